From an optimization exercise on the open Yosys and OpenROAD flow, aimed at a short achievable clock period and few clock cycles per item; shortcuts taken in it are not production practice. At most, simulation tests tie the RTL to the original design; equivalence was not proved. Order is by start time. A run may have started before the one above it ended, and the first run may already hold edits. Not every run is shown, and edits may drop behaviour that the tests do not exercise. Only the layout flow was run in runs 4 to 9, 13, 14, 20 to 22 and 25 to 29; the RTL was not checked for function there. In runs 12 to 29 the design's own scripts or RTL, not TritonCTS, make the clock network. The clock port is modelled as an ideal driver, which makes a skipped or thinned clock tree look cheaper than it is; a real chip needs a root buffer or a tree.

`flow/config.mk`:
```
export PLATFORM = sky130hd
export DESIGN_NAME = dma_write_top
export DESIGN_NICKNAME = dma_write_top
export VERILOG_FILES = /design/flow/design.v
export SDC_FILE = /design/flow/constraint.sdc
export NUM_CORES = 4
export LEC_CHECK = 0
export CAP_MARGIN = 20
export CORE_MARGIN = 2
export CORE_UTILIZATION = 40
export SLEW_MARGIN = 20
```
`flow/constraint.sdc`:
```
create_clock -name core_clock -period 5.0 [get_ports {clk}]
set_input_delay 1.0000 -clock core_clock [delete_from_list [all_inputs] [get_ports {clk}]]
set_output_delay 1.0000 -clock core_clock [all_outputs]
set_load 0.01 [all_outputs]
```
`flow/design.v`:
```
package avalon_pkg;
    typedef logic [32-1:0] bus_word_t;
    typedef logic [31:0] bus_addr_t;           
    typedef logic [16-1:0] burst_cnt_t;  
    localparam int BYTES_PER_WORD = 32 / 8;
endpackage
package dma_pkg;
    typedef struct packed {
        logic [31:0] control;
        logic [31:0] pkt_begin;      
        logic [31:0] pkt_end;        
        logic [31:0] write_address;  
    } wr_desc_t;
    localparam int CTRL_IRQ_EN = 0;
    typedef enum logic [1:0] {
        st_idle,
        st_run,   
        st_done   
    } wr_state_t;
endpackage
module sync_fifo #(
    parameter int width = 32,
    parameter int depth_log2 = 4
) (
    input  logic     clk,
    input  logic     reset,
    input  logic     push,
    input  logic [width-1:0] din,
    output logic     full,
    input  logic     pop,
    output logic [width-1:0] dout,
    output logic     empty
);
    localparam int depth = 1 << depth_log2;
    logic [width-1:0]      mem [depth];
    logic [depth_log2-1:0] wr_ptr;
    logic [depth_log2-1:0] rd_ptr;
    logic [depth_log2:0]   count;  
    logic                  do_push;
    logic                  do_pop;
    assign full    = count[depth_log2];
    assign empty   = (count == '0);
    assign do_push = push && !full;  
    assign do_pop  = pop && !empty;
    always_ff @(posedge clk) begin
        if (!reset) begin
            wr_ptr <= '0;
            rd_ptr <= '0;
            count  <= '0;
        end else begin
            if (do_push) begin
                wr_ptr <= wr_ptr + 1'b1;
            end
            if (do_pop) begin
                rd_ptr <= rd_ptr + 1'b1;
            end
            case ({do_push, do_pop})
                2'b10:   count <= count + 1'b1;
                2'b01:   count <= count - 1'b1;
                default: count <= count;
            endcase
        end
    end
    always_ff @(posedge clk) begin
        if (do_push) begin
            mem[wr_ptr] <= din;
        end
        if (do_pop) begin
            dout <= mem[rd_ptr];
        end
    end
endmodule
module desc_dispatcher (
    input  logic              clk,
    input  logic              reset,
    input  logic              desc_empty,
    output logic              desc_pop,
    input  dma_pkg::wr_desc_t desc,
    input  logic              wr_busy,
    input  logic              wr_done,
    output logic              start,
    output dma_pkg::wr_desc_t start_desc,
    output logic [15:0]       xfer_count,
    output logic [15:0]       drop_count
);
    typedef enum logic [1:0] {
        disp_idle,
        disp_check,  
        disp_wait    
    } disp_state_t;
    disp_state_t state;
    logic [31:0] byte_len;
    logic        desc_ok;
    assign byte_len = desc.pkt_end - desc.pkt_begin;
    assign desc_ok = (desc.pkt_end > desc.pkt_begin)
                  && (desc.pkt_begin[1:0] == 2'b00)
                  && (desc.pkt_end[1:0] == 2'b00)
                  && (byte_len <= 255 * 4);
    assign desc_pop = (state == disp_idle) && !wr_busy && !desc_empty;
    assign start      = (state == disp_check) && desc_ok;
    assign start_desc = desc;
    always_ff @(posedge clk) begin
        if (!reset) begin
            state      <= disp_idle;
            xfer_count <= '0;
            drop_count <= '0;
        end else begin
            case (state)
                disp_idle: begin
                    if (desc_pop) begin
                        state <= disp_check;
                    end
                end
                disp_check: begin
                    if (desc_ok) begin
                        state <= disp_wait;
                    end else begin
                        drop_count <= drop_count + 16'd1;  
                        state      <= disp_idle;
                    end
                end
                disp_wait: begin
                    if (wr_done) begin
                        xfer_count <= xfer_count + 16'd1;
                        state      <= disp_idle;
                    end
                end
                default: state <= disp_idle;
            endcase
        end
    end
endmodule
module wr_burst_master (
    input  logic                  clk,
    input  logic                  reset,
    input  logic                  start,
    input  dma_pkg::wr_desc_t     start_desc,
    output logic                  busy,
    output logic                  done,
    output logic                  done_irq,
    output logic                  data_pop,
    input  logic                  data_empty,
    input  avalon_pkg::bus_word_t data_q,
    output avalon_pkg::bus_addr_t avm_address,
    output avalon_pkg::bus_word_t avm_writedata,
    output logic                  avm_write,
    output avalon_pkg::burst_cnt_t avm_burstcount,
    input  logic                  avm_waitrequest
);
    dma_pkg::wr_state_t   state;
    avalon_pkg::bus_addr_t   addr_q;
    avalon_pkg::burst_cnt_t  burst_q;
    avalon_pkg::burst_cnt_t  fetch_left;  
    avalon_pkg::burst_cnt_t  beats_left;  
    logic        irq_q;
    avalon_pkg::bus_word_t   hold_data;
    logic        hold_valid;
    logic        pend;        
    logic        accept;
    logic        move;
    logic [31:0] byte_len;
    avalon_pkg::burst_cnt_t  word_cnt;
    assign byte_len = start_desc.pkt_end - start_desc.pkt_begin;
    assign word_cnt = avalon_pkg::burst_cnt_t'(byte_len / avalon_pkg::BYTES_PER_WORD);
    assign avm_address    = addr_q;
    assign avm_burstcount = burst_q;
    assign avm_write      = hold_valid;
    assign avm_writedata  = hold_data;
    assign accept = hold_valid && !avm_waitrequest;
    assign move = pend && (!hold_valid || accept);
    assign data_pop = (state == dma_pkg::st_run) && (fetch_left != '0) && !data_empty
                   && (!pend || move);
    assign busy     = (state != dma_pkg::st_idle);
    assign done     = (state == dma_pkg::st_done);
    assign done_irq = done && irq_q;
    always_ff @(posedge clk) begin
        if (!reset) begin
            state      <= dma_pkg::st_idle;
            fetch_left <= '0;
            beats_left <= '0;
            irq_q      <= 1'b0;
            hold_valid <= 1'b0;
            pend       <= 1'b0;
        end else begin
            case (state)
                dma_pkg::st_idle: begin
                    if (start) begin
                        state      <= dma_pkg::st_run;
                        fetch_left <= word_cnt;
                        beats_left <= word_cnt;
                        irq_q      <= start_desc.control[dma_pkg::CTRL_IRQ_EN];
                    end
                end
                dma_pkg::st_run: begin
                    if (data_pop) begin
                        fetch_left <= fetch_left - 1'b1;
                    end
                    if (accept) begin
                        beats_left <= beats_left - 1'b1;
                        if (beats_left == avalon_pkg::burst_cnt_t'(1)) begin
                            state <= dma_pkg::st_done;  
                        end
                    end
                end
                dma_pkg::st_done: state <= dma_pkg::st_idle;
                default: state <= dma_pkg::st_idle;
            endcase
            if (move) begin
                hold_valid <= 1'b1;
            end else if (accept) begin
                hold_valid <= 1'b0;
            end
            if (data_pop) begin
                pend <= 1'b1;  
            end else if (move) begin
                pend <= 1'b0;
            end
        end
    end
    always_ff @(posedge clk) begin
        if ((state == dma_pkg::st_idle) && start) begin
            addr_q  <= start_desc.write_address;
            burst_q <= word_cnt;
        end
        if (move) begin
            hold_data <= data_q;
        end
    end
endmodule
module dma_write_top (
    input  logic                   clk,
    input  logic                   reset,
    input  logic                   desc_push,
    input  logic [31:0]            desc_control,
    input  logic [31:0]            desc_pkt_begin,
    input  logic [31:0]            desc_pkt_end,
    input  logic [31:0]            desc_write_address,
    output logic                   desc_full,
    input  logic                   data_push,
    input  avalon_pkg::bus_word_t  data_in,
    output logic                   data_full,
    output avalon_pkg::bus_addr_t  avm_address,
    output avalon_pkg::bus_word_t  avm_writedata,
    output logic                   avm_write,
    output avalon_pkg::burst_cnt_t avm_burstcount,
    input  logic                   avm_waitrequest,
    output logic                   busy,
    output logic                   done_irq,
    output logic [15:0]            xfer_count,
    output logic [15:0]            drop_count
);
    localparam int DQ = 8;  
    localparam int XQ = 8;  
    localparam int DQW = 3;  
    localparam int XQW = 3;  
    logic        di_v;
    logic        di_irq;
    logic [31:0] di_beg, di_end, di_adr;
    always_ff @(posedge clk) begin
        di_irq <= desc_control[dma_pkg::CTRL_IRQ_EN];
        di_beg <= desc_pkt_begin;
        di_end <= desc_pkt_end;
        di_adr <= desc_write_address;
        if (!reset) di_v <= 1'b0;
        else        di_v <= desc_push && !desc_full;
    end
    logic [10:0] lo_diff;
    logic [22:0] beg_hi_p1;
    assign lo_diff   = {1'b0, di_end[9:0]} - {1'b0, di_beg[9:0]};
    assign beg_hi_p1 = {1'b0, di_beg[31:10]} + 23'd1;
    logic        ck_v, ck_irq, ck_b, ck_al, ck_eq, ck_eq1, ck_nz, ck_one;
    logic [7:0]  ck_cnt;
    logic [31:0] ck_adr;
    always_ff @(posedge clk) begin
        ck_irq <= di_irq;
        ck_adr <= di_adr;
        ck_cnt <= lo_diff[9:2];
        ck_b   <= lo_diff[10];
        ck_al  <= (di_beg[1:0] == 2'b00) && (di_end[1:0] == 2'b00);
        ck_eq  <= (di_end[31:10] == di_beg[31:10]);
        ck_eq1 <= ({1'b0, di_end[31:10]} == beg_hi_p1);
        ck_nz  <= (lo_diff[9:2] != 8'd0);
        ck_one <= (lo_diff[9:2] == 8'd1);
        if (!reset) ck_v <= 1'b0;
        else        ck_v <= di_v;
    end
    logic ck_ok, dq_push, ck_drop;
    assign ck_ok   = ck_al && (ck_b ? ck_eq1 : (ck_eq && ck_nz));
    assign dq_push = ck_v && ck_ok;
    assign ck_drop = ck_v && !ck_ok;
    always_ff @(posedge clk) begin
        if (!reset)       drop_count <= 16'd0;
        else if (ck_drop) drop_count <= drop_count + 16'd1;
    end
    logic [31:0] dq_adr [DQ];
    logic [7:0]  dq_cnt [DQ];
    logic [DQ-1:0] dq_irq, dq_one;
    logic [DQ-1:0] dq_wp, dq_rp;    
    logic [DQW:0] dq_n;      
    logic        dq_ne;
    logic [DQW:0] d_occ;     
    logic [31:0] dh_adr;
    logic [7:0]  dh_cnt;
    logic        dh_irq, dh_one;
    always_comb begin
        dh_adr = '0;
        dh_cnt = '0;
        dh_irq = 1'b0;
        dh_one = 1'b0;
        for (int i = 0; i < DQ; i++) begin
            dh_adr = dh_adr | (dq_adr[i] & {32{dq_rp[i]}});
            dh_cnt = dh_cnt | (dq_cnt[i] & {8{dq_rp[i]}});
            dh_irq = dh_irq | (dq_irq[i] & dq_rp[i]);
            dh_one = dh_one | (dq_one[i] & dq_rp[i]);
        end
    end
    logic        xi_v;
    logic [31:0] xi_d;
    logic [31:0] xq_d [XQ];
    logic [XQ-1:0] xq_wp, xq_rp;
    logic [XQW:0] xq_n;
    logic        xq_ne;
    logic [XQW:0] x_occ;
    logic [31:0] xh_d;
    always_comb begin
        xh_d = '0;
        for (int i = 0; i < XQ; i++) xh_d = xh_d | (xq_d[i] & {32{xq_rp[i]}});
    end
    logic        cur_v, cur_irq, cur_last;
    logic [31:0] cur_adr;
    logic [7:0]  cur_cnt, cur_left;
    logic        sv, s_last, s_irq;
    logic [31:0] s_adr, s_d;
    logic [7:0]  s_cnt;
    logic        ov, o_last, o_irq;
    logic [31:0] o_adr, o_d;
    logic [7:0]  o_cnt;
    logic fire, load, hold, acc;
    assign fire = cur_v && xq_ne && !sv;
    assign load = dq_ne && (!cur_v || (fire && cur_last));
    assign hold = ov && avm_waitrequest;
    assign acc  = ov && !avm_waitrequest;
    always_ff @(posedge clk) begin
        for (int i = 0; i < DQ; i++) begin
            if (dq_push && dq_wp[i]) begin
                dq_adr[i] <= ck_adr;
                dq_cnt[i] <= ck_cnt;
                dq_irq[i] <= ck_irq;
                dq_one[i] <= ck_one;
            end
        end
    end
    logic [DQW:0] dq_n_nx, d_base;
    assign dq_n_nx = dq_n + {{DQW{1'b0}}, dq_push} - {{DQW{1'b0}}, load};
    assign d_base  = d_occ - {{DQW{1'b0}}, load} - {{DQW{1'b0}}, ck_drop};
    logic d_full_push, d_full_nopush, d_inc;
    assign d_full_push   = (d_base >= (DQW+1)'(DQ - 1));
    assign d_full_nopush = (d_base >= (DQW+1)'(DQ));
    assign d_inc         = desc_push && !desc_full;
    always_ff @(posedge clk) begin
        if (!reset) begin
            dq_wp     <= DQ'(1);
            dq_rp     <= DQ'(1);
            dq_n      <= '0;
            dq_ne     <= 1'b0;
            d_occ     <= '0;
            desc_full <= 1'b0;
        end else begin
            if (dq_push) dq_wp <= {dq_wp[DQ-2:0], dq_wp[DQ-1]};
            if (load)    dq_rp <= {dq_rp[DQ-2:0], dq_rp[DQ-1]};
            dq_n      <= dq_n_nx;
            dq_ne     <= (dq_n_nx != '0);
            d_occ     <= d_base + {{DQW{1'b0}}, d_inc};
            desc_full <= d_inc ? d_full_push : d_full_nopush;
        end
    end
    always_ff @(posedge clk) begin
        xi_d <= data_in;
        if (!reset) xi_v <= 1'b0;
        else        xi_v <= data_push && !data_full;
        for (int i = 0; i < XQ; i++) begin
            if (xi_v && xq_wp[i]) xq_d[i] <= xi_d;
        end
    end
    logic [XQW:0] xq_n_nx, x_base;
    assign xq_n_nx = xq_n + {{XQW{1'b0}}, xi_v} - {{XQW{1'b0}}, fire};
    assign x_base  = x_occ - {{XQW{1'b0}}, fire};
    logic x_full_push, x_full_nopush, x_inc;
    assign x_full_push   = (x_base >= (XQW+1)'(XQ - 1));
    assign x_full_nopush = (x_base >= (XQW+1)'(XQ));
    assign x_inc         = data_push && !data_full;
    always_ff @(posedge clk) begin
        if (!reset) begin
            xq_wp     <= XQ'(1);
            xq_rp     <= XQ'(1);
            xq_n      <= '0;
            xq_ne     <= 1'b0;
            x_occ     <= '0;
            data_full <= 1'b0;
        end else begin
            if (xi_v) xq_wp <= {xq_wp[XQ-2:0], xq_wp[XQ-1]};
            if (fire) xq_rp <= {xq_rp[XQ-2:0], xq_rp[XQ-1]};
            xq_n      <= xq_n_nx;
            xq_ne     <= (xq_n_nx != '0);
            x_occ     <= x_base + {{XQW{1'b0}}, x_inc};
            data_full <= x_inc ? x_full_push : x_full_nopush;
        end
    end
    always_ff @(posedge clk) begin
        if (load) begin
            cur_adr  <= dh_adr;
            cur_cnt  <= dh_cnt;
            cur_irq  <= dh_irq;
            cur_left <= dh_cnt;
            cur_last <= dh_one;
        end else if (fire) begin
            cur_left <= cur_left - 8'd1;
            cur_last <= (cur_left == 8'd2);
        end
        if (!reset) cur_v <= 1'b0;
        else        cur_v <= load || (cur_v && !(fire && cur_last));
    end
    always_ff @(posedge clk) begin
        if (!sv) begin
            s_d    <= xh_d;
            s_adr  <= cur_adr;
            s_cnt  <= cur_cnt;
            s_last <= cur_last;
            s_irq  <= cur_irq;
        end
        if (!reset) sv <= 1'b0;
        else        sv <= hold && (sv || fire);
    end
    always_ff @(posedge clk) begin
        if (!hold) begin
            o_d    <= sv ? s_d    : xh_d;
            o_adr  <= sv ? s_adr  : cur_adr;
            o_cnt  <= sv ? s_cnt  : cur_cnt;
            o_last <= sv ? s_last : cur_last;
            o_irq  <= sv ? s_irq  : cur_irq;
        end
        if (!reset) begin
            ov         <= 1'b0;
            busy       <= 1'b0;
            done_irq   <= 1'b0;
            xfer_count <= 16'd0;
        end else begin
            ov       <= hold || sv || fire;
            busy     <= hold || sv || fire || (cur_v && !(fire && cur_last)) || load;
            done_irq <= acc && o_last && o_irq;
            if (acc && o_last) xfer_count <= xfer_count + 16'd1;
        end
    end
    assign avm_write      = ov;
    assign avm_address    = o_adr;
    assign avm_writedata  = o_d;
    assign avm_burstcount = {8'd0, o_cnt};
endmodule
```
`flow/run.sh`:
```
#!/bin/bash
# synth_recipe.tcl (not shown) runs the flow's synth.tcl, then flattens the netlist and writes it again
# the make line also repeats each setting of config.mk as NAME=value (left out here)
make -C /OpenROAD-flow-scripts/flow DESIGN_CONFIG=/design/flow/config.mk WORK_HOME=/design/flow/orfs CLKGATE_MAP_FILE= SYNTH_SCRIPT=/design/flow/synth_recipe.tcl finish
```
==> run_results.csv, run 1 <==
group,metric,value,unit
setup_path,cp_data_arrival_time,3.98,ns
cts,clock_tree.buffer_depth,3,
floorplanning,start_util,40.5,%
timing,finalSetupTns,0,ns
cts,post_cts.resized_instances,0,
placement,placement.setup.worst_slack,1.51,ns
run_status,run_status,"complete, no violations",
timing,setup_violations,0,
synthesis,synth.yosys.seq_area_share,79.0,%
drt,ant_nets,0,
setup_path,crit_path_max_fanout,34,
timing,timing.fmax,292,MHz
drt,remaining_drc_errors,0,
cells_and_area,drive_above_1_share,12.5,%
synthesis,ys_async_sr_fraction,0,%
min_path,worstHoldStart,"di_adr[23]",
cts,clkLatencyLatePin,0.68,ns
cts,numClockSinks,1058,
cells_and_area,layout_top_registers,"dq_adr: 256 flops, xq_d: 256 flops, dq_cnt: 64 flops",
synthesis,synth_top_cell_by_area,"sky130_fd_sc_hd__edfxtp_1",
global_routing,grt_pass1_vias,20000,
placement,place.detailed.hpwl,45200,um
setup_path,timing.critical_path.from_type,"flop",
synthesis,synth.area.top_cells,"sky130_fd_sc_hd__edfxtp_1 60%, sky130_fd_sc_hd__dfxtp_1 19%, sky130_fd_sc_hd__a22oi_1 6.2%",
drt,via_per_inst,5.26,
flow_run,cap_violations,0,
floorplanning,die_width,303,um
timing,fin_ws,1.58,ns
global_routing,antenna_found_initial,2,
cts,htreeDepth,3,
drt,drt_first_pass_iters,5,
synthesis,ys.warnings.count,4,
drt,detailedRoute.firstIterationViolations,1419,
global_routing,pin_count_of_the_biggest_net_entering_global_routing,45,
cts,cts.hold.buffers_added,0,
timing,tightest_slew,1.09,ns
setup_path,timing.critical_path.required,5.55,ns
timing,grt_setup_unrepaired,"no",
setup_path,critical_path.reg2reg.startpoint,"sv",
timing,slew_viol_final,0,
cells_and_area,layout.filler_cells,7414,
cells_and_area,flow.area_growth_from_synthesis,20.6,%
global_routing,globalRouteTotalUtil,17.3,%
timing,clock-skew-final,0.0729,ns
synthesis,mappedNetlistArea,35900,sq um
floorplanning,floorplan.die.height,303,um
cts,cts.repair_timing.setup_buffer_count,0,
cts,cts.clk_slew.worst_paths,0.06,ns
synthesis,post_synth_inst_count,2194,
setup_path,critPathCaptureType,"flop",
timing,period_minus_slack,3.42,ns
min_path,hold_class,"reg2reg",
placement,port_buffers,242,
setup_path,criticalPathCategory,"reg2reg",
cts,ctsRootBufferMaster,"sky130_fd_sc_hd__clkbuf_16",
synthesis,synth_ff_type,"sky130_fd_sc_hd__edfxtp_1",
floorplanning,core.rowCount,109,
cts,cts_made_buffers,106,
floorplanning,coreArea,88600,sq um
drt,vias,19700,
placement,finalWeightedCongestion,0.777,
timing,final.period_utilization,68.4,%
synthesis,ys_top_cells_by_count,"716 x sky130_fd_sc_hd__edfxtp_1, 342 x sky130_fd_sc_hd__dfxtp_1, 297 x sky130_fd_sc_hd__a22oi_1, 92 x sky130_fd_sc_hd__nand4_1, 91 x sky130_fd_sc_hd__nand2_1",
synthesis,synth.distinct_cells,61,
cts,clock_tree_from_tritoncts,"built",
drt,routedWlPerCell,21.4,um
floorplanning,floorplan.die_area,92100,sq um
synthesis,synth_seq_cells,1058,
floorplanning,pin_count,282,
global_routing,grt_remaining_overflow,0,
synthesis,syn-mean-instance-area,16.4,sq um
synthesis,synthMostInstantiatedCell,"sky130_fd_sc_hd__edfxtp_1",
global_routing,grt_pass1_wl,120000,um
cells_and_area,seq_area,28400,sq um
timing,timing_hold_violations_final,0,
synthesis,synth_top_area_share,59.9,%
cells_and_area,multi_input_comb_area,6920,sq um
synthesis,synth_enable_flop_cells,716,
setup_path,critical_path.startpoint,"sv",
drt,detail_route.wirelength,79900,um
cells_and_area,final_net_count,2673,
timing,maxSlewHeadroom,27.5,%
## cell families (layout without fill, tap and decap cells)
family | after synthesis | count (layout) | share of synthesized area (%)
flops | 1058 | 1058 | 79.0
compound gates | 411 | 411 | 8.05
simple gates | 365 | 365 | 5.38
buf+inv | 166 | 533 | 1.84
mux | 80 | 80 | 2.49
xor+xnor | 79 | 79 | 1.97
fa+ha+maj | 34 | 34 | 1.25
other cells | 1 | 9 | 0.0105
## layout by cell type (no fill, tap or decap), types with 9 or more instances in the layout
master,synthesis,final
sky130_fd_sc_hd__xor2_1,37,37
sky130_fd_sc_hd__and2_1,22,14
sky130_fd_sc_hd__ha_1,31,31
sky130_fd_sc_hd__inv_1,52,43
sky130_fd_sc_hd__or3_1,11,11
sky130_fd_sc_hd__clkdlybuf4s50_1,0,242
sky130_fd_sc_hd__nand3_1,22,22
sky130_fd_sc_hd__bufinv_16,0,10
sky130_fd_sc_hd__buf_4,8,35
sky130_fd_sc_hd__dfxtp_2,0,16
sky130_fd_sc_hd__edfxtp_1,716,716
sky130_fd_sc_hd__xnor2_1,41,41
sky130_fd_sc_hd__o21ai_0,22,22
sky130_fd_sc_hd__clkbuf_16,0,109
sky130_fd_sc_hd__nand2_1,91,90
sky130_fd_sc_hd__inv_2,0,9
sky130_fd_sc_hd__clkbuf_8,0,9
sky130_fd_sc_hd__clkinv_2,0,23
sky130_fd_sc_hd__clkbuf_1,81,22
sky130_fd_sc_hd__nor2_1,61,61
sky130_fd_sc_hd__a21o_1,9,9
sky130_fd_sc_hd__dfxtp_1,342,325
sky130_fd_sc_hd__clkinv_1,2,18
sky130_fd_sc_hd__mux2_2,74,74
sky130_fd_sc_hd__a21oi_1,59,59
sky130_fd_sc_hd__nand4_1,92,92
sky130_fd_sc_hd__nor3_1,15,15
sky130_fd_sc_hd__and3_1,10,9
sky130_fd_sc_hd__a22oi_1,297,297
## path summary, 6_finish.rpt
path / endpoint / slack [ns] / cells past startpoint
setup / recovery: xq_ne / 1.58 / 11
hold reg to reg: ck_adr[23] / 0.33 / 0
setup reg to reg: xq_ne / 1.58 / 11
hold / removal: ck_adr[23] / 0.33 / 0
## routing by layer
layer | vias up | wire length [um] | global-route usage, %
li1 | 8990 | - | -
met1 | 9889 | 33000 | 22.0
met2 | 662 | 39900 | 29.7
met3 | 114 | 5150 | 3.33
met4 | 0 | 1810 | 5.45
met5 | - | 0 | 0
## worst max-delay path: stages, from the launching register on
cell,delay (ns)
sky130_fd_sc_hd__dfxtp_4,0.34
sky130_fd_sc_hd__buf_4,0.52
sky130_fd_sc_hd__or2_2,0.34
sky130_fd_sc_hd__clkinv_1,0.28
sky130_fd_sc_hd__ha_1,0.36
sky130_fd_sc_hd__inv_1,0.05
sky130_fd_sc_hd__ha_1,0.15
sky130_fd_sc_hd__inv_1,0.06
sky130_fd_sc_hd__fa_1,0.39
sky130_fd_sc_hd__xor2_1,0.18
sky130_fd_sc_hd__nor2_1,0.07
sky130_fd_sc_hd__or4_1,0.53
## stage by stage
step / hold WS [ns] / cell area [sq um] / std cells / utilization, %
after floorplan: 0.310 / 35900 / 2201 / -
after global placement: 0.312 / 39600 / 3531 / 44.7
after detailed placement: 0.312 / 39600 / 3531 / 44.7
after CTS: 0.326 / 43200 / 3733 / 48.8
after global routing: 0.327 / 43200 / 3734 / 48.8
final: 0.326 / 43200 / 3734 / 48.8
## cell type report
class / instances / share of cell area, %
sequential: 1058 / 65.6
timing repair buffer: 277 / 6.21
clock inverter: 62 / 1.57
multi-input combinational: 977 / 16.0
antenna: 1 / 0.00579
tap: 1165 / 3.37
clock buffer: 140 / 6.78
inverter: 54 / 0.469
Testbench counts, summed over its fixed seeds: cycles 34,223, items 2,400.
Power of run 1 is not shown: the default activity estimate is doubtful for this run.
==> run 2, diff against run 1 <==
--- a/flow/config.mk
+++ b/flow/config.mk
@@ -9,3 +9,4 @@
 export CORE_MARGIN = 2
 export CORE_UTILIZATION = 40
+export SETUP_SLACK_MARGIN = 3.0
 export SLEW_MARGIN = 20
==> run_results.csv, run 2 <==
group,metric,value,unit
cells_and_area,drive_above_1_share,25.9,%
global_routing,gr-usage-met1,24.3,%
cts,clock_tree.buffer_depth,3,
cts,numClockSinks,1058,
floorplanning,floorplan.die.height,303,um
floorplanning,floorplan.die_area,92100,sq um
synthesis,ys_top_cells_by_count,"716 x sky130_fd_sc_hd__edfxtp_1, 342 x sky130_fd_sc_hd__dfxtp_1, 297 x sky130_fd_sc_hd__a22oi_1, 92 x sky130_fd_sc_hd__nand4_1, 91 x sky130_fd_sc_hd__nand2_1",
floorplanning,die_width,303,um
min_path,hold_class,"reg2reg",
synthesis,synth_seq_cells,1058,
placement,finalWeightedCongestion,0.743,
setup_path,crit_path_max_fanout,4,
timing,setup_violations,0,
synthesis,synth_enable_flop_cells,716,
setup_path,worst_r2r_endpoint,"d_occ[2]",
timing,timing_hold_violations_final,0,
global_routing,globalRouteTotalUtil,19.1,%
cts,htreeDepth,3,
drt,remaining_drc_errors,0,
drt,vias,20800,
setup_path,timing.critical_path.required,5.56,ns
setup_path,crit_buf_inv,2,
global_routing,antenna_found_initial,0,
cells_and_area,layout_common_cells,"716 x sky130_fd_sc_hd__edfxtp_1, 297 x sky130_fd_sc_hd__a22oi_1, 273 x sky130_fd_sc_hd__dfxtp_1",
drt,ant_nets,0,
global_routing,met3_usage,3.58,%
setup_path,timing.critical_path.from_type,"flop",
global_routing,grt_remaining_overflow,0,
synthesis,syn-mean-instance-area,16.4,sq um
cells_and_area,final_net_count,2827,
synthesis,synth_ff_type,"sky130_fd_sc_hd__edfxtp_1",
min_path,worstHoldStart,"di_adr[18]",
cells_and_area,flow.area_growth_from_synthesis,29.1,%
min_path,endpoint_with_the_worst_hold_slack,"ck_adr[18]",
timing,tightest_slew,1.09,ns
cts,ctsRootBufferMaster,"sky130_fd_sc_hd__clkbuf_16",
drt,detail_route.wirelength,90500,um
timing,timing.fmax,404,MHz
global_routing,grt_pass1_wl,131000,um
timing,clock-skew-final,0.0487,ns
setup_path,critical-path-top-delay-family,"adder cells",
global_routing,top_usage_layer,"met2",
timing,finalSetupTns,0,ns
timing,final.period_utilization,49.5,%
synthesis,ys.warnings.count,4,
global_routing,global_route.usage.met2,32.9,%
floorplanning,coreArea,88600,sq um
flow_run,cap_violations,0,
timing,maxSlewHeadroom,27.0,%
synthesis,mappedNetlistArea,35900,sq um
global_routing,pin_count_of_the_biggest_net_entering_global_routing,77,
setup_path,setup.reg_to_reg.worst_slack,2.53,ns
cts,clkLatencyLatePin,0.70,ns
drt,drt_first_pass_iters,5,
synthesis,synth.distinct_cells,61,
cells_and_area,antenna_cells_inserted,0,
synthesis,ys_async_sr_fraction,0,%
drt,detailedRoute.firstIterationViolations,1700,
synthesis,synth_top_cell_by_area,"sky130_fd_sc_hd__edfxtp_1",
timing,slew_viol_final,0,
setup_path,crit_path_max_delay_cell_type,"sky130_fd_sc_hd__fa_1",
floorplanning,start_util,40.5,%
cts,cts_made_buffers,107,
cts,clock_tree_from_tritoncts,"built",
synthesis,synth_top_area_share,59.9,%
setup_path,critPathCaptureType,"flop",
timing,period_minus_slack,2.47,ns
min_path,holdPathStages,0,
floorplanning,pin_count,282,
setup_path,critical_path.reg2reg.startpoint,"cur_last",
placement,place.detailed.hpwl,44000,um
synthesis,synth.yosys.seq_area_share,79.0,%
global_routing,grt_pass1_vias,20800,
placement,port_buffers,242,
setup_path,critical_path_most_common_cell,"sky130_fd_sc_hd__ha_4",
cells_and_area,layout_top_registers,"dq_adr: 256 flops, xq_d: 256 flops, dq_cnt: 64 flops",
floorplanning,core.rowCount,109,
drt,routedWlPerCell,23.3,um
setup_path,timing.reg2reg.worst_path_depth,13,
synthesis,synthMostInstantiatedCell,"sky130_fd_sc_hd__edfxtp_1",
setup_path,series_of_cell_instances_along_the_critical_path,"nor2b_4 > nand2_2 > nand2_4 > nand2_8 > inv_12 > fa_1 > inv_2 > ha_4 > xor2_4 > ha_4 > ha_4 > xor2_1 > nor2_1",
synthesis,synth.area.top_cells,"sky130_fd_sc_hd__edfxtp_1 60%, sky130_fd_sc_hd__dfxtp_1 19%, sky130_fd_sc_hd__a22oi_1 6.2%",
synthesis,post_synth_inst_count,2194,
setup_path,crit_path_max_incr_delay,0.53,ns
cts,cts.clk_slew.worst_paths,0.06,ns
setup_path,cp_data_arrival_time,3.03,ns
timing,grt_setup_unrepaired,"yes",
run_status,run_status,"complete, no violations",
cells_and_area,most_frequent_standard_cell_in_the_layout_excluding_fill_and_tap_cells,"sky130_fd_sc_hd__edfxtp_1",
drt,via_per_inst,5.34,
setup_path,criticalPathCategory,"reg2reg",
## run 2: cell counts after synthesis
Identical to the previous run, type by type.
## run 2: final cells by class
cell class,count,area [sq um]
clock buffers,157,3090
inverters,54,272
flip-flops and latches,1058,28500
repair inverters,1,8.76
fillers,7045,42300
multi-input cells,978,7500
well taps,1165,1460
repair buffers,428,4990
clock inverters,45,517
## run 2: how the worst max path moves through the flow
stage                   from        to  slack (ns)  depth (start not counted)
floorplan           cur_last  d_occ[1]        2.33                         13
detailed placement        sv  d_occ[2]        1.47                         13
global route            ck_b  d_occ[2]        2.41                         11
CTS                     ck_b  d_occ[2]        2.45                         11
finish              cur_last  d_occ[2]        2.53                         13
global placement          sv  d_occ[2]        1.56                         13
## run 2: worst register-to-register path, cell delays in order, from the launching register on
cell and delay (ns):
sky130_fd_sc_hd__edfxtp_1 0.36, sky130_fd_sc_hd__nor2b_4 0.14, sky130_fd_sc_hd__nand2_2 0.08, sky130_fd_sc_hd__nand2_4 0.07
sky130_fd_sc_hd__nand2_8 0.10, sky130_fd_sc_hd__inv_12 0.05, sky130_fd_sc_hd__fa_1 0.54, sky130_fd_sc_hd__inv_2 0.06
sky130_fd_sc_hd__ha_4 0.29, sky130_fd_sc_hd__xor2_4 0.18, sky130_fd_sc_hd__ha_4 0.17, sky130_fd_sc_hd__ha_4 0.12
sky130_fd_sc_hd__xor2_1 0.14, sky130_fd_sc_hd__nor2_1 0.06
## run 2: per-stage QoR
step	area, sq um	setup slack (ns)	cells	hold WS (ns)	util (%)
6_report	46300	2.53	3886	0.312	52.3
3_5_place_dp	39800	1.47	3531	0.312	44.9
5_1_grt	46300	2.41	3886	0.331	52.3
2_1_floorplan	36100	2.33	2201	0.310	-
3_3_place_gp	39800	1.56	3531	0.310	44.9
4_1_cts	45500	2.45	3853	0.312	51.4
## run 2: metal layers
| layer | vias to the layer above | part of all wire (%) | wire [um] |
|---|---|---|---|
| met2 | 803 | 50 | 44900 |
| met5 | - | 0 | 0 |
| met3 | 168 | 7.1 | 6410 |
| met4 | 0 | 3.1 | 2810 |
| met1 | 10500 | 40 | 36400 |
| li1 | 9318 | - | - |
## run 2: cells by family after synthesis
kind of cell / count (synthesis) / share of synthesized area, %
flops: 1058 / 79.0
compound gates: 411 / 8.05
simple gates: 365 / 5.38
buf+inv: 166 / 1.84
mux: 80 / 2.49
xor+xnor: 79 / 1.97
fa+ha+maj: 34 / 1.25
other cells: 1 / 0.0105
## run 2: what timing repair did
item	in CTS	in global routing
endpoints found under the setup margin	669	475
hold buffers	0	0
gates cloned	38	15
setup buffers	82	18
gates resized for setup	696	64
pin swaps	32	30
Power of run 2 is not shown: the default activity estimate is doubtful for this run.
==> run 3, diff against run 2 <==
--- a/flow/config.mk
+++ b/flow/config.mk
@@ -6,4 +6,5 @@
 export NUM_CORES = 4
 export LEC_CHECK = 0
+export ABC_CLOCK_PERIOD_IN_PS = 1500
 export CAP_MARGIN = 20
 export CORE_MARGIN = 2
==> run_results.csv, run 3 <==
group,metric,value,unit
setup_path,timing.critical_path.required,5.56,ns
drt,via_per_inst,5.34,
cts,ctsRootBufferMaster,"sky130_fd_sc_hd__clkbuf_16",
min_path,hold_class,"reg2reg",
timing,clock-skew-final,0.0487,ns
global_routing,antenna_found_initial,0,
floorplanning,die_width,303,um
synthesis,synth_top_area_share,59.9,%
global_routing,grt_pass1_wl,131000,um
timing,timing_hold_violations_final,0,
drt,drt_first_pass_iters,5,
setup_path,critical_path_most_common_cell,"sky130_fd_sc_hd__ha_4",
cells_and_area,layout_top_registers,"dq_adr: 256 flops, xq_d: 256 flops, dq_cnt: 64 flops",
global_routing,globalRouteTotalUtil,19.1,%
cells_and_area,final_net_count,2827,
synthesis,post_synth_inst_count,2194,
cells_and_area,most_frequent_standard_cell_in_the_layout_excluding_fill_and_tap_cells,"sky130_fd_sc_hd__edfxtp_1",
synthesis,syn-mean-instance-area,16.4,sq um
timing,setup_violations,0,
synthesis,ys.warnings.count,4,
synthesis,synth_seq_cells,1058,
setup_path,cp_data_arrival_time,3.03,ns
floorplanning,start_util,40.5,%
cts,numClockSinks,1058,
timing,maxSlewHeadroom,27.0,%
cells_and_area,drive_above_1_share,25.9,%
synthesis,synth.distinct_cells,61,
timing,period_minus_slack,2.47,ns
cts,clkLatencyLatePin,0.70,ns
drt,routedWlPerCell,23.3,um
setup_path,crit_path_max_delay_cell_type,"sky130_fd_sc_hd__fa_1",
placement,place.detailed.hpwl,44000,um
floorplanning,floorplan.die_area,92100,sq um
setup_path,timing.reg2reg.worst_path_depth,13,
cts,cts.clk_slew.worst_paths,0.06,ns
drt,detail_route.wirelength,90500,um
min_path,holdPathStages,0,
synthesis,synth.yosys.seq_area_share,79.0,%
setup_path,crit_path_max_fanout,4,
setup_path,criticalPathCategory,"reg2reg",
cts,clock_tree_from_tritoncts,"built",
timing,finalHoldWorstSlack,0.312,ns
synthesis,synth_top_cell_by_area,"sky130_fd_sc_hd__edfxtp_1",
cells_and_area,finish.cell_count_without_fillers,3886,
global_routing,grt_remaining_overflow,0,
placement,port_buffers,242,
timing,slew_viol_final,0,
timing,final.period_utilization,49.5,%
cts,cts_made_buffers,107,
cts,clock_tree.buffer_depth,3,
setup_path,timing.critical_path.from_type,"flop",
setup_path,crit_path_max_incr_delay,0.53,ns
timing,tightest_slew,1.09,ns
drt,vias,20800,
synthesis,ys_top_cells_by_count,"716 x sky130_fd_sc_hd__edfxtp_1, 342 x sky130_fd_sc_hd__dfxtp_1, 297 x sky130_fd_sc_hd__a22oi_1, 92 x sky130_fd_sc_hd__nand4_1, 91 x sky130_fd_sc_hd__nand2_1",
setup_path,critPathCaptureType,"flop",
cells_and_area,antenna_cells_inserted,0,
cts,htreeDepth,3,
floorplanning,coreArea,88600,sq um
timing,finalSetupTns,0,ns
cells_and_area,flow.area_growth_from_synthesis,29.1,%
cells_and_area,layout_common_cells,"716 x sky130_fd_sc_hd__edfxtp_1, 297 x sky130_fd_sc_hd__a22oi_1, 273 x sky130_fd_sc_hd__dfxtp_1",
synthesis,ys_async_sr_fraction,0,%
drt,detailedRoute.firstIterationViolations,1700,
cells_and_area,layout.filler_cells,7045,
floorplanning,pin_count,282,
cells_and_area,utilization_of_the_core_after_routing,52.3,%
placement,finalWeightedCongestion,0.743,
synthesis,synthMostInstantiatedCell,"sky130_fd_sc_hd__edfxtp_1",
synthesis,synth_enable_flop_cells,716,
global_routing,grt_pass1_vias,20800,
flow_run,cap_violations,0,
drt,ant_nets,0,
floorplanning,core.rowCount,109,
global_routing,pin_count_of_the_biggest_net_entering_global_routing,77,
synthesis,synth_ff_type,"sky130_fd_sc_hd__edfxtp_1",
synthesis,synth.area.top_cells,"sky130_fd_sc_hd__edfxtp_1 60%, sky130_fd_sc_hd__dfxtp_1 19%, sky130_fd_sc_hd__a22oi_1 6.2%",
synthesis,mappedNetlistArea,35900,sq um
placement,number_of_cells_after_detailed_placement,3531,
run_status,run_status,"complete, no violations",
drt,remaining_drc_errors,0,
floorplanning,floorplan.die.height,303,um
timing,timing.fmax,404,MHz
setup_path,series_of_cell_instances_along_the_critical_path,"nor2b_4 > nand2_2 > nand2_4 > nand2_8 > inv_12 > fa_1 > inv_2 > ha_4 > xor2_4 > ha_4 > ha_4 > xor2_1 > nor2_1",
timing,grt_setup_unrepaired,"yes",
[run 3: per-layer routing]
metal  wire length, um  global-route usage [%]  vias up
met3              6410                    3.58      168
met1             36400                    24.3    10500
met4              2810                    6.55        0
li1                  -                       -     9318
met2             44900                    32.9      803
met5                 0                       0        -
[run 3: worst max-delay path, delay by kind of cell, from the launching register on]
family	cells	cell delay, ns
XOR/XNOR	2	0.32
adder cells (fa/ha/maj)	4	1.11
flip-flops	1	0.36
buffers and inverters	2	0.10
AND/OR/NAND/NOR	5	0.44
[run 3: cells by family after synthesis]
kind of cell             after synthesis  share of synthesized area (%)
other                                  1                         0.0105
buffers and inverters                166                           1.84
AND/OR/NAND/NOR                      365                           5.38
AO/OA/AOI/OAI                        411                           8.05
XOR/XNOR                              79                           1.97
flip-flops                          1058                           79.0
multiplexers                          80                           2.49
adder cells (fa/ha/maj)               34                           1.25
[run 3: metrics by stage]
stage,area (sq um),setup slack [ns]
floorplan,36100,2.33
detailed placement,39800,1.47
global placement,39800,1.56
global route,46300,2.41
finish,46300,2.53
CTS,45500,2.45
[run 3: path summary, 6_finish.rpt]
| check | endpoint | from | slack, ns |
|---|---|---|---|
| setup / recovery | d_occ[2] | cur_last | 2.53 |
| setup reg to reg | d_occ[2] | cur_last | 2.53 |
| hold reg to reg | ck_adr[18] | di_adr[18] | 0.31 |
| hold / removal | ck_adr[18] | di_adr[18] | 0.31 |
[run 3: timing repair]
action | CTS | global route
cloned | 38 | 15
setup buffers | 82 | 18
resized for setup | 696 | 64
pin swaps | 32 | 30
hold buffers | 0 | 0
endpoints found under the setup margin | 669 | 475
[run 3: final cells by class]
type	count	area, sq um	share of cell area (%)
clock buffer	157	3090	6.67
clock inverter	45	517	1.12
inverter	54	272	0.586
multi-input combinational	978	7500	16.2
sequential	1058	28500	61.5
tap	1165	1460	3.15
timing repair buffer	428	4990	10.8
timing repair inverter	1	8.76	0.0189
Power of run 3 is not shown: the default activity estimate is doubtful for this run.
==> run 4, diff against run 3 <==
--- a/flow/design.v
+++ b/flow/design.v
@@ -252,6 +252,4 @@
     localparam int DQ = 8;  
     localparam int XQ = 8;  
-    localparam int DQW = 3;  
-    localparam int XQW = 3;  
     logic        di_v;
     logic        di_irq;
@@ -266,41 +264,58 @@
     end
     logic [10:0] lo_diff;
-    logic [22:0] beg_hi_p1;
-    assign lo_diff   = {1'b0, di_end[9:0]} - {1'b0, di_beg[9:0]};
-    assign beg_hi_p1 = {1'b0, di_beg[31:10]} + 23'd1;
-    logic        ck_v, ck_irq, ck_b, ck_al, ck_eq, ck_eq1, ck_nz, ck_one;
-    logic [7:0]  ck_cnt;
-    logic [31:0] ck_adr;
-    always_ff @(posedge clk) begin
-        ck_irq <= di_irq;
-        ck_adr <= di_adr;
-        ck_cnt <= lo_diff[9:2];
-        ck_b   <= lo_diff[10];
-        ck_al  <= (di_beg[1:0] == 2'b00) && (di_end[1:0] == 2'b00);
-        ck_eq  <= (di_end[31:10] == di_beg[31:10]);
-        ck_eq1 <= ({1'b0, di_end[31:10]} == beg_hi_p1);
-        ck_nz  <= (lo_diff[9:2] != 8'd0);
-        ck_one <= (lo_diff[9:2] == 8'd1);
-        if (!reset) ck_v <= 1'b0;
-        else        ck_v <= di_v;
-    end
-    logic ck_ok, dq_push, ck_drop;
-    assign ck_ok   = ck_al && (ck_b ? ck_eq1 : (ck_eq && ck_nz));
-    assign dq_push = ck_v && ck_ok;
-    assign ck_drop = ck_v && !ck_ok;
+    assign lo_diff = {1'b0, di_end[9:0]} - {1'b0, di_beg[9:0]};
+    logic        c1_v, c1_irq, c1_b, c1_al, c1_eq;
+    logic [7:0]  c1_cnt;
+    logic [21:0] c1_end_hi;
+    logic [22:0] c1_beg_hi_p1;
+    logic [31:0] c1_adr;
+    always_ff @(posedge clk) begin
+        c1_irq       <= di_irq;
+        c1_adr       <= di_adr;
+        c1_cnt       <= lo_diff[9:2];
+        c1_b         <= lo_diff[10];
+        c1_al        <= (di_beg[1:0] == 2'b00) && (di_end[1:0] == 2'b00);
+        c1_eq        <= (di_end[31:10] == di_beg[31:10]);
+        c1_end_hi    <= di_end[31:10];
+        c1_beg_hi_p1 <= {1'b0, di_beg[31:10]} + 23'd1;
+        if (!reset) c1_v <= 1'b0;
+        else        c1_v <= di_v;
+    end
+    logic        c2_v, c2_ok, c2_irq, c2_one;
+    logic [7:0]  c2_cnt;
+    logic [31:0] c2_adr;
+    always_ff @(posedge clk) begin
+        c2_irq <= c1_irq;
+        c2_adr <= c1_adr;
+        c2_cnt <= c1_cnt;
+        c2_one <= (c1_cnt == 8'd1);
+        c2_ok  <= c1_al && (c1_b ? ({1'b0, c1_end_hi} == c1_beg_hi_p1)
+                                 : (c1_eq && (c1_cnt != 8'd0)));
+        if (!reset) c2_v <= 1'b0;
+        else        c2_v <= c1_v;
+    end
+    logic dq_push, c2_drop;
+    assign dq_push = c2_v && c2_ok;
+    assign c2_drop = c2_v && !c2_ok;
     always_ff @(posedge clk) begin
         if (!reset)       drop_count <= 16'd0;
-        else if (ck_drop) drop_count <= drop_count + 16'd1;
+        else if (c2_drop) drop_count <= drop_count + 16'd1;
     end
-    logic [31:0] dq_adr [DQ];
-    logic [7:0]  dq_cnt [DQ];
+    logic [31:0]   dq_adr [DQ];
+    logic [7:0]    dq_cnt [DQ];
     logic [DQ-1:0] dq_irq, dq_one;
     logic [DQ-1:0] dq_wp, dq_rp;    
-    logic [DQW:0] dq_n;      
-    logic        dq_ne;
-    logic [DQW:0] d_occ;     
+    logic [DQ-1:0] dq_n;            
+    logic [DQ-1:0] d_occ;           
+    logic [31:0]   xi_d;
+    logic          xi_v;
+    logic [31:0]   xq_d [XQ];
+    logic [XQ-1:0] xq_wp, xq_rp;
+    logic [XQ-1:0] xq_n;
+    logic [XQ-1:0] x_occ;
     logic [31:0] dh_adr;
     logic [7:0]  dh_cnt;
     logic        dh_irq, dh_one;
+    logic [31:0] xh_d;
     always_comb begin
         dh_adr = '0;
@@ -314,14 +329,4 @@
             dh_one = dh_one | (dq_one[i] & dq_rp[i]);
         end
-    end
-    logic        xi_v;
-    logic [31:0] xi_d;
-    logic [31:0] xq_d [XQ];
-    logic [XQ-1:0] xq_wp, xq_rp;
-    logic [XQW:0] xq_n;
-    logic        xq_ne;
-    logic [XQW:0] x_occ;
-    logic [31:0] xh_d;
-    always_comb begin
         xh_d = '0;
         for (int i = 0; i < XQ; i++) xh_d = xh_d | (xq_d[i] & {32{xq_rp[i]}});
@@ -337,6 +342,6 @@
     logic [7:0]  o_cnt;
     logic fire, load, hold, acc;
-    assign fire = cur_v && xq_ne && !sv;
-    assign load = dq_ne && (!cur_v || (fire && cur_last));
+    assign fire = cur_v && xq_n[0] && !sv;
+    assign load = dq_n[0] && (!cur_v || (fire && cur_last));
     assign hold = ov && avm_waitrequest;
     assign acc  = ov && !avm_waitrequest;
@@ -344,18 +349,21 @@
         for (int i = 0; i < DQ; i++) begin
             if (dq_push && dq_wp[i]) begin
-                dq_adr[i] <= ck_adr;
-                dq_cnt[i] <= ck_cnt;
-                dq_irq[i] <= ck_irq;
-                dq_one[i] <= ck_one;
+                dq_adr[i] <= c2_adr;
+                dq_cnt[i] <= c2_cnt;
+                dq_irq[i] <= c2_irq;
+                dq_one[i] <= c2_one;
             end
         end
     end
-    logic [DQW:0] dq_n_nx, d_base;
-    assign dq_n_nx = dq_n + {{DQW{1'b0}}, dq_push} - {{DQW{1'b0}}, load};
-    assign d_base  = d_occ - {{DQW{1'b0}}, load} - {{DQW{1'b0}}, ck_drop};
-    logic d_full_push, d_full_nopush, d_inc;
-    assign d_full_push   = (d_base >= (DQW+1)'(DQ - 1));
-    assign d_full_nopush = (d_base >= (DQW+1)'(DQ));
-    assign d_inc         = desc_push && !desc_full;
+    logic [DQ-1:0] d_base;
+    always_comb begin
+        case ({load, c2_drop})
+            2'b00:   d_base = d_occ;
+            2'b11:   d_base = {2'b00, d_occ[DQ-1:2]};
+            default: d_base = {1'b0, d_occ[DQ-1:1]};
+        endcase
+    end
+    logic d_inc;
+    assign d_inc = desc_push && !desc_full;
     always_ff @(posedge clk) begin
         if (!reset) begin
@@ -363,5 +371,4 @@
             dq_rp     <= DQ'(1);
             dq_n      <= '0;
-            dq_ne     <= 1'b0;
             d_occ     <= '0;
             desc_full <= 1'b0;
@@ -369,40 +376,42 @@
             if (dq_push) dq_wp <= {dq_wp[DQ-2:0], dq_wp[DQ-1]};
             if (load)    dq_rp <= {dq_rp[DQ-2:0], dq_rp[DQ-1]};
-            dq_n      <= dq_n_nx;
-            dq_ne     <= (dq_n_nx != '0);
-            d_occ     <= d_base + {{DQW{1'b0}}, d_inc};
-            desc_full <= d_inc ? d_full_push : d_full_nopush;
+            case ({dq_push, load})
+                2'b10:   dq_n <= {dq_n[DQ-2:0], 1'b1};
+                2'b01:   dq_n <= {1'b0, dq_n[DQ-1:1]};
+                default: dq_n <= dq_n;
+            endcase
+            d_occ     <= d_inc ? {d_base[DQ-2:0], 1'b1} : d_base;
+            desc_full <= d_inc ? d_base[DQ-2] : d_base[DQ-1];
         end
     end
+    logic x_inc;
+    assign x_inc = data_push && !data_full;
     always_ff @(posedge clk) begin
         xi_d <= data_in;
-        if (!reset) xi_v <= 1'b0;
-        else        xi_v <= data_push && !data_full;
         for (int i = 0; i < XQ; i++) begin
             if (xi_v && xq_wp[i]) xq_d[i] <= xi_d;
         end
     end
-    logic [XQW:0] xq_n_nx, x_base;
-    assign xq_n_nx = xq_n + {{XQW{1'b0}}, xi_v} - {{XQW{1'b0}}, fire};
-    assign x_base  = x_occ - {{XQW{1'b0}}, fire};
-    logic x_full_push, x_full_nopush, x_inc;
-    assign x_full_push   = (x_base >= (XQW+1)'(XQ - 1));
-    assign x_full_nopush = (x_base >= (XQW+1)'(XQ));
-    assign x_inc         = data_push && !data_full;
+    logic [XQ-1:0] x_base;
+    assign x_base = fire ? {1'b0, x_occ[XQ-1:1]} : x_occ;
     always_ff @(posedge clk) begin
         if (!reset) begin
+            xi_v      <= 1'b0;
             xq_wp     <= XQ'(1);
             xq_rp     <= XQ'(1);
             xq_n      <= '0;
-            xq_ne     <= 1'b0;
             x_occ     <= '0;
             data_full <= 1'b0;
         end else begin
+            xi_v <= x_inc;
             if (xi_v) xq_wp <= {xq_wp[XQ-2:0], xq_wp[XQ-1]};
             if (fire) xq_rp <= {xq_rp[XQ-2:0], xq_rp[XQ-1]};
-            xq_n      <= xq_n_nx;
-            xq_ne     <= (xq_n_nx != '0);
-            x_occ     <= x_base + {{XQW{1'b0}}, x_inc};
-            data_full <= x_inc ? x_full_push : x_full_nopush;
+            case ({xi_v, fire})
+                2'b10:   xq_n <= {xq_n[XQ-2:0], 1'b1};
+                2'b01:   xq_n <= {1'b0, xq_n[XQ-1:1]};
+                default: xq_n <= xq_n;
+            endcase
+            x_occ     <= x_inc ? {x_base[XQ-2:0], 1'b1} : x_base;
+            data_full <= x_inc ? x_base[XQ-2] : x_base[XQ-1];
         end
     end
@@ -432,4 +441,5 @@
         else        sv <= hold && (sv || fire);
     end
+    logic [15:0] xfer_p1;  
     always_ff @(posedge clk) begin
         if (!hold) begin
@@ -445,9 +455,13 @@
             done_irq   <= 1'b0;
             xfer_count <= 16'd0;
+            xfer_p1    <= 16'd1;
         end else begin
             ov       <= hold || sv || fire;
             busy     <= hold || sv || fire || (cur_v && !(fire && cur_last)) || load;
             done_irq <= acc && o_last && o_irq;
-            if (acc && o_last) xfer_count <= xfer_count + 16'd1;
+            if (acc && o_last) begin
+                xfer_count <= xfer_p1;
+                xfer_p1    <= xfer_p1 + 16'd1;
+            end
         end
     end
--- a/flow/config.mk
+++ b/flow/config.mk
@@ -6,8 +6,7 @@
 export NUM_CORES = 4
 export LEC_CHECK = 0
-export ABC_CLOCK_PERIOD_IN_PS = 1500
 export CAP_MARGIN = 20
 export CORE_MARGIN = 2
 export CORE_UTILIZATION = 40
-export SETUP_SLACK_MARGIN = 3.0
+export SETUP_SLACK_MARGIN = 3.5
 export SLEW_MARGIN = 20
==> run_results.csv, run 4 <==
group,metric,value,unit
synthesis,synth_top_cell_by_area,"sky130_fd_sc_hd__edfxtp_1",
synthesis,synth_seq_cells,1172,
cts,htreeDepth,3,
flow_run,cap_violations,0,
floorplanning,start_util,40.4,%
cts,cts.hold.buffers_added,0,
setup_path,critPathCaptureType,"primary output",
setup_path,series_of_cell_instances_along_the_critical_path,"buf_2",
setup_path,depth_of_the_critical_timing_path_with_buffers_and_inverters_included,1,
setup_path,timing.reg2reg.worst_path_depth,11,
min_path,hold_class,"reg2reg",
setup_path,crit_path_max_incr_delay,0.49,ns
global_routing,antenna_found_initial,4,
cells_and_area,antenna_cells_inserted,0,
drt,ant_nets,0,
synthesis,post_synth_inst_count,2369,
cts,clkLatencyLatePin,0.72,ns
timing,fin_ws,2.63,ns
floorplanning,die_width,314,um
timing,maxSlewHeadroom,58.0,%
floorplanning,pin_count,282,
cells_and_area,layout_top_registers,"dq_adr: 256 flops, xq_d: 256 flops, dq_cnt: 64 flops",
drt,via_per_inst,5.39,
setup_path,cp_data_arrival_time,1.37,ns
setup_path,cp-endpoint,"avm_burstcount[6]",
cts,clock_tree_from_tritoncts,"built",
timing,tightest_slew,0.629,ns
setup_path,crit_path_max_delay_cell_type,"sky130_fd_sc_hd__edfxtp_1",
synthesis,ys_async_sr_fraction,0,%
setup_path,critical_path.startpoint,"o_cnt[6]",
global_routing,globalRouteTotalUtil,19.7,%
synthesis,synth.distinct_cells,56,
cells_and_area,flow.area_growth_from_synthesis,32.2,%
synthesis,synth_enable_flop_cells,716,
cts,clock_tree.buffer_depth,3,
setup_path,setup.reg_to_reg.worst_slack,2.96,ns
floorplanning,core.rowCount,113,
floorplanning,coreArea,95000,sq um
synthesis,synth_top_area_share,56.0,%
placement,port_buffers,242,
drt,detailedRoute.firstIterationViolations,2168,
global_routing,grt_pass1_vias,23000,
timing,clock-skew-final,0.0401,ns
cts,ctsRootBufferMaster,"sky130_fd_sc_hd__clkbuf_16",
drt,routedWlPerCell,24.7,um
timing,grt_setup_unrepaired,"yes",
timing,timing.fmax,421,MHz
cells_and_area,utilization_of_the_core_after_routing,53.4,%
cts,cts.clk_slew.worst_paths,0.06,ns
cells_and_area,drive_above_1_share,31.1,%
drt,detail_route.wirelength,105000,um
drt,drt_first_pass_iters,6,
floorplanning,floorplan.die_area,98500,sq um
cts,cts_made_buffers,116,
cells_and_area,most_frequent_standard_cell_in_the_layout_excluding_fill_and_tap_cells,"sky130_fd_sc_hd__edfxtp_1",
synthesis,synth_ff_type,"sky130_fd_sc_hd__edfxtp_1",
drt,vias,23000,
setup_path,critical-path-top-delay-family,"flip-flops",
setup_path,timing.critical_path.from_type,"flop",
cells_and_area,layout.filler_cells,7489,
setup_path,crit_path_max_fanout,1,
setup_path,timing.critical_path.required,4.00,ns
placement,placement.setup.worst_slack,1.60,ns
placement,finalWeightedCongestion,0.771,
setup_path,crit_buf_inv,1,
synthesis,syn-mean-instance-area,16.2,sq um
setup_path,worst_r2r_endpoint,"d_occ[3]",
cts,numClockSinks,1172,
synthesis,synthMostInstantiatedCell,"sky130_fd_sc_hd__edfxtp_1",
timing,setup_violations,0,
setup_path,critical_path.reg2reg.startpoint,"sv",
drt,remaining_drc_errors,0,
global_routing,pin_count_of_the_biggest_net_entering_global_routing,57,
min_path,worstHoldStart,"c1_adr[14]",
run_status,run_status,"complete, no violations",
timing,slew_viol_final,0,
global_routing,grt_pass1_wl,144000,um
synthesis,ys.warnings.count,4,
placement,place.detailed.hpwl,46100,um
timing,timing_hold_violations_final,0,
synthesis,synth.area.top_cells,"sky130_fd_sc_hd__edfxtp_1 56%, sky130_fd_sc_hd__dfxtp_1 24%, sky130_fd_sc_hd__a22oi_1 5.9%",
timing,finalSetupTns,0,ns
cells_and_area,layout_common_cells,"716 x sky130_fd_sc_hd__edfxtp_1, 381 x sky130_fd_sc_hd__dfxtp_1, 235 x sky130_fd_sc_hd__a22oi_1",
global_routing,grt_remaining_overflow,0,
synthesis,synth.yosys.seq_area_share,79.8,%
setup_path,criticalPathCategory,"reg2out",
synthesis,ys_top_cells_by_count,"716 x sky130_fd_sc_hd__edfxtp_1, 456 x sky130_fd_sc_hd__dfxtp_1, 301 x sky130_fd_sc_hd__a22oi_1, 115 x sky130_fd_sc_hd__nand2_1, 100 x sky130_fd_sc_hd__nor2_1",
synthesis,mappedNetlistArea,38400,sq um
timing,final.period_utilization,47.5,%
floorplanning,floorplan.die.height,314,um
cells_and_area,final_net_count,3078,
timing,period_minus_slack,2.37,ns
## run 4: cell count changes after synthesis, sizes merged, moves of 7 or more
cell   previous run  this run
dfxtp           342       456
nor2             61       100
nand2            91       115
and2             22        10
ha               31        18
a21oi            60        83
xnor2            41        51
and3             10        17
inv              52        25
buf              29        41
xor2             37        51
## run 4: logic make-up (layout without fill, tap and decap cells)
kind of cell | count (synthesis) | in the layout | synth area share (%)
XOR/XNOR | 102 | 102 | 2.33
buffers and inverters | 147 | 726 | 1.56
flip-flops | 1172 | 1172 | 79.8
adder cells (fa/ha/maj) | 18 | 18 | 0.587
AO/OA/AOI/OAI | 431 | 431 | 7.80
multiplexers | 85 | 85 | 2.46
other | 1 | 8 | 0.00977
AND/OR/NAND/NOR | 413 | 452 | 5.48
## run 4: layout make-up
cell class,instances,area (sq um),share of cell area (%)
inverter,26,160,0.316
tap,1265,1580,3.12
multi-input combinational,1096,8870,17.5
clock buffer,167,3330,6.56
timing repair buffer,479,5410,10.7
sequential,1172,30800,60.7
timing repair inverter,4,71.3,0.141
clock inverter,50,523,1.03
## run 4: how the worst min path moves through the flow
stage / endpoint / slack (ns) / cells past startpoint
after global placement: c2_adr[13] / 0.31 / 0
final: c2_adr[14] / 0.32 / 0
after detailed placement: c2_adr[19] / 0.31 / 0
after global routing: c2_adr[14] / 0.33 / 0
after floorplan: c1_adr[0] / 0.31 / 0
after CTS: c2_adr[14] / 0.32 / 0
## run 4: what timing repair did
action | CTS | global route
setup endpoints to repair | 1088 | 557
setup buffers | 117 | 59
cloned | 51 | 24
pin swaps | 49 | 106
gates resized for setup | 752 | 273
endpoints found under the hold margin | 0 | 0
## run 4: metal layers
layer	vias up	global-route usage, %	share of wire [%]
li1	10200	-	-
met5	-	0	0.012
met4	2	7.42	3.5
met3	224	3.93	7.9
met2	1052	34.8	51
met1	11500	23.6	38
## run 4: stage by stage
step | hold WS [ns] | area (sq um) | std cells
2_1_floorplan | 0.310 | 38800 | 2376
3_3_place_gp | 0.312 | 42400 | 3791
3_5_place_dp | 0.312 | 42400 | 3791
4_1_cts | 0.325 | 48600 | 4176
5_1_grt | 0.328 | 50800 | 4259
6_report | 0.323 | 50800 | 4259
Power of run 4 is not shown: the default activity estimate is doubtful for this run.
==> run 5, diff against run 4 <==
--- a/flow/config.mk
+++ b/flow/config.mk
@@ -9,4 +9,4 @@
 export CORE_MARGIN = 2
 export CORE_UTILIZATION = 40
-export SETUP_SLACK_MARGIN = 3.5
+export SETUP_SLACK_MARGIN = 3.0
 export SLEW_MARGIN = 20
==> run_results.csv, run 5 <==
group,metric,value,unit
setup_path,timing.critical_path.from_type,"flop",
global_routing,pin_count_of_the_biggest_net_entering_global_routing,50,
timing,maxSlewHeadroom,26.9,%
cells_and_area,flow.area_growth_from_synthesis,20.9,%
setup_path,crit_path_max_delay_cell_type,"sky130_fd_sc_hd__edfxtp_1",
cells_and_area,most_frequent_standard_cell_in_the_layout_excluding_fill_and_tap_cells,"sky130_fd_sc_hd__edfxtp_1",
cells_and_area,final_net_count,2863,
drt,via_per_inst,5.17,
drt,detailedRoute.firstIterationViolations,1714,
synthesis,ys_top_cells_by_count,"716 x sky130_fd_sc_hd__edfxtp_1, 456 x sky130_fd_sc_hd__dfxtp_1, 301 x sky130_fd_sc_hd__a22oi_1, 115 x sky130_fd_sc_hd__nand2_1, 100 x sky130_fd_sc_hd__nor2_1",
setup_path,crit_path_max_fanout,1,
timing,finalSetupTns,0,ns
timing,final.period_utilization,48.3,%
cts,numClockSinks,1172,
synthesis,post_synth_inst_count,2369,
placement,number_of_cells_after_detailed_placement,3787,
cts,htreeDepth,3,
setup_path,crit_buf_inv,1,
drt,routedWlPerCell,21.3,um
global_routing,globalRouteTotalUtil,17.3,%
drt,vias,20900,
drt,detail_route.wirelength,86300,um
global_routing,grt_pass1_vias,21400,
setup_path,critical-path-top-delay-family,"flip-flops",
setup_path,criticalPathCategory,"reg2out",
timing,slew_viol_final,0,
synthesis,synth_top_cell_by_area,"sky130_fd_sc_hd__edfxtp_1",
global_routing,antenna_found_initial,2,
timing,finalHoldWorstSlack,0.322,ns
synthesis,synthMostInstantiatedCell,"sky130_fd_sc_hd__edfxtp_1",
synthesis,ys_async_sr_fraction,0,%
run_status,run_status,"complete, no violations",
cells_and_area,layout_common_cells,"716 x sky130_fd_sc_hd__edfxtp_1, 400 x sky130_fd_sc_hd__dfxtp_1, 301 x sky130_fd_sc_hd__a22oi_1",
setup_path,critPathCaptureType,"primary output",
floorplanning,coreArea,95000,sq um
global_routing,grt_pass1_wl,129000,um
timing,clock-skew-final,0.0613,ns
setup_path,critical_path.reg2reg.startpoint,"c2_v",
cts,cts_made_buffers,116,
synthesis,synth.yosys.seq_area_share,79.8,%
timing,period_minus_slack,2.42,ns
setup_path,crit_path_max_incr_delay,0.51,ns
synthesis,synth_enable_flop_cells,716,
synthesis,ys.warnings.count,4,
cts,clkLatencyLatePin,0.71,ns
min_path,hold_class,"reg2reg",
cells_and_area,layout_top_registers,"dq_adr: 256 flops, xq_d: 256 flops, dq_cnt: 64 flops",
cells_and_area,post-route-cell-area,46400,sq um
timing,tightest_slew,1.10,ns
drt,remaining_drc_errors,0,
synthesis,mappedNetlistArea,38400,sq um
cts,clock_tree_from_tritoncts,"built",
floorplanning,floorplan.die.height,314,um
global_routing,grt_remaining_overflow,0,
cts,cts.clk_slew.worst_paths,0.06,ns
setup_path,series_of_cell_instances_along_the_critical_path,"buf_2",
synthesis,synth_top_area_share,56.0,%
drt,drt_first_pass_iters,7,
placement,port_buffers,242,
floorplanning,pin_count,282,
cts,ctsRootBufferMaster,"sky130_fd_sc_hd__clkbuf_16",
setup_path,cp_data_arrival_time,1.42,ns
floorplanning,start_util,40.4,%
timing,grt_setup_unrepaired,"yes",
synthesis,synth_ff_type,"sky130_fd_sc_hd__edfxtp_1",
min_path,worstHoldStart,"c1_adr[8]",
flow_run,cap_violations,0,
placement,place.detailed.hpwl,46400,um
cells_and_area,drive_above_1_share,19.3,%
synthesis,synth_seq_cells,1172,
placement,dpl-instance-area,42200,sq um
floorplanning,floorplan.die_area,98500,sq um
floorplanning,core.rowCount,113,
drt,ant_nets,0,
synthesis,syn-mean-instance-area,16.2,sq um
setup_path,timing.critical_path.required,4.00,ns
timing,setup_violations,0,
synthesis,synth.area.top_cells,"sky130_fd_sc_hd__edfxtp_1 56%, sky130_fd_sc_hd__dfxtp_1 24%, sky130_fd_sc_hd__a22oi_1 5.9%",
timing,timing_hold_violations_final,0,
placement,finalWeightedCongestion,0.777,
setup_path,critical_path.startpoint,"o_d[27]",
synthesis,synth.distinct_cells,56,
cells_and_area,finish.cell_count_without_fillers,4047,
cts,clock_tree.buffer_depth,3,
timing,timing.fmax,414,MHz
floorplanning,die_width,314,um
cells_and_area,antenna_cells_inserted,0,
[run 5: cell counts after synthesis]
No cell type changed its count.
[run 5: routing by layer]
| metal | share of wire, % | global-route usage, % | wire length [um] | up-vias |
|---|---|---|---|---|
| met5 | 0.015 | 0 | 13 | - |
| met4 | 1.9 | 5.13 | 1670 | 2 |
| met3 | 5.6 | 3.36 | 4870 | 115 |
| met2 | 50 | 29.6 | 43100 | 581 |
| met1 | 42 | 22.2 | 36600 | 10600 |
| li1 | - | - | - | 9633 |
[run 5: worst register-to-register path, delay by kind of cell, from the launching register on]
kind | cells | cell delay, ns
DFF | 1 | 0.44
AOI/OAI and AO/OA | 2 | 0.19
and+or+nand+nor | 3 | 0.36
buffers and inverters | 3 | 0.45
adders and majority gates | 1 | 0.33
[run 5: final timing paths]
kind	slack [ns]	depth (start not counted)	endpoint
worst max-delay path	2.58	1	avm_writedata[27]
worst min-delay path	0.32	0	c2_adr[8]
worst max register to register	3.11	9	d_occ[6]
worst min register to register	0.32	0	c2_adr[8]
[run 5: cell type report]
class,count,area [sq um]
Fill cell,7992,48600
Sequential cell,1172,30700
Multi-Input combinational cell,1060,7360
Clock buffer,148,3260
Timing Repair Buffer,304,2630
Tap cell,1265,1580
Clock inverter,72,732
Inverter,26,136
[run 5: repair_timing]
item | in CTS | in global routing
pin swaps | 2 | 0
gates resized for setup | 565 | 16
endpoints found under the setup margin | 454 | 127
setup buffers | 28 | 9
cloned | 3 | 0
hold buffers | 0 | 0
[run 5: logic make-up after synthesis]
logic type / Yosys count / synth area share, %
XOR/XNOR: 102 / 2.33
adder cells (fa/ha/maj): 18 / 0.587
buffers and inverters: 147 / 1.56
multiplexers: 85 / 2.46
AND/OR/NAND/NOR: 413 / 5.48
AO/OA/AOI/OAI: 431 / 7.80
flip-flops: 1172 / 79.8
other: 1 / 0.00977
[run 5: stage by stage]
step	utilization (%)	setup slack [ns]
2_1_floorplan	-	2.96
3_3_place_gp	44.4	1.80
3_5_place_dp	44.4	1.75
4_1_cts	48.8	2.53
5_1_grt	48.9	2.55
6_report	48.9	2.58
Power of run 5 is not shown: the default activity estimate is doubtful for this run.
==> run 6, diff against run 5 <==
--- a/flow/design.v
+++ b/flow/design.v
@@ -250,6 +250,6 @@
     output logic [15:0]            drop_count
 );
-    localparam int DQ = 8;  
-    localparam int XQ = 8;  
+    localparam int DQ = 4;  
+    localparam int XQ = 4;  
     logic        di_v;
     logic        di_irq;
@@ -443,5 +443,11 @@
     logic [15:0] xfer_p1;  
     always_ff @(posedge clk) begin
-        if (!hold) begin
+        if (!reset) begin
+            o_d    <= '0;
+            o_adr  <= '0;
+            o_cnt  <= '0;
+            o_last <= 1'b0;
+            o_irq  <= 1'b0;
+        end else if (!hold) begin
             o_d    <= sv ? s_d    : xh_d;
             o_adr  <= sv ? s_adr  : cur_adr;
--- a/flow/config.mk
+++ b/flow/config.mk
@@ -9,4 +9,4 @@
 export CORE_MARGIN = 2
 export CORE_UTILIZATION = 40
-export SETUP_SLACK_MARGIN = 3.0
+export SETUP_SLACK_MARGIN = 3.5
 export SLEW_MARGIN = 20
==> run_results.csv, run 6 <==
group,metric,value,unit
run_status,run_status,"complete, no violations",
placement,place.detailed.hpwl,31700,um
timing,timing.fmax,472,MHz
synthesis,ys.warnings.count,4,
drt,drt_first_pass_iters,7,
setup_path,crit_buf_inv,1,
floorplanning,die_width,263,um
setup_path,critical-path-top-delay-family,"flip-flops",
setup_path,crit_path_max_delay_cell_type,"sky130_fd_sc_hd__dfxtp_4",
cells_and_area,most_frequent_standard_cell_in_the_layout_excluding_fill_and_tap_cells,"sky130_fd_sc_hd__dfxtp_1",
synthesis,post_synth_inst_count,1818,
timing,maxSlewHeadroom,61.6,%
timing,grt_setup_unrepaired,"yes",
synthesis,synth.yosys.seq_area_share,75.8,%
flow_run,cap_violations,0,
synthesis,synth_top_area_share,38.7,%
cts,cts.clk_slew.worst_paths,0.06,ns
timing,tightest_slew,0.576,ns
floorplanning,core.rowCount,95,
drt,remaining_drc_errors,0,
global_routing,grt_remaining_overflow,0,
global_routing,pin_count_of_the_biggest_net_entering_global_routing,45,
placement,port_buffers,242,
synthesis,ys_top_cells_by_count,"498 x sky130_fd_sc_hd__dfxtp_1, 346 x sky130_fd_sc_hd__edfxtp_1, 165 x sky130_fd_sc_hd__nand2_1, 146 x sky130_fd_sc_hd__a22oi_1, 76 x sky130_fd_sc_hd__mux2_2",
setup_path,criticalPathCategory,"reg2out",
setup_path,series_of_cell_instances_along_the_critical_path,"buf_6",
drt,detailedRoute.firstIterationViolations,939,
synthesis,synth_seq_cells,844,
setup_path,timing.reg2reg.worst_path_depth,10,
timing,timing_hold_violations_final,0,
cts,ctsRootBufferMaster,"sky130_fd_sc_hd__clkbuf_16",
setup_path,depth_of_the_critical_timing_path_with_buffers_and_inverters_included,1,
floorplanning,coreArea,66800,sq um
synthesis,ys_async_sr_fraction,0,%
cts,numClockSinks,844,
synthesis,synth_enable_flop_cells,346,
cells_and_area,drive_above_1_share,31.1,%
timing,clock-skew-final,0.0211,ns
drt,detail_route.wirelength,60900,um
synthesis,synth_ff_type,"sky130_fd_sc_hd__dfxtp_1",
cts,clock_tree.buffer_depth,3,
synthesis,syn-mean-instance-area,14.8,sq um
setup_path,timing.critical_path.required,4.00,ns
floorplanning,pin_count,282,
setup_path,timing.critical_path.from_type,"flop",
setup_path,crit_path_max_incr_delay,0.36,ns
floorplanning,floorplan.die_area,69200,sq um
min_path,hold_class,"reg2reg",
setup_path,setup.reg_to_reg.worst_slack,3.08,ns
cts,cts_made_buffers,87,
setup_path,critPathCaptureType,"primary output",
synthesis,synth.area.top_cells,"sky130_fd_sc_hd__edfxtp_1 39%, sky130_fd_sc_hd__dfxtp_1 37%, sky130_fd_sc_hd__a22oi_1 4.1%",
setup_path,cp_data_arrival_time,1.12,ns
global_routing,grt_pass1_vias,16100,
cts,clock_tree_from_tritoncts,"built",
global_routing,antenna_found_initial,2,
global_routing,grt_pass1_wl,90300,um
cells_and_area,flow.area_growth_from_synthesis,33.5,%
timing,final.period_utilization,42.4,%
synthesis,synth_top_cell_by_area,"sky130_fd_sc_hd__edfxtp_1",
cells_and_area,layout_common_cells,"364 x sky130_fd_sc_hd__dfxtp_1, 346 x sky130_fd_sc_hd__edfxtp_1, 163 x sky130_fd_sc_hd__nand2_1",
drt,via_per_inst,4.95,
cells_and_area,layout.filler_cells,5371,
cells_and_area,finish.cell_count_without_fillers,3165,
cts,htreeDepth,3,
min_path,holdPathStages,0,
placement,finalWeightedCongestion,0.786,
cells_and_area,antenna_cells_inserted,0,
drt,routedWlPerCell,19.3,um
synthesis,mappedNetlistArea,26900,sq um
setup_path,crit_path_max_fanout,2,
global_routing,globalRouteTotalUtil,16.8,%
synthesis,synth.distinct_cells,63,
timing,period_minus_slack,2.12,ns
floorplanning,floorplan.die.height,263,um
floorplanning,start_util,40.2,%
cells_and_area,layout_top_registers,"dq_adr: 128 flops, xq_d: 128 flops",
drt,ant_nets,0,
timing,setup_violations,0,
cells_and_area,final_net_count,2402,
drt,vias,15700,
placement,number_of_cells_after_detailed_placement,2865,
synthesis,synthMostInstantiatedCell,"sky130_fd_sc_hd__dfxtp_1",
cts,clkLatencyLatePin,0.64,ns
timing,slew_viol_final,0,
timing,finalSetupTns,0,ns
## run 6: cell types whose count changed after synthesis, moves of 42 or more
cell,delta
sky130_fd_sc_hd__a22o_1,+75
sky130_fd_sc_hd__a22oi_1,-155
sky130_fd_sc_hd__clkbuf_1,-47
sky130_fd_sc_hd__nand4_1,-77
sky130_fd_sc_hd__dfxtp_1,+42
sky130_fd_sc_hd__edfxtp_1,-370
sky130_fd_sc_hd__nand2_1,+50
## run 6: metrics by stage
step	cell area [sq um]	hold slack, ns	utilization (%)	setup slack [ns]
3_3_place_gp	30300	0.310	45.4	1.49
3_5_place_dp	30400	0.312	45.4	1.45
5_1_grt	35900	0.331	53.7	2.84
6_report	35900	0.324	53.7	2.88
2_1_floorplan	27400	0.310	-	3.06
4_1_cts	34800	0.326	52.1	2.83
## run 6: worst paths after layout
path | start | end
max | o_adr[3] | avm_address[3]
min | c1_adr[0] | c2_adr[0]
max reg2reg | sv | cur_cnt[0]
min reg2reg | c1_adr[0] | c2_adr[0]
## run 6: cell families (layout without fill, tap and decap cells)
family	Yosys count	count (layout)	share of synthesized area, %
flip-flops	844	844	75.8
AND/OR/NAND/NOR	347	349	6.20
AO/OA/AOI/OAI	312	312	8.52
buffers and inverters	111	576	1.87
XOR/XNOR	104	104	3.39
multiplexers	81	81	3.37
adder cells (fa/ha/maj)	18	18	0.838
other	1	8	0.0140
## run 6: per-layer routing
| metal | vias up | routed length, um | track usage [%] |
|---|---|---|---|
| met5 | - | 7 | 0 |
| met3 | 102 | 2940 | 3.22 |
| met2 | 401 | 30300 | 29.3 |
| met4 | 2 | 1650 | 6.18 |
| li1 | 7407 | - | - |
| met1 | 7741 | 26000 | 20.6 |
## run 6: worst reg2reg max path: cells and delay by family, from the launching register on
kind,cells,cell delay [ns]
AO/OA/AOI/OAI,1,0.08
buffers and inverters,7,0.86
flip-flops,1,0.36
AND/OR/NAND/NOR,2,0.35
## run 6: timing repair
| action | CTS | global route |
|---|---|---|
| pin swaps | 26 | 68 |
| hold buffers | 0 | 0 |
| setup buffers | 80 | 41 |
| gates cloned | 9 | 8 |
| setup endpoints to repair | 687 | 362 |
| hold endpoints to repair | 0 | 0 |
| gates resized for setup | 804 | 132 |
## run 6: area by class of cell
cell class	count	area, sq um	share of cell area [%]
sequential	844	20600	57.4
multi-input combinational	872	6840	19.1
timing repair buffer	384	4100	11.4
clock buffer	127	2510	7.00
tap	873	1090	3.04
clock inverter	35	497	1.38
inverter	24	135	0.377
timing repair inverter	6	105	0.293
Power of run 6 is not shown: the default activity estimate is doubtful for this run.
==> run 7, diff against run 6 <==
--- a/flow/config.mk
+++ b/flow/config.mk
@@ -9,4 +9,6 @@
 export CORE_MARGIN = 2
 export CORE_UTILIZATION = 40
+export CTS_CLUSTER_DIAMETER = 60
+export CTS_CLUSTER_SIZE = 24
 export SETUP_SLACK_MARGIN = 3.5
 export SLEW_MARGIN = 20
==> run_results.csv, run 7 <==
group,metric,value,unit
synthesis,ys.warnings.count,4,
cells_and_area,antenna_cells_inserted,0,
synthesis,synth_enable_flop_cells,346,
setup_path,crit_path_max_delay_cell_type,"sky130_fd_sc_hd__dfxtp_4",
cells_and_area,final_net_count,2384,
timing,fin_ws,2.88,ns
timing,final.period_utilization,42.5,%
cts,clock_tree.buffer_depth,3,
setup_path,crit_buf_inv,1,
setup_path,criticalPathCategory,"reg2out",
setup_path,cp_data_arrival_time,1.12,ns
drt,routedWlPerCell,19.6,um
synthesis,synth.area.top_cells,"sky130_fd_sc_hd__edfxtp_1 39%, sky130_fd_sc_hd__dfxtp_1 37%, sky130_fd_sc_hd__a22oi_1 4.1%",
cts,numClockSinks,844,
synthesis,synth.distinct_cells,63,
cts,clock_tree_from_tritoncts,"built",
floorplanning,coreArea,66800,sq um
drt,via_per_inst,4.98,
synthesis,mappedNetlistArea,26900,sq um
floorplanning,start_util,40.2,%
setup_path,timing.critical_path.from_type,"flop",
cells_and_area,drive_above_1_share,31.2,%
setup_path,crit_path_max_incr_delay,0.37,ns
synthesis,ys_top_cells_by_count,"498 x sky130_fd_sc_hd__dfxtp_1, 346 x sky130_fd_sc_hd__edfxtp_1, 165 x sky130_fd_sc_hd__nand2_1, 146 x sky130_fd_sc_hd__a22oi_1, 76 x sky130_fd_sc_hd__mux2_2",
timing,slew_viol_final,0,
setup_path,series_of_cell_instances_along_the_critical_path,"buf_6",
cts,htreeDepth,2,
global_routing,grt_remaining_overflow,0,
setup_path,critical-path-top-delay-family,"flip-flops",
synthesis,synth_top_area_share,38.7,%
timing,tightest_slew,0.605,ns
cts,ctsRootBufferMaster,"sky130_fd_sc_hd__clkbuf_16",
cells_and_area,most_frequent_standard_cell_in_the_layout_excluding_fill_and_tap_cells,"sky130_fd_sc_hd__dfxtp_1",
synthesis,ys_async_sr_fraction,0,%
global_routing,globalRouteTotalUtil,16.7,%
placement,port_buffers,242,
timing,maxSlewHeadroom,59.6,%
synthesis,synth_ff_type,"sky130_fd_sc_hd__dfxtp_1",
placement,placement.setup.worst_slack,1.45,ns
setup_path,crit_path_max_fanout,2,
placement,place.detailed.hpwl,31700,um
drt,remaining_drc_errors,0,
global_routing,antenna_found_initial,2,
timing,timing_hold_violations_final,0,
setup_path,timing.critical_path.required,4.00,ns
cts,cts_made_buffers,53,
drt,detail_route.wirelength,61200,um
cells_and_area,finish.cell_count_without_fillers,3119,
placement,finalWeightedCongestion,0.786,
cells_and_area,layout_top_registers,"dq_adr: 128 flops, xq_d: 128 flops",
timing,grt_setup_unrepaired,"yes",
cells_and_area,layout_common_cells,"362 x sky130_fd_sc_hd__dfxtp_1, 346 x sky130_fd_sc_hd__edfxtp_1, 155 x sky130_fd_sc_hd__nand2_1",
synthesis,post_synth_inst_count,1818,
cells_and_area,flow.area_growth_from_synthesis,30.5,%
drt,vias,15500,
drt,ant_nets,0,
run_status,run_status,"complete, no violations",
timing,period_minus_slack,2.12,ns
synthesis,synthMostInstantiatedCell,"sky130_fd_sc_hd__dfxtp_1",
floorplanning,floorplan.die_area,69200,sq um
drt,drt_first_pass_iters,4,
floorplanning,pin_count,282,
setup_path,critPathCaptureType,"primary output",
floorplanning,floorplan.die.height,263,um
drt,detailedRoute.firstIterationViolations,843,
placement,number_of_cells_after_detailed_placement,2865,
timing,finalSetupTns,0,ns
global_routing,grt_pass1_wl,90300,um
global_routing,pin_count_of_the_biggest_net_entering_global_routing,45,
flow_run,cap_violations,0,
timing,clock-skew-final,0.0169,ns
floorplanning,core.rowCount,95,
timing,timing.fmax,471,MHz
synthesis,synth_seq_cells,844,
cts,clkLatencyLatePin,0.63,ns
synthesis,synth_top_cell_by_area,"sky130_fd_sc_hd__edfxtp_1",
synthesis,synth.yosys.seq_area_share,75.8,%
cts,cts.clk_slew.worst_paths,0.09,ns
synthesis,syn-mean-instance-area,14.8,sq um
min_path,hold_class,"reg2reg",
timing,setup_violations,0,
floorplanning,die_width,263,um
global_routing,grt_pass1_vias,15800,
==> run 7: cell counts after synthesis <==
No cell type changed its count.
==> run 7: repair_timing <==
item,CTS,global route
setup buffers,89,45
hold buffers,0,0
endpoints found under the setup margin,687,400
pin swaps,38,88
resized for setup,821,160
gates cloned,11,9
==> run 7: path summary, 6_finish.rpt <==
check	from	to	slack [ns]	cells past startpoint
worst min-delay path	c1_adr[16]	c2_adr[16]	0.32	0
worst min register to register	c1_adr[16]	c2_adr[16]	0.32	0
worst max-delay path	o_adr[9]	avm_address[9]	2.88	1
worst max register to register	xq_n[0]	d_occ[2]	3.08	10
==> run 7: area by class of cell <==
type	count	area, sq um
timing repair inverter	4	53.8
inverter	24	135
clock buffer	69	1460
clock inverter	31	338
multi-input combinational	873	7030
fill	5435	31700
timing repair buffer	401	4360
sequential	844	20600
tap	873	1090
==> run 7: per-stage QoR <==
stage | utilization (%) | hold slack, ns | cell area [sq um]
final | 52.5 | 0.321 | 35100
after global routing | 52.5 | 0.324 | 35100
after CTS | 50.6 | 0.325 | 33800
after detailed placement | 45.4 | 0.312 | 30400
after global placement | 45.4 | 0.310 | 30300
after floorplan | - | 0.310 | 27400
==> run 7: cells by family after synthesis <==
logic type               Yosys count  share of synthesized area, %
XOR/XNOR                         104                          3.39
AO/OA/AOI/OAI                    312                          8.52
buffers and inverters            111                          1.87
AND/OR/NAND/NOR                  347                          6.20
adder cells (fa/ha/maj)           18                         0.838
flip-flops                       844                          75.8
multiplexers                      81                          3.37
other                              1                        0.0140
==> run 7: worst reg2reg max path: cells and delay by family, from the launching register on <==
family | cells | cell delay [ns]
AND/OR/NAND/NOR | 3 | 0.43
buffers and inverters | 1 | 0.13
adder cells (fa/ha/maj) | 1 | 0.19
AO/OA/AOI/OAI | 5 | 0.74
flip-flops | 1 | 0.32
==> run 7: layer usage <==
layer  part of all wire [%]  routed length (um)  track usage [%]
met3                    4.6                2800             2.97
met2                     49               30300             29.3
met1                     43               26300             21.0
met4                    2.9                1760             5.20
met5                  0.011                   7                0
Power of run 7 is not shown: the default activity estimate is doubtful for this run.
==> run 8, diff against run 7 <==
--- a/flow/config.mk
+++ b/flow/config.mk
@@ -8,7 +8,5 @@
 export CAP_MARGIN = 20
 export CORE_MARGIN = 2
-export CORE_UTILIZATION = 40
-export CTS_CLUSTER_DIAMETER = 60
-export CTS_CLUSTER_SIZE = 24
+export CORE_UTILIZATION = 70
 export SETUP_SLACK_MARGIN = 3.5
 export SLEW_MARGIN = 20
==> run_results.csv, run 8 <==
group,metric,value,unit
synthesis,mappedNetlistArea,26900,sq um
global_routing,pin_count_of_the_biggest_net_entering_global_routing,45,
global_routing,antenna_found_initial,15,
run_status,first-error,"[ERROR GRT-0232] Routing congestion too high. Check the congestion heatmap in the GUI.",
cts,cts.hold.buffers_added,0,
cts,clock_tree.buffer_depth,3,
floorplanning,die_width,200,um
synthesis,ys.warnings.count,4,
cts,numClockSinks,844,
floorplanning,floorplan.die.height,200,um
synthesis,syn-mean-instance-area,14.8,sq um
timing,repair-timing-grt-worst-ep,"avm_address[8]",
synthesis,synthMostInstantiatedCell,"sky130_fd_sc_hd__dfxtp_1",
cts,ctsRootBufferMaster,"sky130_fd_sc_hd__clkbuf_16",
synthesis,post_synth_inst_count,1818,
placement,number_of_cells_after_detailed_placement,2506,
synthesis,ys_async_sr_fraction,0,%
synthesis,synth_seq_cells,844,
floorplanning,start_util,71.2,%
synthesis,synth.yosys.seq_area_share,75.8,%
cts,htreeDepth,3,
synthesis,synth_ff_type,"sky130_fd_sc_hd__dfxtp_1",
placement,port_buffers,242,
synthesis,synth_enable_flop_cells,346,
floorplanning,core.rowCount,71,
global_routing,grt_remaining_overflow,73,
synthesis,synth.area.top_cells,"sky130_fd_sc_hd__edfxtp_1 39%, sky130_fd_sc_hd__dfxtp_1 37%, sky130_fd_sc_hd__a22oi_1 4.1%",
timing,timing.worst_endpoint.kind,"output port",
run_status,flow.stopped_at,"global routing (5_1_grt)",
synthesis,synth.distinct_cells,63,
floorplanning,pin_count,282,
synthesis,synth_top_cell_by_area,"sky130_fd_sc_hd__edfxtp_1",
synthesis,ys_top_cells_by_count,"498 x sky130_fd_sc_hd__dfxtp_1, 346 x sky130_fd_sc_hd__edfxtp_1, 165 x sky130_fd_sc_hd__nand2_1, 146 x sky130_fd_sc_hd__a22oi_1, 76 x sky130_fd_sc_hd__mux2_2",
synthesis,synth_top_area_share,38.7,%
placement,finalWeightedCongestion,0.796,
run_status,run_status,"aborted with a tool error",
cts,cts_made_buffers,75,
global_routing,globalRouteTotalUtil,78.3,%
placement,place.detailed.hpwl,29800,um
## run 8: cell counts after synthesis
Identical to the previous run, type by type.
## run 8: logic make-up after synthesis
| logic type | synth area share, % |
|---|---|
| DFF | 75.8 |
| and+or+nand+nor | 6.20 |
| AOI/OAI and AO/OA | 8.52 |
| buffers and inverters | 1.87 |
| xor gates and xnor gates | 3.39 |
| muxes | 3.37 |
| adders and majority gates | 0.838 |
| other | 0.0140 |
## run 8: worst max path at each step
stage / end / slack [ns] / cells after the start
floorplan: xfer_p1[9] / 3.06 / 5
CTS: avm_address[8] / 2.89 / 1
global placement: xfer_p1[5] / 1.86 / 5
detailed placement: xfer_p1[11] / 1.80 / 5
## run 8: timing repair
action                                 in CTS
setup buffers                              83
setup endpoints to repair                 672
endpoints found under the hold margin       0
gates cloned                               21
resized for setup                         814
pin swaps                                  34
## run 8: per-layer routing
| metal | GRT usage [%] | overflow |
|---|---|---|
| met5 | 41.6 | 0 |
| met4 | 77.4 | 22 |
| met3 | 67.7 | 6 |
| met2 | 92.2 | 44 |
| met1 | 76.9 | 1 |
## run 8: metrics by stage
step                      area, sq um  setup WS [ns]
after global placement          29900           1.86
after detailed placement        29900           1.80
after floorplan                 27400           3.06
after CTS                       34200           2.89
==> run 9, diff against run 8 <==
--- a/flow/config.mk
+++ b/flow/config.mk
@@ -8,5 +8,6 @@
 export CAP_MARGIN = 20
 export CORE_MARGIN = 2
-export CORE_UTILIZATION = 70
+export CORE_UTILIZATION = 40
+export CTS_BUF_LIST = sky130_fd_sc_hd__clkbuf_8
 export SETUP_SLACK_MARGIN = 3.5
 export SLEW_MARGIN = 20
==> run_results.csv, run 9 <==
group,metric,value,unit
cts,ctsRootBufferMaster,"sky130_fd_sc_hd__clkbuf_8",
drt,via_per_inst,4.93,
cells_and_area,drive_above_1_share,32.8,%
floorplanning,coreArea,66800,sq um
timing,period_minus_slack,2.26,ns
global_routing,antenna_found_initial,2,
min_path,hold_class,"reg2reg",
floorplanning,floorplan.die.height,263,um
placement,place.detailed.hpwl,31700,um
global_routing,gr-usage-met1,20.4,%
setup_path,timing.critical_path.from_type,"flop",
global_routing,top_usage_layer,"met2",
floorplanning,core.rowCount,95,
global_routing,pin_count_of_the_biggest_net_entering_global_routing,45,
cells_and_area,layout_common_cells,"360 x sky130_fd_sc_hd__dfxtp_1, 346 x sky130_fd_sc_hd__edfxtp_1, 161 x sky130_fd_sc_hd__clkbuf_8",
synthesis,synth.distinct_cells,63,
cts,clkLatencyLatePin,0.79,ns
synthesis,synth_ff_type,"sky130_fd_sc_hd__dfxtp_1",
synthesis,post_synth_inst_count,1818,
timing,tightest_slew,0.566,ns
drt,drt_first_pass_iters,5,
synthesis,mappedNetlistArea,26900,sq um
synthesis,syn-mean-instance-area,14.8,sq um
timing,timing.fmax,443,MHz
floorplanning,floorplan.die_area,69200,sq um
setup_path,crit_path_max_fanout,2,
cts,cts_made_buffers,138,
timing,setup_violations,0,
cells_and_area,flow.area_growth_from_synthesis,32.7,%
synthesis,ys_top_cells_by_count,"498 x sky130_fd_sc_hd__dfxtp_1, 346 x sky130_fd_sc_hd__edfxtp_1, 165 x sky130_fd_sc_hd__nand2_1, 146 x sky130_fd_sc_hd__a22oi_1, 76 x sky130_fd_sc_hd__mux2_2",
setup_path,critical-path-top-delay-family,"flip-flops",
setup_path,criticalPathCategory,"reg2out",
run_status,run_status,"complete, no violations",
floorplanning,die_width,263,um
synthesis,synth.area.top_cells,"sky130_fd_sc_hd__edfxtp_1 39%, sky130_fd_sc_hd__dfxtp_1 37%, sky130_fd_sc_hd__a22oi_1 4.1%",
drt,detail_route.wirelength,61400,um
drt,remaining_drc_errors,0,
timing,maxSlewHeadroom,62.3,%
synthesis,synth_enable_flop_cells,346,
drt,routedWlPerCell,18.8,um
floorplanning,start_util,40.2,%
cells_and_area,most_frequent_standard_cell_in_the_layout_excluding_fill_and_tap_cells,"sky130_fd_sc_hd__dfxtp_1",
timing,finalHoldWorstSlack,0.321,ns
timing,finalSetupTns,0,ns
synthesis,ys_async_sr_fraction,0,%
global_routing,grt_pass1_vias,16600,
synthesis,ys.warnings.count,4,
setup_path,cp_data_arrival_time,1.26,ns
global_routing,grt_pass1_wl,90800,um
setup_path,crit_path_max_incr_delay,0.36,ns
drt,detailedRoute.firstIterationViolations,937,
timing,grt_setup_unrepaired,"yes",
setup_path,crit_path_max_delay_cell_type,"sky130_fd_sc_hd__dfxtp_4",
cts,clock_tree_from_tritoncts,"built",
cells_and_area,final_net_count,2461,
global_routing,global_route.usage.met2,28.7,%
synthesis,synthMostInstantiatedCell,"sky130_fd_sc_hd__dfxtp_1",
cts,htreeDepth,4,
cells_and_area,layout_top_registers,"dq_adr: 128 flops, xq_d: 128 flops",
cts,clock_tree.buffer_depth,3,
drt,vias,16100,
placement,finalWeightedCongestion,0.786,
placement,port_buffers,242,
flow_run,cap_violations,0,
synthesis,synth.yosys.seq_area_share,75.8,%
timing,clock-skew-final,0.0337,ns
cts,cts.hold.buffers_added,0,
setup_path,series_of_cell_instances_along_the_critical_path,"buf_6",
cts,numClockSinks,844,
cts,cts.clk_slew.worst_paths,0.06,ns
timing,final.period_utilization,45.2,%
timing,slew_viol_final,0,
drt,ant_nets,0,
synthesis,synth_top_area_share,38.7,%
setup_path,crit_buf_inv,1,
global_routing,grt_remaining_overflow,0,
cells_and_area,layout.filler_cells,5490,
global_routing,globalRouteTotalUtil,16.9,%
synthesis,synth_top_cell_by_area,"sky130_fd_sc_hd__edfxtp_1",
global_routing,met3_usage,4.10,%
setup_path,timing.critical_path.required,4.00,ns
floorplanning,pin_count,282,
synthesis,synth_seq_cells,844,
setup_path,critPathCaptureType,"primary output",
timing,timing_hold_violations_final,0,
run 9: cell counts after synthesis:
No cell type changed its count.
run 9: kinds of logic after synthesis:
group / synth area share (%)
XOR/XNOR: 3.39
multiplexers: 3.37
AO/OA/AOI/OAI: 8.52
AND/OR/NAND/NOR: 6.20
other: 0.0140
buffers and inverters: 1.87
flip-flops: 75.8
adder cells (fa/ha/maj): 0.838
run 9: cell type report:
class / instances / area, sq um / area share [%]
Antenna cell: 1 / 2.50 / 0.00702
Clock inverter: 91 / 522 / 1.46
Multi-Input combinational cell: 872 / 6800 / 19.1
Inverter: 24 / 133 / 0.372
Clock buffer: 161 / 2220 / 6.21
Timing Repair inverter: 4 / 53.8 / 0.151
Sequential cell: 844 / 20600 / 57.8
Tap cell: 873 / 1090 / 3.06
Timing Repair Buffer: 394 / 4240 / 11.9
run 9: layer usage:
layer,vias up,part of all wire [%],wire [um]
met5,-,0,0
met4,0,3.0,1850
met3,127,5.1,3150
met2,437,50,30500
met1,7960,42,25900
li1,7568,-,-
run 9: metrics by stage:
stage | worst slack (ns) | instance area, sq um | util, % | cells
final | 2.74 | 35700 | 53.4 | 3264
after global routing | 2.66 | 35700 | 53.4 | 3264
after CTS | 2.65 | 34500 | 51.6 | 3201
after detailed placement | 1.45 | 30400 | 45.4 | 2865
after global placement | 1.49 | 30300 | 45.4 | 2864
after floorplan | 3.06 | 27400 | - | 1825
run 9: path summary, 6_finish.rpt:
| path | depth (start not counted) | end | slack [ns] | startpoint |
|---|---|---|---|---|
| min reg2reg | 0 | c2_adr[12] | 0.32 | c1_adr[12] |
| min | 0 | c2_adr[12] | 0.32 | c1_adr[12] |
| max | 1 | avm_address[1] | 2.74 | o_adr[1] |
| max reg2reg | 9 | d_occ[2] | 3.09 | cur_v |
run 9: timing repair:
action                     in CTS  in global routing
setup buffers                  77                 55
setup endpoints to repair     685                301
pin swaps                      26                 57
gates cloned                    7                  7
gates resized for setup       803                126
Power of run 9 is not shown: the default activity estimate is doubtful for this run.
==> run 10, diff against run 9 <==
--- a/flow/design.v
+++ b/flow/design.v
@@ -252,47 +252,36 @@
     localparam int DQ = 4;  
     localparam int XQ = 4;  
-    logic        di_v;
-    logic        di_irq;
-    logic [31:0] di_beg, di_end, di_adr;
-    always_ff @(posedge clk) begin
-        di_irq <= desc_control[dma_pkg::CTRL_IRQ_EN];
-        di_beg <= desc_pkt_begin;
-        di_end <= desc_pkt_end;
-        di_adr <= desc_write_address;
-        if (!reset) di_v <= 1'b0;
-        else        di_v <= desc_push && !desc_full;
-    end
-    logic [10:0] lo_diff;
-    assign lo_diff = {1'b0, di_end[9:0]} - {1'b0, di_beg[9:0]};
-    logic        c1_v, c1_irq, c1_b, c1_al, c1_eq;
-    logic [7:0]  c1_cnt;
-    logic [21:0] c1_end_hi;
-    logic [22:0] c1_beg_hi_p1;
-    logic [31:0] c1_adr;
-    always_ff @(posedge clk) begin
-        c1_irq       <= di_irq;
-        c1_adr       <= di_adr;
-        c1_cnt       <= lo_diff[9:2];
-        c1_b         <= lo_diff[10];
-        c1_al        <= (di_beg[1:0] == 2'b00) && (di_end[1:0] == 2'b00);
-        c1_eq        <= (di_end[31:10] == di_beg[31:10]);
-        c1_end_hi    <= di_end[31:10];
-        c1_beg_hi_p1 <= {1'b0, di_beg[31:10]} + 23'd1;
-        if (!reset) c1_v <= 1'b0;
-        else        c1_v <= di_v;
+    logic [21:0] beg_hi, end_hi, hi_x;
+    logic [7:0]  beg_w, end_w;
+    logic        in_al, in_eq, in_eq1, in_ok;
+    logic [22:0] hi_x_up;
+    assign beg_hi  = desc_pkt_begin[31:10];
+    assign end_hi  = desc_pkt_end[31:10];
+    assign beg_w   = desc_pkt_begin[9:2];
+    assign end_w   = desc_pkt_end[9:2];
+    assign hi_x    = beg_hi ^ end_hi;
+    assign hi_x_up = {1'b0, hi_x};
+    assign in_al   = (desc_pkt_begin[1:0] == 2'b00) && (desc_pkt_end[1:0] == 2'b00);
+    assign in_eq   = (hi_x == 22'd0);
+    always_comb begin
+        in_eq1 = hi_x[0];
+        for (int i = 0; i < 22; i++) begin
+            in_eq1 = in_eq1 && !(hi_x_up[i+1] ^ (hi_x[i] && beg_hi[i]));
+        end
     end
-    logic        c2_v, c2_ok, c2_irq, c2_one;
+    assign in_ok = in_al && ((in_eq && (end_w > beg_w)) || (in_eq1 && (end_w < beg_w)));
+    logic        c2_v, c2_ok, c2_irq;
     logic [7:0]  c2_cnt;
     logic [31:0] c2_adr;
+    logic        c2_one;
     always_ff @(posedge clk) begin
-        c2_irq <= c1_irq;
-        c2_adr <= c1_adr;
-        c2_cnt <= c1_cnt;
-        c2_one <= (c1_cnt == 8'd1);
-        c2_ok  <= c1_al && (c1_b ? ({1'b0, c1_end_hi} == c1_beg_hi_p1)
-                                 : (c1_eq && (c1_cnt != 8'd0)));
+        c2_irq <= desc_control[dma_pkg::CTRL_IRQ_EN];
+        c2_adr <= desc_write_address;
+        c2_cnt <= end_w - beg_w;
+        c2_ok  <= in_ok;
         if (!reset) c2_v <= 1'b0;
-        else        c2_v <= c1_v;
+        else        c2_v <= desc_push && !desc_full;
     end
+    assign c2_one = (c2_cnt == 8'd1);
     logic dq_push, c2_drop;
     assign dq_push = c2_v && c2_ok;
--- a/flow/config.mk
+++ b/flow/config.mk
@@ -9,5 +9,4 @@
 export CORE_MARGIN = 2
 export CORE_UTILIZATION = 40
-export CTS_BUF_LIST = sky130_fd_sc_hd__clkbuf_8
 export SETUP_SLACK_MARGIN = 3.5
 export SLEW_MARGIN = 20
==> run_results.csv, run 10 <==
group,metric,value,unit
run_status,run_status,"complete, no violations",
placement,port_buffers,242,
synthesis,synth.yosys.seq_area_share,72.7,%
cts,numClockSinks,655,
drt,detail_route.wirelength,55200,um
synthesis,synth.area.top_cells,"sky130_fd_sc_hd__edfxtp_1 46%, sky130_fd_sc_hd__dfxtp_1 27%, sky130_fd_sc_hd__a22oi_1 4.8%",
timing,final.period_utilization,41.7,%
setup_path,series_of_cell_instances_along_the_critical_path,"buf_6",
min_path,hold_class,"reg2reg",
timing,timing_hold_violations_final,0,
global_routing,grt_pass1_vias,14500,
flow_run,cap_violations,0,
floorplanning,core.rowCount,87,
placement,place.detailed.hpwl,28000,um
cts,cts_made_buffers,70,
cells_and_area,flow.area_growth_from_synthesis,36.6,%
setup_path,crit_path_max_fanout,2,
cells_and_area,layout_common_cells,"346 x sky130_fd_sc_hd__edfxtp_1, 188 x sky130_fd_sc_hd__dfxtp_1, 143 x sky130_fd_sc_hd__nand2_1",
floorplanning,coreArea,56400,sq um
synthesis,ys_async_sr_fraction,0,%
timing,finalSetupTns,0,ns
setup_path,critPathCaptureType,"primary output",
synthesis,synth_top_area_share,45.6,%
drt,detailedRoute.firstIterationViolations,798,
cells_and_area,final_net_count,2176,
floorplanning,die_width,243,um
cts,cts.clk_slew.worst_paths,0.06,ns
setup_path,critical-path-top-delay-family,"flip-flops",
global_routing,pin_count_of_the_biggest_net_entering_global_routing,45,
synthesis,synth_enable_flop_cells,346,
placement,finalWeightedCongestion,0.770,
drt,remaining_drc_errors,0,
timing,slew_viol_final,0,
timing,setup_violations,0,
timing,maxSlewHeadroom,51.0,%
setup_path,criticalPathCategory,"reg2out",
setup_path,crit_path_max_delay_cell_type,"sky130_fd_sc_hd__dfxtp_4",
global_routing,antenna_found_initial,3,
drt,vias,14200,
cts,htreeDepth,3,
drt,drt_first_pass_iters,5,
synthesis,ys_top_cells_by_count,"346 x sky130_fd_sc_hd__edfxtp_1, 309 x sky130_fd_sc_hd__dfxtp_1, 155 x sky130_fd_sc_hd__nand2_1, 146 x sky130_fd_sc_hd__a22oi_1, 76 x sky130_fd_sc_hd__mux2_2",
cells_and_area,layout_top_registers,"dq_adr: 128 flops, xq_d: 128 flops",
drt,ant_nets,0,
synthesis,synthMostInstantiatedCell,"sky130_fd_sc_hd__edfxtp_1",
setup_path,crit_buf_inv,1,
synthesis,mappedNetlistArea,22800,sq um
floorplanning,floorplan.die.height,243,um
global_routing,globalRouteTotalUtil,18.2,%
floorplanning,start_util,40.4,%
drt,via_per_inst,5.09,
cts,clock_tree.buffer_depth,3,
global_routing,grt_pass1_wl,82900,um
timing,period_minus_slack,2.09,ns
setup_path,timing.critical_path.from_type,"flop",
timing,grt_setup_unrepaired,"yes",
timing,clock-skew-final,0.0313,ns
floorplanning,floorplan.die_area,58900,sq um
synthesis,syn-mean-instance-area,14.3,sq um
cts,cts.hold.buffers_added,0,
drt,routedWlPerCell,19.8,um
synthesis,synth_top_cell_by_area,"sky130_fd_sc_hd__edfxtp_1",
timing,tightest_slew,0.735,ns
timing,timing.fmax,479,MHz
floorplanning,pin_count,282,
cts,ctsRootBufferMaster,"sky130_fd_sc_hd__clkbuf_16",
synthesis,post_synth_inst_count,1591,
setup_path,cp_data_arrival_time,1.09,ns
cells_and_area,drive_above_1_share,36.9,%
setup_path,crit_path_max_incr_delay,0.36,ns
synthesis,synth_ff_type,"sky130_fd_sc_hd__edfxtp_1",
synthesis,ys.warnings.count,4,
cts,clkLatencyLatePin,0.61,ns
global_routing,grt_remaining_overflow,0,
cells_and_area,most_frequent_standard_cell_in_the_layout_excluding_fill_and_tap_cells,"sky130_fd_sc_hd__edfxtp_1",
synthesis,synth.distinct_cells,59,
timing,finalHoldWorstSlack,0.453,ns
cts,clock_tree_from_tritoncts,"built",
synthesis,synth_seq_cells,655,
setup_path,timing.critical_path.required,4.00,ns
run 10: path summary, 6_finish.rpt:
kind / startpoint / to / slack (ns) / depth (start not counted)
max: o_adr[25] / avm_address[25] / 2.91 / 1
min: dq_wp[0] / dq_wp[0] / 0.45 / 1
min reg2reg: dq_wp[0] / dq_wp[0] / 0.45 / 1
max reg2reg: cur_last / d_occ[2] / 3.12 / 8
run 10: logic make-up after synthesis:
logic type	after synthesis	share of synthesized area, %
fa+ha+maj	39	2.17
simple gates	318	6.46
mux	82	4.02
compound gates	302	9.73
flops	655	72.7
buf+inv	134	2.56
xor+xnor	60	2.31
other cells	1	0.0165
run 10: cell type report:
class	count	area, sq um
Timing Repair Buffer	382	4110
Clock buffer	97	1990
Fill cell	4626	25300
Antenna cell	1	2.50
Multi-Input combinational cell	810	6600
Timing Repair inverter	9	139
Sequential cell	655	16800
Inverter	44	224
Clock inverter	33	358
Tap cell	756	946
run 10: metal layers:
metal | part of all wire [%] | wire length (um) | global-route usage (%)
met2 | 51 | 28100 | 32.2
met1 | 42 | 23200 | 22.6
met4 | 2.1 | 1160 | 5.30
met5 | 0.029 | 16 | 0
met3 | 4.8 | 2670 | 3.67
run 10: repair_timing:
action	4_1_cts	5_1_grt
hold endpoints to repair	0	0
pin swaps	68	55
gates resized for setup	993	142
setup endpoints to repair	710	271
gates cloned	14	4
setup buffers	92	25
run 10: through the flow:
| stage | utilization, % | instance area [sq um] | instances | setup slack (ns) |
|---|---|---|---|---|
| after floorplan | - | 23300 | 1598 | 2.72 |
| after global placement | 46.3 | 26100 | 2521 | 1.81 |
| after detailed placement | 46.3 | 26100 | 2521 | 1.80 |
| after CTS | 54.0 | 30500 | 2757 | 2.88 |
| after global routing | 55.2 | 31100 | 2787 | 2.88 |
| final | 55.2 | 31100 | 2787 | 2.91 |
Testbench counts for the RTL of run 10, summed over its fixed seeds: cycles 34,216, items 2,400.
Power of run 10 is not shown: the default activity estimate is doubtful for this run.
==> run 11, diff against run 10 <==
--- a/flow/design.v
+++ b/flow/design.v
@@ -254,5 +254,5 @@
     logic [21:0] beg_hi, end_hi, hi_x;
     logic [7:0]  beg_w, end_w;
-    logic        in_al, in_eq, in_eq1, in_ok;
+    logic        in_al, in_eq, in_eq1;
     logic [22:0] hi_x_up;
     assign beg_hi  = desc_pkt_begin[31:10];
@@ -270,6 +270,5 @@
         end
     end
-    assign in_ok = in_al && ((in_eq && (end_w > beg_w)) || (in_eq1 && (end_w < beg_w)));
-    logic        c2_v, c2_ok, c2_irq;
+    logic        c2_v, c2_irq, c2_al, c2_eq, c2_eq1, c2_gt, c2_lt, c2_ok;
     logic [7:0]  c2_cnt;
     logic [31:0] c2_adr;
@@ -279,8 +278,13 @@
         c2_adr <= desc_write_address;
         c2_cnt <= end_w - beg_w;
-        c2_ok  <= in_ok;
+        c2_al  <= in_al;
+        c2_eq  <= in_eq;
+        c2_eq1 <= in_eq1;
+        c2_gt  <= (end_w > beg_w);
+        c2_lt  <= (end_w < beg_w);
         if (!reset) c2_v <= 1'b0;
         else        c2_v <= desc_push && !desc_full;
     end
+    assign c2_ok = c2_al && ((c2_eq && c2_gt) || (c2_eq1 && c2_lt));
     assign c2_one = (c2_cnt == 8'd1);
     logic dq_push, c2_drop;
==> run_results.csv, run 11 <==
group,metric,value,unit
cells_and_area,antenna_cells_inserted,0,
flow_run,cap_violations,0,
synthesis,syn-mean-instance-area,14.3,sq um
synthesis,post_synth_xor_area_fraction,2.14,%
setup_path,series_of_cell_instances_along_the_critical_path,"buf_6",
cts,numClockSinks,659,
synthesis,synth.area.top_cells,"sky130_fd_sc_hd__edfxtp_1 45%, sky130_fd_sc_hd__dfxtp_1 27%, sky130_fd_sc_hd__a22oi_1 4.8%",
setup_path,timing.critical_path.required,4.00,ns
setup_path,crit_buf_inv,1,
cells_and_area,layout_top_registers,"dq_adr: 128 flops, xq_d: 128 flops",
synthesis,synth_top_cell_by_area,"sky130_fd_sc_hd__edfxtp_1",
drt,via_per_inst,5.22,
floorplanning,pin_count,282,
drt,detail_route.wirelength,63400,um
cells_and_area,final_net_count,2270,
setup_path,timing.critical_path.from_type,"flop",
timing,maxSlewHeadroom,54.1,%
global_routing,antenna_found_initial,0,
synthesis,synth_seq_cells,659,
timing,setup_violations,0,
cells_and_area,layout.filler_cells,4448,
global_routing,grt_pass1_vias,15100,
timing,grt_setup_unrepaired,"yes",
synthesis,synth.yosys.seq_area_share,72.5,%
global_routing,grt_remaining_overflow,0,
drt,routedWlPerCell,22.0,um
synthesis,post_synth_fa_ha_maj_area_fraction,2.16,%
setup_path,crit_path_max_delay_cell_type,"sky130_fd_sc_hd__dfxtp_4",
timing,tightest_slew,0.689,ns
cts,clock_tree.buffer_depth,3,
cts,ctsRootBufferMaster,"sky130_fd_sc_hd__clkbuf_16",
cts,cts.clk_slew.worst_paths,0.06,ns
timing,timing.fmax,476,MHz
synthesis,yosys-mux-area-fraction,3.85,%
drt,detailedRoute.firstIterationViolations,1027,
cts,clkLatencyLatePin,0.62,ns
drt,drt_first_pass_iters,5,
setup_path,crit_path_max_fanout,2,
synthesis,synthMostInstantiatedCell,"sky130_fd_sc_hd__edfxtp_1",
setup_path,critPathCaptureType,"primary output",
global_routing,grt_pass1_wl,89700,um
timing,clock-skew-final,0.0307,ns
global_routing,pin_count_of_the_biggest_net_entering_global_routing,45,
cells_and_area,layout_common_cells,"346 x sky130_fd_sc_hd__edfxtp_1, 186 x sky130_fd_sc_hd__dfxtp_1, 161 x sky130_fd_sc_hd__buf_6",
drt,ant_nets,0,
cts,cts_made_buffers,69,
cells_and_area,utilization_of_the_core_after_routing,57.3,%
floorplanning,floorplan.die.height,244,um
cells_and_area,drive_above_1_share,39.9,%
setup_path,crit_path_max_incr_delay,0.36,ns
floorplanning,start_util,40.6,%
cells_and_area,most_frequent_standard_cell_in_the_layout_excluding_fill_and_tap_cells,"sky130_fd_sc_hd__edfxtp_1",
synthesis,synth-compound-area-share,10.1,%
drt,vias,15000,
min_path,hold_class,"reg2reg",
run_status,run_status,"complete, no violations",
timing,period_minus_slack,2.10,ns
synthesis,synth.distinct_cells,64,
synthesis,mappedNetlistArea,23000,sq um
cells_and_area,flow.area_growth_from_synthesis,41.1,%
placement,port_buffers,242,
synthesis,synthSimpleGateAreaFrac,6.58,%
synthesis,ys_async_sr_fraction,0,%
global_routing,globalRouteTotalUtil,19.9,%
synthesis,ys.warnings.count,4,
setup_path,criticalPathCategory,"reg2out",
synthesis,post_synth_inst_count,1610,
setup_path,critical-path-top-delay-family,"flip-flops",
floorplanning,coreArea,56600,sq um
synthesis,largest_family_of_logic_cells_by_synthesized_area,"compound AO/OA/AOI/OAI gates",
placement,finalWeightedCongestion,0.748,
placement,place.detailed.hpwl,28600,um
cts,clock_tree_from_tritoncts,"built",
timing,finalSetupTns,0,ns
timing,timing_hold_violations_final,0,
synthesis,ys_top_cells_by_count,"346 x sky130_fd_sc_hd__edfxtp_1, 313 x sky130_fd_sc_hd__dfxtp_1, 158 x sky130_fd_sc_hd__nand2_1, 146 x sky130_fd_sc_hd__a22oi_1",
synthesis,synth_top_area_share,45.2,%
cts,htreeDepth,3,
synthesis,synth_enable_flop_cells,346,
floorplanning,floorplan.die_area,59400,sq um
timing,final.period_utilization,42.0,%
synthesis,synth_ff_type,"sky130_fd_sc_hd__edfxtp_1",
drt,remaining_drc_errors,0,
timing,slew_viol_final,0,
floorplanning,die_width,244,um
floorplanning,core.rowCount,87,
cts,cts.hold.buffers_added,0,
setup_path,cp_data_arrival_time,1.10,ns
## run 11: timing repair
action	CTS	global route
setup endpoints to repair	724	393
setup buffers	108	51
resized for setup	1092	142
gates cloned	35	21
pin swaps	86	65
## run 11: path summary, 6_finish.rpt
path | startpoint | endpoint | slack, ns | cells after the start
worst max-delay path | o_cnt[7] | avm_burstcount[7] | 2.90 | 1
worst min-delay path | desc_full | c2_v | 0.45 | 1
worst max register to register | xq_n[0] | d_occ[1] | 3.02 | 10
worst min register to register | desc_full | c2_v | 0.45 | 1
## run 11: layout make-up
cell class	count	area (sq um)	share of cell area, %
Clock buffer	92	1920	5.92
Inverter	55	329	1.02
Tap cell	756	946	2.92
Multi-Input combinational cell	843	7060	21.8
Sequential cell	659	16900	52.1
Clock inverter	35	342	1.05
Timing Repair inverter	8	133	0.409
Timing Repair Buffer	430	4800	14.8
## run 11: through the flow
stage / hold slack [ns] / instance area, sq um / worst slack [ns] / std cells
2_1_floorplan: 0.431 / 23700 / 2.82 / 1617
3_3_place_gp: 0.441 / 26500 / 1.29 / 2535
3_5_place_dp: 0.446 / 26500 / 1.25 / 2536
4_1_cts: 0.458 / 31000 / 2.86 / 2806
5_1_grt: 0.470 / 32400 / 2.87 / 2878
6_report: 0.453 / 32400 / 2.90 / 2878
## run 11: layer usage
metal	vias up	part of all wire, %	global-route usage [%]
met5	-	0	0
met4	0	2.7	7.14
met3	110	6.0	3.32
met2	506	51	34.9
met1	7492	40	24.6
li1	6927	-	-
## run 11: cell families (layout without fill, tap and decap cells)
logic type,after synthesis,count (layout)
compound gates,317,320
xor+xnor,56,56
fa+ha+maj,39,39
buf+inv,142,620
flops,659,659
mux,79,79
other cells,1,8
simple gates,317,341
Testbench counts for the RTL of run 11, summed over its fixed seeds: cycles 34,216, items 2,400.
Power of run 11 is not shown: the default activity estimate is doubtful for this run.
==> run 12, diff against run 11 <==
==> flow/flow/run.sh (new file) <==
#!/bin/bash
# The standard layout, except that the clock tree is built by flow/pre_cts.tcl.
# ORFS writes each step's log under orfs/logs; make's own output goes to standard_flow.log.
set -euo pipefail
export PRE_CTS_TCL="$PWD/flow/pre_cts.tcl"
bash standard.sh > standard_flow.log 2>&1
==> flow/flow/clock_tree.tcl (new file) <==
# Two-level clock tree: a few root buffers on the clock port, each driving leaf buffers that
# each drive a compact group of flip-flop clock pins.
proc ct_centroid {pts} {
  set sx 0; set sy 0
  foreach p $pts { set sx [expr {$sx + [lindex $p 1]}]; set sy [expr {$sy + [lindex $p 2]}] }
  set n [llength $pts]
  return [list [expr {$sx / $n}] [expr {$sy / $n}]]
}
# split points {id x y} into k groups of near equal size by recursive bisection
proc ct_split {pts k} {
  if {$k <= 1} { return [list $pts] }
  set xs [lmap p $pts {lindex $p 1}]; set ys [lmap p $pts {lindex $p 2}]
  set dx [expr {[tcl::mathfunc::max {*}$xs] - [tcl::mathfunc::min {*}$xs]}]
  set dy [expr {[tcl::mathfunc::max {*}$ys] - [tcl::mathfunc::min {*}$ys]}]
  set idx [expr {$dx >= $dy ? 1 : 2}]
  set s [lsort -real -index $idx $pts]
  set k1 [expr {$k / 2}]; set k2 [expr {$k - $k1}]
  set n1 [expr {int(round(double([llength $s]) * $k1 / $k))}]
  set a [lrange $s 0 [expr {$n1 - 1}]]; set b [lrange $s $n1 end]
  return [concat [ct_split $a $k1] [ct_split $b $k2]]
}
proc build_clock_tree {clk_net_name nroot leaf_size buf} {
  set block [ord::get_db_block]
  set master [[ord::get_db] findMaster $buf]
  set clknet [$block findNet $clk_net_name]
  set sinks {}
  set i 0
  foreach it [$clknet getITerms] {
    set inst [$it getInst]
    set bb [$inst getBBox]
    set x [expr {([$bb xMin] + [$bb xMax]) / 2}]; set y [expr {([$bb yMin] + [$bb yMax]) / 2}]
    lappend sinks [list $i $x $y]
    set term($i) $it
    incr i
  }
  set n [llength $sinks]
  set nleaf [expr {int(ceil(double($n) / $leaf_size))}]
  if {$nleaf < $nroot} { set nleaf $nroot }
  # leaves grouped by root first, so each root's leaves are compact
  set groups [ct_split $sinks $nroot]
  set li 0
  set ri 0
  set mw [$master getWidth]; set mh [$master getHeight]
  foreach g $groups {
    set nl [expr {int(round(double([llength $g]) * $nleaf / $n))}]
    if {$nl < 1} { set nl 1 }
    set rnet [odb::dbNet_create $block "clknet_root_$ri"]
    $rnet setSigType CLOCK
    set leafpts {}
    foreach c [ct_split $g $nl] {
      set lnet [odb::dbNet_create $block "clknet_leaf_$li"]
      $lnet setSigType CLOCK
      foreach p $c {
        set it $term([lindex $p 0])
        $it disconnect
        $it connect $lnet
      }
      lassign [ct_centroid $c] cx cy
      set b [odb::dbInst_create $block $master "clkbuf_leaf_$li"]
      $b setLocation [expr {int($cx - $mw / 2)}] [expr {int($cy - $mh / 2)}]
      $b setPlacementStatus PLACED
      [$b findITerm A] connect $rnet
      [$b findITerm X] connect $lnet
      lappend leafpts [list $li $cx $cy]
      incr li
    }
    lassign [ct_centroid $leafpts] cx cy
    set r [odb::dbInst_create $block $master "clkbuf_root_$ri"]
    $r setLocation [expr {int($cx - $mw / 2)}] [expr {int($cy - $mh / 2)}]
    $r setPlacementStatus PLACED
    [$r findITerm A] connect $clknet
    [$r findITerm X] connect $rnet
    incr ri
  }
  $clknet setSigType CLOCK
  puts "build_clock_tree: $n sinks, $ri root buffers, $li leaf buffers"
}
==> flow/flow/pre_cts.tcl (new file) <==
# Sourced by ORFS's cts.tcl before its clock_tree_synthesis call (PRE_CTS_TCL).
# Builds a two-level clock tree (root buffers on the clock port, leaf buffers on groups of
# flip-flops) in place of TritonCTS, then lets cts.tcl go on with legalisation and repair.
source [file join [file dirname [info script]] clock_tree.tcl]
build_clock_tree clk 4 20 sky130_fd_sc_hd__clkbuf_16
global_connect
set_propagated_clock [all_clocks]
rename clock_tree_synthesis __triton_clock_tree_synthesis
proc clock_tree_synthesis {args} {
  puts "clock tree built by pre_cts.tcl; clock_tree_synthesis $args skipped"
}
==> flow/standard.sh (new file) <==
#!/bin/bash
# synth_recipe.tcl (not shown) runs the flow's synth.tcl, then flattens the netlist and writes it again
# the make line also repeats each setting of config.mk as NAME=value (left out here)
make -C /OpenROAD-flow-scripts/flow DESIGN_CONFIG=/design/flow/config.mk WORK_HOME=/design/flow/orfs CLKGATE_MAP_FILE= SYNTH_SCRIPT=/design/flow/synth_recipe.tcl "${@:-finish}"
removed: flow/run.sh
==> run_results.csv, run 12 <==
group,metric,value,unit
run_status,run_status,"complete, no violations",
placement,place.detailed.hpwl,28600,um
timing,setup_violations,0,
cts,clkLatencyLatePin,0.38,ns
synthesis,synth.yosys.seq_area_share,72.5,%
cells_and_area,flow.area_growth_from_synthesis,34.3,%
setup_path,crit_path_max_fanout,4,
min_path,worstHoldStart,"desc_full",
placement,finalWeightedCongestion,0.748,
timing,timing_hold_violations_final,0,
setup_path,crit_path_max_incr_delay,0.45,ns
floorplanning,coreArea,56600,sq um
synthesis,synth_top_area_share,45.2,%
timing,period_minus_slack,1.99,ns
global_routing,globalRouteTotalUtil,18.6,%
setup_path,worst_r2r_endpoint,"d_occ[1]",
drt,vias,14600,
cells_and_area,final_net_count,2232,
synthesis,synthMostInstantiatedCell,"sky130_fd_sc_hd__edfxtp_1",
floorplanning,core.rowCount,87,
setup_path,timing.reg2reg.worst_path_depth,8,
placement,port_buffers,242,
timing,finalSetupTns,0,ns
drt,remaining_drc_errors,0,
setup_path,criticalPathCategory,"reg2reg",
flow_run,cap_violations,0,
synthesis,synth_ff_type,"sky130_fd_sc_hd__edfxtp_1",
floorplanning,floorplan.die.height,244,um
synthesis,synth.distinct_cells,64,
global_routing,grt_pass1_vias,14500,
drt,ant_nets,0,
drt,via_per_inst,5.26,
setup_path,critical_path.startpoint,"cur_last",
drt,detailedRoute.firstIterationViolations,887,
setup_path,critical_path.reg2reg.startpoint,"cur_last",
setup_path,cp-endpoint,"d_occ[1]",
timing,maxSlewHeadroom,63.1,%
cells_and_area,most_frequent_standard_cell_in_the_layout_excluding_fill_and_tap_cells,"sky130_fd_sc_hd__edfxtp_1",
cts,cts.clk_slew.worst_paths,0.09,ns
cells_and_area,drive_above_1_share,38.3,%
setup_path,cp_data_arrival_time,2.27,ns
timing,timing.fmax,502,MHz
timing,tightest_slew,0.552,ns
drt,detail_route.wirelength,61100,um
min_path,hold_class,"reg2reg",
cells_and_area,layout_top_registers,"dq_adr: 128 flops, xq_d: 128 flops",
setup_path,crit_path_max_delay_cell_type,"sky130_fd_sc_hd__edfxtp_1",
synthesis,synth.area.top_cells,"sky130_fd_sc_hd__edfxtp_1 45%, sky130_fd_sc_hd__dfxtp_1 27%, sky130_fd_sc_hd__a22oi_1 4.8%",
setup_path,setup.reg_to_reg.worst_slack,3.01,ns
synthesis,ys_async_sr_fraction,0,%
cells_and_area,layout_common_cells,"346 x sky130_fd_sc_hd__edfxtp_1, 190 x sky130_fd_sc_hd__dfxtp_1, 156 x sky130_fd_sc_hd__buf_6",
setup_path,series_of_cell_instances_along_the_critical_path,"a21boi_2 > nand2b_4 > buf_6 > ha_4 > a221o_1 > o21ai_2 > a21oi_2 > o211a_1",
drt,drt_first_pass_iters,5,
synthesis,synth_seq_cells,659,
global_routing,antenna_found_initial,0,
timing,slew_viol_final,0,
synthesis,post_synth_inst_count,1610,
synthesis,ys.warnings.count,4,
timing,clock-skew-final,0.0250,ns
floorplanning,pin_count,282,
synthesis,synth_enable_flop_cells,346,
setup_path,critPathCaptureType,"flop",
floorplanning,die_width,244,um
timing,final.period_utilization,39.8,%
synthesis,syn-mean-instance-area,14.3,sq um
setup_path,timing.critical_path.required,5.28,ns
global_routing,grt_remaining_overflow,0,
floorplanning,floorplan.die_area,59400,sq um
cts,cts.hold.buffers_added,0,
drt,routedWlPerCell,22.0,um
synthesis,synth_top_cell_by_area,"sky130_fd_sc_hd__edfxtp_1",
synthesis,mappedNetlistArea,23000,sq um
global_routing,grt_pass1_wl,85700,um
floorplanning,start_util,40.6,%
synthesis,ys_top_cells_by_count,"346 x sky130_fd_sc_hd__edfxtp_1, 313 x sky130_fd_sc_hd__dfxtp_1, 158 x sky130_fd_sc_hd__nand2_1, 146 x sky130_fd_sc_hd__a22oi_1",
global_routing,pin_count_of_the_biggest_net_entering_global_routing,45,
setup_path,timing.critical_path.from_type,"flop",
timing,grt_setup_unrepaired,"yes",
## run 12: changes by cell type in the layout (fill, tap and decap cells not counted), moves of 7 or more
cell / before / now
sky130_fd_sc_hd__mux2_4: 7 / 0
sky130_fd_sc_hd__clkinv_2: 16 / 0
sky130_fd_sc_hd__clkbuf_1: 17 / 0
sky130_fd_sc_hd__clkinv_1: 8 / 0
sky130_fd_sc_hd__mux2_2: 68 / 75
sky130_fd_sc_hd__clkbuf_16: 83 / 44
## run 12: worst max-delay path: cells and delay by family, from the launching register on
kind            cells  cell delay, ns
fa+ha+maj           1            0.21
simple gates        1            0.23
buf+inv             1            0.15
flops               1            0.45
compound gates      5            0.85
## run 12: cell families (layout without fill, tap and decap cells)
family          Yosys count  in the layout  share of synthesized area, %
flops                   659            659                          72.5
compound gates          317            320                          10.1
simple gates            317            344                          6.58
buf+inv                 142            521                          2.64
mux                      79             79                          3.85
xor+xnor                 56             56                          2.14
fa+ha+maj                39             39                          2.16
other cells               1              9                        0.0163
## run 12: timing repair
item	4_1_cts	5_1_grt
pin swaps	89	47
resized for setup	1085	111
cloned	29	25
setup endpoints to repair	725	473
setup buffers	116	40
## run 12: stage by stage
step / worst slack (ns) / instances / utilization (%) / hold WS, ns / instance area [sq um]
2_1_floorplan: 2.82 / 1617 / - / 0.431 / 23700
3_3_place_gp: 1.29 / 2535 / 46.7 / 0.441 / 26500
3_5_place_dp: 1.25 / 2536 / 46.8 / 0.446 / 26500
4_1_cts: 3.04 / 2717 / 52.5 / 0.457 / 29700
5_1_grt: 2.97 / 2782 / 54.5 / 0.471 / 30800
6_report: 3.01 / 2783 / 54.5 / 0.454 / 30900
## run 12: metal layers
| layer | up-vias | track usage (%) | wire, um |
|---|---|---|---|
| met4 | 0 | 4.48 | 1870 |
| met1 | 7346 | 23.8 | 24500 |
| met2 | 423 | 33.5 | 31500 |
| met5 | - | 0 | 0 |
| met3 | 90 | 2.16 | 3220 |
| li1 | 6775 | - | - |
## run 12: worst min path at each step
stage | cells after the start | slack, ns | to
after global placement | 0 | 0.44 | xq_d[2][13]
after CTS | 1 | 0.46 | c2_v
after floorplan | 1 | 0.43 | xq_wp[0]
after detailed placement | 2 | 0.45 | xfer_count[8]
after global routing | 1 | 0.47 | c2_v
final | 1 | 0.45 | c2_v
## run 12: final cells by class
| class | instances | area [sq um] |
|---|---|---|
| repair buffers | 423 | 4680 |
| multi-input cells | 846 | 7050 |
| diodes | 1 | 2.50 |
| inverters | 55 | 313 |
| repair inverters | 7 | 87.6 |
| fillers | 4589 | 25800 |
| flip-flops and latches | 659 | 16900 |
| well taps | 756 | 946 |
| plain buffers | 36 | 901 |
Power of run 12 is not shown: the default activity estimate is doubtful for this run.
==> run 13, diff against run 12 <==
--- a/flow/design.v
+++ b/flow/design.v
@@ -252,40 +252,46 @@
     localparam int DQ = 4;  
     localparam int XQ = 4;  
+    logic        di_v;
+    logic        di_irq;
+    logic [31:0] di_beg, di_end, di_adr;
+    always_ff @(posedge clk) begin
+        di_irq <= desc_control[dma_pkg::CTRL_IRQ_EN];
+        di_beg <= desc_pkt_begin;
+        di_end <= desc_pkt_end;
+        di_adr <= desc_write_address;
+        if (!reset) di_v <= 1'b0;
+        else        di_v <= desc_push && !desc_full;
+    end
     logic [21:0] beg_hi, end_hi, hi_x;
-    logic [7:0]  beg_w, end_w;
-    logic        in_al, in_eq, in_eq1;
+    logic [7:0]  beg_w, end_w, cnt_w;
+    logic        ck_al, ck_eq, ck_eq1;
     logic [22:0] hi_x_up;
-    assign beg_hi  = desc_pkt_begin[31:10];
-    assign end_hi  = desc_pkt_end[31:10];
-    assign beg_w   = desc_pkt_begin[9:2];
-    assign end_w   = desc_pkt_end[9:2];
+    assign beg_hi  = di_beg[31:10];
+    assign end_hi  = di_end[31:10];
+    assign beg_w   = di_beg[9:2];
+    assign end_w   = di_end[9:2];
+    assign cnt_w   = end_w - beg_w;
     assign hi_x    = beg_hi ^ end_hi;
     assign hi_x_up = {1'b0, hi_x};
-    assign in_al   = (desc_pkt_begin[1:0] == 2'b00) && (desc_pkt_end[1:0] == 2'b00);
-    assign in_eq   = (hi_x == 22'd0);
+    assign ck_al   = (di_beg[1:0] == 2'b00) && (di_end[1:0] == 2'b00);
+    assign ck_eq   = (hi_x == 22'd0);
     always_comb begin
-        in_eq1 = hi_x[0];
+        ck_eq1 = hi_x[0];
         for (int i = 0; i < 22; i++) begin
-            in_eq1 = in_eq1 && !(hi_x_up[i+1] ^ (hi_x[i] && beg_hi[i]));
+            ck_eq1 = ck_eq1 && !(hi_x_up[i+1] ^ (hi_x[i] && beg_hi[i]));
         end
     end
-    logic        c2_v, c2_irq, c2_al, c2_eq, c2_eq1, c2_gt, c2_lt, c2_ok;
+    logic        c2_v, c2_ok, c2_irq, c2_one;
     logic [7:0]  c2_cnt;
     logic [31:0] c2_adr;
-    logic        c2_one;
     always_ff @(posedge clk) begin
-        c2_irq <= desc_control[dma_pkg::CTRL_IRQ_EN];
-        c2_adr <= desc_write_address;
-        c2_cnt <= end_w - beg_w;
-        c2_al  <= in_al;
-        c2_eq  <= in_eq;
-        c2_eq1 <= in_eq1;
-        c2_gt  <= (end_w > beg_w);
-        c2_lt  <= (end_w < beg_w);
+        c2_irq <= di_irq;
+        c2_adr <= di_adr;
+        c2_cnt <= cnt_w;
+        c2_one <= (cnt_w == 8'd1);
+        c2_ok  <= ck_al && ((ck_eq && (end_w > beg_w)) || (ck_eq1 && (end_w < beg_w)));
         if (!reset) c2_v <= 1'b0;
-        else        c2_v <= desc_push && !desc_full;
+        else        c2_v <= di_v;
     end
-    assign c2_ok = c2_al && ((c2_eq && c2_gt) || (c2_eq1 && c2_lt));
-    assign c2_one = (c2_cnt == 8'd1);
     logic dq_push, c2_drop;
     assign dq_push = c2_v && c2_ok;
@@ -349,12 +355,10 @@
         end
     end
-    logic [DQ-1:0] d_base;
-    always_comb begin
-        case ({load, c2_drop})
-            2'b00:   d_base = d_occ;
-            2'b11:   d_base = {2'b00, d_occ[DQ-1:2]};
-            default: d_base = {1'b0, d_occ[DQ-1:1]};
-        endcase
-    end
+    logic [DQ-1:0] d_up, d_dn1, d_dn2, d_nx0, d_nx1;
+    assign d_up  = {d_occ[DQ-2:0], 1'b1};
+    assign d_dn1 = {1'b0, d_occ[DQ-1:1]};
+    assign d_dn2 = {2'b00, d_occ[DQ-1:2]};
+    assign d_nx0 = load ? (c2_drop ? d_dn2 : d_dn1) : (c2_drop ? d_dn1 : d_occ);
+    assign d_nx1 = load ? (c2_drop ? d_dn1 : d_occ) : (c2_drop ? d_occ : d_up);
     logic d_inc;
     assign d_inc = desc_push && !desc_full;
@@ -374,6 +378,6 @@
                 default: dq_n <= dq_n;
             endcase
-            d_occ     <= d_inc ? {d_base[DQ-2:0], 1'b1} : d_base;
-            desc_full <= d_inc ? d_base[DQ-2] : d_base[DQ-1];
+            d_occ     <= d_inc ? d_nx1 : d_nx0;
+            desc_full <= d_inc ? d_nx1[DQ-1] : d_nx0[DQ-1];
         end
     end
@@ -415,9 +419,10 @@
             cur_irq  <= dh_irq;
             cur_left <= dh_cnt;
-            cur_last <= dh_one;
         end else if (fire) begin
             cur_left <= cur_left - 8'd1;
-            cur_last <= (cur_left == 8'd2);
         end
+        if (!reset)    cur_last <= 1'b0;
+        else if (load) cur_last <= dh_one;
+        else if (fire) cur_last <= (cur_left == 8'd2);
         if (!reset) cur_v <= 1'b0;
         else        cur_v <= load || (cur_v && !(fire && cur_last));
==> run_results.csv, run 13 <==
group,metric,value,unit
timing,grt_setup_unrepaired,"yes",
synthesis,synthMostInstantiatedCell,"sky130_fd_sc_hd__dfxtp_1",
synthesis,ys.warnings.count,4,
timing,timing_hold_violations_final,0,
global_routing,grt_pass1_vias,14700,
timing,timing.fmax,478,MHz
drt,detail_route.wirelength,62100,um
floorplanning,floorplan.die_area,64300,sq um
synthesis,synth_enable_flop_cells,345,
cells_and_area,flow.area_growth_from_synthesis,32.1,%
synthesis,ys_async_sr_fraction,0,%
timing,setup_violations,0,
synthesis,synth_top_area_share,41.6,%
floorplanning,coreArea,61600,sq um
synthesis,post_synth_inst_count,1724,
synthesis,post_synth_fa_ha_maj_area_fraction,1.89,%
timing,finalSetupTns,0,ns
floorplanning,die_width,254,um
placement,number_of_cells_after_detailed_placement,2731,
global_routing,grt_remaining_overflow,0,
synthesis,mappedNetlistArea,24900,sq um
cells_and_area,seq_area,18800,sq um
flow_run,cap_violations,0,
timing,clock-skew-final,0.0349,ns
setup_path,cp_data_arrival_time,2.39,ns
setup_path,crit_path_max_fanout,3,
cells_and_area,layout_top_registers,"dq_adr: 128 flops, xq_d: 128 flops",
drt,routedWlPerCell,21.0,um
placement,port_buffers,242,
cells_and_area,drive_above_1_share,29.8,%
drt,detailedRoute.firstIterationViolations,947,
min_path,hold_class,"reg2reg",
synthesis,synth.distinct_cells,60,
synthesis,ys_top_cells_by_count,"409 x sky130_fd_sc_hd__dfxtp_1, 345 x sky130_fd_sc_hd__edfxtp_1, 153 x sky130_fd_sc_hd__nand2_1, 149 x sky130_fd_sc_hd__a22oi_1, 74 x sky130_fd_sc_hd__a22o_1",
cells_and_area,final_net_count,2325,
drt,ant_nets,0,
cells_and_area,layout_common_cells,"345 x sky130_fd_sc_hd__edfxtp_1, 287 x sky130_fd_sc_hd__dfxtp_1, 148 x sky130_fd_sc_hd__a22oi_1",
floorplanning,core.rowCount,91,
drt,vias,14900,
synthesis,synth.area.top_cells,"sky130_fd_sc_hd__edfxtp_1 42%, sky130_fd_sc_hd__dfxtp_1 33%, sky130_fd_sc_hd__a22oi_1 4.5%",
synthesis,yosys-mux-area-fraction,3.67,%
global_routing,grt_pass1_wl,86900,um
cells_and_area,multi_input_comb_area,6600,sq um
floorplanning,start_util,40.5,%
synthesis,synth_top_cell_by_area,"sky130_fd_sc_hd__edfxtp_1",
cells_and_area,layout.filler_cells,4990,
global_routing,antenna_found_initial,1,
setup_path,critPathCaptureType,"flop",
run_status,run_status,"complete, no violations",
synthesis,post_synth_xor_area_fraction,2.00,%
drt,remaining_drc_errors,0,
floorplanning,floorplan.die.height,254,um
timing,maxSlewHeadroom,62.7,%
synthesis,largest_family_of_logic_cells_by_synthesized_area,"compound AO/OA/AOI/OAI gates",
drt,drt_first_pass_iters,5,
cells_and_area,most_frequent_standard_cell_in_the_layout_excluding_fill_and_tap_cells,"sky130_fd_sc_hd__edfxtp_1",
placement,place.detailed.hpwl,30200,um
cells_and_area,finish.cell_count_without_fillers,2959,
setup_path,setup.reg_to_reg.worst_slack,2.91,ns
synthesis,synth_seq_cells,754,
synthesis,synthSimpleGateAreaFrac,6.29,%
timing,period_minus_slack,2.09,ns
floorplanning,pin_count,282,
timing,finalHoldWorstSlack,0.327,ns
cts,cts.clk_slew.worst_paths,0.09,ns
synthesis,synth.yosys.seq_area_share,74.4,%
global_routing,pin_count_of_the_biggest_net_entering_global_routing,45,
synthesis,synth_ff_type,"sky130_fd_sc_hd__dfxtp_1",
placement,finalWeightedCongestion,0.772,
drt,via_per_inst,5.05,
global_routing,globalRouteTotalUtil,17.6,%
cts,cts.hold.buffers_added,0,
setup_path,criticalPathCategory,"reg2reg",
synthesis,syn-mean-instance-area,14.5,sq um
timing,final.period_utilization,41.8,%
timing,slew_viol_final,0,
synthesis,synth-compound-area-share,9.42,%
timing,tightest_slew,0.560,ns
cts,clkLatencyLatePin,0.41,ns
setup_path,timing.critical_path.required,5.30,ns
setup_path,timing.critical_path.from_type,"flop",
-- run 13: cell types whose count changed after synthesis, moves of 6 or more --
cell	previous run	this run
sky130_fd_sc_hd__buf_1	10	19
sky130_fd_sc_hd__buf_2	35	4
sky130_fd_sc_hd__clkbuf_1	34	59
sky130_fd_sc_hd__mux2_2	75	32
sky130_fd_sc_hd__inv_1	53	44
sky130_fd_sc_hd__xnor2_1	38	29
sky130_fd_sc_hd__dfxtp_1	313	409
sky130_fd_sc_hd__mux2_1	0	43
sky130_fd_sc_hd__xor2_1	18	28
sky130_fd_sc_hd__o21ai_1	1	7
sky130_fd_sc_hd__nand2b_1	2	8
sky130_fd_sc_hd__o21ai_0	16	3
-- run 13: worst paths after layout --
kind	from	end	cells after the start
max	di_end[2]	c2_one	8
min	di_adr[10]	c2_adr[10]	0
max reg2reg	di_end[2]	c2_one	8
min reg2reg	di_adr[10]	c2_adr[10]	0
-- run 13: layout make-up --
| type | instances | area share [%] |
|---|---|---|
| Antenna cell | 1 | 0.00760 |
| Buffer | 42 | 3.19 |
| Inverter | 49 | 0.673 |
| Multi-Input combinational cell | 839 | 20.0 |
| Sequential cell | 754 | 57.0 |
| Tap cell | 837 | 3.18 |
| Timing Repair Buffer | 429 | 15.5 |
| Timing Repair inverter | 8 | 0.357 |
-- run 13: repair_timing --
| action | in CTS | in global routing |
|---|---|---|
| endpoints found under the setup margin | 685 | 401 |
| setup buffers | 96 | 47 |
| pin swaps | 51 | 59 |
| resized for setup | 843 | 152 |
| gates cloned | 28 | 14 |
| hold endpoints to repair | 0 | 0 |
-- run 13: stage by stage --
stage,worst slack [ns],instance area [sq um],utilization (%)
2_1_floorplan,3.00,25300,-
3_3_place_gp,1.45,28300,45.9
3_5_place_dp,1.46,28300,46.0
4_1_cts,2.87,31600,51.3
5_1_grt,2.84,32900,53.4
6_report,2.91,32900,53.4
-- run 13: cells by family after synthesis --
kind of cell,count (synthesis)
mux,82
compound gates,322
buf+inv,140
xor+xnor,57
other cells,1
fa+ha+maj,37
simple gates,331
flops,754
-- run 13: layer usage --
metal | track usage (%) | part of all wire [%] | vias up
li1 | - | - | 7058
met1 | 22.5 | 43 | 7440
met2 | 31.8 | 50 | 330
met3 | 1.56 | 4.4 | 104
met4 | 5.11 | 3.3 | 0
met5 | 0 | 0 | -
-- run 13: critical path, stage by stage, from the launching register on --
cell and delay, ns:
sky130_fd_sc_hd__dfxtp_2 0.33, sky130_fd_sc_hd__inv_2 0.04, sky130_fd_sc_hd__ha_4 0.15, sky130_fd_sc_hd__fa_2 0.35, sky130_fd_sc_hd__nand2b_4 0.16, sky130_fd_sc_hd__a21oi_4 0.16
sky130_fd_sc_hd__a21oi_2 0.07, sky130_fd_sc_hd__or3b_4 0.39, sky130_fd_sc_hd__nor4_4 0.35
Power of run 13 is not shown: the default activity estimate is doubtful for this run.
==> run 14, diff against run 13 <==
--- a/flow/design.v
+++ b/flow/design.v
@@ -271,5 +271,4 @@
     assign beg_w   = di_beg[9:2];
     assign end_w   = di_end[9:2];
-    assign cnt_w   = end_w - beg_w;
     assign hi_x    = beg_hi ^ end_hi;
     assign hi_x_up = {1'b0, hi_x};
@@ -282,5 +281,11 @@
         end
     end
-    logic        c2_v, c2_ok, c2_irq, c2_one;
+    logic [4:0] cnt_lo;
+    logic [3:0] cnt_hi0, cnt_hi1;
+    assign cnt_lo  = {1'b0, end_w[3:0]} - {1'b0, beg_w[3:0]};
+    assign cnt_hi0 = end_w[7:4] - beg_w[7:4];
+    assign cnt_hi1 = end_w[7:4] + ~beg_w[7:4];
+    assign cnt_w   = {cnt_lo[4] ? cnt_hi1 : cnt_hi0, cnt_lo[3:0]};
+    logic        c2_v, c2_irq, c2_al, c2_eq, c2_eq1, c2_gt, c2_lt, c2_ok, c2_one;
     logic [7:0]  c2_cnt;
     logic [31:0] c2_adr;
@@ -289,9 +294,14 @@
         c2_adr <= di_adr;
         c2_cnt <= cnt_w;
-        c2_one <= (cnt_w == 8'd1);
-        c2_ok  <= ck_al && ((ck_eq && (end_w > beg_w)) || (ck_eq1 && (end_w < beg_w)));
+        c2_al  <= ck_al;
+        c2_eq  <= ck_eq;
+        c2_eq1 <= ck_eq1;
+        c2_gt  <= (end_w > beg_w);
+        c2_lt  <= (end_w < beg_w);
         if (!reset) c2_v <= 1'b0;
         else        c2_v <= di_v;
     end
+    assign c2_ok  = c2_al && ((c2_eq && c2_gt) || (c2_eq1 && c2_lt));
+    assign c2_one = (c2_cnt == 8'd1);
     logic dq_push, c2_drop;
     assign dq_push = c2_v && c2_ok;
==> run_results.csv, run 14 <==
group,metric,value,unit
cells_and_area,layout.filler_cells,5072,
synthesis,ys.warnings.count,4,
floorplanning,coreArea,61700,sq um
cells_and_area,most_frequent_standard_cell_in_the_layout_excluding_fill_and_tap_cells,"sky130_fd_sc_hd__edfxtp_1",
drt,remaining_drc_errors,0,
drt,ant_nets,0,
synthesis,synth.area.top_cells,"sky130_fd_sc_hd__edfxtp_1 41%, sky130_fd_sc_hd__dfxtp_1 33%, sky130_fd_sc_hd__a22oi_1 4.5%",
placement,port_buffers,242,
synthesis,ys_top_cells_by_count,"412 x sky130_fd_sc_hd__dfxtp_1, 345 x sky130_fd_sc_hd__edfxtp_1, 156 x sky130_fd_sc_hd__nand2_1, 149 x sky130_fd_sc_hd__a22oi_1, 75 x sky130_fd_sc_hd__a22o_1",
setup_path,cp_data_arrival_time,2.52,ns
setup_path,timing.critical_path.required,5.28,ns
synthesis,synth_ff_type,"sky130_fd_sc_hd__dfxtp_1",
timing,final.period_utilization,44.9,%
synthesis,post_synth_fa_ha_maj_area_fraction,2.16,%
floorplanning,floorplan.die.height,254,um
cells_and_area,flow.area_growth_from_synthesis,32.6,%
cells_and_area,layout_common_cells,"345 x sky130_fd_sc_hd__edfxtp_1, 284 x sky130_fd_sc_hd__dfxtp_1, 148 x sky130_fd_sc_hd__a22oi_1",
floorplanning,core.rowCount,91,
timing,maxSlewHeadroom,55.8,%
flow_run,cap_violations,0,
drt,routedWlPerCell,21.2,um
global_routing,grt_remaining_overflow,0,
synthesis,post_synth_inst_count,1720,
drt,top_layer_used,"met5",
timing,clock-skew-final,0.0303,ns
synthesis,synth_top_cell_by_area,"sky130_fd_sc_hd__edfxtp_1",
cells_and_area,antenna_cells_inserted,0,
run_status,run_status,"complete, no violations",
synthesis,post_synth_xor_area_fraction,2.24,%
floorplanning,start_util,40.5,%
cts,clkLatencyLatePin,0.40,ns
placement,finalWeightedCongestion,0.740,
drt,drt_first_pass_iters,5,
cells_and_area,multi_input_comb_area,6970,sq um
timing,tightest_slew,0.662,ns
synthesis,synthMostInstantiatedCell,"sky130_fd_sc_hd__dfxtp_1",
timing,grt_setup_unrepaired,"yes",
timing,period_minus_slack,2.24,ns
timing,timing_hold_violations_final,0,
cells_and_area,seq_area,18800,sq um
global_routing,antenna_found_initial,1,
drt,vias,15200,
global_routing,pin_count_of_the_biggest_net_entering_global_routing,45,
timing,slew_viol_final,0,
global_routing,globalRouteTotalUtil,18.3,%
timing,setup_violations,0,
synthesis,synthSimpleGateAreaFrac,5.90,%
synthesis,synth.yosys.seq_area_share,74.4,%
synthesis,ys_async_sr_fraction,0,%
synthesis,syn-mean-instance-area,14.5,sq um
cells_and_area,final_net_count,2354,
timing,timing.fmax,445,MHz
drt,via_per_inst,5.09,
cells_and_area,layout_top_registers,"dq_adr: 128 flops, xq_d: 128 flops",
cts,cts.clk_slew.worst_paths,0.08,ns
setup_path,criticalPathCategory,"reg2reg",
cells_and_area,drive_above_1_share,33.1,%
setup_path,crit_path_max_fanout,5,
cts,cts.hold.buffers_added,0,
synthesis,yosys-mux-area-fraction,3.53,%
setup_path,timing.critical_path.from_type,"flop",
placement,place.detailed.hpwl,30700,um
drt,route.met3.wl,3410,um
global_routing,grt_pass1_wl,90100,um
min_path,hold_class,"reg2reg",
synthesis,largest_family_of_logic_cells_by_synthesized_area,"compound AO/OA/AOI/OAI gates",
synthesis,mappedNetlistArea,25000,sq um
drt,detail_route.wirelength,63200,um
synthesis,synth.distinct_cells,57,
drt,wl_met2,31900,um
drt,routedLengthMet1,26600,um
synthesis,synth-compound-area-share,9.35,%
synthesis,synth_seq_cells,757,
setup_path,critPathCaptureType,"flop",
floorplanning,pin_count,282,
global_routing,grt_pass1_vias,14900,
synthesis,synth_enable_flop_cells,345,
floorplanning,floorplan.die_area,64500,sq um
drt,detailedRoute.firstIterationViolations,1189,
synthesis,synth_top_area_share,41.4,%
timing,finalSetupTns,0,ns
floorplanning,die_width,254,um
==> run 14: changes by cell type in the layout (fill, tap and decap cells not counted), sizes merged, moves of 6 or more <==
cell    before  now
inv         53   45
buf        291  298
and3         9   38
clkbuf      50   44
xnor2       29   44
xor2        28   20
nor2        71   63
a21oi       62   56
nand2b       9    3
==> run 14: final timing paths <==
| path | start | endpoint | slack [ns] | cells after the start |
|---|---|---|---|---|
| min reg2reg | di_adr[31] | c2_adr[31] | 0.31 | 0 |
| min | di_adr[31] | c2_adr[31] | 0.31 | 0 |
| max reg2reg | di_end[2] | c2_cnt[6] | 2.76 | 11 |
| max | di_end[2] | c2_cnt[6] | 2.76 | 11 |
==> run 14: worst max-delay path, cell delays in order (launching register included) <==
cell and delay (ns):
sky130_fd_sc_hd__dfxtp_1 0.31, sky130_fd_sc_hd__inv_1 0.04, sky130_fd_sc_hd__ha_2 0.17, sky130_fd_sc_hd__fa_2 0.35, sky130_fd_sc_hd__nor2b_1 0.12, sky130_fd_sc_hd__o21ai_1 0.10
sky130_fd_sc_hd__nand2_2 0.12, sky130_fd_sc_hd__buf_4 0.12, sky130_fd_sc_hd__xnor2_1 0.06, sky130_fd_sc_hd__ha_2 0.20, sky130_fd_sc_hd__fa_1 0.40, sky130_fd_sc_hd__xor2_1 0.15
==> run 14: cell families after synthesis <==
kind of cell,after synthesis
and+or+nand+nor,320
adders and majority gates,42
DFF,757
other,1
xor gates and xnor gates,64
muxes,79
AOI/OAI and AO/OA,319
buffers and inverters,138
==> run 14: what timing repair did <==
item                                    in CTS  in global routing
pin swaps                                   87                 73
gates cloned                                48                  7
endpoints found under the setup margin     677                404
setup buffers                              103                 57
resized for setup                          875                128
==> run 14: routing by layer <==
| metal | vias to the layer above | global-route usage [%] |
|---|---|---|
| li1 | 7140 | - |
| met1 | 7582 | 24.3 |
| met2 | 402 | 32.4 |
| met3 | 64 | 2.31 |
| met4 | 2 | 3.34 |
| met5 | - | 0 |
==> run 14: final cells by class <==
cell class,instances,share of cell area [%]
Buffer,41,3.10
Inverter,47,0.657
Multi-Input combinational cell,863,21.0
Sequential cell,757,56.8
Tap cell,837,3.16
Timing Repair Buffer,433,15.0
Timing Repair inverter,4,0.279
==> run 14: per-stage QoR <==
stage                     setup slack [ns]  util (%)  hold WS (ns)  instances  area, sq um
after CTS                             2.74      51.8         0.307       2918        32000
after global placement                1.58      46.0         0.312       2726        28400
after floorplan                       2.82         -         0.310       1727        25500
after detailed placement              1.51      46.0         0.312       2726        28400
final                                 2.76      53.7         0.315       2982        33100
after global routing                  2.55      53.7         0.320       2982        33100
Power of run 14 is not shown: the default activity estimate is doubtful for this run.
==> run 15, diff against run 14 <==
--- a/flow/design.v
+++ b/flow/design.v
@@ -264,5 +264,5 @@
     end
     logic [21:0] beg_hi, end_hi, hi_x;
-    logic [7:0]  beg_w, end_w, cnt_w;
+    logic [7:0]  beg_w, end_w;
     logic        ck_al, ck_eq, ck_eq1;
     logic [22:0] hi_x_up;
@@ -282,10 +282,17 @@
     end
     logic [4:0] cnt_lo;
-    logic [3:0] cnt_hi0, cnt_hi1;
-    assign cnt_lo  = {1'b0, end_w[3:0]} - {1'b0, beg_w[3:0]};
-    assign cnt_hi0 = end_w[7:4] - beg_w[7:4];
-    assign cnt_hi1 = end_w[7:4] + ~beg_w[7:4];
-    assign cnt_w   = {cnt_lo[4] ? cnt_hi1 : cnt_hi0, cnt_lo[3:0]};
+    assign cnt_lo = {1'b0, end_w[3:0]} - {1'b0, beg_w[3:0]};
+    logic [7:0] w_x;
+    logic       ck_one;
+    assign w_x = beg_w ^ end_w;
+    always_comb begin
+        ck_one = w_x[0];
+        for (int i = 0; i < 7; i++) begin
+            ck_one = ck_one && !(w_x[i+1] ^ (w_x[i] && beg_w[i]));
+        end
+    end
     logic        c2_v, c2_irq, c2_al, c2_eq, c2_eq1, c2_gt, c2_lt, c2_ok, c2_one;
+    logic [4:0]  c2_lo;
+    logic [3:0]  c2_ehi, c2_bhi;
     logic [7:0]  c2_cnt;
     logic [31:0] c2_adr;
@@ -293,5 +300,8 @@
         c2_irq <= di_irq;
         c2_adr <= di_adr;
-        c2_cnt <= cnt_w;
+        c2_lo  <= cnt_lo;
+        c2_ehi <= end_w[7:4];
+        c2_bhi <= beg_w[7:4];
+        c2_one <= ck_one;
         c2_al  <= ck_al;
         c2_eq  <= ck_eq;
@@ -303,5 +313,5 @@
     end
     assign c2_ok  = c2_al && ((c2_eq && c2_gt) || (c2_eq1 && c2_lt));
-    assign c2_one = (c2_cnt == 8'd1);
+    assign c2_cnt = {c2_ehi - c2_bhi - {3'd0, c2_lo[4]}, c2_lo[3:0]};
     logic dq_push, c2_drop;
     assign dq_push = c2_v && c2_ok;
==> run_results.csv, run 15 <==
group,metric,value,unit
run_status,run_status,"complete, no violations",
cells_and_area,most_frequent_standard_cell_in_the_layout_excluding_fill_and_tap_cells,"sky130_fd_sc_hd__edfxtp_1",
placement,port_buffers,242,
global_routing,grt_pass1_vias,15400,
global_routing,antenna_found_initial,0,
setup_path,criticalPathCategory,"in2reg",
synthesis,post_synth_inst_count,1733,
timing,maxSlewHeadroom,52.2,%
synthesis,synth.area.top_cells,"sky130_fd_sc_hd__edfxtp_1 41%, sky130_fd_sc_hd__dfxtp_1 33%, sky130_fd_sc_hd__a22oi_1 4.4%",
global_routing,grt_pass1_wl,91100,um
floorplanning,floorplan.die.height,255,um
timing,period_minus_slack,1.92,ns
drt,drt_first_pass_iters,4,
setup_path,setup.reg_to_reg.worst_slack,3.20,ns
setup_path,worst_r2r_endpoint,"dq_cnt[2][7]",
drt,via_per_inst,5.01,
setup_path,critical_path_most_common_cell,"sky130_fd_sc_hd__buf_12",
cts,cts.clk_slew.worst_paths,0.07,ns
timing,finalSetupTns,0,ns
drt,detail_route.wirelength,62500,um
setup_path,crit_path_max_delay_cell_type,"sky130_fd_sc_hd__a22o_1",
floorplanning,floorplan.die_area,64900,sq um
global_routing,globalRouteTotalUtil,18.3,%
setup_path,timing.reg2reg.worst_path_depth,7,
cells_and_area,flow.area_growth_from_synthesis,34.5,%
setup_path,timing.critical_path.from_type,"primary input",
cells_and_area,final_net_count,2381,
setup_path,crit_path_max_fanout,8,
placement,number_of_cells_after_detailed_placement,2742,
timing,timing_hold_violations_final,0,
global_routing,grt_remaining_overflow,0,
flow_run,cap_violations,0,
synthesis,synth_ff_type,"sky130_fd_sc_hd__dfxtp_1",
cells_and_area,utilization_of_the_core_after_routing,54.6,%
synthesis,synth_seq_cells,763,
synthesis,ys.warnings.count,4,
synthesis,mappedNetlistArea,25200,sq um
drt,remaining_drc_errors,0,
floorplanning,core.rowCount,91,
placement,place.detailed.hpwl,30500,um
synthesis,synth_top_cell_by_area,"sky130_fd_sc_hd__edfxtp_1",
drt,detailedRoute.firstIterationViolations,883,
cells_and_area,layout_common_cells,"345 x sky130_fd_sc_hd__edfxtp_1, 287 x sky130_fd_sc_hd__dfxtp_1, 151 x sky130_fd_sc_hd__buf_6",
synthesis,synth_enable_flop_cells,345,
setup_path,critical_path.startpoint,"avm_waitrequest",
floorplanning,pin_count,282,
min_path,holdPathStages,0,
cells_and_area,drive_above_1_share,34.5,%
setup_path,cp_data_arrival_time,2.20,ns
synthesis,synth.yosys.seq_area_share,74.4,%
synthesis,syn-mean-instance-area,14.5,sq um
synthesis,ys_top_cells_by_count,"418 x sky130_fd_sc_hd__dfxtp_1, 345 x sky130_fd_sc_hd__edfxtp_1, 153 x sky130_fd_sc_hd__nand2_1, 149 x sky130_fd_sc_hd__a22oi_1",
cells_and_area,finish.cell_count_without_fillers,3002,
setup_path,critical_path.reg2reg.startpoint,"c2_bhi[0]",
setup_path,cp-endpoint,"o_adr[26]",
setup_path,critPathCaptureType,"flop",
placement,finalWeightedCongestion,0.731,
setup_path,series_of_cell_instances_along_the_critical_path,"buf_12 > buf_4 > buf_6 > buf_8 > nand2_4 > nor2_4 > buf_12 > buf_12 > buf_16 > a22o_1",
timing,clock-skew-final,0.0239,ns
floorplanning,coreArea,61900,sq um
placement,dpl-instance-area,28600,sq um
timing,slew_viol_final,0,
synthesis,synthMostInstantiatedCell,"sky130_fd_sc_hd__dfxtp_1",
timing,tightest_slew,0.716,ns
drt,routedWlPerCell,20.8,um
timing,timing.fmax,522,MHz
global_routing,pin_count_of_the_biggest_net_entering_global_routing,45,
synthesis,ys_async_sr_fraction,0,%
drt,vias,15000,
setup_path,crit_path_max_incr_delay,0.21,ns
synthesis,synth.distinct_cells,54,
timing,setup_violations,0,
timing,final.period_utilization,38.3,%
cells_and_area,post-route-cell-area,33800,sq um
min_path,hold_class,"reg2reg",
floorplanning,die_width,255,um
cells_and_area,antenna_cells_inserted,0,
floorplanning,start_util,40.6,%
synthesis,synth_top_area_share,41.2,%
setup_path,timing.critical_path.required,5.28,ns
drt,ant_nets,0,
cells_and_area,layout_top_registers,"dq_adr: 128 flops, xq_d: 128 flops",
cts,clkLatencyLatePin,0.40,ns
timing,grt_setup_unrepaired,"yes",
run 15: cell count changes in the layout (fill, tap and decap cells not counted), moves of 11 or more:
| cell | change |
|---|---|
| sky130_fd_sc_hd__and3_4 | -26 |
| sky130_fd_sc_hd__xor2_1 | +11 |
| sky130_fd_sc_hd__nor2_1 | +12 |
| sky130_fd_sc_hd__buf_4 | -11 |
| sky130_fd_sc_hd__nand2_1 | -15 |
| sky130_fd_sc_hd__inv_2 | +16 |
| sky130_fd_sc_hd__buf_16 | +13 |
run 15: stage by stage:
stage,hold WS (ns),setup WS [ns]
after floorplan,0.310,2.91
after global placement,0.311,1.57
after detailed placement,0.312,1.51
after CTS,0.330,3.09
after global routing,0.334,3.03
final,0.328,3.08
run 15: layout make-up:
| cell class | instances | area (sq um) |
|---|---|---|
| inverters | 57 | 251 |
| multi-input cells | 838 | 6810 |
| flip-flops and latches | 763 | 18900 |
| repair inverters | 8 | 124 |
| plain buffers | 44 | 1100 |
| well taps | 837 | 1050 |
| fillers | 4957 | 28100 |
| repair buffers | 455 | 5570 |
run 15: repair_timing:
| item | CTS | global route |
|---|---|---|
| gates cloned | 40 | 10 |
| resized for setup | 901 | 151 |
| setup buffers | 123 | 43 |
| setup endpoints to repair | 737 | 465 |
| pin swaps | 89 | 107 |
| hold buffers | 0 | 0 |
run 15: metal layers:
layer | track usage (%) | vias to the layer above | routed length [um]
li1 | - | 7118 | -
met1 | 23.7 | 7538 | 26400
met2 | 33.6 | 328 | 32300
met3 | 1.67 | 64 | 2590
met4 | 2.97 | 0 | 1190
met5 | 0 | - | 0
run 15: critical path: cells and delay by family:
kind	cells	cell delay [ns]
simple gates	2	0.13
compound gates	1	0.21
buf+inv	7	0.85
run 15: logic make-up (layout without fill, tap and decap cells):
| family | count (synthesis) | after routing | synth area share, % |
|---|---|---|---|
| mux | 81 | 81 | 3.60 |
| compound gates | 312 | 312 | 9.09 |
| flops | 763 | 763 | 74.4 |
| buf+inv | 145 | 564 | 2.39 |
| simple gates | 314 | 320 | 5.59 |
| fa+ha+maj | 49 | 49 | 2.53 |
| other cells | 1 | 8 | 0.0149 |
| xor+xnor | 68 | 68 | 2.37 |
run 15: worst min path at each step:
stage,end,startpoint
floorplan,c2_adr[0],di_adr[0]
global placement,c2_adr[26],di_adr[26]
detailed placement,c2_adr[14],di_adr[14]
CTS,c2_adr[14],di_adr[14]
global route,c2_adr[4],di_adr[4]
finish,c2_adr[6],di_adr[6]
Testbench counts for the RTL of run 15, summed over its fixed seeds: cycles 34,223, items 2,400.
Power of run 15 is not shown: the default activity estimate is doubtful for this run.
==> run 16, diff against run 15 <==
--- a/flow/flow/pre_cts.tcl
+++ b/flow/flow/pre_cts.tcl
@@ -3,5 +3,5 @@
 # flip-flops) in place of TritonCTS, then lets cts.tcl go on with legalisation and repair.
 source [file join [file dirname [info script]] clock_tree.tcl]
-build_clock_tree clk 4 20 sky130_fd_sc_hd__clkbuf_16
+build_clock_tree clk 4 28 sky130_fd_sc_hd__clkbuf_16
 global_connect
 set_propagated_clock [all_clocks]
==> run_results.csv, run 16 <==
group,metric,value,unit
setup_path,crit_path_max_delay_cell_type,"sky130_fd_sc_hd__and3b_4",
run_status,run_status,"complete, no violations",
timing,grt_setup_unrepaired,"yes",
timing,slew_viol_final,0,
synthesis,synthMostInstantiatedCell,"sky130_fd_sc_hd__dfxtp_1",
global_routing,grt_pass1_vias,15100,
setup_path,crit_path_max_incr_delay,0.31,ns
cells_and_area,drive_above_1_share,33.7,%
min_path,hold_class,"reg2reg",
synthesis,synth.yosys.seq_area_share,74.4,%
cts,clkLatencyLatePin,0.38,ns
cells_and_area,final_net_count,2382,
synthesis,post_synth_fa_ha_maj_area_fraction,2.53,%
timing,setup_violations,0,
synthesis,ys_top_cells_by_count,"418 x sky130_fd_sc_hd__dfxtp_1, 345 x sky130_fd_sc_hd__edfxtp_1, 153 x sky130_fd_sc_hd__nand2_1, 149 x sky130_fd_sc_hd__a22oi_1",
setup_path,crit_path_max_fanout,4,
synthesis,syn-mean-instance-area,14.5,sq um
timing,final.period_utilization,38.5,%
drt,via_per_inst,4.99,
synthesis,synthSimpleGateAreaFrac,5.59,%
synthesis,synth_top_cell_by_area,"sky130_fd_sc_hd__edfxtp_1",
cells_and_area,layout_common_cells,"345 x sky130_fd_sc_hd__edfxtp_1, 284 x sky130_fd_sc_hd__dfxtp_1, 156 x sky130_fd_sc_hd__buf_6",
timing,clock-skew-final,0.0144,ns
synthesis,synth_ff_type,"sky130_fd_sc_hd__dfxtp_1",
cells_and_area,most_frequent_standard_cell_in_the_layout_excluding_fill_and_tap_cells,"sky130_fd_sc_hd__edfxtp_1",
synthesis,synth.distinct_cells,54,
floorplanning,pin_count,282,
timing,maxSlewHeadroom,52.8,%
setup_path,critPathCaptureType,"flop",
cells_and_area,layout.filler_cells,4994,
timing,timing.fmax,519,MHz
synthesis,synth_enable_flop_cells,345,
global_routing,globalRouteTotalUtil,18.2,%
setup_path,timing.critical_path.required,5.32,ns
floorplanning,core.rowCount,91,
synthesis,synth.area.top_cells,"sky130_fd_sc_hd__edfxtp_1 41%, sky130_fd_sc_hd__dfxtp_1 33%, sky130_fd_sc_hd__a22oi_1 4.4%",
global_routing,grt_pass1_wl,90200,um
flow_run,cap_violations,0,
cells_and_area,flow.area_growth_from_synthesis,33.7,%
floorplanning,start_util,40.6,%
cts,cts.clk_slew.worst_paths,0.11,ns
cells_and_area,layout_top_registers,"dq_adr: 128 flops, xq_d: 128 flops",
drt,ant_nets,0,
floorplanning,floorplan.die_area,64900,sq um
setup_path,criticalPathCategory,"in2reg",
setup_path,series_of_cell_instances_along_the_critical_path,"buf_12 > and3b_4 > nand4_1 > buf_4 > or3_1 > a21oi_1",
synthesis,post_synth_xor_area_fraction,2.37,%
floorplanning,die_width,255,um
drt,drt_first_pass_iters,5,
global_routing,grt_remaining_overflow,0,
timing,timing_hold_violations_final,0,
synthesis,yosys-mux-area-fraction,3.60,%
setup_path,cp_data_arrival_time,2.24,ns
floorplanning,floorplan.die.height,255,um
synthesis,mappedNetlistArea,25200,sq um
cts,cts.hold.buffers_added,0,
setup_path,timing.critical_path.from_type,"primary input",
floorplanning,coreArea,61900,sq um
global_routing,pin_count_of_the_biggest_net_entering_global_routing,45,
synthesis,largest_family_of_logic_cells_by_synthesized_area,"compound AO/OA/AOI/OAI gates",
synthesis,post_synth_inst_count,1733,
timing,period_minus_slack,1.93,ns
synthesis,ys.warnings.count,4,
drt,detailedRoute.firstIterationViolations,931,
drt,vias,15000,
synthesis,synth-compound-area-share,9.09,%
placement,port_buffers,242,
drt,remaining_drc_errors,0,
placement,place.detailed.hpwl,30500,um
synthesis,synth_seq_cells,763,
timing,tightest_slew,0.708,ns
timing,finalSetupTns,0,ns
setup_path,setup.reg_to_reg.worst_slack,3.20,ns
drt,detail_route.wirelength,62600,um
placement,finalWeightedCongestion,0.731,
synthesis,synth_top_area_share,41.2,%
drt,routedWlPerCell,20.8,um
synthesis,ys_async_sr_fraction,0,%
global_routing,antenna_found_initial,1,
==> run 16: cell types whose count changed in the layout (fill, tap and decap cells not counted), sizes merged <==
cell    before  now
buf        317  328
bufbuf       2    1
clkbuf      50   41
diode        0    1
==> run 16: area by class of cell <==
cell class	instances	area, sq um	share of cell area (%)
antenna	1	2.50	0.00744
buffer	32	801	2.38
inverter	57	251	0.747
multi-input combinational	838	6730	20.0
sequential	763	18900	56.3
tap	837	1050	3.11
timing repair buffer	468	5750	17.1
timing repair inverter	8	116	0.346
==> run 16: worst paths after layout <==
check                  startpoint            to  depth (start not counted)
hold / removal          di_adr[6]     c2_adr[6]                          0
hold reg to reg         di_adr[6]     c2_adr[6]                          0
setup / recovery  avm_waitrequest    xfer_p1[9]                          6
setup reg to reg        c2_bhi[0]  dq_cnt[0][7]                          7
==> run 16: worst max-delay path: cells and delay by family <==
family	cells	cell delay (ns)
AO/OA/AOI/OAI	1	0.13
AND/OR/NAND/NOR	3	0.80
buffers and inverters	2	0.31
==> run 16: cell families after synthesis <==
group | count (synthesis)
adder cells (fa/ha/maj) | 49
flip-flops | 763
buffers and inverters | 145
AND/OR/NAND/NOR | 314
other | 1
XOR/XNOR | 68
AO/OA/AOI/OAI | 312
multiplexers | 81
==> run 16: metrics by stage <==
stage | util (%) | area, sq um | cells | setup WS (ns) | hold slack [ns]
6_report | 54.3 | 33700 | 3004 | 3.07 | 0.334
5_1_grt | 54.3 | 33700 | 3004 | 3.00 | 0.340
4_1_cts | 52.4 | 32500 | 2943 | 3.09 | 0.335
3_5_place_dp | 46.1 | 28600 | 2742 | 1.51 | 0.312
3_3_place_gp | 46.1 | 28600 | 2741 | 1.57 | 0.311
2_1_floorplan | - | 25500 | 1740 | 2.91 | 0.310
==> run 16: what timing repair did <==
action	4_1_cts	5_1_grt
gates cloned	39	13
resized for setup	913	114
setup endpoints to repair	740	493
pin swaps	100	72
setup buffers	130	47
==> run 16: metal layers <==
layer	part of all wire, %	track usage [%]
met5	0	0
met4	1.8	3.49
met3	3.6	1.56
met2	51	33.2
met1	43	23.6
Power of run 16 is not shown: the default activity estimate is doubtful for this run.
==> run 17, diff against run 16 <==
--- a/flow/design.v
+++ b/flow/design.v
@@ -317,7 +317,13 @@
     assign dq_push = c2_v && c2_ok;
     assign c2_drop = c2_v && !c2_ok;
+    logic [15:0] drop_p1;  
     always_ff @(posedge clk) begin
-        if (!reset)       drop_count <= 16'd0;
-        else if (c2_drop) drop_count <= drop_count + 16'd1;
+        if (!reset) begin
+            drop_count <= 16'd0;
+            drop_p1    <= 16'd1;
+        end else if (c2_drop) begin
+            drop_count <= drop_p1;
+            drop_p1    <= drop_p1 + 16'd1;
+        end
     end
     logic [31:0]   dq_adr [DQ];
@@ -357,5 +363,5 @@
     logic [31:0] s_adr, s_d;
     logic [7:0]  s_cnt;
-    logic        ov, o_last, o_irq;
+    logic        ov, ov_i, o_last, o_irq;  
     logic [31:0] o_adr, o_d;
     logic [7:0]  o_cnt;
@@ -363,6 +369,6 @@
     assign fire = cur_v && xq_n[0] && !sv;
     assign load = dq_n[0] && (!cur_v || (fire && cur_last));
-    assign hold = ov && avm_waitrequest;
-    assign acc  = ov && !avm_waitrequest;
+    assign hold = ov_i && avm_waitrequest;
+    assign acc  = ov_i && !avm_waitrequest;
     always_ff @(posedge clk) begin
         for (int i = 0; i < DQ; i++) begin
@@ -476,4 +482,5 @@
         if (!reset) begin
             ov         <= 1'b0;
+            ov_i       <= 1'b0;
             busy       <= 1'b0;
             done_irq   <= 1'b0;
@@ -481,5 +488,6 @@
             xfer_p1    <= 16'd1;
         end else begin
-            ov       <= hold || sv || fire;
+            ov       <= (ov && avm_waitrequest) || sv || fire;
+            ov_i     <= hold || sv || fire;
             busy     <= hold || sv || fire || (cur_v && !(fire && cur_last)) || load;
             done_irq <= acc && o_last && o_irq;
--- a/flow/flow/pre_cts.tcl
+++ b/flow/flow/pre_cts.tcl
@@ -3,5 +3,5 @@
 # flip-flops) in place of TritonCTS, then lets cts.tcl go on with legalisation and repair.
 source [file join [file dirname [info script]] clock_tree.tcl]
-build_clock_tree clk 4 28 sky130_fd_sc_hd__clkbuf_16
+build_clock_tree clk 4 20 sky130_fd_sc_hd__clkbuf_16
 global_connect
 set_propagated_clock [all_clocks]
==> run_results.csv, run 17 <==
group,metric,value,unit
run_status,run_status,"complete, no violations",
setup_path,crit_path_max_delay_cell_type,"sky130_fd_sc_hd__dfxtp_4",
cts,cts.clk_slew.worst_paths,0.08,ns
placement,finalWeightedCongestion,0.741,
setup_path,critical-path-top-delay-family,"flip-flops",
drt,routedWlPerCell,21.2,um
global_routing,grt_pass1_vias,16000,
synthesis,ys_async_sr_fraction,0,%
synthesis,mappedNetlistArea,25800,sq um
placement,place.detailed.hpwl,32400,um
setup_path,crit_buf_inv,1,
floorplanning,start_util,40.3,%
synthesis,syn-mean-instance-area,14.3,sq um
cells_and_area,layout.filler_cells,5100,
floorplanning,floorplan.die_area,66600,sq um
timing,maxSlewHeadroom,60.4,%
cells_and_area,most_frequent_standard_cell_in_the_layout_excluding_fill_and_tap_cells,"sky130_fd_sc_hd__edfxtp_1",
synthesis,synth_ff_type,"sky130_fd_sc_hd__dfxtp_1",
cts,clkLatencyLatePin,0.41,ns
setup_path,timing.critical_path.required,4.00,ns
drt,via_per_inst,5.12,
timing,tightest_slew,0.595,ns
setup_path,crit_path_max_fanout,2,
synthesis,synth_seq_cells,780,
synthesis,synth_enable_flop_cells,345,
drt,vias,15900,
setup_path,critical_path.reg2reg.startpoint,"c2_bhi[0]",
cells_and_area,flow.area_growth_from_synthesis,35.8,%
setup_path,timing.reg2reg.worst_path_depth,7,
setup_path,cp_data_arrival_time,0.88,ns
cells_and_area,layout_common_cells,"345 x sky130_fd_sc_hd__edfxtp_1, 303 x sky130_fd_sc_hd__dfxtp_1, 153 x sky130_fd_sc_hd__nand2_1",
global_routing,grt_remaining_overflow,0,
setup_path,crit_path_max_incr_delay,0.37,ns
timing,final.period_utilization,37.6,%
synthesis,ys_top_cells_by_count,"435 x sky130_fd_sc_hd__dfxtp_1, 345 x sky130_fd_sc_hd__edfxtp_1, 180 x sky130_fd_sc_hd__nand2_1, 148 x sky130_fd_sc_hd__a22oi_1, 75 x sky130_fd_sc_hd__a22o_1",
global_routing,globalRouteTotalUtil,18.7,%
placement,port_buffers,242,
synthesis,synth_top_area_share,40.1,%
cells_and_area,layout_top_registers,"dq_adr: 128 flops, xq_d: 128 flops",
setup_path,timing.critical_path.from_type,"flop",
setup_path,critPathCaptureType,"primary output",
cells_and_area,final_net_count,2460,
synthesis,post_synth_inst_count,1808,
setup_path,depth_of_the_critical_timing_path_with_buffers_and_inverters_included,1,
global_routing,pin_count_of_the_biggest_net_entering_global_routing,45,
timing,finalSetupTns,0,ns
timing,timing_hold_violations_final,0,
setup_path,criticalPathCategory,"reg2out",
global_routing,grt_pass1_wl,96100,um
drt,ant_nets,0,
floorplanning,floorplan.die.height,258,um
setup_path,setup.reg_to_reg.worst_slack,3.14,ns
floorplanning,core.rowCount,93,
min_path,worstHoldStart,"di_adr[1]",
min_path,holdPathStages,0,
timing,timing.fmax,532,MHz
synthesis,synth.area.top_cells,"sky130_fd_sc_hd__edfxtp_1 40%, sky130_fd_sc_hd__dfxtp_1 34%, sky130_fd_sc_hd__a22oi_1 4.3%",
drt,remaining_drc_errors,0,
min_path,hold_class,"reg2reg",
drt,detailedRoute.firstIterationViolations,1104,
timing,setup_violations,0,
drt,detail_route.wirelength,65700,um
timing,grt_setup_unrepaired,"yes",
global_routing,antenna_found_initial,5,
timing,period_minus_slack,1.88,ns
floorplanning,pin_count,282,
cells_and_area,drive_above_1_share,34.4,%
synthesis,synth.yosys.seq_area_share,73.9,%
drt,drt_first_pass_iters,5,
synthesis,synth_top_cell_by_area,"sky130_fd_sc_hd__edfxtp_1",
synthesis,ys.warnings.count,4,
floorplanning,die_width,258,um
synthesis,synth.distinct_cells,58,
floorplanning,coreArea,64100,sq um
setup_path,critical_path.startpoint,"o_d[25]",
flow_run,cap_violations,0,
setup_path,series_of_cell_instances_along_the_critical_path,"buf_6",
timing,slew_viol_final,0,
synthesis,synthMostInstantiatedCell,"sky130_fd_sc_hd__dfxtp_1",
timing,clock-skew-final,0.0262,ns
-- run 17: cell count changes after synthesis, sizes merged, moves of 5 or more --
| cell | change |
|---|---|
| nand2 | +27 |
| a21oi | +17 |
| dfxtp | +17 |
| nor2 | -8 |
| o21ai | -8 |
| xor2 | -8 |
| a31oi | +7 |
| xnor2 | +7 |
| and2 | +6 |
| and3 | -6 |
| inv | +5 |
-- run 17: cells by family (layout without fill, tap and decap cells) --
group,after synthesis,after routing,share of synthesized area [%]
simple gates,340,342,5.86
fa+ha+maj,49,49,2.46
xor+xnor,67,67,2.27
compound gates,335,337,9.56
other cells,1,10,0.0145
buf+inv,157,582,2.54
mux,79,79,3.42
flops,780,780,73.9
-- run 17: worst paths after layout --
kind / endpoint
max: avm_writedata[25]
max reg2reg: dq_cnt[0][7]
min reg2reg: c2_adr[1]
min: c2_adr[1]
-- run 17: stage by stage --
stage / util (%) / hold slack, ns / std cells / area [sq um] / worst slack [ns]
finish: 54.7 / 0.330 / 3101 / 35100 / 3.12
global route: 54.7 / 0.333 / 3100 / 35100 / 3.07
CTS: 52.6 / 0.330 / 3050 / 33700 / 3.10
detailed placement: 45.7 / 0.312 / 2834 / 29300 / 1.63
global placement: 45.7 / 0.311 / 2833 / 29300 / 1.67
floorplan: - / 0.310 / 1815 / 26300 / 3.00
-- run 17: routing by layer --
layer	vias to the layer above	track usage, %	wire, um
li1	7402	-	-
met5	-	0	35
met4	6	4.06	1720
met2	388	32.6	32700
met3	95	3.03	3660
met1	7985	24.4	27600
-- run 17: cell type report --
cell class	instances	area, sq um	share of cell area [%]
Multi-Input combinational cell	882	7200	20.5
Timing Repair Buffer	462	5850	16.7
Sequential cell	780	19300	55.0
Antenna cell	2	5.00	0.0143
Inverter	63	282	0.803
Timing Repair inverter	13	280	0.799
Tap cell	855	1070	3.05
Buffer	44	1100	3.14
-- run 17: repair_timing --
action                     in CTS  in global routing
pin swaps                      69                 77
hold buffers                    0                  0
gates resized for setup       915                163
setup endpoints to repair     720                483
gates cloned                   45                 14
setup buffers                 127                 35
Testbench counts for the RTL of run 17, summed over its fixed seeds: cycles 34,223, items 2,400.
Power of run 17 is not shown: the default activity estimate is doubtful for this run.
==> run 18, diff against run 17 <==
--- a/flow/config.mk
+++ b/flow/config.mk
@@ -8,5 +8,5 @@
 export CAP_MARGIN = 20
 export CORE_MARGIN = 2
-export CORE_UTILIZATION = 40
+export CORE_UTILIZATION = 55
 export SETUP_SLACK_MARGIN = 3.5
 export SLEW_MARGIN = 20
==> run_results.csv, run 18 <==
group,metric,value,unit
setup_path,crit_buf_inv,1,
synthesis,synth_top_area_share,40.1,%
placement,port_buffers,242,
global_routing,antenna_found_initial,0,
synthesis,synth.yosys.seq_area_share,73.9,%
synthesis,post_synth_inst_count,1808,
timing,slew_viol_final,0,
cells_and_area,flow.area_growth_from_synthesis,32.9,%
synthesis,synth_enable_flop_cells,345,
timing,maxSlewHeadroom,61.8,%
setup_path,series_of_cell_instances_along_the_critical_path,"buf_6",
synthesis,largest_family_of_logic_cells_by_synthesized_area,"compound AO/OA/AOI/OAI gates",
setup_path,cp_data_arrival_time,0.87,ns
global_routing,grt_remaining_overflow,0,
placement,place.detailed.hpwl,29400,um
floorplanning,die_width,221,um
setup_path,timing.critical_path.from_type,"flop",
floorplanning,pin_count,282,
cells_and_area,layout_common_cells,"345 x sky130_fd_sc_hd__edfxtp_1, 307 x sky130_fd_sc_hd__dfxtp_1, 162 x sky130_fd_sc_hd__buf_6",
synthesis,synth-compound-area-share,9.56,%
flow_run,cap_violations,0,
timing,period_minus_slack,1.87,ns
timing,final.period_utilization,37.4,%
floorplanning,start_util,55.6,%
cts,clkLatencyLatePin,0.40,ns
cells_and_area,seq_area,19200,sq um
synthesis,synthSimpleGateAreaFrac,5.86,%
cells_and_area,layout_top_registers,"dq_adr: 128 flops, xq_d: 128 flops",
drt,detailedRoute.firstIterationViolations,1070,
cells_and_area,multi_input_comb_area,7140,sq um
cells_and_area,final_net_count,2443,
drt,drt_first_pass_iters,6,
synthesis,mappedNetlistArea,25800,sq um
synthesis,synth_top_cell_by_area,"sky130_fd_sc_hd__edfxtp_1",
synthesis,ys_top_cells_by_count,"435 x sky130_fd_sc_hd__dfxtp_1, 345 x sky130_fd_sc_hd__edfxtp_1, 180 x sky130_fd_sc_hd__nand2_1, 148 x sky130_fd_sc_hd__a22oi_1, 75 x sky130_fd_sc_hd__a22o_1",
global_routing,grt_pass1_vias,15200,
synthesis,syn-mean-instance-area,14.3,sq um
setup_path,crit_path_max_incr_delay,0.36,ns
setup_path,critical-path-top-delay-family,"flip-flops",
synthesis,synth.area.top_cells,"sky130_fd_sc_hd__edfxtp_1 40%, sky130_fd_sc_hd__dfxtp_1 34%, sky130_fd_sc_hd__a22oi_1 4.3%",
cells_and_area,most_frequent_standard_cell_in_the_layout_excluding_fill_and_tap_cells,"sky130_fd_sc_hd__edfxtp_1",
floorplanning,coreArea,46500,sq um
setup_path,setup.reg_to_reg.worst_slack,3.22,ns
synthesis,synth_ff_type,"sky130_fd_sc_hd__dfxtp_1",
cells_and_area,layout.filler_cells,2976,
synthesis,synth_seq_cells,780,
synthesis,synthMostInstantiatedCell,"sky130_fd_sc_hd__dfxtp_1",
synthesis,ys_async_sr_fraction,0,%
run_status,run_status,"complete, no violations",
global_routing,top_usage_layer,"met2",
global_routing,grt_pass1_wl,87600,um
timing,grt_setup_unrepaired,"yes",
timing,tightest_slew,0.574,ns
global_routing,pin_count_of_the_biggest_net_entering_global_routing,50,
setup_path,criticalPathCategory,"reg2out",
synthesis,yosys-mux-area-fraction,3.42,%
synthesis,ys.warnings.count,4,
setup_path,timing.critical_path.required,4.00,ns
cts,cts.clk_slew.worst_paths,0.08,ns
global_routing,global_route.usage.met2,41.7,%
setup_path,critPathCaptureType,"primary output",
floorplanning,floorplan.die.height,221,um
drt,routedWlPerCell,21.9,um
timing,setup_violations,0,
synthesis,post_synth_xor_area_fraction,2.27,%
cts,cts.hold.buffers_added,0,
drt,via_per_inst,5.57,
timing,timing_hold_violations_final,0,
floorplanning,floorplan.die_area,48700,sq um
drt,ant_nets,0,
global_routing,met3_usage,2.85,%
synthesis,synth.distinct_cells,58,
setup_path,crit_path_max_delay_cell_type,"sky130_fd_sc_hd__dfxtp_4",
cells_and_area,drive_above_1_share,33.4,%
timing,finalSetupTns,0,ns
floorplanning,core.rowCount,79,
global_routing,globalRouteTotalUtil,23.6,%
placement,finalWeightedCongestion,0.747,
setup_path,crit_path_max_fanout,2,
timing,timing.fmax,535,MHz
drt,vias,15800,
timing,clock-skew-final,0.0192,ns
drt,detail_route.wirelength,62000,um
synthesis,post_synth_fa_ha_maj_area_fraction,2.46,%
min_path,hold_class,"reg2reg",
cells_and_area,antenna_cells_inserted,0,
drt,remaining_drc_errors,0,
global_routing,gr-usage-met1,31.3,%
[run 18: path summary, 6_finish.rpt]
check	start	to	cells after the start
setup / recovery	desc_full	desc_full	1
hold / removal	di_adr[21]	c2_adr[21]	0
setup reg to reg	c2_bhi[0]	dq_cnt[1][7]	7
hold reg to reg	di_adr[21]	c2_adr[21]	0
[run 18: cell families after synthesis]
logic type,Yosys count
compound gates,335
xor+xnor,67
fa+ha+maj,49
buf+inv,157
flops,780
mux,79
other cells,1
simple gates,340
[run 18: final cells by class]
type,count,share of cell area (%)
buffer,44,3.21
inverter,63,0.788
multi-input combinational,883,20.8
sequential,780,56.1
tap,607,2.21
timing repair buffer,451,16.6
timing repair inverter,6,0.284
[run 18: layer usage]
| layer | wire length (um) | part of all wire, % |
|---|---|---|
| met1 | 26500 | 43 |
| met2 | 30800 | 50 |
| met3 | 3390 | 5.5 |
| met4 | 1310 | 2.1 |
| met5 | 0 | 0 |
[run 18: stage by stage]
stage | util (%) | instance area [sq um] | setup slack (ns) | std cells | hold slack, ns
final | 73.9 | 34300 | 3.13 | 2834 | 0.322
after detailed placement | 62.3 | 28900 | 1.64 | 2583 | 0.312
after global placement | 62.3 | 28900 | 1.67 | 2583 | 0.310
after global routing | 73.9 | 34300 | 3.10 | 2834 | 0.338
after CTS | 71.1 | 33000 | 3.12 | 2777 | 0.330
after floorplan | - | 26300 | 3.00 | 1815 | 0.310
[run 18: repair_timing]
action	CTS	global route
setup buffers	112	42
resized for setup	899	144
setup endpoints to repair	750	512
hold endpoints to repair	0	0
pin swaps	50	73
gates cloned	38	15
Power of run 18 is not shown: the default activity estimate is doubtful for this run.
==> run 19, diff against run 18 <==
--- a/flow/flow/clock_tree.tcl
+++ b/flow/flow/clock_tree.tcl
@@ -20,5 +20,13 @@
   return [concat [ct_split $a $k1] [ct_split $b $k2]]
 }
-proc build_clock_tree {clk_net_name nroot leaf_size buf} {
+proc ct_out {inst} {
+  foreach it [$inst getITerms] {
+    if {[$it isOutputSignal]} { return $it }
+  }
+  error "no output on [$inst getName]"
+}
+proc build_clock_tree {clk_net_name nroot leaf_size buf {rootbuf ""}} {
+  if {$rootbuf eq ""} { set rootbuf $buf }
+  set rmaster [[ord::get_db] findMaster $rootbuf]
   set block [ord::get_db_block]
   set master [[ord::get_db] findMaster $buf]
@@ -61,14 +69,14 @@
       $b setPlacementStatus PLACED
       [$b findITerm A] connect $rnet
-      [$b findITerm X] connect $lnet
+      [ct_out $b] connect $lnet
       lappend leafpts [list $li $cx $cy]
       incr li
     }
     lassign [ct_centroid $leafpts] cx cy
-    set r [odb::dbInst_create $block $master "clkbuf_root_$ri"]
-    $r setLocation [expr {int($cx - $mw / 2)}] [expr {int($cy - $mh / 2)}]
+    set r [odb::dbInst_create $block $rmaster "clkbuf_root_$ri"]
+    $r setLocation [expr {int($cx - [$rmaster getWidth] / 2)}] [expr {int($cy - $mh / 2)}]
     $r setPlacementStatus PLACED
     [$r findITerm A] connect $clknet
-    [$r findITerm X] connect $rnet
+    [ct_out $r] connect $rnet
     incr ri
   }
--- a/flow/flow/pre_cts.tcl
+++ b/flow/flow/pre_cts.tcl
@@ -3,5 +3,5 @@
 # flip-flops) in place of TritonCTS, then lets cts.tcl go on with legalisation and repair.
 source [file join [file dirname [info script]] clock_tree.tcl]
-build_clock_tree clk 4 20 sky130_fd_sc_hd__clkbuf_16
+build_clock_tree clk 4 20 sky130_fd_sc_hd__buf_12 sky130_fd_sc_hd__buf_16
 global_connect
 set_propagated_clock [all_clocks]
--- a/flow/config.mk
+++ b/flow/config.mk
@@ -8,5 +8,5 @@
 export CAP_MARGIN = 20
 export CORE_MARGIN = 2
-export CORE_UTILIZATION = 55
+export CORE_UTILIZATION = 40
 export SETUP_SLACK_MARGIN = 3.5
 export SLEW_MARGIN = 20
==> run_results.csv, run 19 <==
group,metric,value,unit
synthesis,synth_enable_flop_cells,345,
cts,clkLatencyLatePin,0.37,ns
drt,routedWlPerCell,21.2,um
global_routing,met3_usage,3.37,%
drt,detail_route.wirelength,66200,um
cells_and_area,layout.filler_cells,5087,
setup_path,criticalPathCategory,"in2reg",
global_routing,grt_remaining_overflow,0,
cells_and_area,most_frequent_standard_cell_in_the_layout_excluding_fill_and_tap_cells,"sky130_fd_sc_hd__edfxtp_1",
global_routing,grt_pass1_wl,96600,um
synthesis,syn-mean-instance-area,14.3,sq um
global_routing,global_route.usage.met2,32.7,%
timing,maxSlewHeadroom,56.6,%
cts,cts.clk_slew.worst_paths,0.08,ns
flow_run,cap_violations,0,
timing,timing_hold_violations_final,0,
drt,remaining_drc_errors,0,
cells_and_area,layout_common_cells,"345 x sky130_fd_sc_hd__edfxtp_1, 308 x sky130_fd_sc_hd__dfxtp_1, 163 x sky130_fd_sc_hd__nand2_1",
drt,via_per_inst,5.10,
timing,timing.fmax,526,MHz
min_path,hold_class,"reg2reg",
placement,place.detailed.hpwl,32400,um
timing,setup_violations,0,
setup_path,crit_buf_inv,8,
floorplanning,pin_count,282,
global_routing,grt_pass1_vias,16100,
placement,port_buffers,242,
floorplanning,core.rowCount,93,
setup_path,setup.reg_to_reg.worst_slack,3.14,ns
setup_path,timing.critical_path.from_type,"primary input",
drt,vias,15900,
timing,grt_setup_unrepaired,"yes",
synthesis,synth.area.top_cells,"sky130_fd_sc_hd__edfxtp_1 40%, sky130_fd_sc_hd__dfxtp_1 34%, sky130_fd_sc_hd__a22oi_1 4.3%",
cells_and_area,final_net_count,2477,
timing,period_minus_slack,1.90,ns
floorplanning,floorplan.die.height,258,um
global_routing,gr-usage-met1,24.1,%
synthesis,synth.yosys.seq_area_share,73.9,%
drt,detailedRoute.firstIterationViolations,926,
drt,ant_nets,0,
timing,tightest_slew,0.650,ns
cells_and_area,flow.area_growth_from_synthesis,36.1,%
setup_path,crit_path_max_delay_cell_type,"sky130_fd_sc_hd__a22o_1",
setup_path,series_of_cell_instances_along_the_critical_path,"buf_8 > buf_12 > inv_16 > buf_6 > nor2_4 > buf_12 > buf_16 > buf_6 > buf_16 > a22o_1",
synthesis,synth_top_cell_by_area,"sky130_fd_sc_hd__edfxtp_1",
synthesis,ys.warnings.count,4,
synthesis,synthMostInstantiatedCell,"sky130_fd_sc_hd__dfxtp_1",
cells_and_area,layout_top_registers,"dq_adr: 128 flops, xq_d: 128 flops",
synthesis,synth_top_area_share,40.1,%
setup_path,crit_path_max_incr_delay,0.20,ns
floorplanning,floorplan.die_area,66600,sq um
global_routing,pin_count_of_the_biggest_net_entering_global_routing,45,
cells_and_area,drive_above_1_share,35.4,%
synthesis,post_synth_inst_count,1808,
setup_path,timing.critical_path.required,5.25,ns
synthesis,ys_async_sr_fraction,0,%
synthesis,mappedNetlistArea,25800,sq um
run_status,run_status,"complete, no violations",
synthesis,ys_top_cells_by_count,"435 x sky130_fd_sc_hd__dfxtp_1, 345 x sky130_fd_sc_hd__edfxtp_1, 180 x sky130_fd_sc_hd__nand2_1, 148 x sky130_fd_sc_hd__a22oi_1, 75 x sky130_fd_sc_hd__a22o_1",
global_routing,top_usage_layer,"met2",
timing,clock-skew-final,0.0299,ns
synthesis,synth_ff_type,"sky130_fd_sc_hd__dfxtp_1",
floorplanning,die_width,258,um
global_routing,globalRouteTotalUtil,18.7,%
floorplanning,start_util,40.3,%
timing,finalSetupTns,0,ns
floorplanning,coreArea,64100,sq um
timing,slew_viol_final,0,
drt,drt_first_pass_iters,4,
synthesis,synth_seq_cells,780,
placement,finalWeightedCongestion,0.741,
global_routing,antenna_found_initial,6,
synthesis,synth.distinct_cells,58,
setup_path,crit_path_max_fanout,6,
setup_path,cp_data_arrival_time,2.15,ns
setup_path,critical-path-top-delay-family,"buffers and inverters",
timing,final.period_utilization,38.0,%
setup_path,critPathCaptureType,"flop",
-- run 19: cell types whose count changed in the layout (fill, tap and decap cells not counted), moves of 15 or more --
cell	change
sky130_fd_sc_hd__buf_4	+19
sky130_fd_sc_hd__buf_6	-16
sky130_fd_sc_hd__a21oi_2	+15
sky130_fd_sc_hd__nor2_1	-21
sky130_fd_sc_hd__a21oi_1	-17
sky130_fd_sc_hd__nand2_1	+15
sky130_fd_sc_hd__clkbuf_16	-43
sky130_fd_sc_hd__buf_12	+49
-- run 19: routing by layer --
metal  vias to the layer above  share of wire, %
met3                       101               5.3
met2                       348                50
met1                      8008                42
met4                         6               2.8
li1                       7437                 -
met5                         -             0.062
-- run 19: cells by family (layout without fill, tap and decap cells) --
kind of cell	count (synthesis)	after routing	share of synthesized area, %
AOI/OAI and AO/OA	335	337	9.56
xor gates and xnor gates	67	67	2.27
adders and majority gates	49	49	2.46
buffers and inverters	157	599	2.54
DFF	780	780	73.9
muxes	79	79	3.42
other	1	10	0.0145
and+or+nand+nor	340	342	5.86
-- run 19: per-stage QoR --
| step | util [%] | instances | setup slack [ns] | hold slack [ns] | area [sq um] |
|---|---|---|---|---|---|
| 6_report | 54.8 | 3118 | 3.10 | 0.329 | 35100 |
| 5_1_grt | 54.8 | 3118 | 3.07 | 0.335 | 35100 |
| 4_1_cts | 52.7 | 3064 | 3.09 | 0.330 | 33800 |
| 3_5_place_dp | 45.7 | 2834 | 1.63 | 0.312 | 29300 |
| 3_3_place_gp | 45.7 | 2833 | 1.67 | 0.311 | 29300 |
| 2_1_floorplan | - | 1815 | 3.00 | 0.310 | 26300 |
-- run 19: area by class of cell --
class | instances | area [sq um] | area share (%)
inverter | 63 | 282 | 0.801
timing repair buffer | 474 | 6000 | 17.1
buffer | 44 | 911 | 2.59
tap | 855 | 1070 | 3.04
sequential | 780 | 19300 | 54.8
timing repair inverter | 18 | 339 | 0.965
multi-input combinational | 882 | 7280 | 20.7
antenna | 2 | 5.00 | 0.0142
-- run 19: path summary, 6_finish.rpt --
path | from | endpoint | depth (start not counted)
max | reset | o_d[10] | 10
min | di_adr[2] | c2_adr[2] | 0
max reg2reg | c2_bhi[0] | dq_cnt[0][7] | 7
min reg2reg | di_adr[2] | c2_adr[2] | 0
-- run 19: what timing repair did --
action	in CTS	in global routing
gates cloned	50	12
setup endpoints to repair	720	527
gates resized for setup	968	145
hold endpoints to repair	0	0
hold buffers	0	0
pin swaps	49	42
setup buffers	136	40
Power of run 19 is not shown: the default activity estimate is doubtful for this run.
==> run 20, diff against run 19 <==
--- a/flow/design.v
+++ b/flow/design.v
@@ -292,7 +292,7 @@
         end
     end
-    logic        c2_v, c2_irq, c2_al, c2_eq, c2_eq1, c2_gt, c2_lt, c2_ok, c2_one;
+    logic        c2_v, c2_irq, c2_ok, c2_one;
     logic [4:0]  c2_lo;
-    logic [3:0]  c2_ehi, c2_bhi;
+    logic [3:0]  c2_hi0, c2_hi1;
     logic [7:0]  c2_cnt;
     logic [31:0] c2_adr;
@@ -301,17 +301,15 @@
         c2_adr <= di_adr;
         c2_lo  <= cnt_lo;
-        c2_ehi <= end_w[7:4];
-        c2_bhi <= beg_w[7:4];
+        c2_hi0 <= end_w[7:4] - beg_w[7:4];
+        c2_hi1 <= end_w[7:4] + ~beg_w[7:4];
         c2_one <= ck_one;
-        c2_al  <= ck_al;
-        c2_eq  <= ck_eq;
-        c2_eq1 <= ck_eq1;
-        c2_gt  <= (end_w > beg_w);
-        c2_lt  <= (end_w < beg_w);
+        c2_ok  <= ck_al && ((ck_eq && (end_w > beg_w)) || (ck_eq1 && (end_w < beg_w)));
         if (!reset) c2_v <= 1'b0;
         else        c2_v <= di_v;
     end
-    assign c2_ok  = c2_al && ((c2_eq && c2_gt) || (c2_eq1 && c2_lt));
-    assign c2_cnt = {c2_ehi - c2_bhi - {3'd0, c2_lo[4]}, c2_lo[3:0]};
+    assign c2_cnt = {c2_lo[4] ? c2_hi1 : c2_hi0, c2_lo[3:0]};
+    function automatic logic [15:0] inc16(input logic [15:0] x);
+        for (int i = 0; i < 16; i++) inc16[i] = x[i] ^ (&(x | ~((16'd1 << i) - 16'd1)));
+    endfunction
     logic dq_push, c2_drop;
     assign dq_push = c2_v && c2_ok;
@@ -324,5 +322,5 @@
         end else if (c2_drop) begin
             drop_count <= drop_p1;
-            drop_p1    <= drop_p1 + 16'd1;
+            drop_p1    <= inc16(drop_p1);
         end
     end
@@ -364,4 +362,8 @@
     logic [7:0]  s_cnt;
     logic        ov, ov_i, o_last, o_irq;  
+    localparam int NG = 9;                 
+    logic [NG-1:0] ov_g, hold_g;
+    logic        rst_q;                    
+    logic        inc_r;                    
     logic [31:0] o_adr, o_d;
     logic [7:0]  o_cnt;
@@ -371,4 +373,5 @@
     assign hold = ov_i && avm_waitrequest;
     assign acc  = ov_i && !avm_waitrequest;
+    assign hold_g = ov_g & {NG{avm_waitrequest}};
     always_ff @(posedge clk) begin
         for (int i = 0; i < DQ; i++) begin
@@ -467,13 +470,16 @@
     logic [15:0] xfer_p1;  
     always_ff @(posedge clk) begin
-        if (!reset) begin
-            o_d    <= '0;
-            o_adr  <= '0;
+        rst_q <= reset;
+        for (int k = 0; k < 4; k++) begin
+            if (!rst_q)            o_d[8*k +: 8] <= '0;
+            else if (!hold_g[k])   o_d[8*k +: 8] <= sv ? s_d[8*k +: 8] : xh_d[8*k +: 8];
+            if (!rst_q)            o_adr[8*k +: 8] <= '0;
+            else if (!hold_g[4+k]) o_adr[8*k +: 8] <= sv ? s_adr[8*k +: 8] : cur_adr[8*k +: 8];
+        end
+        if (!rst_q) begin
             o_cnt  <= '0;
             o_last <= 1'b0;
             o_irq  <= 1'b0;
-        end else if (!hold) begin
-            o_d    <= sv ? s_d    : xh_d;
-            o_adr  <= sv ? s_adr  : cur_adr;
+        end else if (!hold_g[8]) begin
             o_cnt  <= sv ? s_cnt  : cur_cnt;
             o_last <= sv ? s_last : cur_last;
@@ -483,6 +489,8 @@
             ov         <= 1'b0;
             ov_i       <= 1'b0;
+            ov_g       <= '0;
             busy       <= 1'b0;
             done_irq   <= 1'b0;
+            inc_r      <= 1'b0;
             xfer_count <= 16'd0;
             xfer_p1    <= 16'd1;
@@ -490,9 +498,12 @@
             ov       <= (ov && avm_waitrequest) || sv || fire;
             ov_i     <= hold || sv || fire;
-            busy     <= hold || sv || fire || (cur_v && !(fire && cur_last)) || load;
+            for (int k = 0; k < NG; k++) ov_g[k] <= hold_g[k] || sv || fire;
+            busy     <= hold || sv || fire || (cur_v && !(fire && cur_last)) || load
+                     || (acc && o_last);
             done_irq <= acc && o_last && o_irq;
-            if (acc && o_last) begin
+            inc_r    <= acc && o_last;
+            if (inc_r) begin
                 xfer_count <= xfer_p1;
-                xfer_p1    <= xfer_p1 + 16'd1;
+                xfer_p1    <= inc16(xfer_p1);
             end
         end
==> run_results.csv, run 20 <==
group,metric,value,unit
synthesis,largest_family_of_logic_cells_by_synthesized_area,"compound AO/OA/AOI/OAI gates",
synthesis,post_synth_xor_area_fraction,1.71,%
drt,via_per_inst,5.10,
floorplanning,coreArea,67000,sq um
synthesis,synth_top_area_share,45.4,%
cells_and_area,layout_top_registers,"dq_adr: 128 flops, xq_d: 128 flops",
floorplanning,pin_count,282,
placement,place.detailed.hpwl,33800,um
synthesis,synth-compound-area-share,9.71,%
drt,vias,16100,
drt,route.met3.wl,2580,um
floorplanning,core.rowCount,95,
global_routing,grt_remaining_overflow,0,
synthesis,post_synth_inst_count,1952,
synthesis,syn-mean-instance-area,13.9,sq um
timing,final.period_utilization,37.5,%
global_routing,grt_pass1_vias,16300,
drt,ant_nets,0,
timing,clock-skew-final,0.0229,ns
floorplanning,die_width,264,um
floorplanning,floorplan.die_area,69800,sq um
synthesis,yosys-mux-area-fraction,2.92,%
setup_path,criticalPathCategory,"reg2reg",
timing,tightest_slew,0.676,ns
synthesis,synthSimpleGateAreaFrac,7.41,%
drt,wl_met2,30700,um
placement,finalWeightedCongestion,0.771,
global_routing,antenna_found_initial,1,
synthesis,synth_top_cell_by_area,"sky130_fd_sc_hd__edfxtp_1",
drt,detail_route.wirelength,62100,um
setup_path,crit_path_max_fanout,5,
global_routing,globalRouteTotalUtil,17.0,%
cells_and_area,most_frequent_standard_cell_in_the_layout_excluding_fill_and_tap_cells,"sky130_fd_sc_hd__edfxtp_1",
cells_and_area,final_net_count,2493,
synthesis,synth_ff_type,"sky130_fd_sc_hd__edfxtp_1",
floorplanning,floorplan.die.height,264,um
synthesis,synthMostInstantiatedCell,"sky130_fd_sc_hd__edfxtp_1",
synthesis,ys_async_sr_fraction,0,%
floorplanning,start_util,40.4,%
flow_run,cap_violations,0,
timing,timing_hold_violations_final,0,
drt,detailedRoute.firstIterationViolations,955,
cts,clkLatencyLatePin,0.36,ns
cts,cts.clk_slew.worst_paths,0.08,ns
synthesis,synth.area.top_cells,"sky130_fd_sc_hd__edfxtp_1 45%, sky130_fd_sc_hd__dfxtp_1 28%, sky130_fd_sc_hd__a22oi_1 4.1%",
synthesis,ys.warnings.count,4,
synthesis,synth_enable_flop_cells,409,
setup_path,timing.critical_path.from_type,"flop",
timing,grt_setup_unrepaired,"yes",
setup_path,critPathCaptureType,"flop",
timing,finalSetupTns,0,ns
placement,port_buffers,242,
setup_path,cp_data_arrival_time,2.17,ns
drt,drt_first_pass_iters,5,
timing,slew_viol_final,0,
synthesis,synth.yosys.seq_area_share,73.3,%
synthesis,synth_seq_cells,787,
cells_and_area,flow.area_growth_from_synthesis,25.7,%
run_status,run_status,"complete, no violations",
synthesis,synth.distinct_cells,52,
drt,remaining_drc_errors,0,
timing,setup_violations,0,
cells_and_area,layout_common_cells,"409 x sky130_fd_sc_hd__edfxtp_1, 242 x sky130_fd_sc_hd__dfxtp_1, 231 x sky130_fd_sc_hd__nand2_1",
drt,routedLengthMet1,27400,um
synthesis,ys_top_cells_by_count,"409 x sky130_fd_sc_hd__edfxtp_1, 378 x sky130_fd_sc_hd__dfxtp_1, 244 x sky130_fd_sc_hd__nand2_1, 149 x sky130_fd_sc_hd__a22oi_1, 73 x sky130_fd_sc_hd__clkbuf_1",
global_routing,grt_pass1_wl,93800,um
cts,cts.hold.buffers_added,0,
timing,period_minus_slack,1.87,ns
min_path,hold_class,"reg2reg",
global_routing,pin_count_of_the_biggest_net_entering_global_routing,45,
drt,top_layer_used,"met4",
cells_and_area,drive_above_1_share,24.5,%
synthesis,mappedNetlistArea,27100,sq um
setup_path,timing.critical_path.required,5.30,ns
timing,timing.fmax,534,MHz
synthesis,post_synth_fa_ha_maj_area_fraction,2.44,%
cells_and_area,layout.filler_cells,5664,
cells_and_area,utilization_of_the_core_after_routing,50.8,%
timing,maxSlewHeadroom,55.0,%
drt,routedWlPerCell,19.7,um
-- run 20: cell count changes in the layout (fill, tap and decap cells not counted), sizes merged, moves of 59 or more --
cell,delta
nand2,+65
buf,-98
edfxtp,+64
a22o,-75
mux2,-59
-- run 20: worst max-delay path, cell delays in order, from the launching register on --
cell and delay [ns]:
sky130_fd_sc_hd__dfxtp_4 0.37, sky130_fd_sc_hd__ha_4 0.15, sky130_fd_sc_hd__nand3_4 0.09, sky130_fd_sc_hd__or4_4 0.58, sky130_fd_sc_hd__or4_4 0.50, sky130_fd_sc_hd__a21oi_2 0.12
-- run 20: logic make-up after synthesis --
group,Yosys count
flip-flops,787
AO/OA/AOI/OAI,364
AND/OR/NAND/NOR,452
multiplexers,77
adder cells (fa/ha/maj),51
buffers and inverters,167
XOR/XNOR,53
other,1
-- run 20: stage by stage --
stage          hold slack (ns)  instances  setup WS [ns]  area [sq um]
2_1_floorplan            0.310       1959           3.08         27700
3_3_place_gp             0.312       2981           2.01         30600
3_5_place_dp             0.312       2981           1.97         30600
4_1_cts                  0.330       3115           3.13         33400
5_1_grt                  0.336       3149           3.07         34000
6_report                 0.329       3149           3.13         34000
-- run 20: layout make-up --
cell class,instances,area [sq um],share of cell area (%)
tap,873,1090,3.21
antenna,1,2.50,0.00735
multi-input combinational,1008,7330,21.5
timing repair inverter,4,45.0,0.132
sequential,787,20100,59.0
timing repair buffer,374,4320,12.7
inverter,58,263,0.772
buffer,44,911,2.68
-- run 20: routing by layer --
layer | track usage, % | up-vias
li1 | - | 7697
met1 | 22.7 | 7944
met2 | 30.0 | 348
met3 | 1.73 | 74
met4 | 3.65 | 0
met5 | 0 | -
-- run 20: path summary, 6_finish.rpt --
path	from	end	slack [ns]	depth (start not counted)
max	xfer_p1[0]	xfer_p1[14]	3.13	5
min	di_adr[9]	c2_adr[9]	0.33	0
max reg2reg	xfer_p1[0]	xfer_p1[14]	3.13	5
min reg2reg	di_adr[9]	c2_adr[9]	0.33	0
-- run 20: repair_timing --
item | CTS | global route
pin swaps | 28 | 33
cloned | 20 | 5
endpoints found under the setup margin | 728 | 267
setup buffers | 70 | 28
gates resized for setup | 847 | 91
Power of run 20 is not shown: the default activity estimate is doubtful for this run.
==> run 21, diff against run 20 <==
--- a/flow/design.v
+++ b/flow/design.v
@@ -309,18 +309,22 @@
     end
     assign c2_cnt = {c2_lo[4] ? c2_hi1 : c2_hi0, c2_lo[3:0]};
-    function automatic logic [15:0] inc16(input logic [15:0] x);
-        for (int i = 0; i < 16; i++) inc16[i] = x[i] ^ (&(x | ~((16'd1 << i) - 16'd1)));
+    function automatic logic [7:0] inc8(input logic [7:0] x);
+        for (int i = 0; i < 8; i++) inc8[i] = x[i] ^ (&(x | ~((8'd1 << i) - 8'd1)));
     endfunction
     logic dq_push, c2_drop;
     assign dq_push = c2_v && c2_ok;
     assign c2_drop = c2_v && !c2_ok;
-    logic [15:0] drop_p1;  
+    logic [15:0] drop_p1;
+    logic        drop_p1_ff;
     always_ff @(posedge clk) begin
         if (!reset) begin
             drop_count <= 16'd0;
             drop_p1    <= 16'd1;
+            drop_p1_ff <= 1'b0;
         end else if (c2_drop) begin
-            drop_count <= drop_p1;
-            drop_p1    <= inc16(drop_p1);
+            drop_count       <= drop_p1;
+            drop_p1[7:0]     <= inc8(drop_p1[7:0]);
+            drop_p1_ff       <= (drop_p1[7:0] == 8'hfe);
+            if (drop_p1_ff) drop_p1[15:8] <= inc8(drop_p1[15:8]);
         end
     end
@@ -469,4 +473,5 @@
     end
     logic [15:0] xfer_p1;  
+    logic        xfer_p1_ff;
     always_ff @(posedge clk) begin
         rst_q <= reset;
@@ -495,4 +500,5 @@
             xfer_count <= 16'd0;
             xfer_p1    <= 16'd1;
+            xfer_p1_ff <= 1'b0;
         end else begin
             ov       <= (ov && avm_waitrequest) || sv || fire;
@@ -504,6 +510,8 @@
             inc_r    <= acc && o_last;
             if (inc_r) begin
-                xfer_count <= xfer_p1;
-                xfer_p1    <= inc16(xfer_p1);
+                xfer_count   <= xfer_p1;
+                xfer_p1[7:0] <= inc8(xfer_p1[7:0]);
+                xfer_p1_ff   <= (xfer_p1[7:0] == 8'hfe);
+                if (xfer_p1_ff) xfer_p1[15:8] <= inc8(xfer_p1[15:8]);
             end
         end
--- a/flow/config.mk
+++ b/flow/config.mk
@@ -8,5 +8,5 @@
 export CAP_MARGIN = 20
 export CORE_MARGIN = 2
-export CORE_UTILIZATION = 40
+export CORE_UTILIZATION = 55
 export SETUP_SLACK_MARGIN = 3.5
 export SLEW_MARGIN = 20
==> run_results.csv, run 21 <==
group,metric,value,unit
run_status,run_status,"complete, no violations",
setup_path,worst_r2r_endpoint,"c2_ok",
drt,detailedRoute.firstIterationViolations,1140,
synthesis,ys_async_sr_fraction,0,%
synthesis,synth_enable_flop_cells,409,
setup_path,timing.critical_path.from_type,"flop",
synthesis,ys_top_cells_by_count,"409 x sky130_fd_sc_hd__edfxtp_1, 380 x sky130_fd_sc_hd__dfxtp_1, 251 x sky130_fd_sc_hd__nand2_1, 148 x sky130_fd_sc_hd__a22oi_1, 75 x sky130_fd_sc_hd__nor2_1",
synthesis,ys.warnings.count,4,
synthesis,synth_top_cell_by_area,"sky130_fd_sc_hd__edfxtp_1",
global_routing,pin_count_of_the_biggest_net_entering_global_routing,53,
placement,placement.setup.worst_slack,2.09,ns
setup_path,crit_path_max_fanout,2,
placement,port_buffers,242,
global_routing,grt_remaining_overflow,0,
timing,finalHoldWorstSlack,0.330,ns
floorplanning,floorplan.die.height,226,um
synthesis,mappedNetlistArea,27200,sq um
cells_and_area,drive_above_1_share,24.5,%
min_path,hold_class,"reg2reg",
min_path,worstHoldStart,"di_adr[31]",
setup_path,cp-endpoint,"c2_ok",
timing,timing.fmax,516,MHz
cells_and_area,flow.area_growth_from_synthesis,25.2,%
cells_and_area,most_frequent_standard_cell_in_the_layout_excluding_fill_and_tap_cells,"sky130_fd_sc_hd__edfxtp_1",
synthesis,synth_top_area_share,45.2,%
setup_path,critPathCaptureType,"flop",
drt,via_per_inst,5.52,
floorplanning,coreArea,48800,sq um
setup_path,timing.critical_path.required,5.28,ns
synthesis,synth.yosys.seq_area_share,73.2,%
cells_and_area,layout_top_registers,"dq_adr: 128 flops, xq_d: 128 flops",
setup_path,setup.reg_to_reg.worst_slack,3.06,ns
timing,finalSetupTns,0,ns
setup_path,depth_of_the_critical_timing_path_with_buffers_and_inverters_included,7,
placement,place.detailed.hpwl,31300,um
cells_and_area,final_net_count,2498,
timing,grt_setup_unrepaired,"yes",
synthesis,synthMostInstantiatedCell,"sky130_fd_sc_hd__edfxtp_1",
cells_and_area,layout_common_cells,"409 x sky130_fd_sc_hd__edfxtp_1, 259 x sky130_fd_sc_hd__dfxtp_1, 222 x sky130_fd_sc_hd__nand2_1",
synthesis,synth_ff_type,"sky130_fd_sc_hd__edfxtp_1",
flow_run,cap_violations,0,
timing,final.period_utilization,38.7,%
drt,vias,16200,
synthesis,post_synth_inst_count,1957,
global_routing,grt_pass1_wl,88500,um
setup_path,critical-path-top-delay-family,"compound AO/OA/AOI/OAI gates",
timing,clock-skew-final,0.0179,ns
setup_path,series_of_cell_instances_along_the_critical_path,"inv_1 > ha_2 > fa_2 > nand2b_4 > a211o_4 > a2111oi_4 > a41o_1",
cts,cts.clk_slew.worst_paths,0.09,ns
placement,finalWeightedCongestion,0.740,
setup_path,timing.reg2reg.worst_path_depth,7,
cells_and_area,antenna_cells_inserted,0,
synthesis,syn-mean-instance-area,13.9,sq um
floorplanning,die_width,226,um
setup_path,crit_path_max_delay_cell_type,"sky130_fd_sc_hd__a211o_4",
timing,tightest_slew,0.585,ns
timing,period_minus_slack,1.94,ns
setup_path,critical_path.startpoint,"di_end[2]",
synthesis,synth.area.top_cells,"sky130_fd_sc_hd__edfxtp_1 45%, sky130_fd_sc_hd__dfxtp_1 28%, sky130_fd_sc_hd__a22oi_1 4.1%",
global_routing,globalRouteTotalUtil,22.1,%
synthesis,synth.distinct_cells,61,
setup_path,crit_path_max_incr_delay,0.36,ns
drt,routedWlPerCell,20.7,um
global_routing,antenna_found_initial,1,
timing,slew_viol_final,0,
timing,maxSlewHeadroom,61.0,%
timing,setup_violations,0,
setup_path,cp_data_arrival_time,2.22,ns
synthesis,synth_seq_cells,789,
floorplanning,start_util,55.6,%
setup_path,criticalPathCategory,"reg2reg",
drt,ant_nets,0,
global_routing,grt_pass1_vias,15900,
drt,remaining_drc_errors,0,
floorplanning,floorplan.die_area,51200,sq um
setup_path,critical_path.reg2reg.startpoint,"di_end[2]",
floorplanning,core.rowCount,81,
drt,drt_first_pass_iters,5,
setup_path,crit_buf_inv,1,
drt,detail_route.wirelength,60900,um
timing,timing_hold_violations_final,0,
timing,fin_ws,3.06,ns
floorplanning,pin_count,282,
cts,clkLatencyLatePin,0.35,ns
==> run 21: per-layer routing <==
layer / up-vias / track usage, % / part of all wire (%)
li1: 7670 / - / -
met1: 8100 / 30.1 / 43
met2: 386 / 39.6 / 50
met3: 69 / 1.65 / 4.4
met4: 0 / 3.67 / 1.9
met5: - / 0 / 0
==> run 21: cell families after synthesis <==
kind of cell	share of synthesized area, %
xor gates and xnor gates	1.93
and+or+nand+nor	7.36
other	0.0138
adders and majority gates	2.71
AOI/OAI and AO/OA	9.61
muxes	2.72
buffers and inverters	2.46
DFF	73.2
==> run 21: final cells by class <==
class,instances,area [sq um]
repair buffers,349,4030
multi-input cells,1012,7490
plain buffers,44,911
inverters,58,289
flip-flops and latches,789,20100
fillers,3445,14800
repair inverters,22,397
well taps,664,831
==> run 21: metrics by stage <==
| step | instance area [sq um] | util, % | cells |
|---|---|---|---|
| detailed placement | 30400 | 62.3 | 2779 |
| global route | 34000 | 69.6 | 2938 |
| floorplan | 27700 | - | 1964 |
| finish | 34000 | 69.6 | 2938 |
| global placement | 30400 | 62.3 | 2779 |
| CTS | 32700 | 66.9 | 2885 |
==> run 21: what timing repair did <==
item | in CTS | in global routing
hold buffers | 0 | 0
pin swaps | 9 | 84
gates cloned | 19 | 21
gates resized for setup | 812 | 170
setup buffers | 43 | 32
endpoints found under the setup margin | 729 | 359
==> run 21: worst min path at each step <==
stage | end | slack (ns) | depth (start not counted)
after floorplan | c2_adr[0] | 0.31 | 0
final | c2_adr[31] | 0.33 | 0
after CTS | c2_adr[19] | 0.33 | 0
after global routing | c2_adr[31] | 0.33 | 0
after detailed placement | c2_adr[29] | 0.31 | 0
after global placement | c2_adr[4] | 0.31 | 0
==> run 21: worst register-to-register path, cell delays in order, from the launching register on <==
cell and delay (ns):
sky130_fd_sc_hd__dfxtp_1 0.31, sky130_fd_sc_hd__inv_1 0.04, sky130_fd_sc_hd__ha_2 0.17, sky130_fd_sc_hd__fa_2 0.34, sky130_fd_sc_hd__nand2b_4 0.15, sky130_fd_sc_hd__a211o_4 0.36, sky130_fd_sc_hd__a2111oi_4 0.30, sky130_fd_sc_hd__a41o_1 0.21
Power of run 21 is not shown: the default activity estimate is doubtful for this run.
==> run 22, diff against run 21 <==
--- a/flow/config.mk
+++ b/flow/config.mk
@@ -8,5 +8,5 @@
 export CAP_MARGIN = 20
 export CORE_MARGIN = 2
-export CORE_UTILIZATION = 55
+export CORE_UTILIZATION = 40
 export SETUP_SLACK_MARGIN = 3.5
 export SLEW_MARGIN = 20
==> run_results.csv, run 22 <==
group,metric,value,unit
run_status,run_status,"complete, no violations",
global_routing,grt_pass1_wl,92200,um
synthesis,ys_async_sr_fraction,0,%
timing,setup_violations,0,
timing,timing.fmax,521,MHz
min_path,hold_class,"reg2reg",
timing,timing_hold_violations_final,0,
setup_path,crit_path_max_fanout,2,
cells_and_area,layout_common_cells,"409 x sky130_fd_sc_hd__edfxtp_1, 259 x sky130_fd_sc_hd__dfxtp_1, 233 x sky130_fd_sc_hd__nand2_1",
synthesis,synth.distinct_cells,61,
setup_path,crit_path_max_delay_cell_type,"sky130_fd_sc_hd__fa_2",
timing,period_minus_slack,1.92,ns
cts,clkLatencyLatePin,0.36,ns
drt,drt_first_pass_iters,5,
timing,tightest_slew,0.668,ns
setup_path,timing.critical_path.from_type,"flop",
cts,cts.clk_slew.worst_paths,0.08,ns
timing,finalSetupTns,0,ns
cells_and_area,antenna_cells_inserted,0,
global_routing,grt_pass1_vias,16100,
placement,place.detailed.hpwl,33700,um
cells_and_area,layout_top_registers,"dq_adr: 128 flops, xq_d: 128 flops",
synthesis,ys.warnings.count,4,
cells_and_area,drive_above_1_share,22.7,%
global_routing,globalRouteTotalUtil,16.8,%
synthesis,syn-mean-instance-area,13.9,sq um
timing,slew_viol_final,0,
setup_path,cp_data_arrival_time,2.19,ns
floorplanning,floorplan.die.height,265,um
timing,clock-skew-final,0.0234,ns
synthesis,synth.area.top_cells,"sky130_fd_sc_hd__edfxtp_1 45%, sky130_fd_sc_hd__dfxtp_1 28%, sky130_fd_sc_hd__a22oi_1 4.1%",
placement,port_buffers,242,
synthesis,synth.yosys.seq_area_share,73.2,%
drt,remaining_drc_errors,0,
timing,maxSlewHeadroom,55.4,%
synthesis,synth_ff_type,"sky130_fd_sc_hd__edfxtp_1",
synthesis,ys_top_cells_by_count,"409 x sky130_fd_sc_hd__edfxtp_1, 380 x sky130_fd_sc_hd__dfxtp_1, 251 x sky130_fd_sc_hd__nand2_1, 148 x sky130_fd_sc_hd__a22oi_1, 75 x sky130_fd_sc_hd__nor2_1",
synthesis,post_synth_inst_count,1957,
drt,via_per_inst,5.07,
floorplanning,core.rowCount,95,
drt,detail_route.wirelength,61300,um
placement,finalWeightedCongestion,0.745,
cells_and_area,flow.area_growth_from_synthesis,24.3,%
flow_run,cap_violations,0,
floorplanning,floorplan.die_area,70000,sq um
synthesis,synth_top_area_share,45.2,%
global_routing,grt_remaining_overflow,0,
setup_path,criticalPathCategory,"reg2reg",
floorplanning,coreArea,67200,sq um
timing,finalHoldWorstSlack,0.329,ns
drt,detailedRoute.firstIterationViolations,942,
synthesis,mappedNetlistArea,27200,sq um
synthesis,synth_top_cell_by_area,"sky130_fd_sc_hd__edfxtp_1",
timing,final.period_utilization,38.4,%
floorplanning,pin_count,282,
drt,routedWlPerCell,19.5,um
cells_and_area,layout.filler_cells,5642,
global_routing,antenna_found_initial,3,
floorplanning,die_width,265,um
synthesis,synth_enable_flop_cells,409,
cts,cts.hold.buffers_added,0,
synthesis,synthMostInstantiatedCell,"sky130_fd_sc_hd__edfxtp_1",
floorplanning,start_util,40.5,%
setup_path,critPathCaptureType,"flop",
drt,ant_nets,0,
timing,grt_setup_unrepaired,"yes",
setup_path,series_of_cell_instances_along_the_critical_path,"inv_2 > ha_4 > fa_2 > nand2b_4 > a211o_4 > a2111oi_4 > a41o_1",
cells_and_area,final_net_count,2497,
cells_and_area,most_frequent_standard_cell_in_the_layout_excluding_fill_and_tap_cells,"sky130_fd_sc_hd__edfxtp_1",
setup_path,crit_path_max_incr_delay,0.34,ns
global_routing,pin_count_of_the_biggest_net_entering_global_routing,51,
drt,vias,16000,
setup_path,timing.critical_path.required,5.27,ns
synthesis,synth_seq_cells,789,
==> run 22: cell counts after synthesis <==
Identical to the previous run, type by type.
==> run 22: layout make-up <==
class / instances / area [sq um] / area share [%]
buffer: 44 / 911 / 2.70
tap: 873 / 1090 / 3.23
sequential: 789 / 20100 / 59.4
multi-input combinational: 1012 / 7200 / 21.3
timing repair inverter: 12 / 200 / 0.593
timing repair buffer: 358 / 4000 / 11.8
inverter: 58 / 309 / 0.915
==> run 22: critical path, delay by kind of cell, from the launching register on <==
kind | cells | cell delay [ns]
buffers and inverters | 1 | 0.04
AND/OR/NAND/NOR | 1 | 0.15
adder cells (fa/ha/maj) | 2 | 0.49
AO/OA/AOI/OAI | 3 | 0.83
flip-flops | 1 | 0.33
==> run 22: final timing paths <==
kind | from | to | slack, ns | cells after the start
worst max-delay path | di_end[2] | c2_ok | 3.08 | 7
worst min-delay path | di_adr[6] | c2_adr[6] | 0.33 | 0
worst max register to register | di_end[2] | c2_ok | 3.08 | 7
worst min register to register | di_adr[6] | c2_adr[6] | 0.33 | 0
==> run 22: timing repair <==
action | CTS | global route
pin swaps | 11 | 26
setup buffers | 46 | 45
gates resized for setup | 817 | 99
endpoints found under the setup margin | 745 | 372
gates cloned | 15 | 6
==> run 22: through the flow <==
step / area, sq um / worst slack (ns) / utilization (%) / std cells
after floorplan: 27700 / 3.12 / - / 1964
after global placement: 30700 / 2.07 / 45.7 / 2990
after detailed placement: 30700 / 2.01 / 45.7 / 2990
after CTS: 33000 / 3.09 / 49.1 / 3095
after global routing: 33800 / 3.04 / 50.3 / 3146
final: 33800 / 3.08 / 50.3 / 3146
==> run 22: cells by family (layout without fill, tap and decap cells) <==
kind of cell               Yosys count  after routing  synth area share (%)
DFF                                789            789                  73.2
and+or+nand+nor                    456            459                  7.36
AOI/OAI and AO/OA                  356            356                  9.61
buffers and inverters              166            472                  2.46
muxes                               72             72                  2.72
xor gates and xnor gates            60             60                  1.93
adders and majority gates           57             57                  2.71
other                                1              8                0.0138
==> run 22: routing by layer <==
layer	wire length (um)	part of all wire [%]	global-route usage, %	vias to the layer above
met5	13	0.021	0	-
met1	26200	43	21.6	7845
met4	1620	2.6	4.33	2
met3	3130	5.1	1.95	73
li1	-	-	-	7673
met2	30300	50	30.1	364
Power of run 22 is not shown: the default activity estimate is doubtful for this run.
==> run 23, diff against run 22 <==
--- a/flow/design.v
+++ b/flow/design.v
@@ -292,5 +292,5 @@
         end
     end
-    logic        c2_v, c2_irq, c2_ok, c2_one;
+    logic        c2_v, c2_irq, c2_al, c2_eq, c2_eq1, c2_gt, c2_lt, c2_ok, c2_one;
     logic [4:0]  c2_lo;
     logic [3:0]  c2_hi0, c2_hi1;
@@ -304,8 +304,13 @@
         c2_hi1 <= end_w[7:4] + ~beg_w[7:4];
         c2_one <= ck_one;
-        c2_ok  <= ck_al && ((ck_eq && (end_w > beg_w)) || (ck_eq1 && (end_w < beg_w)));
+        c2_al  <= ck_al;
+        c2_eq  <= ck_eq;
+        c2_eq1 <= ck_eq1;
+        c2_gt  <= (end_w > beg_w);
+        c2_lt  <= (end_w < beg_w);
         if (!reset) c2_v <= 1'b0;
         else        c2_v <= di_v;
     end
+    assign c2_ok  = c2_al && ((c2_eq && c2_gt) || (c2_eq1 && c2_lt));
     assign c2_cnt = {c2_lo[4] ? c2_hi1 : c2_hi0, c2_lo[3:0]};
     function automatic logic [7:0] inc8(input logic [7:0] x);
==> flow/flow/run.sh (replaced) <==
#!/bin/bash
# The standard layout, except that the clock tree is built by flow/pre_cts.tcl and the
# resizer may change a cell's footprint when it resizes it.
# ORFS writes each step's log under orfs/logs; make's own output goes to standard_flow.log.
set -euo pipefail
export PRE_CTS_TCL="$PWD/flow/pre_cts.tcl"
bash standard.sh MATCH_CELL_FOOTPRINT=0 finish > standard_flow.log 2>&1
==> run_results.csv, run 23 <==
group,metric,value,unit
run_status,run_status,"complete, no violations",
setup_path,critPathCaptureType,"primary output",
synthesis,post_synth_inst_count,1994,
synthesis,ys_top_cells_by_count,"409 x sky130_fd_sc_hd__edfxtp_1, 384 x sky130_fd_sc_hd__dfxtp_1, 245 x sky130_fd_sc_hd__nand2_1, 148 x sky130_fd_sc_hd__a22oi_1, 137 x sky130_fd_sc_hd__a21oi_1",
floorplanning,floorplan.die_area,70300,sq um
floorplanning,core.rowCount,95,
floorplanning,floorplan.die.height,265,um
timing,timing_hold_violations_final,0,
synthesis,syn-mean-instance-area,13.7,sq um
drt,routedLengthMet1,28400,um
global_routing,grt_pass1_vias,16300,
timing,finalSetupTns,0,ns
synthesis,synth.distinct_cells,57,
timing,maxSlewHeadroom,41.6,%
flow_run,cap_violations,0,
timing,setup_violations,0,
timing,final.period_utilization,37.1,%
global_routing,pin_count_of_the_biggest_net_entering_global_routing,75,
timing,period_minus_slack,1.85,ns
synthesis,synth.area.top_cells,"sky130_fd_sc_hd__edfxtp_1 45%, sky130_fd_sc_hd__dfxtp_1 28%, sky130_fd_sc_hd__a22oi_1 4.1%",
timing,timing.fmax,540,MHz
setup_path,crit_path_max_incr_delay,0.35,ns
drt,vias,16700,
cells_and_area,antenna_cells_inserted,0,
timing,grt_setup_unrepaired,"yes",
drt,drt_first_pass_iters,5,
setup_path,crit_path_max_delay_cell_type,"sky130_fd_sc_hd__dfxtp_2",
synthesis,ys.warnings.count,4,
setup_path,timing.critical_path.from_type,"flop",
synthesis,ys_async_sr_fraction,0,%
timing,clock-skew-final,0.0282,ns
drt,detail_route.wirelength,67100,um
synthesis,synth_seq_cells,793,
min_path,hold_class,"reg2reg",
synthesis,synthMostInstantiatedCell,"sky130_fd_sc_hd__edfxtp_1",
global_routing,globalRouteTotalUtil,17.4,%
setup_path,depth_of_the_critical_timing_path_with_buffers_and_inverters_included,1,
cells_and_area,most_frequent_standard_cell_in_the_layout_excluding_fill_and_tap_cells,"sky130_fd_sc_hd__edfxtp_1",
drt,remaining_drc_errors,0,
global_routing,grt_remaining_overflow,0,
setup_path,cp_data_arrival_time,0.85,ns
min_path,holdPathStages,0,
timing,tightest_slew,0.877,ns
setup_path,timing.critical_path.required,4.00,ns
synthesis,synth.yosys.seq_area_share,73.2,%
cells_and_area,layout_common_cells,"409 x sky130_fd_sc_hd__edfxtp_1, 242 x sky130_fd_sc_hd__dfxtp_1, 212 x sky130_fd_sc_hd__nand2_1",
setup_path,timing.reg2reg.worst_path_depth,11,
setup_path,criticalPathCategory,"reg2out",
global_routing,antenna_found_initial,1,
cells_and_area,final_net_count,2569,
timing,slew_viol_final,0,
cells_and_area,flow.area_growth_from_synthesis,31.0,%
setup_path,series_of_cell_instances_along_the_critical_path,"buf_6",
placement,finalWeightedCongestion,0.742,
drt,detailedRoute.firstIterationViolations,968,
cts,clkLatencyLatePin,0.37,ns
drt,route.met3.wl,3530,um
setup_path,crit_path_max_fanout,2,
cts,cts.clk_slew.worst_paths,0.08,ns
floorplanning,start_util,40.5,%
floorplanning,coreArea,67300,sq um
floorplanning,pin_count,282,
synthesis,synth_top_area_share,45.0,%
setup_path,crit_buf_inv,1,
drt,wl_met2,33600,um
drt,ant_nets,0,
floorplanning,die_width,265,um
synthesis,mappedNetlistArea,27300,sq um
synthesis,synth_top_cell_by_area,"sky130_fd_sc_hd__edfxtp_1",
synthesis,synth_enable_flop_cells,409,
drt,via_per_inst,5.18,
setup_path,critical-path-top-delay-family,"flip-flops",
placement,port_buffers,242,
cells_and_area,layout_top_registers,"dq_adr: 128 flops, xq_d: 128 flops",
synthesis,synth_ff_type,"sky130_fd_sc_hd__edfxtp_1",
drt,routedWlPerCell,20.9,um
cells_and_area,drive_above_1_share,30.8,%
global_routing,grt_pass1_wl,95300,um
drt,top_layer_used,"met4",
placement,place.detailed.hpwl,33600,um
==> run 23: cell types whose count changed in the layout (fill, tap and decap cells not counted), sizes merged, moves of 7 or more <==
cell / delta
o211ai: -31
and2: +28
o21ai: +25
nand2: -7
xor2: -10
xnor2: +9
clkbuf: +27
buf: +22
a21oi: +75
a21boi: -31
nand3: -27
==> run 23: what timing repair did <==
action / CTS / global route
resized for setup: 780 / 239
hold buffers: 0 / 0
setup endpoints to repair: 746 / 482
gates cloned: 31 / 20
pin swaps: 47 / 97
setup buffers: 70 / 33
==> run 23: per-layer routing <==
metal  global-route usage, %  vias up
met3                    1.68       88
li1                        -     7822
met5                       0        -
met1                    23.1     8349
met2                    31.1      401
met4                    3.33        0
==> run 23: final timing paths <==
path | from | to | slack, ns
max | o_cnt[6] | avm_burstcount[6] | 3.15
min | di_adr[0] | c2_adr[0] | 0.32
max reg2reg | sv | dq_n[1] | 3.22
min reg2reg | di_adr[0] | c2_adr[0] | 0.32
==> run 23: layout make-up <==
type	count	area, sq um
sequential	793	20200
buffer	44	911
timing repair inverter	3	27.5
timing repair buffer	406	5070
inverter	61	288
fill	5473	31600
tap	873	1090
multi-input combinational	1038	8130
==> run 23: kinds of logic after synthesis <==
| group | after synthesis | share of synthesized area (%) |
|---|---|---|
| XOR/XNOR | 59 | 1.89 |
| buffers and inverters | 173 | 2.68 |
| multiplexers | 69 | 2.60 |
| adder cells (fa/ha/maj) | 57 | 2.70 |
| other | 1 | 0.0138 |
| flip-flops | 793 | 73.2 |
| AND/OR/NAND/NOR | 451 | 7.28 |
| AO/OA/AOI/OAI | 391 | 9.62 |
==> run 23: per-stage QoR <==
step / cell area (sq um) / cells / hold slack [ns] / util (%) / setup WS, ns
2_1_floorplan: 27800 / 2001 / 0.310 / - / 3.01
3_3_place_gp: 30700 / 3020 / 0.309 / 45.7 / 1.82
3_5_place_dp: 30700 / 3020 / 0.312 / 45.7 / 1.79
4_1_cts: 33900 / 3165 / 0.318 / 50.5 / 3.12
5_1_grt: 35700 / 3218 / 0.323 / 53.1 / 3.12
6_report: 35700 / 3218 / 0.317 / 53.1 / 3.15
Testbench counts for the RTL of run 23, summed over its fixed seeds: cycles 34,231, items 2,400.
Power of run 23 is not shown: the default activity estimate is doubtful for this run.
==> run 24, diff against run 23 <==
==> flow/flow/run.sh (replaced) <==
#!/bin/bash
# The standard layout, except that the clock tree is built by flow/pre_cts.tcl.
# ORFS writes each step's log under orfs/logs; make's own output goes to standard_flow.log.
set -euo pipefail
export PRE_CTS_TCL="$PWD/flow/pre_cts.tcl"
bash standard.sh > standard_flow.log 2>&1
==> run_results.csv, run 24 <==
group,metric,value,unit
floorplanning,floorplan.die_area,70300,sq um
timing,slew_viol_final,0,
cts,clkLatencyLatePin,0.37,ns
cells_and_area,final_net_count,2620,
global_routing,antenna_found_initial,3,
flow_run,cap_violations,0,
drt,via_per_inst,5.16,
timing,grt_setup_unrepaired,"yes",
timing,timing_hold_violations_final,0,
cells_and_area,most_frequent_standard_cell_in_the_layout_excluding_fill_and_tap_cells,"sky130_fd_sc_hd__edfxtp_1",
min_path,endpoint_with_the_worst_hold_slack,"c2_adr[10]",
synthesis,post_synth_fa_ha_maj_area_fraction,2.70,%
synthesis,synth_top_area_share,45.0,%
floorplanning,floorplan.die.height,265,um
global_routing,globalRouteTotalUtil,18.0,%
cells_and_area,layout_common_cells,"409 x sky130_fd_sc_hd__edfxtp_1, 254 x sky130_fd_sc_hd__dfxtp_1, 198 x sky130_fd_sc_hd__nand2_1",
placement,number_of_cells_after_detailed_placement,3022,
cells_and_area,drive_above_1_share,31.9,%
cts,cts.clk_slew.worst_paths,0.09,ns
synthesis,ys_async_sr_fraction,0,%
synthesis,synth_ff_type,"sky130_fd_sc_hd__edfxtp_1",
synthesis,synthSimpleGateAreaFrac,7.28,%
synthesis,post_synth_xor_area_fraction,1.89,%
min_path,hold_class,"reg2reg",
synthesis,synth.distinct_cells,57,
setup_path,critPathCaptureType,"primary output",
setup_path,setup.reg_to_reg.worst_slack,3.24,ns
min_path,worstHoldStart,"di_adr[10]",
placement,port_buffers,242,
setup_path,series_of_cell_instances_along_the_critical_path,"buf_6",
setup_path,timing.critical_path.from_type,"flop",
cells_and_area,layout_top_registers,"dq_adr: 128 flops, xq_d: 128 flops",
synthesis,synth_enable_flop_cells,409,
synthesis,synth.yosys.seq_area_share,73.2,%
setup_path,critical_path.reg2reg.startpoint,"sv",
synthesis,synthMostInstantiatedCell,"sky130_fd_sc_hd__edfxtp_1",
synthesis,syn-mean-instance-area,13.7,sq um
run_status,run_status,"complete, no violations",
synthesis,mappedNetlistArea,27300,sq um
setup_path,crit_path_max_fanout,2,
synthesis,ys.warnings.count,4,
floorplanning,start_util,40.5,%
drt,detailedRoute.firstIterationViolations,1028,
drt,vias,16900,
cells_and_area,layout.filler_cells,5401,
synthesis,synth-compound-area-share,9.62,%
timing,tightest_slew,0.851,ns
setup_path,worst_r2r_endpoint,"cur_left[4]",
floorplanning,core.rowCount,95,
floorplanning,die_width,265,um
placement,finalWeightedCongestion,0.742,
synthesis,ys_top_cells_by_count,"409 x sky130_fd_sc_hd__edfxtp_1, 384 x sky130_fd_sc_hd__dfxtp_1, 245 x sky130_fd_sc_hd__nand2_1, 148 x sky130_fd_sc_hd__a22oi_1, 137 x sky130_fd_sc_hd__a21oi_1",
global_routing,grt_pass1_wl,97900,um
timing,final.period_utilization,37.1,%
setup_path,timing.reg2reg.worst_path_depth,9,
timing,timing.fmax,540,MHz
synthesis,yosys-mux-area-fraction,2.60,%
timing,period_minus_slack,1.85,ns
drt,remaining_drc_errors,0,
setup_path,crit_path_max_delay_cell_type,"sky130_fd_sc_hd__dfxtp_2",
synthesis,synth.area.top_cells,"sky130_fd_sc_hd__edfxtp_1 45%, sky130_fd_sc_hd__dfxtp_1 28%, sky130_fd_sc_hd__a22oi_1 4.1%",
drt,ant_nets,0,
timing,setup_violations,0,
cells_and_area,finish.cell_count_without_fillers,3269,
global_routing,grt_pass1_vias,16600,
cells_and_area,antenna_cells_inserted,0,
placement,place.detailed.hpwl,33400,um
drt,detail_route.wirelength,70100,um
placement,dpl-instance-area,30900,sq um
setup_path,critical-path-top-delay-family,"flip-flops",
timing,finalSetupTns,0,ns
setup_path,cp_data_arrival_time,0.85,ns
synthesis,synth_seq_cells,793,
cells_and_area,flow.area_growth_from_synthesis,33.8,%
setup_path,crit_path_max_incr_delay,0.38,ns
cells_and_area,post-route-cell-area,36500,sq um
floorplanning,pin_count,282,
floorplanning,coreArea,67300,sq um
drt,drt_first_pass_iters,5,
setup_path,crit_buf_inv,1,
synthesis,synth_top_cell_by_area,"sky130_fd_sc_hd__edfxtp_1",
setup_path,criticalPathCategory,"reg2out",
timing,maxSlewHeadroom,43.3,%
global_routing,grt_remaining_overflow,0,
timing,clock-skew-final,0.0314,ns
setup_path,timing.critical_path.required,4.00,ns
drt,routedWlPerCell,21.4,um
synthesis,largest_family_of_logic_cells_by_synthesized_area,"compound AO/OA/AOI/OAI gates",
synthesis,post_synth_inst_count,1994,
global_routing,pin_count_of_the_biggest_net_entering_global_routing,75,
min_path,holdPathStages,0,
run 24: cell count changes in the layout (fill, tap and decap cells not counted), sizes merged, moves of 2 or more:
cell and delta:
buf +58, clkbuf -17, and2 +4, inv +4, a21bo +2, bufbuf +2
run 24: metrics by stage:
stage	hold WS (ns)	utilization [%]	worst slack [ns]
6_report	0.330	54.2	3.15
5_1_grt	0.337	54.2	3.11
3_5_place_dp	0.312	45.9	2.10
4_1_cts	0.331	51.3	3.13
2_1_floorplan	0.310	-	2.99
3_3_place_gp	0.310	45.9	2.11
run 24: worst max-delay path by stage:
stage,slack (ns),end,start,cells after the start
global placement,2.11,dq_n[2],sv,10
floorplan,2.99,s_adr[0],sv,4
global route,3.11,avm_burstcount[5],o_cnt[5],1
finish,3.15,drop_count[0],drop_count[0],1
CTS,3.13,xfer_count[0],xfer_count[0],1
detailed placement,2.10,dq_n[2],sv,10
run 24: logic make-up (layout without fill, tap and decap cells):
logic type,Yosys count,in the layout
xor gates and xnor gates,59,59
and+or+nand+nor,451,455
other,1,8
DFF,793,793
AOI/OAI and AO/OA,391,395
buffers and inverters,173,560
adders and majority gates,57,57
muxes,69,69
run 24: layer usage:
layer  vias up  wire, um  part of all wire [%]  GRT usage [%]
li1       7950         -                     -              -
met1      8398     29300                    42           23.0
met2       441     35300                    50           32.6
met3        92      3960                   5.6           2.47
met4         0      1520                   2.2           3.95
met5         -         0                     0              0
run 24: final cells by class:
| class | instances | area [sq um] | share of cell area (%) |
|---|---|---|---|
| Buffer | 44 | 911 | 2.50 |
| Inverter | 61 | 262 | 0.717 |
| Multi-Input combinational cell | 1043 | 8040 | 22.0 |
| Sequential cell | 793 | 20200 | 55.3 |
| Tap cell | 873 | 1090 | 2.99 |
| Timing Repair Buffer | 449 | 5930 | 16.3 |
| Timing Repair inverter | 6 | 61.3 | 0.168 |
run 24: repair_timing:
item / 4_1_cts / 5_1_grt
cloned: 45 / 23
pin swaps: 42 / 98
endpoints found under the setup margin: 785 / 526
gates resized for setup: 870 / 251
setup buffers: 89 / 46
hold buffers: 0 / 0
Power of run 24 is not shown: the default activity estimate is doubtful for this run.
==> run 25, diff against run 24 <==
--- a/flow/design.v
+++ b/flow/design.v
@@ -375,6 +375,8 @@
     logic        rst_q;                    
     logic        inc_r;                    
-    logic [31:0] o_adr, o_d;
+    logic [31:0] o_adr, o_d;      
     logic [7:0]  o_cnt;
+    logic [31:0] o_adrq, o_dq;    
+    logic [7:0]  o_cntq;
     logic fire, load, hold, acc;
     assign fire = cur_v && xq_n[0] && !sv;
@@ -482,15 +484,21 @@
         rst_q <= reset;
         for (int k = 0; k < 4; k++) begin
-            if (!rst_q)            o_d[8*k +: 8] <= '0;
-            else if (!hold_g[k])   o_d[8*k +: 8] <= sv ? s_d[8*k +: 8] : xh_d[8*k +: 8];
-            if (!rst_q)            o_adr[8*k +: 8] <= '0;
-            else if (!hold_g[4+k]) o_adr[8*k +: 8] <= sv ? s_adr[8*k +: 8] : cur_adr[8*k +: 8];
-        end
-        if (!rst_q) begin
-            o_cnt  <= '0;
-            o_last <= 1'b0;
-            o_irq  <= 1'b0;
-        end else if (!hold_g[8]) begin
-            o_cnt  <= sv ? s_cnt  : cur_cnt;
+            if (!hold_g[k])   o_dq[8*k +: 8]   <= sv ? s_d[8*k +: 8] : xh_d[8*k +: 8];
+            if (!hold_g[4+k]) o_adrq[8*k +: 8] <= sv ? s_adr[8*k +: 8] : cur_adr[8*k +: 8];
+            if (!rst_q) begin
+                o_d[8*k +: 8]   <= '0;
+                o_adr[8*k +: 8] <= '0;
+            end else begin
+                o_d[8*k +: 8]   <= hold_g[k]   ? o_dq[8*k +: 8]
+                                               : (sv ? s_d[8*k +: 8] : xh_d[8*k +: 8]);
+                o_adr[8*k +: 8] <= hold_g[4+k] ? o_adrq[8*k +: 8]
+                                               : (sv ? s_adr[8*k +: 8] : cur_adr[8*k +: 8]);
+            end
+        end
+        if (!rst_q)          o_cnt <= '0;
+        else if (!hold_g[8]) o_cnt <= sv ? s_cnt : cur_cnt;
+        else                 o_cnt <= o_cntq;
+        if (!hold_g[8]) begin
+            o_cntq <= sv ? s_cnt : cur_cnt;
             o_last <= sv ? s_last : cur_last;
             o_irq  <= sv ? s_irq  : cur_irq;
==> run_results.csv, run 25 <==
group,metric,value,unit
run_status,run_status,"complete, no violations",
placement,finalWeightedCongestion,0.769,
timing,grt_setup_unrepaired,"yes",
timing,period_minus_slack,1.87,ns
synthesis,largest_family_of_logic_cells_by_synthesized_area,"simple AND/OR/NAND/NOR gates",
setup_path,cp_data_arrival_time,0.87,ns
synthesis,synth-compound-area-share,7.74,%
drt,remaining_drc_errors,0,
global_routing,globalRouteTotalUtil,17.0,%
timing,slew_viol_final,0,
cts,cts.hold.buffers_added,0,
drt,via_per_inst,5.03,
synthesis,synthMostInstantiatedCell,"sky130_fd_sc_hd__dfxtp_1",
synthesis,synth_seq_cells,865,
setup_path,crit_buf_inv,1,
drt,vias,17100,
setup_path,critPathCaptureType,"primary output",
placement,port_buffers,242,
cells_and_area,layout_common_cells,"411 x sky130_fd_sc_hd__edfxtp_1, 347 x sky130_fd_sc_hd__dfxtp_1, 139 x sky130_fd_sc_hd__a22oi_1, 139 x sky130_fd_sc_hd__nand2_1, 129 x sky130_fd_sc_hd__clkdlybuf4s50_1",
setup_path,series_of_cell_instances_along_the_critical_path,"buf_6",
synthesis,post_synth_fa_ha_maj_area_fraction,2.57,%
global_routing,grt_pass1_vias,17000,
cells_and_area,final_net_count,2682,
timing,tightest_slew,0.585,ns
timing,timing.fmax,536,MHz
synthesis,synth_top_area_share,43.0,%
cells_and_area,drive_above_1_share,33.0,%
floorplanning,coreArea,71200,sq um
floorplanning,start_util,40.2,%
drt,routedWlPerCell,20.7,um
timing,clock-skew-final,0.0245,ns
drt,ant_nets,0,
floorplanning,core.rowCount,98,
synthesis,syn-mean-instance-area,13.8,sq um
synthesis,synth.area.top_cells,"sky130_fd_sc_hd__edfxtp_1 43%, sky130_fd_sc_hd__dfxtp_1 32%, sky130_fd_sc_hd__a22oi_1 3.9%",
synthesis,post_synth_inst_count,2072,
cells_and_area,layout_top_registers,"dq_adr: 128 flops, xq_d: 128 flops",
drt,drt_first_pass_iters,5,
placement,place.detailed.hpwl,33900,um
timing,finalSetupTns,0,ns
floorplanning,pin_count,282,
setup_path,crit_path_max_incr_delay,0.39,ns
setup_path,timing.critical_path.required,4.00,ns
flow_run,cap_violations,0,
synthesis,synth.yosys.seq_area_share,74.7,%
drt,detailedRoute.firstIterationViolations,1050,
min_path,hold_class,"reg2reg",
synthesis,mappedNetlistArea,28700,sq um
global_routing,grt_pass1_wl,98300,um
floorplanning,floorplan.die.height,272,um
synthesis,ys.warnings.count,4,
setup_path,criticalPathCategory,"reg2out",
cells_and_area,most_frequent_standard_cell_in_the_layout_excluding_fill_and_tap_cells,"sky130_fd_sc_hd__edfxtp_1",
synthesis,synthSimpleGateAreaFrac,7.98,%
synthesis,synth_enable_flop_cells,411,
synthesis,ys_top_cells_by_count,"454 x sky130_fd_sc_hd__dfxtp_1, 411 x sky130_fd_sc_hd__edfxtp_1, 174 x sky130_fd_sc_hd__nand2_1, 148 x sky130_fd_sc_hd__a22oi_1, 136 x sky130_fd_sc_hd__nor2_1",
synthesis,post_synth_xor_area_fraction,1.80,%
cells_and_area,antenna_cells_inserted,0,
floorplanning,die_width,272,um
setup_path,timing.critical_path.from_type,"flop",
timing,maxSlewHeadroom,61.0,%
global_routing,antenna_found_initial,0,
timing,timing_hold_violations_final,0,
cts,cts.clk_slew.worst_paths,0.08,ns
drt,detail_route.wirelength,70400,um
synthesis,synth_top_cell_by_area,"sky130_fd_sc_hd__edfxtp_1",
setup_path,critical-path-top-delay-family,"flip-flops",
global_routing,grt_remaining_overflow,0,
timing,final.period_utilization,37.3,%
setup_path,crit_path_max_fanout,1,
synthesis,ys_async_sr_fraction,0,%
timing,setup_violations,0,
cts,clkLatencyLatePin,0.38,ns
cells_and_area,flow.area_growth_from_synthesis,32.4,%
setup_path,crit_path_max_delay_cell_type,"sky130_fd_sc_hd__dfxtp_4",
synthesis,synth_ff_type,"sky130_fd_sc_hd__dfxtp_1",
floorplanning,floorplan.die_area,73800,sq um
synthesis,yosys-mux-area-fraction,2.79,%
global_routing,pin_count_of_the_biggest_net_entering_global_routing,55,
synthesis,synth.distinct_cells,56,
==> run 25: path summary, 6_finish.rpt <==
| check | startpoint | endpoint | slack, ns | cells after the start |
|---|---|---|---|---|
| hold / removal | di_adr[14] | c2_adr[14] | 0.33 | 0 |
| setup / recovery | o_adr[30] | avm_address[30] | 3.13 | 1 |
| setup reg to reg | sv | cur_left[0] | 3.36 | 6 |
| hold reg to reg | di_adr[14] | c2_adr[14] | 0.33 | 0 |
==> run 25: logic make-up after synthesis <==
family,after synthesis
XOR/XNOR,59
adder cells (fa/ha/maj),57
multiplexers,77
AO/OA/AOI/OAI,351
AND/OR/NAND/NOR,496
other,1
buffers and inverters,166
flip-flops,865
==> run 25: layer usage <==
| metal | GRT usage [%] | vias to the layer above | wire, um | share of wire (%) |
|---|---|---|---|---|
| met4 | 3.74 | 0 | 1680 | 2.4 |
| met2 | 31.1 | 424 | 36100 | 51 |
| li1 | - | 8108 | - | - |
| met1 | 21.8 | 8523 | 29400 | 42 |
| met3 | 1.79 | 84 | 3250 | 4.6 |
| met5 | 0 | - | 0 | 0 |
==> run 25: timing repair <==
| item | CTS | global route |
|---|---|---|
| pin swaps | 45 | 82 |
| setup buffers | 72 | 47 |
| setup endpoints to repair | 835 | 440 |
| gates cloned | 38 | 24 |
| resized for setup | 797 | 274 |
==> run 25: cell type report <==
| class | instances | area, sq um |
|---|---|---|
| fill | 5733 | 33300 |
| sequential | 865 | 21600 |
| multi-input combinational | 1060 | 8570 |
| timing repair buffer | 415 | 5160 |
| tap | 950 | 1190 |
| buffer | 48 | 991 |
| inverter | 61 | 293 |
| timing repair inverter | 9 | 155 |
==> run 25: stage by stage <==
step / util (%) / setup WS [ns] / instance area [sq um] / hold WS, ns / cells
floorplan: - / 2.97 / 29900 / 0.310 / 2079
global placement: 45.9 / 2.23 / 32700 / 0.311 / 3179
detailed placement: 45.9 / 2.22 / 32700 / 0.312 / 3179
CTS: 50.5 / 3.11 / 36000 / 0.329 / 3337
global route: 53.3 / 3.09 / 38000 / 0.335 / 3408
finish: 53.3 / 3.13 / 38000 / 0.328 / 3408
Power of run 25 is not shown: the default activity estimate is doubtful for this run.
==> run 26, diff against run 25 <==
--- a/flow/config.mk
+++ b/flow/config.mk
@@ -8,5 +8,5 @@
 export CAP_MARGIN = 20
 export CORE_MARGIN = 2
-export CORE_UTILIZATION = 40
+export CORE_UTILIZATION = 55
 export SETUP_SLACK_MARGIN = 3.5
 export SLEW_MARGIN = 20
==> run_results.csv, run 26 <==
group,metric,value,unit
synthesis,ys_top_cells_by_count,"454 x sky130_fd_sc_hd__dfxtp_1, 411 x sky130_fd_sc_hd__edfxtp_1, 174 x sky130_fd_sc_hd__nand2_1, 148 x sky130_fd_sc_hd__a22oi_1, 136 x sky130_fd_sc_hd__nor2_1",
timing,grt_setup_unrepaired,"yes",
synthesis,synth_top_area_share,43.0,%
synthesis,ys_async_sr_fraction,0,%
timing,tightest_slew,0.654,ns
drt,vias,17000,
drt,via_per_inst,5.42,
cts,cts.hold.buffers_added,0,
synthesis,mappedNetlistArea,28700,sq um
setup_path,crit_path_max_delay_cell_type,"sky130_fd_sc_hd__dfxtp_4",
placement,finalWeightedCongestion,0.726,
drt,detail_route.wirelength,65200,um
synthesis,synth.yosys.seq_area_share,74.7,%
timing,final.period_utilization,37.0,%
setup_path,crit_path_max_incr_delay,0.37,ns
setup_path,critPathCaptureType,"primary output",
setup_path,critical-path-top-delay-family,"flip-flops",
synthesis,synth_enable_flop_cells,411,
timing,maxSlewHeadroom,56.4,%
timing,setup_violations,0,
setup_path,timing.critical_path.required,4.00,ns
cells_and_area,seq_area,21600,sq um
flow_run,cap_violations,0,
cells_and_area,layout.filler_cells,3389,
drt,routedWlPerCell,20.8,um
timing,timing_hold_violations_final,0,
placement,port_buffers,242,
global_routing,pin_count_of_the_biggest_net_entering_global_routing,53,
setup_path,setup.reg_to_reg.worst_slack,3.28,ns
global_routing,grt_pass1_wl,91800,um
setup_path,crit_buf_inv,1,
floorplanning,floorplan.die.height,232,um
setup_path,timing.critical_path.from_type,"flop",
placement,place.detailed.hpwl,31800,um
cells_and_area,multi_input_comb_area,8400,sq um
synthesis,synth.distinct_cells,56,
synthesis,synth_ff_type,"sky130_fd_sc_hd__dfxtp_1",
synthesis,synth.area.top_cells,"sky130_fd_sc_hd__edfxtp_1 43%, sky130_fd_sc_hd__dfxtp_1 32%, sky130_fd_sc_hd__a22oi_1 3.9%",
min_path,endpoint_with_the_worst_hold_slack,"c2_adr[22]",
cts,cts.clk_slew.worst_paths,0.08,ns
synthesis,synth_seq_cells,865,
setup_path,series_of_cell_instances_along_the_critical_path,"buf_6",
setup_path,cp_data_arrival_time,0.85,ns
setup_path,worst_r2r_endpoint,"drop_count[4]",
placement,placement.setup.worst_slack,2.25,ns
min_path,worstHoldStart,"di_adr[22]",
global_routing,antenna_found_initial,0,
setup_path,criticalPathCategory,"reg2out",
min_path,holdPathStages,0,
timing,timing.fmax,540,MHz
synthesis,ys.warnings.count,4,
timing,finalSetupTns,0,ns
cells_and_area,flow.area_growth_from_synthesis,30.7,%
floorplanning,pin_count,282,
cells_and_area,layout_common_cells,"411 x sky130_fd_sc_hd__edfxtp_1, 341 x sky130_fd_sc_hd__dfxtp_1, 143 x sky130_fd_sc_hd__a22oi_1",
placement,dpl-instance-area,32400,sq um
synthesis,synth_top_cell_by_area,"sky130_fd_sc_hd__edfxtp_1",
drt,detailedRoute.firstIterationViolations,1019,
timing,fin_ws,3.15,ns
synthesis,syn-mean-instance-area,13.8,sq um
global_routing,grt_pass1_vias,16500,
cells_and_area,layout_top_registers,"dq_adr: 128 flops, xq_d: 128 flops",
floorplanning,start_util,55.8,%
drt,remaining_drc_errors,0,
floorplanning,die_width,232,um
cells_and_area,drive_above_1_share,32.1,%
synthesis,synthMostInstantiatedCell,"sky130_fd_sc_hd__dfxtp_1",
floorplanning,core.rowCount,83,
run_status,run_status,"complete, no violations",
global_routing,grt_remaining_overflow,0,
floorplanning,floorplan.die_area,54000,sq um
cells_and_area,final_net_count,2684,
cells_and_area,post-route-cell-area,37500,sq um
synthesis,post_synth_inst_count,2072,
timing,slew_viol_final,0,
cells_and_area,antenna_cells_inserted,0,
setup_path,crit_path_max_fanout,1,
floorplanning,coreArea,51400,sq um
timing,clock-skew-final,0.0212,ns
global_routing,globalRouteTotalUtil,21.7,%
cts,clkLatencyLatePin,0.37,ns
setup_path,critical_path.reg2reg.startpoint,"c2_lt",
drt,drt_first_pass_iters,5,
cells_and_area,most_frequent_standard_cell_in_the_layout_excluding_fill_and_tap_cells,"sky130_fd_sc_hd__edfxtp_1",
min_path,hold_class,"reg2reg",
timing,finalHoldWorstSlack,0.327,ns
setup_path,timing.reg2reg.worst_path_depth,9,
drt,ant_nets,0,
timing,period_minus_slack,1.85,ns
-- run 26: area by class of cell --
cell class / instances / area share [%]
Sequential cell: 865 / 57.6
Multi-Input combinational cell: 1052 / 22.4
Timing Repair Buffer: 415 / 13.4
Buffer: 48 / 2.64
Tap cell: 680 / 2.27
Timing Repair inverter: 19 / 0.914
Inverter: 61 / 0.774
-- run 26: repair_timing --
action,4_1_cts,5_1_grt
resized for setup,792,261
setup endpoints to repair,869,473
gates cloned,26,35
setup buffers,60,60
pin swaps,61,89
-- run 26: stage by stage --
| stage | instances | util, % |
|---|---|---|
| 6_report | 3140 | 72.9 |
| 5_1_grt | 3140 | 72.9 |
| 4_1_cts | 3045 | 68.3 |
| 3_5_place_dp | 2911 | 63.0 |
| 3_3_place_gp | 2911 | 63.0 |
| 2_1_floorplan | 2079 | - |
-- run 26: worst max-delay path by stage --
stage,start,endpoint,slack [ns],depth (start not counted)
2_1_floorplan,desc_push,d_occ[1],2.97,6
3_3_place_gp,reset,busy,2.25,5
3_5_place_dp,reset,busy,2.25,5
4_1_cts,o_cnt[1],avm_burstcount[1],3.13,1
5_1_grt,o_cnt[1],avm_burstcount[1],3.12,1
6_report,o_cnt[1],avm_burstcount[1],3.15,1
-- run 26: cell families after synthesis --
| group | after synthesis | share of synthesized area, % |
|---|---|---|
| XOR/XNOR | 59 | 1.80 |
| AND/OR/NAND/NOR | 496 | 7.98 |
| flip-flops | 865 | 74.7 |
| other | 1 | 0.0131 |
| multiplexers | 77 | 2.79 |
| buffers and inverters | 166 | 2.37 |
| adder cells (fa/ha/maj) | 57 | 2.57 |
| AO/OA/AOI/OAI | 351 | 7.74 |
-- run 26: routing by layer --
layer | vias up | GRT usage [%] | share of wire (%)
met1 | 8415 | 28.7 | 42
met4 | 0 | 3.59 | 1.9
met2 | 434 | 39.2 | 51
met5 | - | 0 | 0
met3 | 75 | 2.21 | 4.7
li1 | 8109 | - | -
Power of run 26 is not shown: the default activity estimate is doubtful for this run.
==> run 27, diff against run 26 <==
==> flow/flow/move_flops.tcl (new file) <==
# Put each flip-flop that drives an output port's buffer next to that buffer.
proc move_output_flops {} {
  set block [ord::get_db_block]
  set n 0
  foreach bt [$block getBTerms] {
    if {[$bt getIoType] ne "OUTPUT"} continue
    set net [$bt getNet]
    if {$net eq "NULL"} continue
    set buf ""
    foreach it [$net getITerms] { if {[$it isOutputSignal]} { set buf [$it getInst] } }
    if {$buf eq ""} continue
    set drv ""
    foreach it [$buf getITerms] {
      if {[$it isInputSignal]} {
        set in [$it getNet]
        if {$in eq "NULL"} continue
        foreach jt [$in getITerms] { if {[$jt isOutputSignal]} { set drv [$jt getInst] } }
      }
    }
    if {$drv eq ""} continue
    if {![string match "*dfxtp*" [[$drv getMaster] getName]]} continue
    # only flip-flops whose output feeds this buffer alone
    set fo 0
    foreach jt [$drv getITerms] { if {[$jt isOutputSignal]} { set fo [llength [[$jt getNet] getITerms]] } }
    if {$fo < 2} continue
    lassign [$buf getLocation] bx by
    $drv setLocation $bx $by
    $drv setPlacementStatus PLACED
    incr n
  }
  puts "move_output_flops: moved $n flip-flops next to their output buffers"
  detailed_placement
}
==> flow/flow/pre_cts.tcl (replaced) <==
# Sourced by ORFS's cts.tcl before its clock_tree_synthesis call (PRE_CTS_TCL).
# Moves the flip-flops that drive output ports next to their port buffers, then builds a
# two-level clock tree (root buffers on the clock port, leaf buffers on groups of
# flip-flops) in place of TritonCTS, and lets cts.tcl go on with legalisation and repair.
source [file join [file dirname [info script]] move_flops.tcl]
source [file join [file dirname [info script]] clock_tree.tcl]
move_output_flops
build_clock_tree clk 4 20 sky130_fd_sc_hd__buf_12 sky130_fd_sc_hd__buf_16
global_connect
set_propagated_clock [all_clocks]
rename clock_tree_synthesis __triton_clock_tree_synthesis
proc clock_tree_synthesis {args} {
  puts "clock tree built by pre_cts.tcl; clock_tree_synthesis $args skipped"
}
--- a/flow/config.mk
+++ b/flow/config.mk
@@ -8,5 +8,5 @@
 export CAP_MARGIN = 20
 export CORE_MARGIN = 2
-export CORE_UTILIZATION = 55
+export CORE_UTILIZATION = 40
 export SETUP_SLACK_MARGIN = 3.5
 export SLEW_MARGIN = 20
==> run_results.csv, run 27 <==
group,metric,value,unit
global_routing,grt_pass1_wl,105000,um
drt,via_per_inst,5.04,
run_status,run_status,"complete, no violations",
setup_path,critical_path.startpoint,"d_occ[3]",
global_routing,grt_remaining_overflow,0,
cells_and_area,layout_top_registers,"dq_adr: 128 flops, xq_d: 128 flops",
setup_path,cp_data_arrival_time,0.85,ns
setup_path,crit_path_max_fanout,2,
floorplanning,pin_count,282,
setup_path,crit_path_max_delay_cell_type,"sky130_fd_sc_hd__dfxtp_4",
synthesis,synth.distinct_cells,56,
setup_path,criticalPathCategory,"reg2out",
min_path,hold_class,"reg2reg",
timing,tightest_slew,0.658,ns
drt,ant_nets,0,
timing,timing.fmax,540,MHz
cells_and_area,flow.area_growth_from_synthesis,35.5,%
floorplanning,start_util,40.2,%
setup_path,worst_r2r_endpoint,"o_cnt[1]",
setup_path,critPathCaptureType,"primary output",
drt,remaining_drc_errors,0,
setup_path,timing.reg2reg.worst_path_depth,7,
floorplanning,floorplan.die.height,272,um
timing,grt_setup_unrepaired,"yes",
placement,place.detailed.hpwl,33900,um
synthesis,mappedNetlistArea,28700,sq um
setup_path,setup.reg_to_reg.worst_slack,3.32,ns
drt,drt_first_pass_iters,7,
drt,detailedRoute.firstIterationViolations,1077,
global_routing,pin_count_of_the_biggest_net_entering_global_routing,55,
synthesis,post_synth_fa_ha_maj_area_fraction,2.57,%
floorplanning,floorplan.die_area,73800,sq um
synthesis,synth_ff_type,"sky130_fd_sc_hd__dfxtp_1",
synthesis,post_synth_xor_area_fraction,1.80,%
floorplanning,die_width,272,um
setup_path,depth_of_the_critical_timing_path_with_buffers_and_inverters_included,1,
setup_path,timing.critical_path.from_type,"flop",
timing,maxSlewHeadroom,56.1,%
cts,clkLatencyLatePin,0.38,ns
placement,finalWeightedCongestion,0.769,
synthesis,post_synth_inst_count,2072,
setup_path,critical-path-top-delay-family,"flip-flops",
synthesis,synth_seq_cells,865,
synthesis,synth_enable_flop_cells,411,
synthesis,synth-compound-area-share,7.74,%
synthesis,synth.yosys.seq_area_share,74.7,%
timing,final.period_utilization,37.0,%
floorplanning,core.rowCount,98,
drt,vias,17300,
synthesis,largest_family_of_logic_cells_by_synthesized_area,"simple AND/OR/NAND/NOR gates",
synthesis,ys.warnings.count,4,
synthesis,ys_async_sr_fraction,0,%
timing,timing_hold_violations_final,0,
timing,clock-skew-final,0.0255,ns
floorplanning,coreArea,71200,sq um
synthesis,syn-mean-instance-area,13.8,sq um
synthesis,synth_top_area_share,43.0,%
cts,cts.clk_slew.worst_paths,0.08,ns
synthesis,ys_top_cells_by_count,"454 x sky130_fd_sc_hd__dfxtp_1, 411 x sky130_fd_sc_hd__edfxtp_1, 174 x sky130_fd_sc_hd__nand2_1, 148 x sky130_fd_sc_hd__a22oi_1, 136 x sky130_fd_sc_hd__nor2_1",
cells_and_area,layout_common_cells,"411 x sky130_fd_sc_hd__edfxtp_1, 339 x sky130_fd_sc_hd__dfxtp_1, 148 x sky130_fd_sc_hd__a22oi_1",
synthesis,synth.area.top_cells,"sky130_fd_sc_hd__edfxtp_1 43%, sky130_fd_sc_hd__dfxtp_1 32%, sky130_fd_sc_hd__a22oi_1 3.9%",
flow_run,cap_violations,0,
cells_and_area,drive_above_1_share,36.8,%
setup_path,critical_path.reg2reg.startpoint,"sv",
timing,slew_viol_final,0,
drt,routedWlPerCell,21.2,um
synthesis,yosys-mux-area-fraction,2.79,%
global_routing,globalRouteTotalUtil,18.4,%
timing,finalSetupTns,0,ns
setup_path,series_of_cell_instances_along_the_critical_path,"buf_6",
global_routing,antenna_found_initial,3,
setup_path,timing.critical_path.required,4.00,ns
synthesis,synthMostInstantiatedCell,"sky130_fd_sc_hd__dfxtp_1",
setup_path,crit_buf_inv,1,
timing,period_minus_slack,1.85,ns
setup_path,cp-endpoint,"desc_full",
cells_and_area,final_net_count,2711,
placement,port_buffers,242,
cells_and_area,utilization_of_the_core_after_routing,54.6,%
global_routing,grt_pass1_vias,17600,
cells_and_area,most_frequent_standard_cell_in_the_layout_excluding_fill_and_tap_cells,"sky130_fd_sc_hd__edfxtp_1",
synthesis,synth_top_cell_by_area,"sky130_fd_sc_hd__edfxtp_1",
timing,setup_violations,0,
drt,detail_route.wirelength,72900,um
setup_path,crit_path_max_incr_delay,0.35,ns
synthesis,synthSimpleGateAreaFrac,7.98,%
-- run 27: worst min path at each step --
stage | from | end | cells after the start
after floorplan | di_adr[0] | c2_adr[0] | 0
after global routing | di_adr[0] | c2_adr[0] | 0
final | di_adr[4] | c2_adr[4] | 0
after CTS | di_adr[23] | c2_adr[23] | 0
after detailed placement | di_adr[14] | c2_adr[14] | 0
after global placement | di_adr[4] | c2_adr[4] | 0
-- run 27: worst reg2reg max path, cell delays in order, from the launching register on --
cell                      delay, ns
sky130_fd_sc_hd__dfxtp_4       0.36
sky130_fd_sc_hd__buf_6         0.11
sky130_fd_sc_hd__buf_8         0.13
sky130_fd_sc_hd__buf_12        0.13
sky130_fd_sc_hd__buf_16        0.13
sky130_fd_sc_hd__mux2_4        0.30
sky130_fd_sc_hd__mux2_4        0.26
sky130_fd_sc_hd__and2_4        0.16
-- run 27: area by class of cell --
| type | instances | area (sq um) |
|---|---|---|
| multi-input combinational | 1059 | 8990 |
| antenna | 2 | 5.00 |
| buffer | 48 | 991 |
| inverter | 61 | 280 |
| fill | 5576 | 32400 |
| timing repair inverter | 8 | 146 |
| tap | 950 | 1190 |
| sequential | 865 | 21600 |
| timing repair buffer | 446 | 5660 |
-- run 27: kinds of logic after synthesis --
group | after synthesis
muxes | 77
adders and majority gates | 57
xor gates and xnor gates | 59
and+or+nand+nor | 496
AOI/OAI and AO/OA | 351
DFF | 865
buffers and inverters | 166
other | 1
-- run 27: timing repair --
action / 4_1_cts / 5_1_grt
hold buffers: 0 / 0
gates cloned: 51 / 10
gates resized for setup: 923 / 277
pin swaps: 70 / 97
setup endpoints to repair: 835 / 497
setup buffers: 115 / 34
-- run 27: stage by stage --
step           cells  hold slack, ns  setup WS (ns)  cell area (sq um)
3_5_place_dp    3179           0.312           2.22              32700
3_3_place_gp    3179           0.311           2.23              32700
5_1_grt         3437           0.335           3.11              38900
4_1_cts         3393           0.330           3.12              37000
6_report        3439           0.328           3.15              38900
2_1_floorplan   2079           0.310           2.97              29900
-- run 27: per-layer routing --
| metal | vias to the layer above | wire length, um | GRT usage, % |
|---|---|---|---|
| met1 | 8621 | 29900 | 23.7 |
| met3 | 95 | 3680 | 2.08 |
| met5 | - | 13 | 0 |
| met4 | 2 | 2160 | 4.58 |
| met2 | 450 | 37100 | 32.9 |
| li1 | 8180 | - | - |
Power of run 27 is not shown: the default activity estimate is doubtful for this run.
==> run 28, diff against run 27 <==
--- a/flow/design.v
+++ b/flow/design.v
@@ -261,5 +261,5 @@
         di_adr <= desc_write_address;
         if (!reset) di_v <= 1'b0;
-        else        di_v <= desc_push && !desc_full;
+        else        di_v <= d_inc;
     end
     logic [21:0] beg_hi, end_hi, hi_x;
@@ -317,4 +317,7 @@
         for (int i = 0; i < 8; i++) inc8[i] = x[i] ^ (&(x | ~((8'd1 << i) - 8'd1)));
     endfunction
+    function automatic logic [7:0] dec8(input logic [7:0] x);
+        for (int i = 0; i < 8; i++) dec8[i] = x[i] ^ (&(~x | ~((8'd1 << i) - 8'd1)));
+    endfunction
     logic dq_push, c2_drop;
     assign dq_push = c2_v && c2_ok;
@@ -401,6 +404,8 @@
     assign d_nx0 = load ? (c2_drop ? d_dn2 : d_dn1) : (c2_drop ? d_dn1 : d_occ);
     assign d_nx1 = load ? (c2_drop ? d_dn1 : d_occ) : (c2_drop ? d_occ : d_up);
-    logic d_inc;
-    assign d_inc = desc_push && !desc_full;
+    logic d_inc, d_full_nx0, d_full_nx1;
+    assign d_inc      = desc_push && !d_occ[DQ-1];
+    assign d_full_nx0 = !load && !c2_drop && desc_full;
+    assign d_full_nx1 = load ? (!c2_drop && desc_full) : (c2_drop ? desc_full : d_occ[DQ-2]);
     always_ff @(posedge clk) begin
         if (!reset) begin
@@ -419,9 +424,9 @@
             endcase
             d_occ     <= d_inc ? d_nx1 : d_nx0;
-            desc_full <= d_inc ? d_nx1[DQ-1] : d_nx0[DQ-1];
+            desc_full <= d_inc ? d_full_nx1 : d_full_nx0;
         end
     end
     logic x_inc;
-    assign x_inc = data_push && !data_full;
+    assign x_inc = data_push && !x_occ[XQ-1];  
     always_ff @(posedge clk) begin
         xi_d <= data_in;
@@ -450,5 +455,5 @@
             endcase
             x_occ     <= x_inc ? {x_base[XQ-2:0], 1'b1} : x_base;
-            data_full <= x_inc ? x_base[XQ-2] : x_base[XQ-1];
+            data_full <= x_inc ? x_base[XQ-2] : (!fire && data_full);
         end
     end
@@ -460,5 +465,5 @@
             cur_left <= dh_cnt;
         end else if (fire) begin
-            cur_left <= cur_left - 8'd1;
+            cur_left <= dec8(cur_left);
         end
         if (!reset)    cur_last <= 1'b0;
==> run_results.csv, run 28 <==
group,metric,value,unit
cells_and_area,drive_above_1_share,33.2,%
floorplanning,start_util,40.4,%
drt,drt_first_pass_iters,8,
cells_and_area,flow.area_growth_from_synthesis,34.4,%
timing,final.period_utilization,38.9,%
global_routing,grt_pass1_vias,17600,
timing,setup_violations,0,
setup_path,crit_path_max_fanout,5,
synthesis,mappedNetlistArea,28800,sq um
global_routing,antenna_found_initial,1,
synthesis,synth_seq_cells,867,
floorplanning,coreArea,71400,sq um
synthesis,syn-mean-instance-area,13.8,sq um
global_routing,pin_count_of_the_biggest_net_entering_global_routing,57,
floorplanning,die_width,272,um
floorplanning,core.rowCount,98,
placement,finalWeightedCongestion,0.754,
synthesis,synth_top_cell_by_area,"sky130_fd_sc_hd__edfxtp_1",
drt,via_per_inst,5.06,
floorplanning,floorplan.die_area,74200,sq um
timing,clock-skew-final,0.0364,ns
global_routing,grt_remaining_overflow,0,
synthesis,synth_enable_flop_cells,411,
synthesis,synth_ff_type,"sky130_fd_sc_hd__dfxtp_1",
flow_run,cap_violations,0,
min_path,hold_class,"reg2reg",
cells_and_area,most_frequent_standard_cell_in_the_layout_excluding_fill_and_tap_cells,"sky130_fd_sc_hd__edfxtp_1",
timing,period_minus_slack,1.95,ns
timing,timing_hold_violations_final,0,
timing,finalHoldWorstSlack,0.330,ns
timing,timing.fmax,514,MHz
setup_path,critPathCaptureType,"flop",
drt,vias,17600,
setup_path,criticalPathCategory,"in2reg",
placement,number_of_cells_after_detailed_placement,3198,
run_status,run_status,"complete, no violations",
cells_and_area,layout_top_registers,"dq_adr: 128 flops, xq_d: 128 flops",
cells_and_area,final_net_count,2760,
synthesis,ys.warnings.count,4,
timing,finalSetupTns,0,ns
synthesis,synth.distinct_cells,52,
drt,detailedRoute.firstIterationViolations,1070,
cts,clkLatencyLatePin,0.38,ns
timing,fin_ws,3.05,ns
synthesis,synthMostInstantiatedCell,"sky130_fd_sc_hd__dfxtp_1",
drt,ant_nets,0,
synthesis,synth.area.top_cells,"sky130_fd_sc_hd__edfxtp_1 43%, sky130_fd_sc_hd__dfxtp_1 32%, sky130_fd_sc_hd__a22oi_1 3.9%",
synthesis,ys_async_sr_fraction,0,%
global_routing,grt_pass1_wl,103000,um
cells_and_area,layout_common_cells,"411 x sky130_fd_sc_hd__edfxtp_1, 346 x sky130_fd_sc_hd__dfxtp_1, 148 x sky130_fd_sc_hd__a22oi_1",
placement,placement.setup.worst_slack,2.12,ns
cts,cts.hold.buffers_added,0,
setup_path,timing.critical_path.required,5.28,ns
synthesis,synth_top_area_share,42.8,%
setup_path,cp_data_arrival_time,2.23,ns
timing,maxSlewHeadroom,60.7,%
floorplanning,pin_count,282,
drt,remaining_drc_errors,0,
cells_and_area,finish.cell_count_without_fillers,3485,
timing,tightest_slew,0.589,ns
timing,slew_viol_final,0,
drt,routedWlPerCell,20.5,um
cts,cts.clk_slew.worst_paths,0.09,ns
drt,detail_route.wirelength,71500,um
synthesis,post_synth_inst_count,2093,
placement,port_buffers,242,
placement,place.detailed.hpwl,34900,um
synthesis,ys_top_cells_by_count,"456 x sky130_fd_sc_hd__dfxtp_1, 411 x sky130_fd_sc_hd__edfxtp_1, 173 x sky130_fd_sc_hd__nand2_1, 149 x sky130_fd_sc_hd__a22oi_1, 145 x sky130_fd_sc_hd__nor2_1",
timing,grt_setup_unrepaired,"yes",
global_routing,globalRouteTotalUtil,17.7,%
floorplanning,floorplan.die.height,272,um
cells_and_area,layout.filler_cells,5732,
synthesis,synth.yosys.seq_area_share,74.5,%
setup_path,timing.critical_path.from_type,"primary input",
==> run 28: layout make-up <==
type / count / area, sq um / share of cell area, %
sequential: 867 / 21600 / 55.9
multi-input combinational: 1068 / 8430 / 21.8
timing repair buffer: 465 / 5690 / 14.7
tap: 950 / 1190 / 3.07
buffer: 48 / 991 / 2.56
timing repair inverter: 21 / 453 / 1.17
inverter: 65 / 318 / 0.821
antenna: 1 / 2.50 / 0.00647
==> run 28: path summary, 6_finish.rpt <==
| path | from | endpoint | slack (ns) | depth (start not counted) |
|---|---|---|---|---|
| worst min register to register | di_adr[2] | c2_adr[2] | 0.33 | 0 |
| worst min-delay path | di_adr[2] | c2_adr[2] | 0.33 | 0 |
| worst max-delay path | desc_push | d_occ[1] | 3.05 | 6 |
| worst max register to register | c2_eq | d_occ[1] | 3.10 | 6 |
==> run 28: per-stage QoR <==
step,cell area [sq um],utilization (%)
after floorplan,29700,-
after global placement,32600,45.7
after detailed placement,32600,45.7
after CTS,36600,51.2
after global routing,38700,54.2
final,38700,54.2
==> run 28: timing repair <==
item	in CTS	in global routing
setup buffers	118	61
pin swaps	66	87
endpoints found under the setup margin	873	537
resized for setup	894	321
gates cloned	43	16
==> run 28: kinds of logic after synthesis <==
kind of cell	count (synthesis)	share of synthesized area, %
buffers and inverters	173	2.48
AOI/OAI and AO/OA	353	7.74
other	1	0.0130
and+or+nand+nor	505	8.04
DFF	867	74.5
xor gates and xnor gates	57	1.73
muxes	78	2.81
adders and majority gates	59	2.64
==> run 28: worst max-delay path, stage by stage <==
cell and delay, ns:
sky130_fd_sc_hd__buf_2 0.13, sky130_fd_sc_hd__nor2b_4 0.14, sky130_fd_sc_hd__nand2_1 0.09, sky130_fd_sc_hd__nor3_2 0.04
sky130_fd_sc_hd__or4_4 0.53, sky130_fd_sc_hd__o31a_1 0.29
==> run 28: routing by layer <==
metal  wire (um)  vias to the layer above  track usage (%)
li1            -                     8276                -
met1       30700                     8852             22.9
met2       35700                      407             31.6
met3        3120                      113             2.27
met4        2030                        0             4.09
met5           0                        -                0
Power of run 28 is not shown: the default activity estimate is doubtful for this run.
==> run 29, diff against run 28 <==
--- a/flow/config.mk
+++ b/flow/config.mk
@@ -8,5 +8,5 @@
 export CAP_MARGIN = 20
 export CORE_MARGIN = 2
-export CORE_UTILIZATION = 40
+export CORE_UTILIZATION = 55
 export SETUP_SLACK_MARGIN = 3.5
 export SLEW_MARGIN = 20
==> run_results.csv, run 29 <==
group,metric,value,unit
floorplanning,pin_count,282,
synthesis,synthMostInstantiatedCell,"sky130_fd_sc_hd__dfxtp_1",
synthesis,synth_enable_flop_cells,411,
cells_and_area,antenna_cells_inserted,0,
timing,period_minus_slack,1.88,ns
synthesis,synth.distinct_cells,52,
synthesis,syn-mean-instance-area,13.8,sq um
cells_and_area,utilization_of_the_core_after_routing,73.2,%
cells_and_area,layout_top_registers,"dq_adr: 128 flops, xq_d: 128 flops",
floorplanning,die_width,233,um
timing,finalHoldWorstSlack,0.321,ns
drt,detailedRoute.firstIterationViolations,1387,
run_status,run_status,"complete, no violations",
synthesis,synth.area.top_cells,"sky130_fd_sc_hd__edfxtp_1 43%, sky130_fd_sc_hd__dfxtp_1 32%, sky130_fd_sc_hd__a22oi_1 3.9%",
flow_run,cap_violations,0,
synthesis,ys.warnings.count,4,
setup_path,critPathCaptureType,"flop",
timing,finalSetupTns,0,ns
synthesis,yosys-mux-area-fraction,2.81,%
synthesis,synth.yosys.seq_area_share,74.5,%
cts,cts.hold.buffers_added,0,
min_path,hold_class,"reg2reg",
timing,slew_viol_final,0,
synthesis,post_synth_xor_area_fraction,1.73,%
placement,finalWeightedCongestion,0.750,
synthesis,mappedNetlistArea,28800,sq um
synthesis,ys_top_cells_by_count,"456 x sky130_fd_sc_hd__dfxtp_1, 411 x sky130_fd_sc_hd__edfxtp_1, 173 x sky130_fd_sc_hd__nand2_1, 149 x sky130_fd_sc_hd__a22oi_1, 145 x sky130_fd_sc_hd__nor2_1",
floorplanning,coreArea,51500,sq um
setup_path,crit_path_max_incr_delay,0.52,ns
synthesis,synth_seq_cells,867,
drt,detail_route.wirelength,68700,um
cells_and_area,layout_common_cells,"411 x sky130_fd_sc_hd__edfxtp_1, 346 x sky130_fd_sc_hd__dfxtp_1, 153 x sky130_fd_sc_hd__nand2_1",
timing,setup_violations,0,
drt,ant_nets,0,
cells_and_area,drive_above_1_share,31.8,%
global_routing,antenna_found_initial,3,
setup_path,cp_data_arrival_time,2.15,ns
synthesis,largest_family_of_logic_cells_by_synthesized_area,"simple AND/OR/NAND/NOR gates",
global_routing,pin_count_of_the_biggest_net_entering_global_routing,55,
synthesis,synth_ff_type,"sky130_fd_sc_hd__dfxtp_1",
drt,remaining_drc_errors,0,
synthesis,ys_async_sr_fraction,0,%
cells_and_area,final_net_count,2717,
cells_and_area,post-route-cell-area,37700,sq um
timing,final.period_utilization,37.7,%
placement,port_buffers,242,
placement,dpl-instance-area,32300,sq um
timing,maxSlewHeadroom,54.5,%
drt,routedWlPerCell,21.7,um
floorplanning,core.rowCount,83,
synthesis,post_synth_inst_count,2093,
setup_path,series_of_cell_instances_along_the_critical_path,"buf_6 > nor2b_4 > nand2_2 > nor3_2 > or4_1 > o31a_1",
global_routing,grt_pass1_wl,98200,um
floorplanning,start_util,55.9,%
timing,tightest_slew,0.682,ns
floorplanning,floorplan.die_area,54200,sq um
synthesis,synthSimpleGateAreaFrac,8.04,%
timing,grt_setup_unrepaired,"yes",
timing,timing.fmax,531,MHz
timing,timing_hold_violations_final,0,
floorplanning,floorplan.die.height,233,um
synthesis,post_synth_fa_ha_maj_area_fraction,2.64,%
cells_and_area,flow.area_growth_from_synthesis,30.9,%
cts,cts.clk_slew.worst_paths,0.08,ns
timing,clock-skew-final,0.0270,ns
synthesis,synth_top_cell_by_area,"sky130_fd_sc_hd__edfxtp_1",
setup_path,timing.critical_path.from_type,"primary input",
setup_path,timing.critical_path.required,5.27,ns
global_routing,grt_pass1_vias,17100,
placement,place.detailed.hpwl,32900,um
cells_and_area,most_frequent_standard_cell_in_the_layout_excluding_fill_and_tap_cells,"sky130_fd_sc_hd__edfxtp_1",
drt,vias,17400,
setup_path,crit_path_max_delay_cell_type,"sky130_fd_sc_hd__or4_1",
drt,via_per_inst,5.50,
synthesis,synth-compound-area-share,7.74,%
global_routing,grt_remaining_overflow,0,
cts,clkLatencyLatePin,0.37,ns
synthesis,synth_top_area_share,42.8,%
setup_path,crit_path_max_fanout,5,
setup_path,criticalPathCategory,"in2reg",
global_routing,globalRouteTotalUtil,23.3,%
drt,drt_first_pass_iters,5,
## run 29: timing repair
item / in CTS / in global routing
setup buffers: 97 / 40
pin swaps: 41 / 57
cloned: 36 / 20
setup endpoints to repair: 866 / 468
gates resized for setup: 791 / 321
## run 29: critical path, delay by kind of cell
kind | cells | cell delay, ns
AND/OR/NAND/NOR | 4 | 0.80
AO/OA/AOI/OAI | 1 | 0.24
buffers and inverters | 1 | 0.10
## run 29: worst paths after layout
path | start | to | slack, ns | cells after the start
worst min-delay path | di_adr[22] | c2_adr[22] | 0.32 | 0
worst max register to register | c2_eq | dq_adr[0][9] | 3.15 | 7
worst max-delay path | desc_push | d_occ[1] | 3.12 | 6
worst min register to register | di_adr[22] | c2_adr[22] | 0.32 | 0
## run 29: cell type report
cell class	instances	area, sq um
buffer	48	991
fill	3239	13800
inverter	65	315
multi-input combinational	1073	8540
sequential	867	21600
tap	680	851
timing repair buffer	426	5200
timing repair inverter	12	171
## run 29: cells by family (layout without fill, tap and decap cells)
family | count (synthesis) | in the layout
adders and majority gates | 59 | 59
other | 1 | 8
muxes | 78 | 78
xor gates and xnor gates | 57 | 57
AOI/OAI and AO/OA | 353 | 354
DFF | 867 | 867
buffers and inverters | 173 | 551
and+or+nand+nor | 505 | 517
## run 29: layer usage
| layer | GRT usage, % | up-vias | routed length [um] |
|---|---|---|---|
| li1 | - | 8191 | - |
| met1 | 31.3 | 8658 | 29100 |
| met2 | 42.2 | 478 | 34900 |
| met3 | 1.94 | 110 | 3240 |
| met4 | 3.64 | 0 | 1540 |
| met5 | 0 | - | 0 |
## run 29: per-stage QoR
step / setup WS, ns / instances
floorplan: 2.80 / 2100
global placement: 2.21 / 2930
detailed placement: 2.14 / 2930
CTS: 3.15 / 3111
global route: 3.07 / 3171
finish: 3.12 / 3171
Power of run 29 is not shown: the default activity estimate is doubtful for this run.

## port drivers added, routing unchanged
The flow's constraints put no driver on any port. The routed layouts listed below were extracted and timed again, unchanged, in two steps. Step 1 sets driving cells, clkbuf_16 on the clock port and buf_2 on the other inputs (assumed; they add their load-dependent delay and slew). Step 2 moves the port delays by t, midway between the first and last clock arrival at a register: inputs arrive t later, outputs are due t later. That takes back most of the time a late clock gives input paths. Three values: no drivers, after step 1, after step 2; two values: the first two.
| run | shift t [ns] | setup slack, ns | worst slew at a driven data input, ns |
|---|---|---|---|
| run 1 | 0.709 | 1.578 / 1.578 / 1.501 | 0.07 |
| run 2 | 0.741 | 2.527 / 2.527 / 1.975 | 0.06 |
| run 3 | 0.741 | 2.527 / 2.527 / 1.975 | 0.06 |
| run 4 | 0.774 | 2.626 / 2.556 / 2.642 | 0.08 |
| run 5 | 0.741 | 2.583 / 2.518 / 2.377 | 0.10 |
| run 6 | 0.693 | 2.880 / 2.817 / 2.723 | 0.10 |
| run 7 | 0.685 | 2.876 / 2.814 / 2.723 | 0.10 |
| run 9 | 0.832 | 2.741 / 2.679 / 2.692 | 0.10 |
| run 10 | 0.656 | 2.913 / 2.854 / 2.556 | 0.09 |
| run 11 | 0.661 | 2.900 / 2.842 / 2.633 | 0.09 |
| run 12 | 0.500 | 3.009 / 2.989 / 2.647 | 0.10 |
| run 13 | 0.518 | 2.910 / 2.910 / 2.726 | 0.09 |
| run 14 | 0.505 | 2.755 / 2.755 / 2.755 | 0.11 |
| run 15 | 0.516 | 3.083 / 2.959 / 2.650 | 0.08 |
| run 16 | 0.500 | 3.073 / 3.001 / 2.651 | 0.08 |
| run 17 | 0.520 | 3.122 / 2.994 / 2.717 | 0.11 |
| run 18 | 0.505 | 3.129 / 3.011 / 2.701 | 0.11 |
| run 19 | 0.497 | 3.098 / 3.019 / 2.700 | 0.10 |
| run 20 | 0.486 | 3.126 / 3.013 / 2.933 | 0.22 |
| run 21 | 0.485 | 3.063 / 3.024 / 2.831 | 0.16 |
| run 22 | 0.491 | 3.080 / 3.020 / 2.964 | 0.19 |
| run 23 | 0.499 | 3.147 / 2.999 / 2.935 | 0.20 |
| run 24 | 0.500 | 3.147 / 3.001 / 2.999 | 0.16 |
| run 25 | 0.506 | 3.134 / 2.990 / 2.867 | 0.24 |
| run 26 | 0.492 | 3.148 / 3.014 / 2.860 | 0.19 |
| run 27 | 0.512 | 3.148 / 3.003 / 2.893 | 0.10 |
| run 28 | 0.512 | 3.053 / 3.015 / 2.651 | 0.26 |
| run 29 | 0.500 | 3.117 / 3.008 / 2.725 | 0.21 |
After both steps setup and hold are still met in every run listed.
